Source: an optimization exercise on an open RTL-to-GDS flow (aim: small area and few clock cycles). Production flows keep margins and buffers that such runs may drop. At most, simulation tests tie the RTL to the original design; equivalence was not proved. Runs are listed by start time; runs that overlapped did not see each other's results, and the first one shown may already differ from the original design. Some runs may be left out. An edit can pass the tests and still lose a function that they never use. For runs 3 and 4, only the layout was checked, not whether the RTL still works. No driver is modelled on the clock port, so clocking that relies on it looks cheaper here than on a real chip. Power is estimated from default activity; no workload was simulated.

[flow/run.sh]
#!/bin/bash
# synth_recipe.tcl (not shown) runs the flow's synth.tcl, then flattens the netlist and writes it again
# the make line also repeats each setting of config.mk as NAME=value (left out here)
make -C /OpenROAD-flow-scripts/flow DESIGN_CONFIG=/design/flow/config.mk WORK_HOME=/design/flow/orfs CLKGATE_MAP_FILE= SYNTH_SCRIPT=/design/flow/synth_recipe.tcl finish
[flow/constraint.sdc]
create_clock -name core_clock -period 12.0 [get_ports {clk}]
set_input_delay 2.4000 -clock core_clock [delete_from_list [all_inputs] [get_ports {clk}]]
set_output_delay 2.4000 -clock core_clock [all_outputs]
set_load 0.01 [all_outputs]
[flow/design.v]
`default_nettype none
package gcs_pkg;
    localparam int unsigned MaxTextLen = 65535;
    localparam int unsigned QDepth     = 4;
    localparam int unsigned QPtrW      = $clog2(QDepth);
    localparam logic [16:0] ColMax = 17'd131070;
    localparam logic [5:0] LB_BK = 6'd0;
    localparam logic [5:0] LB_NL = 6'd1;
    localparam logic [5:0] LB_SP = 6'd2;
    localparam logic [5:0] LB_ZW = 6'd3;
    localparam logic [5:0] LB_WJ = 6'd4;
    localparam logic [5:0] LB_SA = 6'd5;
    localparam logic [5:0] LB_CM = 6'd6;
    localparam logic [5:0] LB_AL = 6'd7;
    localparam logic [3:0] GB_CR     = 4'd1;
    localparam logic [3:0] GB_LF     = 4'd2;
    localparam logic [3:0] GB_CTRL   = 4'd3;
    localparam logic [3:0] GB_EXT    = 4'd4;
    localparam logic [3:0] GB_SPMARK = 4'd5;
    localparam logic [3:0] GB_PRE    = 4'd6;
    localparam logic [3:0] GB_L      = 4'd7;
    localparam logic [3:0] GB_V      = 4'd8;
    localparam logic [3:0] GB_T      = 4'd9;
    localparam logic [3:0] GB_LV     = 4'd10;
    localparam logic [3:0] GB_LVT    = 4'd11;
    localparam logic [1:0] WIDTH_ZERO = 2'd0;
    localparam logic [1:0] WIDTH_WIDE = 2'd2;
    localparam logic [1:0] MODE_IDLE = 2'd0;
    localparam logic [1:0] MODE_CR   = 2'd1;
    localparam logic [1:0] MODE_RUN  = 2'd2;
    localparam logic [1:0] MODE_GEN  = 2'd3;
    localparam int unsigned ResW = 57;
    localparam int unsigned EntW = 2 * ResW + 1;
    function automatic logic [16:0] sat_add(input logic [16:0] a, input logic [16:0] b);
        logic [17:0] s;
        logic [16:0] r;
        s = {1'b0, a} + {1'b0, b};
        r = (s > {1'b0, ColMax}) ? ColMax : s[16:0];
        sat_add = r;
    endfunction
    function automatic logic [1:0] cols_of(input logic [1:0] w);
        if (w == WIDTH_WIDE)
            cols_of = 2'd2;
        else if (w == WIDTH_ZERO)
            cols_of = 2'd0;
        else
            cols_of = 2'd1;
    endfunction
    function automatic logic hangul_joins(input logic [3:0] prev, input logic [3:0] nxt);
        logic j;
        if (prev == GB_L)
            j = (nxt == GB_L || nxt == GB_V || nxt == GB_LV || nxt == GB_LVT);
        else if (prev == GB_LV || prev == GB_V)
            j = (nxt == GB_V || nxt == GB_T);
        else if (prev == GB_LVT || prev == GB_T)
            j = (nxt == GB_T);
        else
            j = 1'b0;
        hangul_joins = j;
    endfunction
    function automatic logic [56:0] make_result(
        input logic [15:0] start,
        input logic [15:0] length,
        input logic [16:0] base_cols,
        input logic [16:0] prep_cols,
        input logic [16:0] ext_cols,
        input logic [5:0]  head_lb,
        input logic [3:0]  head_gb,
        input logic        head_th,
        input logic        thai_on,
        input logic        done
    );
        logic [5:0] cls;
        cls = head_lb;
        if (head_lb == LB_SA && !(thai_on && head_th))
            cls = (head_gb == GB_EXT || head_gb == GB_SPMARK) ? LB_CM : LB_AL;
        make_result = {start, length, sat_add(sat_add(base_cols, prep_cols), ext_cols),
                       cls, done, 1'b0};
    endfunction
endpackage
`default_nettype wire
`default_nettype none
module gcs_front #(
    parameter int unsigned MAX_TEXT_LEN = gcs_pkg::MaxTextLen
) (
    input  wire logic               clk,
    input  wire logic               rst_n,
    input  wire logic               accept,
    input  wire logic [5:0]         lb_class,
    input  wire logic [1:0]         width_class,
    input  wire logic [3:0]         gb_class,
    input  wire logic               is_thai,
    input  wire logic               end_of_text,
    input  wire logic               thai_support,
    output logic [gcs_pkg::EntW-1:0] push_entry,
    output logic                    push
);
    localparam int unsigned LenCapInt = (MAX_TEXT_LEN < 65535) ? MAX_TEXT_LEN : 65535;
    localparam logic [15:0] LenCap    = 16'(LenCapInt);
    logic [1:0]           mode_reg;
    logic [1:0]           mode_next;
    logic [15:0] idx_reg;
    logic [15:0] idx_next;
    logic [15:0] start_reg;
    logic [15:0] start_next;
    logic [15:0] len_reg;
    logic [15:0] len_next;
    logic [5:0]  hlb_reg;
    logic [5:0]  hlb_next;
    logic [3:0]  hgb_reg;
    logic [3:0]  hgb_next;
    logic        hth_reg;
    logic        hth_next;
    logic [3:0]  prev_reg;
    logic [3:0]  prev_next;
    logic [16:0] base_reg;
    logic [16:0] base_next;
    logic [16:0] prep_reg;
    logic [16:0] prep_next;
    logic [16:0] ext_reg;
    logic [16:0] ext_next;
    logic [56:0]          res0;
    logic [56:0]          res1;
    logic [56:0]          res_new;
    logic [1:0]  n_res;
    logic        joined;
    logic [16:0] col;
    assign col = {15'd0, gcs_pkg::cols_of(width_class)};
    always_comb
    begin
        mode_next  = mode_reg;
        idx_next   = idx_reg;
        start_next = start_reg;
        len_next   = len_reg;
        hlb_next   = hlb_reg;
        hgb_next   = hgb_reg;
        hth_next   = hth_reg;
        prev_next  = prev_reg;
        base_next  = base_reg;
        prep_next  = prep_reg;
        ext_next   = ext_reg;
        res0       = '0;
        res1       = '0;
        res_new    = '0;
        n_res      = 2'd0;
        joined     = 1'b0;
        if (mode_reg != gcs_pkg::MODE_IDLE && len_reg < LenCap)
        begin
            case (mode_reg)
                gcs_pkg::MODE_CR:
                begin
                    if (gb_class == gcs_pkg::GB_LF)
                    begin
                        len_next = len_reg + 16'd1;
                        joined   = 1'b1;
                        res_new = gcs_pkg::make_result(start_next, len_next, base_next,
                            prep_next, ext_next, hlb_next, hgb_next, hth_next,
                            thai_support, end_of_text);
                        if (n_res[0])
                            res1 = res_new;
                        else
                            res0 = res_new;
                        n_res     = n_res + 2'd1;
                        mode_next = gcs_pkg::MODE_IDLE;
                        len_next  = '0;
                    end
                end
                gcs_pkg::MODE_RUN:
                begin
                    if (lb_class == hlb_reg)
                    begin
                        len_next  = len_reg + 16'd1;
                        base_next = gcs_pkg::sat_add(base_reg, col);
                        joined    = 1'b1;
                    end
                end
                default:
                begin
                    if (!(gb_class == gcs_pkg::GB_CTRL || gb_class == gcs_pkg::GB_CR || gb_class == gcs_pkg::GB_LF))
                    begin
                        if (gcs_pkg::hangul_joins(prev_reg, gb_class))
                        begin
                            base_next = 17'd2;
                            prev_next = gb_class;
                            joined    = 1'b1;
                        end
                        else if (gb_class == gcs_pkg::GB_EXT || gb_class == gcs_pkg::GB_SPMARK)
                        begin
                            ext_next = gcs_pkg::sat_add(ext_reg, col);
                            joined   = 1'b1;
                        end
                        else if (prev_reg == gcs_pkg::GB_PRE)
                        begin
                            hlb_next  = lb_class;
                            hgb_next  = gb_class;
                            hth_next  = is_thai;
                            prep_next = gcs_pkg::sat_add(prep_reg, base_reg);
                            base_next = col;
                            prev_next = gb_class;
                            joined    = 1'b1;
                        end
                        if (joined)
                            len_next = len_reg + 16'd1;
                    end
                end
            endcase
        end
        if (!joined)
        begin
            if (mode_next != gcs_pkg::MODE_IDLE)
            begin
                res_new = gcs_pkg::make_result(start_next, len_next, base_next,
                    prep_next, ext_next, hlb_next, hgb_next, hth_next,
                    thai_support, 1'b0);
                if (n_res[0])
                    res1 = res_new;
                else
                    res0 = res_new;
                n_res     = n_res + 2'd1;
                mode_next = gcs_pkg::MODE_IDLE;
                len_next  = '0;
            end
            start_next = idx_reg;
            len_next   = 16'd1;
            hlb_next   = lb_class;
            hgb_next   = gb_class;
            hth_next   = is_thai;
            prev_next  = gb_class;
            base_next  = col;
            prep_next  = '0;
            ext_next   = '0;
            if (lb_class == gcs_pkg::LB_BK || lb_class == gcs_pkg::LB_NL || gb_class == gcs_pkg::GB_LF)
            begin
                res_new = gcs_pkg::make_result(start_next, len_next, base_next,
                    prep_next, ext_next, hlb_next, hgb_next, hth_next,
                    thai_support, end_of_text);
                if (n_res[0])
                    res1 = res_new;
                else
                    res0 = res_new;
                n_res     = n_res + 2'd1;
                mode_next = gcs_pkg::MODE_IDLE;
                len_next  = '0;
            end
            else if (gb_class == gcs_pkg::GB_CR)
                mode_next = gcs_pkg::MODE_CR;
            else if (lb_class == gcs_pkg::LB_SP || lb_class == gcs_pkg::LB_ZW || lb_class == gcs_pkg::LB_WJ)
                mode_next = gcs_pkg::MODE_RUN;
            else if (gb_class == gcs_pkg::GB_CTRL)
            begin
                res_new = gcs_pkg::make_result(start_next, len_next, base_next,
                    prep_next, ext_next, hlb_next, hgb_next, hth_next,
                    thai_support, end_of_text);
                if (n_res[0])
                    res1 = res_new;
                else
                    res0 = res_new;
                n_res     = n_res + 2'd1;
                mode_next = gcs_pkg::MODE_IDLE;
                len_next  = '0;
            end
            else
                mode_next = gcs_pkg::MODE_GEN;
        end
        idx_next = idx_reg + 16'd1;
        if (end_of_text)
        begin
            if (mode_next != gcs_pkg::MODE_IDLE)
            begin
                res_new = gcs_pkg::make_result(start_next, len_next, base_next,
                    prep_next, ext_next, hlb_next, hgb_next, hth_next,
                    thai_support, 1'b1);
                if (n_res[0])
                    res1 = res_new;
                else
                    res0 = res_new;
                n_res     = n_res + 2'd1;
                mode_next = gcs_pkg::MODE_IDLE;
                len_next  = '0;
            end
            idx_next = '0;
        end
    end
    always_comb
    begin
        push_entry = {res0[56:1], (n_res == 2'd1), res1[56:1], (n_res == 2'd2), (n_res == 2'd2)};
        push = accept && (n_res != 2'd0);
    end
    always_ff @(posedge clk or negedge rst_n)
    begin
        if (!rst_n)
        begin
            mode_reg  <= gcs_pkg::MODE_IDLE;
            idx_reg   <= '0;
            start_reg <= '0;
            len_reg   <= '0;
            hlb_reg   <= '0;
            hgb_reg   <= '0;
            hth_reg   <= 1'b0;
            prev_reg  <= '0;
            base_reg  <= '0;
            prep_reg  <= '0;
            ext_reg   <= '0;
        end
        else if (accept)
        begin
            mode_reg  <= mode_next;
            idx_reg   <= idx_next;
            start_reg <= start_next;
            len_reg   <= len_next;
            hlb_reg   <= hlb_next;
            hgb_reg   <= hgb_next;
            hth_reg   <= hth_next;
            prev_reg  <= prev_next;
            base_reg  <= base_next;
            prep_reg  <= prep_next;
            ext_reg   <= ext_next;
        end
    end
endmodule
`default_nettype wire
`default_nettype none
module gcs_queue (
    input  wire logic            clk,
    input  wire logic            rst_n,
    input  wire logic            push,
    input  wire logic [gcs_pkg::EntW-1:0] push_entry,
    input  wire logic            pop,
    output logic                 full,
    output logic                 empty,
    output logic [gcs_pkg::EntW-1:0] head
);
    logic [gcs_pkg::EntW-1:0] entries [gcs_pkg::QDepth];
    logic [gcs_pkg::QPtrW-1:0]   wr_ptr_reg;
    logic [gcs_pkg::QPtrW-1:0]   rd_ptr_reg;
    logic [gcs_pkg::QPtrW:0]     count_reg, count_next;
    localparam logic [gcs_pkg::QPtrW:0] CountFull = gcs_pkg::QPtrW'(gcs_pkg::QDepth - 1) + (gcs_pkg::QPtrW + 1)'(1);
    assign full         = (count_reg == CountFull);
    assign empty = (count_reg == '0);
    assign head = entries[rd_ptr_reg];
    always_comb
    begin
        count_next = count_reg;
        if (push && !pop)
            count_next = count_reg + (gcs_pkg::QPtrW + 1)'(1);
        else if (pop && !push)
            count_next = count_reg - (gcs_pkg::QPtrW + 1)'(1);
    end
    always_ff @(posedge clk)
    begin
        if (push)
            entries[wr_ptr_reg] <= push_entry;
    end
    always_ff @(posedge clk or negedge rst_n)
    begin
        if (!rst_n)
        begin
            wr_ptr_reg <= '0;
            rd_ptr_reg <= '0;
            count_reg  <= '0;
        end
        else
        begin
            if (push)
                wr_ptr_reg <= wr_ptr_reg + gcs_pkg::QPtrW'(1);
            if (pop)
                rd_ptr_reg <= rd_ptr_reg + gcs_pkg::QPtrW'(1);
            count_reg <= count_next;
        end
    end
endmodule
`default_nettype wire
`default_nettype none
module gcs_back (
    input  wire logic               clk,
    input  wire logic               rst_n,
    input  wire logic               empty,
    input  wire logic [gcs_pkg::EntW-1:0] head,
    output logic                    pop,
    input  wire logic               out_stall,
    output logic                    out_valid,
    output logic [gcs_pkg::ResW-1:0] out_res
);
    logic    valid_reg;
    logic    sel_reg, sel_next;
    logic [gcs_pkg::ResW-1:0] res_reg;
    logic    load;
    logic    take;
    assign load = !valid_reg || !out_stall;
    assign take = load && !empty;
    always_comb
    begin
        sel_next = sel_reg;
        pop      = 1'b0;
        if (take)
        begin
            if (head[0] && !sel_reg)
                sel_next = 1'b1;
            else
            begin
                sel_next = 1'b0;
                pop      = 1'b1;
            end
        end
    end
    always_ff @(posedge clk or negedge rst_n)
    begin
        if (!rst_n)
        begin
            valid_reg <= 1'b0;
            sel_reg   <= 1'b0;
        end
        else
        begin
            if (load)
                valid_reg <= !empty;
            sel_reg <= sel_next;
        end
    end
    always_ff @(posedge clk)
    begin
        if (take)
            res_reg <= sel_reg ? head[gcs_pkg::ResW:1] : head[gcs_pkg::EntW-1:gcs_pkg::ResW+1];
    end
    assign out_valid = valid_reg;
    assign out_res   = res_reg;
endmodule
`default_nettype wire
`default_nettype none
module grapheme_cluster_segmenter #(
    parameter int unsigned MAX_TEXT_LEN = gcs_pkg::MaxTextLen
) (
    input  wire logic        clk,
    input  wire logic        rst_n,
    input  wire logic        cfg_write_en,
    input  wire logic        cfg_write_data,
    input  wire logic        in_valid,
    output logic             in_stall,
    input  wire logic [5:0]  lb_class,
    input  wire logic [1:0]  width_class,
    input  wire logic [3:0]  gb_class,
    input  wire logic        is_thai,
    input  wire logic        end_of_text,
    output logic             out_valid,
    input  wire logic        out_stall,
    output logic [15:0]      cluster_start,
    output logic [15:0]      cluster_length,
    output logic [16:0]      cluster_columns,
    output logic [5:0]       cluster_break_class,
    output logic             text_done,
    output logic             last_of_run
);
    logic      thai_support_reg;
    logic      accept;
    logic      push;
    logic      pop;
    logic      full;
    logic [gcs_pkg::EntW-1:0] push_entry;
    logic      q_empty;
    logic [gcs_pkg::EntW-1:0] q_head;
    logic [gcs_pkg::ResW-1:0] out_res;
    always_ff @(posedge clk or negedge rst_n)
    begin
        if (!rst_n)
            thai_support_reg <= 1'b0;
        else if (cfg_write_en)
            thai_support_reg <= cfg_write_data;
    end
    assign in_stall = full;
    assign accept   = in_valid && !full;
    gcs_front #(
        .MAX_TEXT_LEN (MAX_TEXT_LEN)
    ) u_front (
        .clk          (clk),
        .rst_n        (rst_n),
        .accept       (accept),
        .lb_class     (lb_class),
        .width_class  (width_class),
        .gb_class     (gb_class),
        .is_thai      (is_thai),
        .end_of_text  (end_of_text),
        .thai_support (thai_support_reg),
        .push_entry   (push_entry),
        .push         (push)
    );
    gcs_queue u_queue (
        .clk        (clk),
        .rst_n      (rst_n),
        .push       (push),
        .push_entry (push_entry),
        .pop        (pop),
        .full       (full),
        .empty      (q_empty),
        .head       (q_head)
    );
    gcs_back u_back (
        .clk       (clk),
        .rst_n     (rst_n),
        .empty     (q_empty),
        .head      (q_head),
        .pop       (pop),
        .out_stall (out_stall),
        .out_valid (out_valid),
        .out_res   (out_res)
    );
    assign cluster_start       = out_res[56:41];
    assign cluster_length      = out_res[40:25];
    assign cluster_columns     = out_res[24:8];
    assign cluster_break_class = out_res[7:2];
    assign text_done           = out_res[1];
    assign last_of_run         = out_res[0];
endmodule
`default_nettype wire
[flow/config.mk]
export PLATFORM = sky130hd
export DESIGN_NAME = grapheme_cluster_segmenter
export DESIGN_NICKNAME = grapheme_cluster_segmenter
export VERILOG_FILES = /design/flow/design.v
export SDC_FILE = /design/flow/constraint.sdc
export NUM_CORES = 4
export LEC_CHECK = 0
export CAP_MARGIN = 20
export CORE_MARGIN = 2
export CORE_UTILIZATION = 40
export PLACE_DENSITY = 0.6
export SLEW_MARGIN = 20
==> flow_summary.toml, run 1 <==
[outcome]
status = "timing/DRC/antenna clean"

[global_routing]
grt_first_pass_wirelength_um = 148000
grt_pass1_vias = 24306
grt_max_degree = 115
antenna_found_initial = 1
grt_overflow = 0
grt_util_all_layers_pct = 21.4

[timing]
min_period_over_period_pct = 94.2
fmax_mhz = 88.4
rsz0062_at_grt = "no"
hold_viol = 0
min_period_ns = 11.31
worst_slew_pin_slew_ns = 1.09
holdWs_ns = 0.476
finalMaxSlewViolations = 0
relSlewSlack_pct = 27.1
finClkSkew_ns = 0.0379
finalSetupViolations = 0
fin_ws_ns = 0.690

[setup_path]
end_kind = "flop"
cpMostUsedCell = "or4_1"
cpLargestDelayFamily = "simple AND/OR/NAND/NOR gates"
cp-startpoint = "width_class[1]"
crit_type = "input pin to flop"
slowest_stage = "or4b_2"
crit_cells = 36
critPathLaunchType = "input pin"
worst_ep_arrival_time_ns = 11.67
path_max_fanout = 5
ff2ff_path_depth = 37
slowest_delay_ns = 0.62
cp_num_buf_inv = 5
r2r_start = "u_front.base_reg[0]$_DFFE_PN0P_"
critical_path_required_ns = 12.36

[synth]
synth_cell_types = 96
synth_most_common_cell = "edfxtp_1"
synth_edf_count = 513
ys_warn_count = 4
synth_common_cells = "513 x edfxtp_1, 441 x nand2_1, 208 x nor2_1"
syn_area_um2 = 34700
syn_avg_cell_area_um2 = 11.4
ys_ff_latch = 638
async_reset_ff_share_pct = 19.6
synth_area_leader_cell = "edfxtp_1"
ys_seq_area_share_pct = 53.4
syn-instance-count = 3052
yosys_most_used_dff = "edfxtp_1"
synth_top_area_share_pct = 44.4
synthTopCellsByArea = "edfxtp_1 44%, dfrtp_1 9.0%, mux4_2 7.5%, nand2_1 4.8%, ha_1 4.2%"

[routing]
ant_nets = 0
vias = 25180
drt_iter0_drc = 2279
firstDrtPassIters = 6
wirelength_um = 97000
post-route-drc-count = 0
routedWlPerCell_um = 22.1
viasPerCell = 5.74

[floorplan]
start_util_pct = 40.2
die_h_um = 299
core_um2 = 86300
rows = 108
fp.dieW_um = 299
dieArea_um2 = 89200
io_pins = 79

[pwr]
p_leak_nw = 15.0
p_per_area_nw_per_um2 = 199
ir_worst_vdd_mv = 0.139

[placement]
place.port_buffers = 78
place_hpwl_um = 67500
place_ws_ns = 0.207
placed_cell_area_um2 = 37200
finalWeightedCongestion = 0.938

[finish]
drive_gt1_share_pct = 11.0
area_delta_synth_final_pct = 13.9
seq_area_um2 = 18500
final.fill_count = 7830
multiInputGateArea_um2 = 15500
nNetsFinal = 3316
design_area_um2 = 39600
largest_register_ffs = 456

[clock_network]
clock_latency_ns = 0.63
clk_pin_slew_worst_paths_ns = 0.06
cts_max_level = 3
clock_tree.root_cell = "clkbuf_16"
cts_max_path_buffers = 3
cts_setup_buffers = 0
ctsHoldBuffers = 0
numCtsBuffers = 71
cts.sinks = 638
cts_tree = "done"

[min_path]
holdCritPathClass = "flop to flop"
hp-start = "u_front.start_reg[2]$_DFFE_PN0P_"
hold_depth = 2

[run]
drv_cap = 0
## cell type report
cell class                 instances  area share [%]
multi-input combinational       2223            39.3
inverter                          91           0.864
clock buffer                      98            4.93
antenna                            1         0.00633
timing repair buffer             146            3.33
tap                             1155            3.65
clock inverter                    32            1.08
sequential                       638            46.9
## final timing paths
kind / to / slack, ns
hold reg to reg: u_front.start_reg[2]$_DFFE_PN0P_ / 0.48
max in group asynchronous: u_queue.rd_ptr_reg[1]$_DFFE_PN0P_ / 8.83
hold / removal: u_front.start_reg[2]$_DFFE_PN0P_ / 0.48
setup / recovery: u_queue.entries[0][73]$_DFFE_PP_ / 0.69
min in group asynchronous: u_queue.count_reg[2]$_DFFE_PN0P_ / 1.76
setup reg to reg: u_queue.entries[0][73]$_DFFE_PP_ / 1.92
## layout by cell type, fill, tap and decap left out, types with 10 or more instances in the layout
cell type,instances
a22o_1,41
nand2_1,440
a22oi_1,10
a31oi_1,22
clkbuf_1,20
and2_1,63
mux2_2,23
ha_1,116
o31a_1,12
edfxtp_1,513
dfrtp_1,122
nor4_1,21
o211ai_1,30
or3_1,22
o31ai_1,16
o21ai_0,192
nor3b_1,10
clkbuf_16,71
buf_4,66
conb_1,60
nor3_1,53
nor2b_1,16
or4_1,16
o22ai_1,20
a21o_1,41
a211oi_1,41
clkdlybuf4s50_1,77
nand2b_1,33
mux4_2,115
and4_1,11
nor2_1,208
xnor2_1,53
o21a_1,35
and3_1,31
o21bai_1,13
a21oi_1,156
inv_1,90
xor2_1,42
nand4_1,25
nand3_1,66
## through the flow
step / TNS [ns] / instances / utilization (%) / power, mW
final: 0 / 4384 / 45.8 / 7.88
after global placement: -0.970 / 4253 / 43.0 / 5.73
after global routing: 0 / 4383 / 45.8 / 8.27
after CTS: 0 / 4383 / 45.8 / 7.96
after floorplan: 0 / 3111 / - / 4.82
after detailed placement: 0 / 4253 / 43.0 / 5.75
## power by group
part | total (mW) | leakage, nW | switching [mW] | internal [mW]
logic | 2.47 | 7.32 | 1.49 | 0.978
registers | 3.23 | 6.50 | 0.241 | 2.99
clock network | 2.18 | 1.14 | 0.916 | 1.27
## worst register-to-register path, delay by kind of cell (launching register included)
family / cells / cell delay [ns]
fa+ha+maj: 6 / 1.60
flops: 1 / 0.52
buf+inv: 4 / 0.45
xor+xnor: 1 / 0.09
compound gates: 10 / 2.76
simple gates: 16 / 4.40
## layer usage
layer	track usage (%)	wire length [µm]
met1	31.3	44700
met3	3.13	5970
met2	33.2	43900
met5	0	13
met4	5.89	2370
## what timing repair did
item / CTS / global route
gates resized for setup: 0 / 1
endpoints found under the setup margin: 0 / 4
hold endpoints to repair: 0 / 0
## kinds of logic (layout without fill, tap and decap cells)
family          Yosys count  after routing  share of synthesized area (%)
simple gates           1061           1061                           14.4
compound gates          739            739                           14.0
flops                   638            638                           53.4
buf+inv                 250            367                           2.76
mux                     143            143                           8.35
fa+ha+maj               125            125                           4.70
xor+xnor                 95             95                           2.40
other cells               1             61                         0.0108
Testbench counts, summed over its fixed seeds: cycles 49,388.
==> run 2, diff against run 1 <==
==> flow/design.v (replaced) <==
`default_nettype none
module grapheme_cluster_segmenter (
    input  wire logic        clk,
    input  wire logic        rst_n,
    input  wire logic        cfg_write_en,
    input  wire logic        cfg_write_data,
    input  wire logic        in_valid,
    output logic             in_stall,
    input  wire logic [5:0]  lb_class,
    input  wire logic [1:0]  width_class,
    input  wire logic [3:0]  gb_class,
    input  wire logic        is_thai,
    input  wire logic        end_of_text,
    output logic             out_valid,
    input  wire logic        out_stall,
    output logic [15:0]      cluster_start,
    output logic [15:0]      cluster_length,
    output logic [16:0]      cluster_columns,
    output logic [5:0]       cluster_break_class,
    output logic             text_done,
    output logic             last_of_run
);
    localparam logic [2:0] ST_NONE = 3'd0;
    localparam logic [2:0] ST_CR   = 3'd1;
    localparam logic [2:0] ST_RUN  = 3'd2;
    localparam logic [2:0] ST_GEN  = 3'd3;
    localparam logic [2:0] ST_L    = 3'd4;
    localparam logic [2:0] ST_V    = 3'd5;
    localparam logic [2:0] ST_T    = 3'd6;
    localparam logic [2:0] ST_PRE  = 3'd7;
    logic        thai_reg;
    logic [2:0]  s_st;
    logic        s_pend;
    logic        s_done;
    logic [15:0] s_len;
    logic [16:0] s_tot;
    logic [1:0]  s_base;
    logic [5:0]  s_hlb;
    logic        s_hext;
    logic        s_hth;
    logic        o_valid;
    logic [15:0] o_start;
    logic [15:0] o_len;
    logic [16:0] o_cols;
    logic [5:0]  o_cls;
    logic        o_done;
    logic        o_last;
    function automatic logic [5:0] resolve(input logic [5:0] lb, input logic ext,
                                           input logic th, input logic thai);
        if (lb == 6'd5 && !(thai && th))
            resolve = ext ? 6'd6 : 6'd7;
        else
            resolve = lb;
    endfunction
    function automatic logic [2:0] gen_state(input logic [3:0] gb);
        if (gb == 4'd7)
            gen_state = ST_L;
        else if (gb == 4'd8 || gb == 4'd10)
            gen_state = ST_V;
        else if (gb == 4'd9 || gb == 4'd11)
            gen_state = ST_T;
        else if (gb == 4'd6)
            gen_state = ST_PRE;
        else
            gen_state = ST_GEN;
    endfunction
    logic [1:0] cols;
    logic       g_cr, g_lf, g_ctrl, g_ext, g_l, g_v, g_t, g_lv, g_lvt;
    logic       l_bknl, l_run;
    assign cols   = {width_class == 2'd2, width_class[0]};
    assign g_cr   = gb_class == 4'd1;
    assign g_lf   = gb_class == 4'd2;
    assign g_ctrl = gb_class == 4'd3;
    assign g_ext  = gb_class == 4'd4 || gb_class == 4'd5;
    assign g_l    = gb_class == 4'd7;
    assign g_v    = gb_class == 4'd8;
    assign g_t    = gb_class == 4'd9;
    assign g_lv   = gb_class == 4'd10;
    assign g_lvt  = gb_class == 4'd11;
    assign l_bknl = lb_class == 6'd0 || lb_class == 6'd1;
    assign l_run  = lb_class == 6'd2 || lb_class == 6'd3 || lb_class == 6'd4;
    logic is_open, cap_ok, in_gen, hj, j_cr, j_run, j_gen, j_pre, joined;
    assign is_open = s_st != ST_NONE;
    assign cap_ok  = ~&s_len;
    assign in_gen  = s_st[2] || s_st == ST_GEN;
    assign hj      = (s_st == ST_L && (g_l || g_v || g_lv || g_lvt))
                  || (s_st == ST_V && (g_v || g_t))
                  || (s_st == ST_T && g_t);
    assign j_cr    = s_st == ST_CR && g_lf;
    assign j_run   = s_st == ST_RUN && lb_class == s_hlb;
    assign j_gen   = in_gen && !(g_ctrl || g_cr || g_lf) && (hj || g_ext || s_st == ST_PRE);
    assign j_pre   = !hj && !g_ext;
    assign joined  = cap_ok && (j_cr || j_run || j_gen);
    logic o_free, accept, fresh, n_close, j_close, from_s, o_load, to_pend;
    assign o_free   = !o_valid || !out_stall;
    assign in_stall = !joined && (is_open || s_pend) && !o_free;
    assign accept   = in_valid && !in_stall;
    assign fresh    = accept && !joined;
    assign n_close  = l_bknl || g_lf || end_of_text || (g_ctrl && !g_cr && !l_run);
    assign j_close  = accept && joined && (j_cr || end_of_text);
    assign from_s  = o_free && (s_pend || (fresh && is_open));
    logic [15:0] x_len;
    logic [16:0] x_tot;
    logic [1:0]  x_base;
    logic [5:0]  x_hlb;
    logic        x_hext, x_hth;
    logic [2:0]  x_st;
    logic [1:0]  add;
    logic [5:0]  x_cls;
    logic        x_close;
    always_comb
    begin
        if (j_cr)
            add = 2'd0;
        else if (hj)
            add = 2'd2 - s_base;
        else
            add = cols;
        x_len  = fresh ? 16'd1 : s_len + 16'd1;
        x_tot  = fresh ? {15'd0, cols} : s_tot + {15'd0, add};
        if (fresh || (j_gen && j_pre))
        begin
            x_hlb  = lb_class;
            x_hext = g_ext;
            x_hth  = is_thai;
        end
        else
        begin
            x_hlb  = s_hlb;
            x_hext = s_hext;
            x_hth  = s_hth;
        end
        if (fresh)
            x_base = cols;
        else if (hj)
            x_base = 2'd2;
        else if (j_gen && j_pre)
            x_base = cols;
        else
            x_base = s_base;
        if (fresh)
        begin
            if (g_cr)
                x_st = ST_CR;
            else if (l_run)
                x_st = ST_RUN;
            else
                x_st = gen_state(gb_class);
        end
        else if (j_gen && (hj || !g_ext))
            x_st = gen_state(gb_class);
        else
            x_st = s_st;
        x_close = fresh ? n_close : (j_cr || end_of_text);
        x_cls   = resolve(x_hlb, x_hext, x_hth, thai_reg);
    end
    assign to_pend = accept && x_close && (from_s || !o_free);
    assign o_load  = from_s || (accept && x_close && o_free);
    always_ff @(posedge clk or negedge rst_n)
    begin
        if (!rst_n)
            thai_reg <= 1'b0;
        else if (cfg_write_en)
            thai_reg <= cfg_write_data;
    end
    always_ff @(posedge clk or negedge rst_n)
    begin
        if (!rst_n)
        begin
            s_st   <= ST_NONE;
            s_pend <= 1'b0;
        end
        else if (accept)
        begin
            s_st   <= x_close ? ST_NONE : x_st;
            s_pend <= to_pend;
        end
        else if (from_s)
            s_pend <= 1'b0;
    end
    always_ff @(posedge clk)
    begin
        if (accept)
        begin
            s_len  <= x_len;
            s_tot  <= x_tot;
            s_base <= x_base;
            s_hlb  <= to_pend ? x_cls : x_hlb;
            s_hext <= x_hext;
            s_hth  <= x_hth;
            s_done <= end_of_text;
        end
    end
    always_ff @(posedge clk or negedge rst_n)
    begin
        if (!rst_n)
        begin
            o_valid <= 1'b0;
            o_done  <= 1'b1;
        end
        else
        begin
            if (o_free)
                o_valid <= o_load;
            if (o_load)
                o_done <= from_s ? (s_pend && s_done) : end_of_text;
        end
    end
    always_ff @(posedge clk)
    begin
        if (o_load)
        begin
            o_start <= o_done ? 16'd0 : o_start + o_len;
            if (from_s)
            begin
                o_len  <= s_len;
                o_cols <= s_tot;
                o_cls  <= s_pend ? s_hlb : resolve(s_hlb, s_hext, s_hth, thai_reg);
                o_last <= s_pend || !(accept && n_close);
            end
            else
            begin
                o_len  <= x_len;
                o_cols <= x_tot;
                o_cls  <= x_cls;
                o_last <= 1'b1;
            end
        end
    end
    assign out_valid           = o_valid;
    assign cluster_start       = o_start;
    assign cluster_length      = o_len;
    assign cluster_columns     = o_cols;
    assign cluster_break_class = o_cls;
    assign text_done           = o_done;
    assign last_of_run         = o_last;
endmodule
`default_nettype wire
==> flow_summary.toml, run 2 <==
[synth]
synth_top_area_share_pct = 50.0
syn_avg_cell_area_um2 = 11.5
yosys_most_used_dff = "edfxtp_1"
ys_seq_area_share_pct = 52.9
async_reset_ff_share_pct = 6.54
syn_area_um2 = 6010
syn-instance-count = 522
synthTopCellsByArea = "edfxtp_1 50%, mux2_2 7.5%, xor2_1 4.2%, nor2_1 4.0%, ha_1 3.8%"
synth_area_leader_cell = "edfxtp_1"
ys_ff_latch = 107
synth_most_common_cell = "edfxtp_1"
synth_cell_types = 60
synth_common_cells = "100 x edfxtp_1, 64 x nor2_1, 40 x mux2_2"
ys_warn_count = 1
synth_edf_count = 100

[setup_path]
ff2ff_setup_slack_ns = 8.30
crit_type = "input pin to output port"
worst_ep_arrival_time_ns = 4.91
slowest_delay_ns = 0.73
worstPathCellList = "clkdlybuf4s50_1 -> nor2b_1 -> o21a_1 -> o221ai_2 -> a22oi_1 -> nand2b_1 -> inv_1 -> clkdlybuf4s50_1"
r2r_end = "o_done$_DFFE_PN1P_"
path_max_fanout = 13
critPathLaunchType = "input pin"
cpLargestDelayFamily = "buffers and inverters"
slowest_stage = "clkdlybuf4s50_1"
r2r_start = "s_len[0]$_DFFE_PP_"
critical_path_required_ns = 9.60
end_kind = "output port"
cp_num_buf_inv = 3
ff2ff_path_depth = 10
cpMostUsedCell = "clkdlybuf4s50_1"

[min_path]
holdCritPathClass = "flop to flop"
worstHoldEndpoint = "thai_reg$_DFFE_PN0P_"
hp-start = "thai_reg$_DFFE_PN0P_"
hold_depth = 1

[clock_network]
cts_max_level = 3
clock_tree.root_cell = "clkbuf_16"
clock_latency_ns = 0.36
cts.sinks = 107
ctsHoldBuffers = 0
cts_setup_buffers = 0
cts_tree = "done"
numCtsBuffers = 9
clk_pin_slew_worst_paths_ns = 0.07
cts_max_path_buffers = 2
ctsResizeCount = 0

[routing]
vias = 4189
post-route-drc-count = 0
routed.top_layer = "met4"
routedWlPerCell_um = 15.9
drt_iter0_drc = 210
wl_met2_um = 5730
firstDrtPassIters = 4
viasPerCell = 5.32
wirelength_um = 12500
ant_nets = 0
wl_met1_um = 6050
dr_wl_met3_um = 602

[global_routing]
grt_max_degree = 48
antenna_found_initial = 0
grt_util_all_layers_pct = 16.2
grt_first_pass_wirelength_um = 20700
grt_overflow = 0
grt_pass1_vias = 4089

[finish]
drive_gt1_share_pct = 12.3
seq_area_um2 = 3180
final_common_cell = "edfxtp_1"
final_cell_mix = "100 x edfxtp_1, 78 x clkdlybuf4s50_1, 64 x nor2_1"
final.fill_count = 1327
area_delta_synth_final_pct = 20.8
finalNonFillerCells = 788
multiInputGateArea_um2 = 2700
n_antenna_cell = 0
nNetsFinal = 639

[pwr]
swShare_pct = 36.4
internal_power_mw = 1.29
p_leak_nw = 2.67
clock_power_share_pct = 14.1
ir_worst_vdd_mv = 0.101
seq_power_share_pct = 38.5
p_per_area_nw_per_um2 = 280
pwr-share-comb_pct = 47.3
power.net_switching_mw = 0.740

[placement]
dp.cells = 772
place_hpwl_um = 8640
place.port_buffers = 78
finalWeightedCongestion = 0.820

[timing]
min_period_ns = 7.31
rsz0062_at_grt = "no"
worst_slew_pin_slew_ns = 0.643
holdWs_ns = 0.584
relSlewSlack_pct = 57.0
fin_setup_tns_ns = 0
finClkSkew_ns = 0.0120
hold_viol = 0
finalSetupViolations = 0
min_period_over_period_pct = 60.9
fmax_mhz = 137
finalMaxSlewViolations = 0

[floorplan]
io_pins = 79
die_h_um = 127
core_um2 = 14600
fp.dieW_um = 127
start_util_pct = 41.2
rows = 44
dieArea_um2 = 16000

[outcome]
status = "timing/DRC/antenna clean"

[run]
drv_cap = 0
[run 2: routing by layer]
layer	vias to the layer above	global-route usage, %
li1	2071	-
met1	2019	22.4
met2	88	24.9
met3	11	4.09
met4	0	5.37
met5	-	0
[run 2: logic make-up after synthesis]
kind of cell               count (synthesis)  synth area share (%)
DFF                                      107                  52.9
muxes                                     49                  9.23
buffers and inverters                     31                  2.27
AOI/OAI and AO/OA                         74                  8.37
adders and majority gates                 20                  4.42
and+or+nand+nor                          195                  16.1
xor gates and xnor gates                  46                  6.71
[run 2: layout make-up]
type	instances	share of cell area, %
clock buffers	12	3.40
clock inverters	4	0.466
inverters	15	0.776
multi-input cells	384	37.2
flip-flops and latches	107	43.8
well taps	184	3.17
repair buffers	82	11.2
[run 2: per-stage QoR]
step	instance area [µm²]	total power, mW	utilization [%]	setup WS, ns
after floorplan	6010	1.41	-	6.08
after global placement	6970	1.74	47.8	4.76
after detailed placement	6970	1.76	47.8	4.69
after CTS	7250	2.06	49.7	4.67
after global routing	7250	2.19	49.7	4.45
final	7250	2.03	49.7	4.69
[run 2: how the worst max path moves through the flow]
| stage | cells after the start | slack [ns] | start | to |
|---|---|---|---|---|
| 2_1_floorplan | 7 | 6.08 | gb_class[2] | in_stall |
| 3_3_place_gp | 8 | 4.76 | gb_class[0] | in_stall |
| 3_5_place_dp | 8 | 4.69 | gb_class[0] | in_stall |
| 4_1_cts | 8 | 4.67 | gb_class[0] | in_stall |
| 5_1_grt | 8 | 4.45 | gb_class[0] | in_stall |
| 6_report | 8 | 4.69 | gb_class[0] | in_stall |
[run 2: power groups by stage]
stage	logic [mW]	registers, mW	clock network, mW
after floorplan	0.596	0.812	0
after global placement	0.955	0.789	0
after detailed placement	0.967	0.795	0
after CTS	0.975	0.787	0.298
after global routing	1.07	0.812	0.310
final	0.962	0.784	0.287
Testbench counts for the RTL of run 2, summed over its fixed seeds: cycles 52,860.
==> run 3, diff against run 2 <==
--- a/flow/design.v
+++ b/flow/design.v
@@ -46,8 +46,8 @@
     logic        o_done;
     logic        o_last;
     function automatic logic [5:0] resolve(input logic [5:0] lb, input logic ext,
-                                           input logic th, input logic thai);
-        if (lb == 6'd5 && !(thai && th))
+                                           input logic th);
+        if (lb == 6'd5 && !th)
             resolve = ext ? 6'd6 : 6'd7;
         else
             resolve = lb;
@@ -106,7 +106,6 @@
     logic        x_hext, x_hth;
     logic [2:0]  x_st;
     logic [1:0]  add;
-    logic [5:0]  x_cls;
     logic        x_close;
     always_comb
     begin
@@ -152,10 +151,9 @@
         else
             x_st = s_st;
         x_close = fresh ? n_close : (j_cr || end_of_text);
-        x_cls   = resolve(x_hlb, x_hext, x_hth, thai_reg);
-    end
-    assign to_pend = accept && x_close && (from_s || !o_free);
-    assign o_load  = from_s || (accept && x_close && o_free);
+    end
+    assign to_pend = accept && x_close;
+    assign o_load  = from_s;
     always_ff @(posedge clk or negedge rst_n)
     begin
         if (!rst_n)
@@ -185,9 +183,9 @@
             s_len  <= x_len;
             s_tot  <= x_tot;
             s_base <= x_base;
-            s_hlb  <= to_pend ? x_cls : x_hlb;
+            s_hlb  <= x_hlb;
             s_hext <= x_hext;
-            s_hth  <= x_hth;
+            s_hth  <= x_hth && (thai_reg || !to_pend);
             s_done <= end_of_text;
         end
     end
@@ -203,7 +201,7 @@
             if (o_free)
                 o_valid <= o_load;
             if (o_load)
-                o_done <= from_s ? (s_pend && s_done) : end_of_text;
+                o_done <= s_pend && s_done;
         end
     end
     always_ff @(posedge clk)
@@ -211,20 +209,10 @@
         if (o_load)
         begin
             o_start <= o_done ? 16'd0 : o_start + o_len;
-            if (from_s)
-            begin
-                o_len  <= s_len;
-                o_cols <= s_tot;
-                o_cls  <= s_pend ? s_hlb : resolve(s_hlb, s_hext, s_hth, thai_reg);
-                o_last <= s_pend || !(accept && n_close);
-            end
-            else
-            begin
-                o_len  <= x_len;
-                o_cols <= x_tot;
-                o_cls  <= x_cls;
-                o_last <= 1'b1;
-            end
+            o_len   <= s_len;
+            o_cols  <= s_tot;
+            o_cls   <= resolve(s_hlb, s_hext, s_hth && (s_pend || thai_reg));
+            o_last  <= s_pend || !n_close;
         end
     end
     assign out_valid           = o_valid;
==> flow/flow/run.sh (new file) <==
#!/bin/bash
# The standard layout, with the smallest buffer on the ports instead of clkdlybuf4s50_1.
set -euo pipefail
echo 'export BUFFER_PORTS_ARGS = -buffer_cell sky130_fd_sc_hd__buf_1' >> config.mk
bash standard.sh finish > standard_flow.log 2>&1
==> flow/standard.sh (new file) <==
#!/bin/bash
# synth_recipe.tcl (not shown) runs the flow's synth.tcl, then flattens the netlist and writes it again
# the make line also repeats each setting of config.mk as NAME=value (left out here)
make -C /OpenROAD-flow-scripts/flow DESIGN_CONFIG=/design/flow/config.mk WORK_HOME=/design/flow/orfs CLKGATE_MAP_FILE= SYNTH_SCRIPT=/design/flow/synth_recipe.tcl "${@:-finish}"
--- a/flow/config.mk
+++ b/flow/config.mk
@@ -7,6 +7,7 @@
 export LEC_CHECK = 0
 export CAP_MARGIN = 20
 export CORE_MARGIN = 2
-export CORE_UTILIZATION = 40
-export PLACE_DENSITY = 0.6
+export CORE_UTILIZATION = 70
+export PLACE_DENSITY = 0.75
 export SLEW_MARGIN = 20
+export BUFFER_PORTS_ARGS = -buffer_cell sky130_fd_sc_hd__buf_1
removed: flow/run.sh
==> flow_summary.toml, run 3 <==
[finish]
multiInputGateArea_um2 = 2050
final.fill_count = 476
nNetsFinal = 571
area_delta_synth_final_pct = 9.92
seq_area_um2 = 3180
final_common_cell = "edfxtp_1"
drive_gt1_share_pct = 5.41
n_antenna_cell = 0
final_cell_mix = "100 x edfxtp_1, 78 x buf_1, 73 x nor2_1"

[synth]
syn_avg_cell_area_um2 = 11.9
synth_edf_count = 100
synth_area_leader_cell = "edfxtp_1"
ys_seq_area_share_pct = 59.0
synth_common_cells = "100 x edfxtp_1, 73 x nor2_1, 25 x xnor2_1"
synthTopCellsByArea = "edfxtp_1 56%, nor2_1 5.1%, ha_1 4.2%, xnor2_1 4.1%, xor2_1 3.7%"
synth_most_common_cell = "edfxtp_1"
syn_area_um2 = 5390
ys_warn_count = 1
async_reset_ff_share_pct = 6.54
ys_ff_latch = 107
yosys_most_used_dff = "edfxtp_1"
syn-instance-count = 453
synth_cell_types = 53
synth_top_area_share_pct = 55.7

[setup_path]
cpLargestDelayFamily = "compound AO/OA/AOI/OAI gates"
worst_ep_arrival_time_ns = 4.05
cpMostUsedCell = "buf_1"
slowest_stage = "buf_1"
cp_num_buf_inv = 2
crit_type = "input pin to output port"
worstPathCellList = "buf_1 -> and4bb_1 -> o21ai_1 -> o211a_1 -> a221o_1 -> nand2_1 -> nor3_1 -> buf_1"
critPathLaunchType = "input pin"
critical_path_required_ns = 9.60
end_kind = "output port"
path_max_fanout = 11
slowest_delay_ns = 0.30

[timing]
rsz0062_at_grt = "no"
min_period_ns = 6.45
hold_viol = 0
relSlewSlack_pct = 47.3
finalSetupViolations = 0
fmax_mhz = 155
finClkSkew_ns = 0.0127
holdWs_ns = 0.504
finalMaxSlewViolations = 0
worst_slew_pin_slew_ns = 0.770
fin_setup_tns_ns = 0
min_period_over_period_pct = 53.7

[global_routing]
grt_overflow = 0
busiest_layer = "met2"
grt_util_all_layers_pct = 25.9
grt_max_degree = 42
grt_use_met1_pct = 34.9
antenna_found_initial = 0
grt_first_pass_wirelength_um = 17000
grtUsageMet3_pct = 4.19
grtUsageMet2_pct = 41.5
grt_pass1_vias = 3630

[floorplan]
io_pins = 79
rows = 31
die_h_um = 91.7
core_um2 = 7370
fp.dieW_um = 91.7
start_util_pct = 73.1
dieArea_um2 = 8410

[clock_network]
cts_max_path_buffers = 2
cts_setup_buffers = 0
clk_pin_slew_worst_paths_ns = 0.10
ctsHoldBuffers = 0
cts_tree = "done"
clock_latency_ns = 0.38
cts.sinks = 107
ctsResizeCount = 0
numCtsBuffers = 9
cts_max_level = 3
clock_tree.root_cell = "clkbuf_8"

[routing]
ant_nets = 0
viasPerCell = 5.91
post-route-drc-count = 0
vias = 3750
firstDrtPassIters = 5
drt_iter0_drc = 315
wirelength_um = 10200
routedWlPerCell_um = 16.1

[placement]
finalWeightedCongestion = 0.924
place.port_buffers = 78
place_hpwl_um = 7290

[pwr]
p_per_area_nw_per_um2 = 264
ir_worst_vdd_mv = 0.120
p_leak_nw = 2.17

[min_path]
holdCritPathClass = "flop to flop"

[run]
drv_cap = 0

[outcome]
status = "timing/DRC/antenna clean"
-- run 3: area by class of cell --
| cell class | instances | area share [%] |
|---|---|---|
| clock buffer | 9 | 2.09 |
| clock inverter | 7 | 0.993 |
| inverter | 18 | 1.14 |
| sequential | 107 | 53.7 |
| tap | 99 | 2.09 |
| multi-input combinational | 314 | 34.7 |
| timing repair buffer | 81 | 5.33 |
-- run 3: kinds of logic (layout without fill, tap and decap cells) --
group | Yosys count | in the layout | synth area share, %
flip-flops | 107 | 107 | 59.0
adder cells (fa/ha/maj) | 20 | 20 | 4.92
AO/OA/AOI/OAI | 68 | 68 | 8.59
AND/OR/NAND/NOR | 170 | 170 | 15.2
multiplexers | 8 | 8 | 1.58
buffers and inverters | 32 | 115 | 2.90
XOR/XNOR | 48 | 48 | 7.80
-- run 3: final timing paths --
kind,start,end,slack (ns),cells after the start
min in group asynchronous,rst_n,s_st[0]$_DFFE_PN0P_,1.92,1
max in group asynchronous,rst_n,o_done$_DFFE_PN1P_,9.73,1
hold reg to reg,s_tot[16]$_SDFFCE_PP0P_,o_cols[16]$_DFFE_PP_,0.50,0
setup reg to reg,s_len[0]$_SDFFCE_PP1P_,o_start[6]$_SDFFCE_PP0P_,8.56,8
setup / recovery,gb_class[2],in_stall,5.55,8
hold / removal,s_tot[16]$_SDFFCE_PP0P_,o_cols[16]$_DFFE_PP_,0.50,0
-- run 3: per-stage QoR --
stage	area [µm²]	util [%]	cells	power [mW]	setup slack, ns
detailed placement	5740	77.9	619	1.36	5.58
floorplan	5390	-	453	1.18	6.03
finish	5920	80.3	635	1.56	5.55
global route	5920	80.3	635	1.67	5.39
CTS	5920	80.3	635	1.56	5.58
global placement	5740	77.9	619	1.33	5.66
-- run 3: layer usage --
layer / up-vias / part of all wire [%]
met1: 1790 / 45
met4: 0 / 2.2
met2: 133 / 47
li1: 1805 / -
met5: - / 0
met3: 22 / 6.3
-- run 3: where the power goes --
group / switching (mW) / leakage [nW] / internal [mW]
Combinational: 0.374 / 1.04 / 0.246
Sequential: 0.111 / 1.05 / 0.623
Clock: 0.131 / 0.0873 / 0.0788
Total: 0.616 / 2.17 / 0.947
==> run 4, diff against run 3 <==
--- a/flow/config.mk
+++ b/flow/config.mk
@@ -7,7 +7,8 @@
 export LEC_CHECK = 0
 export CAP_MARGIN = 20
 export CORE_MARGIN = 2
-export CORE_UTILIZATION = 70
-export PLACE_DENSITY = 0.75
+export CORE_UTILIZATION = 80
+export CTS_BUF_LIST = sky130_fd_sc_hd__clkbuf_8
+export PLACE_DENSITY = 0.85
 export SLEW_MARGIN = 20
 export BUFFER_PORTS_ARGS = -buffer_cell sky130_fd_sc_hd__buf_1
==> flow_summary.toml, run 4 <==
[timing]
relSlewSlack_pct = 49.5
fmax_mhz = 155
worst_slew_pin_slew_ns = 0.751
finClkSkew_ns = 0.0174
rsz0062_at_grt = "no"
finalSetupViolations = 0
min_period_over_period_pct = 53.9
fin_ws_ns = 5.53
hold_viol = 0
min_period_ns = 6.47
fin_setup_tns_ns = 0
finalMaxSlewViolations = 0

[placement]
finalWeightedCongestion = 0.953
place_hpwl_um = 8280
place.port_buffers = 78
dp.cells = 597
place_ws_ns = 5.56

[clock_network]
cts_setup_buffers = 0
ctsHoldBuffers = 0
numCtsBuffers = 9
clock_tree.root_cell = "clkbuf_8"
cts_tree = "done"
ctsResizeCount = 0
clock_latency_ns = 0.38
cts_max_level = 3
cts_max_path_buffers = 2
cts.sinks = 107
clk_pin_slew_worst_paths_ns = 0.12

[global_routing]
grt_use_met1_pct = 45.1
grt_util_all_layers_pct = 34.9
antenna_found_initial = 0
grtUsageMet3_pct = 7.03
grt_overflow = 0
grtUsageMet2_pct = 58.8
grt_pass1_vias = 3921
grt_max_degree = 42
busiest_layer = "met2"
grt_first_pass_wirelength_um = 19600

[finish]
utilization_pct = 92.1
n_antenna_cell = 0
final_common_cell = "edfxtp_1"
drive_gt1_share_pct = 5.60
nNetsFinal = 571
seq_area_um2 = 3180
area_delta_synth_final_pct = 9.80
final_cell_mix = "100 x edfxtp_1, 78 x buf_1, 73 x nor2_1"
multiInputGateArea_um2 = 2050
final.fill_count = 250
finalNonFillerCells = 613

[routing]
vias = 4105
ant_nets = 0
wirelength_um = 12200
firstDrtPassIters = 8
drt_iter0_drc = 560
post-route-drc-count = 0
viasPerCell = 6.70
routedWlPerCell_um = 19.9

[synth]
syn-instance-count = 453
ys_seq_area_share_pct = 59.0
synth_area_leader_cell = "edfxtp_1"
ys_ff_latch = 107
synth_cell_types = 53
syn_avg_cell_area_um2 = 11.9
yosys_most_used_dff = "edfxtp_1"
synthTopCellsByArea = "edfxtp_1 56%, nor2_1 5.1%, ha_1 4.2%, xnor2_1 4.1%, xor2_1 3.7%"
async_reset_ff_share_pct = 6.54
synth_top_area_share_pct = 55.7
synth_common_cells = "100 x edfxtp_1, 73 x nor2_1, 25 x xnor2_1"
synth_edf_count = 100
ys_warn_count = 1
synth_most_common_cell = "edfxtp_1"
syn_area_um2 = 5390

[pwr]
p_per_area_nw_per_um2 = 274
p_leak_nw = 2.18
ir_worst_vdd_mv = 0.178

[run]
drv_cap = 0

[min_path]
holdCritPathClass = "flop to flop"

[outcome]
status = "timing/DRC/antenna clean"

[setup_path]
end_kind = "output port"
worst_ep_arrival_time_ns = 4.07
path_max_fanout = 10
critical_path_required_ns = 9.60
critPathLaunchType = "input pin"
crit_type = "input pin to output port"

[floorplan]
fp.dieW_um = 86.1
die_h_um = 86.1
dieArea_um2 = 7410
start_util_pct = 83.9
io_pins = 79
rows = 29
core_um2 = 6420
[run 4: logic make-up (layout without fill, tap and decap cells)]
kind of cell | count (synthesis) | in the layout | synth area share [%]
xor+xnor | 48 | 48 | 7.80
flops | 107 | 107 | 59.0
simple gates | 170 | 170 | 15.2
mux | 8 | 8 | 1.58
fa+ha+maj | 20 | 20 | 4.92
buf+inv | 32 | 115 | 2.90
compound gates | 68 | 68 | 8.59
[run 4: layer usage]
metal,vias up,routed length [µm]
met2,325,6140
li1,1813,-
met1,1905,4390
met4,0,420
met5,-,0
met3,62,1250
[run 4: worst paths after layout]
kind	cells past startpoint	end	slack, ns	start
max in group asynchronous	1	o_done$_DFFE_PN1P_	9.72	rst_n
min in group asynchronous	1	thai_reg$_DFFE_PN0P_	1.94	rst_n
min reg2reg	0	o_cols[16]$_DFFE_PP_	0.51	s_tot[16]$_SDFFCE_PP0P_
max	7	in_stall	5.53	gb_class[1]
min	0	o_cols[16]$_DFFE_PP_	0.51	s_tot[16]$_SDFFCE_PP0P_
max reg2reg	8	o_start[11]$_SDFFCE_PP0P_	8.45	s_len[0]$_SDFFCE_PP1P_
[run 4: final cells by class]
| cell class | instances | share of cell area (%) |
|---|---|---|
| clock inverters | 7 | 1.35 |
| inverters | 18 | 1.14 |
| well taps | 77 | 1.63 |
| flip-flops and latches | 107 | 53.8 |
| clock buffers | 9 | 2.09 |
| repair buffers | 81 | 5.33 |
| multi-input cells | 314 | 34.7 |
[run 4: critical path: stages]
cell	delay [ns]
buf_1	0.27
nand2_1	0.17
nor4_1	0.58
o21bai_1	0.28
nand2_1	0.19
nor3_1	0.06
buf_1	0.13
[run 4: metrics by stage]
stage	area [µm²]	power (mW)	hold slack, ns
after floorplan	5390	1.18	0.433
after global placement	5710	1.32	0.465
after detailed placement	5710	1.38	0.463
after CTS	5910	1.61	0.508
after global routing	5910	1.71	0.515
final	5910	1.62	0.507
[run 4: report_power, final]
| group | switching (mW) | internal (mW) |
|---|---|---|
| Clock | 0.136 | 0.0830 |
| Combinational | 0.412 | 0.248 |
| Sequential | 0.119 | 0.623 |
| Total | 0.666 | 0.954 |
==> run 5, diff against run 4 <==
--- a/flow/design.v
+++ b/flow/design.v
@@ -31,7 +31,6 @@
     logic        thai_reg;
     logic [2:0]  s_st;
     logic        s_pend;
-    logic        s_done;
     logic [15:0] s_len;
     logic [16:0] s_tot;
     logic [1:0]  s_base;
@@ -87,7 +86,7 @@
                   || (s_st == ST_V && (g_v || g_t))
                   || (s_st == ST_T && g_t);
     assign j_cr    = s_st == ST_CR && g_lf;
-    assign j_run   = s_st == ST_RUN && lb_class == s_hlb;
+    assign j_run   = s_st == ST_RUN && lb_class[5:3] == 3'd0 && lb_class[2:0] == s_hlb[2:0];
     assign j_gen   = in_gen && !(g_ctrl || g_cr || g_lf) && (hj || g_ext || s_st == ST_PRE);
     assign j_pre   = !hj && !g_ext;
     assign joined  = cap_ok && (j_cr || j_run || j_gen);
@@ -106,6 +105,34 @@
     logic        x_hext, x_hth;
     logic [2:0]  x_st;
     logic [1:0]  add;
+    logic [16:0] tot_sum;
+    logic [15:0] start_sum, len_inc;
+    logic [16:0] start_c, len_c;
+    always_comb
+    begin
+        start_c[0] = 1'b0;
+        len_c[0]   = 1'b1;
+        for (int i = 0; i < 16; i++)
+        begin
+            start_sum[i]  = o_start[i] ^ o_len[i] ^ start_c[i];
+            start_c[i+1]  = (o_start[i] & o_len[i]) | (start_c[i] & (o_start[i] ^ o_len[i]));
+            len_inc[i]    = s_len[i] ^ len_c[i];
+            len_c[i+1]    = s_len[i] & len_c[i];
+        end
+    end
+    logic [17:0] tot_c;
+    always_comb
+    begin
+        tot_sum[0] = s_tot[0] ^ add[0];
+        tot_c[1]   = s_tot[0] & add[0];
+        tot_sum[1] = s_tot[1] ^ add[1] ^ tot_c[1];
+        tot_c[2]   = (s_tot[1] & add[1]) | (tot_c[1] & (s_tot[1] ^ add[1]));
+        for (int i = 2; i < 17; i++)
+        begin
+            tot_sum[i] = s_tot[i] ^ tot_c[i];
+            tot_c[i+1] = s_tot[i] & tot_c[i];
+        end
+    end
     logic        x_close;
     always_comb
     begin
@@ -115,8 +142,8 @@
             add = 2'd2 - s_base;
         else
             add = cols;
-        x_len  = fresh ? 16'd1 : s_len + 16'd1;
-        x_tot  = fresh ? {15'd0, cols} : s_tot + {15'd0, add};
+        x_len  = fresh ? 16'd1 : len_inc;
+        x_tot  = fresh ? {15'd0, cols} : tot_sum;
         if (fresh || (j_gen && j_pre))
         begin
             x_hlb  = lb_class;
@@ -182,11 +209,10 @@
         begin
             s_len  <= x_len;
             s_tot  <= x_tot;
-            s_base <= x_base;
+            s_base <= to_pend ? {1'b0, end_of_text} : x_base;
             s_hlb  <= x_hlb;
             s_hext <= x_hext;
             s_hth  <= x_hth && (thai_reg || !to_pend);
-            s_done <= end_of_text;
         end
     end
     always_ff @(posedge clk or negedge rst_n)
@@ -201,14 +227,14 @@
             if (o_free)
                 o_valid <= o_load;
             if (o_load)
-                o_done <= s_pend && s_done;
+                o_done <= s_pend && s_base[0];
         end
     end
     always_ff @(posedge clk)
     begin
         if (o_load)
         begin
-            o_start <= o_done ? 16'd0 : o_start + o_len;
+            o_start <= o_done ? 16'd0 : start_sum;
             o_len   <= s_len;
             o_cols  <= s_tot;
             o_cls   <= resolve(s_hlb, s_hext, s_hth && (s_pend || thai_reg));
--- a/flow/config.mk
+++ b/flow/config.mk
@@ -7,8 +7,7 @@
 export LEC_CHECK = 0
 export CAP_MARGIN = 20
 export CORE_MARGIN = 2
-export CORE_UTILIZATION = 80
-export CTS_BUF_LIST = sky130_fd_sc_hd__clkbuf_8
-export PLACE_DENSITY = 0.85
+export CORE_UTILIZATION = 70
+export PLACE_DENSITY = 0.75
 export SLEW_MARGIN = 20
 export BUFFER_PORTS_ARGS = -buffer_cell sky130_fd_sc_hd__buf_1
==> flow_summary.toml, run 5 <==
[synth]
synth_area_leader_cell = "edfxtp_1"
async_reset_ff_share_pct = 6.60
syn-instance-count = 329
synth_most_common_cell = "edfxtp_1"
ys_seq_area_share_pct = 63.0
synth_common_cells = "99 x edfxtp_1, 30 x ha_1, 28 x and2_1"
syn_area_um2 = 5000
synth_top_area_share_pct = 59.5
yosys_most_used_dff = "edfxtp_1"
ys_ff_latch = 106
synthTopCellsByArea = "edfxtp_1 59%, ha_1 7.5%, fa_1 6.0%, and2_1 3.5%, dfrtp_1 3.0%"
synth_cell_types = 54
synth_edf_count = 99
ys_warn_count = 1
syn_avg_cell_area_um2 = 15.2

[timing]
worst_slew_pin_slew_ns = 0.839
rsz0062_at_grt = "no"
fmax_mhz = 146
finalMaxSlewViolations = 0
fin_setup_tns_ns = 0
min_period_over_period_pct = 57.2
finalSetupViolations = 0
relSlewSlack_pct = 44.0
hold_viol = 0
holdWs_ns = 0.466
fin_ws_ns = 5.13
finClkSkew_ns = 0.00725
min_period_ns = 6.87

[setup_path]
r2r_end = "o_start[15]$_SDFFCE_PP0P_"
end_kind = "flop"
slowest_delay_ns = 0.39
ff2ff_setup_slack_ns = 5.15
critical_path_required_ns = 12.10
r2r_start = "o_start[0]$_SDFFCE_PP0P_"
ff2ff_path_depth = 18
worst_ep_arrival_time_ns = 6.97
path_max_fanout = 8
crit_type = "input pin to flop"
cpMostUsedCell = "ha_1"
critPathLaunchType = "input pin"
slowest_stage = "or3b_1"

[routing]
drt_iter0_drc = 189
post-route-drc-count = 0
routedWlPerCell_um = 17.2
wirelength_um = 8770
firstDrtPassIters = 4
viasPerCell = 5.74
ant_nets = 0
vias = 2926

[floorplan]
io_pins = 79
start_util_pct = 72.8
core_um2 = 6870
die_h_um = 88.5
dieArea_um2 = 7830
rows = 30
fp.dieW_um = 88.5

[min_path]
hp-start = "s_tot[3]$_SDFFCE_PP0P_"
hold_depth = 0
worstHoldEndpoint = "o_cols[3]$_DFFE_PP_"
holdCritPathClass = "flop to flop"

[placement]
dp.cells = 494
place_ws_ns = 4.80
place.port_buffers = 78
finalWeightedCongestion = 0.842
place_hpwl_um = 6250

[finish]
final_cell_mix = "99 x edfxtp_1, 78 x buf_1, 30 x ha_1"
n_antenna_cell = 0
final_common_cell = "edfxtp_1"
area_delta_synth_final_pct = 10.9
nNetsFinal = 474
utilization_pct = 80.7
finalNonFillerCells = 510
drive_gt1_share_pct = 7.97

[clock_network]
ctsResizeCount = 0
cts_max_level = 3
ctsHoldBuffers = 0
cts.sinks = 106
clock_tree.root_cell = "clkbuf_8"
cts_setup_buffers = 0
numCtsBuffers = 9
cts_max_path_buffers = 2
clock_latency_ns = 0.36
cts_tree = "done"
clk_pin_slew_worst_paths_ns = 0.10

[pwr]
p_leak_nw = 2.05
ir_worst_vdd_mv = 0.150
p_per_area_nw_per_um2 = 238

[global_routing]
grt_first_pass_wirelength_um = 14300
grt_util_all_layers_pct = 24.8
grt_overflow = 0
antenna_found_initial = 0
grt_pass1_vias = 2901
grt_max_degree = 35

[outcome]
status = "timing/DRC/antenna clean"

[run]
drv_cap = 0
run 5: logic make-up after synthesis:
logic type / after synthesis / synth area share (%)
adders and majority gates: 45 / 13.5
AOI/OAI and AO/OA: 34 / 5.58
DFF: 106 / 63.0
xor gates and xnor gates: 10 / 1.75
buffers and inverters: 23 / 2.20
and+or+nand+nor: 104 / 12.5
muxes: 7 / 1.43
run 5: power breakdown:
| part | total, mW | switching, mW | internal [mW] |
|---|---|---|---|
| logic | 0.419 | 0.242 | 0.177 |
| registers | 0.702 | 0.0996 | 0.603 |
| clock network | 0.197 | 0.121 | 0.0760 |
run 5: worst max path at each step:
stage / cells after the start / slack, ns / endpoint / from
after CTS: 18 / 5.09 / o_start[15]$_SDFFCE_PP0P_ / o_start[0]$_SDFFCE_PP0P_
final: 27 / 5.13 / s_tot[16]$_SDFFCE_PP0P_ / gb_class[1]
after global routing: 27 / 4.86 / s_tot[16]$_SDFFCE_PP0P_ / gb_class[1]
after floorplan: 8 / 5.08 / o_cls[0]$_DFFE_PP_ / gb_class[0]
after global placement: 27 / 5.04 / s_tot[16]$_SDFFCE_PP0P_ / gb_class[1]
after detailed placement: 27 / 4.80 / s_tot[16]$_SDFFCE_PP0P_ / gb_class[1]
run 5: worst max-delay path, delay by kind of cell:
family,cells,cell delay [ns]
AO/OA/AOI/OAI,2,0.29
buffers and inverters,3,0.32
AND/OR/NAND/NOR,4,0.65
XOR/XNOR,1,0.18
adder cells (fa/ha/maj),16,2.90
multiplexers,1,0.21
run 5: per-layer routing:
| metal | track usage, % | part of all wire, % |
|---|---|---|
| met5 | 0 | 0 |
| met4 | 7.44 | 0.81 |
| met3 | 5.04 | 4.7 |
| met2 | 39.6 | 50 |
| met1 | 35.2 | 44 |
run 5: through the flow:
stage                     cell area, µm²  power (mW)
after floorplan                     5000       0.981
after global placement              5370        1.10
after detailed placement            5370        1.13
after CTS                           5540        1.33
after global routing                5540        1.42
final                               5540        1.32
run 5: final cells by class:
class	instances	area, µm²
inverter	12	45.0
tap	96	120
clock buffer	10	128
sequential	106	3150
clock inverter	6	42.5
multi-input combinational	200	1750
timing repair buffer	80	308
fill	414	1330
Testbench counts for the RTL of run 5, summed over its fixed seeds: cycles 52,865.
==> run 6, diff against run 5 <==
==> flow/flow/run.sh (replaced) <==
#!/bin/bash
# The standard layout, with the smallest buffer on the ports instead of clkdlybuf4s50_1,
# and a clock tree of small buffers without dummy loads.
set -euo pipefail
cat >> config.mk <<'EOC'
export BUFFER_PORTS_ARGS = -buffer_cell sky130_fd_sc_hd__buf_1
export CTS_ARGS = -sink_clustering_enable -repair_clock_nets -dont_use_dummy_load -buf_list {sky130_fd_sc_hd__clkbuf_4 sky130_fd_sc_hd__clkbuf_8} -sink_clustering_size 16 -sink_clustering_max_diameter 60
EOC
bash standard.sh finish > standard_flow.log 2>&1
--- a/flow/config.mk
+++ b/flow/config.mk
@@ -11,3 +11,4 @@
 export PLACE_DENSITY = 0.75
 export SLEW_MARGIN = 20
 export BUFFER_PORTS_ARGS = -buffer_cell sky130_fd_sc_hd__buf_1
+export CTS_ARGS = -sink_clustering_enable -repair_clock_nets -dont_use_dummy_load -buf_list {sky130_fd_sc_hd__clkbuf_4 sky130_fd_sc_hd__clkbuf_8} -sink_clustering_size 16 -sink_clustering_max_diameter 60
==> flow_summary.toml, run 6 <==
[setup_path]
ff2ff_path_depth = 18
critical_path_required_ns = 12.09
path_max_fanout = 2
critPathLaunchType = "flop"
crit_type = "flop to flop"
end_kind = "flop"
worst_ep_arrival_time_ns = 6.97

[timing]
min_period_over_period_pct = 57.3
finalMaxSlewViolations = 0
rsz0062_at_grt = "no"
relSlewSlack_pct = 44.3
fin_setup_tns_ns = 0
fmax_mhz = 145
hold_viol = 0
worst_slew_pin_slew_ns = 0.833
finClkSkew_ns = 0.0266
fin_ws_ns = 5.12
finalSetupViolations = 0
min_period_ns = 6.88

[routing]
viasPerCell = 5.74
ant_nets = 0
wirelength_um = 8720
routedWlPerCell_um = 17.3
drt_iter0_drc = 206
vias = 2889
post-route-drc-count = 0
firstDrtPassIters = 4

[synth]
syn-instance-count = 329
synthTopCellsByArea = "edfxtp_1 59%, ha_1 7.5%, fa_1 6.0%, and2_1 3.5%, dfrtp_1 3.0%"
synth_most_common_cell = "edfxtp_1"
synth_common_cells = "99 x edfxtp_1, 30 x ha_1, 28 x and2_1"
syn_avg_cell_area_um2 = 15.2
ys_ff_latch = 106
synth_edf_count = 99
async_reset_ff_share_pct = 6.60
ys_warn_count = 1
synth_cell_types = 54
ys_seq_area_share_pct = 63.0
synth_area_leader_cell = "edfxtp_1"
synth_top_area_share_pct = 59.5
syn_area_um2 = 5000
yosys_most_used_dff = "edfxtp_1"

[clock_network]
cts_max_level = 3
ctsResizeCount = 0
clk_pin_slew_worst_paths_ns = 0.10
cts_setup_buffers = 0
ctsHoldBuffers = 0
numCtsBuffers = 9
clock_latency_ns = 0.36
cts_max_path_buffers = 2
clock_tree.root_cell = "clkbuf_8"
cts_tree = "done"
cts.sinks = 106

[finish]
utilization_pct = 80.0
area_delta_synth_final_pct = 9.96
design_area_um2 = 5500
n_antenna_cell = 0
drive_gt1_share_pct = 6.88
nNetsFinal = 474
final_common_cell = "edfxtp_1"
final_cell_mix = "99 x edfxtp_1, 78 x buf_1, 30 x ha_1"

[pwr]
swShare_pct = 34.4
ir_worst_vdd_mv = 0.148
finalPower_mw = 1.29
internal_power_mw = 0.848
power.net_switching_mw = 0.445
p_per_area_nw_per_um2 = 235
p_leak_nw = 2.04
clock_power_share_pct = 13.3
seq_power_share_pct = 54.3
pwr-share-comb_pct = 32.4

[floorplan]
core_um2 = 6870
fp.dieW_um = 88.5
dieArea_um2 = 7830
rows = 30
start_util_pct = 72.8
io_pins = 79
die_h_um = 88.5

[global_routing]
antenna_found_initial = 0
grt_util_all_layers_pct = 24.6
grt_overflow = 0
grt_pass1_vias = 2909
grt_first_pass_wirelength_um = 14200
grt_max_degree = 35

[placement]
placed_cell_area_um2 = 5370
place_hpwl_um = 6250
finalWeightedCongestion = 0.842
place.port_buffers = 78
place_ws_ns = 4.80

[outcome]
status = "timing/DRC/antenna clean"

[min_path]
hold_depth = 0
holdCritPathClass = "flop to flop"

[run]
drv_cap = 0
## run 6: worst max-delay path, stage by stage (launching register included)
cell and delay (ns):
edfxtp_1 0.41, ha_1 0.24, fa_1 0.38, fa_1 0.39
fa_1 0.39, fa_1 0.42, fa_1 0.41, fa_1 0.40
fa_1 0.39, fa_1 0.39, fa_1 0.40, fa_1 0.41
fa_1 0.40, fa_1 0.40, fa_1 0.40, fa_1 0.39
xor2_1 0.18, xnor2_1 0.13, nor2_1 0.05
## run 6: kinds of logic after synthesis
kind of cell | Yosys count | synth area share (%)
flops | 106 | 63.0
buf+inv | 23 | 2.20
xor+xnor | 10 | 1.75
simple gates | 104 | 12.5
fa+ha+maj | 45 | 13.5
compound gates | 34 | 5.58
mux | 7 | 1.43
## run 6: layer usage
| layer | GRT usage, % | share of wire, % |
|---|---|---|
| met5 | 0 | 0 |
| met2 | 39.8 | 50 |
| met1 | 34.6 | 45 |
| met3 | 5.13 | 3.6 |
| met4 | 7.02 | 1.1 |
## run 6: power by group through the flow
| stage | clock (mW) | combinational (mW) | sequential (mW) |
|---|---|---|---|
| floorplan | 0 | 0.252 | 0.730 |
| global placement | 0 | 0.394 | 0.703 |
| global route | 0.185 | 0.484 | 0.724 |
| detailed placement | 0 | 0.423 | 0.710 |
| CTS | 0.174 | 0.427 | 0.704 |
| finish | 0.172 | 0.418 | 0.702 |
## run 6: through the flow
| step | hold WS [ns] | instances |
|---|---|---|
| 2_1_floorplan | 0.426 | 329 |
| 3_3_place_gp | 0.438 | 494 |
| 3_5_place_dp | 0.443 | 494 |
| 4_1_cts | 0.453 | 503 |
| 5_1_grt | 0.457 | 503 |
| 6_report | 0.457 | 503 |
## run 6: area by class of cell
| type | instances | area [µm²] |
|---|---|---|
| Sequential cell | 106 | 3150 |
| Multi-Input combinational cell | 200 | 1750 |
| Fill cell | 420 | 1370 |
| Timing Repair Buffer | 80 | 308 |
| Clock buffer | 9 | 124 |
| Tap cell | 96 | 120 |
| Inverter | 12 | 45.0 |
## run 6: final timing paths
check,start,end,slack (ns)
worst max-delay path,o_start[0]$_SDFFCE_PP0P_,o_start[15]$_SDFFCE_PP0P_,5.12
worst min-delay path,s_tot[2]$_SDFFCE_PP0P_,o_cols[2]$_DFFE_PP_,0.46
worst max register to register,o_start[0]$_SDFFCE_PP0P_,o_start[15]$_SDFFCE_PP0P_,5.12
worst min register to register,s_tot[2]$_SDFFCE_PP0P_,o_cols[2]$_DFFE_PP_,0.46
max in group asynchronous,rst_n,o_done$_DFFE_PN1P_,9.73
min in group asynchronous,rst_n,o_valid$_DFFE_PN0P_,1.94
==> run 7, diff against run 6 <==
==> flow/flow/run.sh (replaced) <==
#!/bin/bash
# The standard layout, with the smallest buffer on the ports instead of clkdlybuf4s50_1,
# and a clock tree of small buffers without dummy loads.
set -euo pipefail
cat >> config.mk <<'EOC'
export BUFFER_PORTS_ARGS = -buffer_cell sky130_fd_sc_hd__buf_1
export CTS_ARGS = -sink_clustering_enable -repair_clock_nets -dont_use_dummy_load -root_buf sky130_fd_sc_hd__clkbuf_8 -buf_list sky130_fd_sc_hd__clkbuf_4 -sink_clustering_size 12 -sink_clustering_max_diameter 40
EOC
bash standard.sh finish > standard_flow.log 2>&1
--- a/flow/config.mk
+++ b/flow/config.mk
@@ -11,4 +11,4 @@
 export PLACE_DENSITY = 0.75
 export SLEW_MARGIN = 20
 export BUFFER_PORTS_ARGS = -buffer_cell sky130_fd_sc_hd__buf_1
-export CTS_ARGS = -sink_clustering_enable -repair_clock_nets -dont_use_dummy_load -buf_list {sky130_fd_sc_hd__clkbuf_4 sky130_fd_sc_hd__clkbuf_8} -sink_clustering_size 16 -sink_clustering_max_diameter 60
+export CTS_ARGS = -sink_clustering_enable -repair_clock_nets -dont_use_dummy_load -root_buf sky130_fd_sc_hd__clkbuf_8 -buf_list sky130_fd_sc_hd__clkbuf_4 -sink_clustering_size 12 -sink_clustering_max_diameter 40
==> flow_summary.toml, run 7 <==
[pwr]
p_per_area_nw_per_um2 = 235
p_leak_nw = 2.04
ir_worst_vdd_mv = 0.148

[clock_network]
clk_pin_slew_worst_paths_ns = 0.10
ctsResizeCount = 0
cts.sinks = 106
clock_tree.root_cell = "clkbuf_8"
clock_latency_ns = 0.36
cts_max_path_buffers = 2
ctsHoldBuffers = 0
numCtsBuffers = 9
cts_setup_buffers = 0
cts_max_level = 3
cts_tree = "done"

[global_routing]
grt_overflow = 0
grt_util_all_layers_pct = 24.6
grtUsageMet2_pct = 39.8
grtUsageMet3_pct = 5.13
grt_first_pass_wirelength_um = 14200
grt_pass1_vias = 2909
antenna_found_initial = 0
grt_use_met1_pct = 34.6
busiest_layer = "met2"
grt_max_degree = 35

[synth]
syn_area_um2 = 5000
ys_warn_count = 1
synth_most_common_cell = "edfxtp_1"
synth_common_cells = "99 x edfxtp_1, 30 x ha_1, 28 x and2_1"
ys_ff_latch = 106
synthTopCellsByArea = "edfxtp_1 59%, ha_1 7.5%, fa_1 6.0%, and2_1 3.5%, dfrtp_1 3.0%"
synth_edf_count = 99
ys_seq_area_share_pct = 63.0
syn-instance-count = 329
yosys_most_used_dff = "edfxtp_1"
async_reset_ff_share_pct = 6.60
syn_avg_cell_area_um2 = 15.2
synth_cell_types = 54
synth_area_leader_cell = "edfxtp_1"
synth_top_area_share_pct = 59.5

[placement]
place.port_buffers = 78
finalWeightedCongestion = 0.842
placed_cell_area_um2 = 5370
place_hpwl_um = 6250

[floorplan]
rows = 30
die_h_um = 88.5
start_util_pct = 72.8
io_pins = 79
core_um2 = 6870
dieArea_um2 = 7830
fp.dieW_um = 88.5

[routing]
viasPerCell = 5.74
wirelength_um = 8720
ant_nets = 0
drt_iter0_drc = 206
routedWlPerCell_um = 17.3
vias = 2889
firstDrtPassIters = 4
post-route-drc-count = 0

[timing]
fin_setup_tns_ns = 0
rsz0062_at_grt = "no"
fmax_mhz = 145
worst_slew_pin_slew_ns = 0.833
finClkSkew_ns = 0.0266
finalSetupViolations = 0
min_period_over_period_pct = 57.3
hold_viol = 0
relSlewSlack_pct = 44.3
finalMaxSlewViolations = 0
holdWs_ns = 0.457
min_period_ns = 6.88

[finish]
design_area_um2 = 5500
drive_gt1_share_pct = 6.88
seq_area_um2 = 3150
multiInputGateArea_um2 = 1750
final_cell_mix = "99 x edfxtp_1, 78 x buf_1, 30 x ha_1"
final.fill_count = 420
final_common_cell = "edfxtp_1"
nNetsFinal = 474
n_antenna_cell = 0
area_delta_synth_final_pct = 9.96

[outcome]
status = "timing/DRC/antenna clean"

[setup_path]
cpMostUsedCell = "fa_1"
path_max_fanout = 2
critical_path_required_ns = 12.09
crit_type = "flop to flop"
worst_ep_arrival_time_ns = 6.97
critPathLaunchType = "flop"
ff2ff_setup_slack_ns = 5.12
slowest_delay_ns = 0.42
slowest_stage = "fa_1"
worstPathCellList = "ha_1 -> fa_1 -> fa_1 -> fa_1 -> fa_1 -> fa_1 -> fa_1 -> fa_1 -> fa_1 -> fa_1 -> fa_1 -> fa_1 -> fa_1 -> fa_1 -> fa_1 -> xor2_1 -> xnor2_1 -> nor2_1"
end_kind = "flop"

[run]
drv_cap = 0

[min_path]
holdCritPathClass = "flop to flop"
## run 7: cell type report
| cell class | instances | area share (%) |
|---|---|---|
| clock buffers | 9 | 2.25 |
| inverters | 12 | 0.820 |
| multi-input cells | 200 | 31.8 |
| flip-flops and latches | 106 | 57.3 |
| well taps | 96 | 2.19 |
| repair buffers | 80 | 5.60 |
## run 7: metrics by stage
step           utilization (%)  std cells  power, mW  worst slack, ns
2_1_floorplan                -        329      0.981             5.08
3_3_place_gp              78.2        494       1.10             5.04
3_5_place_dp              78.2        494       1.13             4.80
4_1_cts                   80.0        503       1.30             5.07
5_1_grt                   80.0        503       1.39             4.84
6_report                  80.0        503       1.29             5.12
## run 7: path summary, 6_finish.rpt
path	from	cells past startpoint	end
worst max-delay path	o_start[0]$_SDFFCE_PP0P_	18	o_start[15]$_SDFFCE_PP0P_
worst min-delay path	s_tot[2]$_SDFFCE_PP0P_	0	o_cols[2]$_DFFE_PP_
worst max register to register	o_start[0]$_SDFFCE_PP0P_	18	o_start[15]$_SDFFCE_PP0P_
worst min register to register	s_tot[2]$_SDFFCE_PP0P_	0	o_cols[2]$_DFFE_PP_
max in group asynchronous	rst_n	1	o_done$_DFFE_PN1P_
min in group asynchronous	rst_n	1	o_valid$_DFFE_PN0P_
## run 7: metal layers
metal | routed length [µm] | up-vias
met1 | 3940 | 1454
met5 | 0 | -
met4 | 92 | 0
met3 | 315 | 9
li1 | - | 1362
met2 | 4380 | 64
## run 7: cell families after synthesis
kind of cell             Yosys count  share of synthesized area [%]
XOR/XNOR                          10                           1.75
AND/OR/NAND/NOR                  104                           12.5
adder cells (fa/ha/maj)           45                           13.5
buffers and inverters             23                           2.20
multiplexers                       7                           1.43
flip-flops                       106                           63.0
AO/OA/AOI/OAI                     34                           5.58
## run 7: power by group
group          total (mW)  leakage (nW)  switching (mW)  internal [mW]
logic               0.418         0.931           0.241          0.177
registers           0.702          1.04          0.0993          0.603
clock network       0.172        0.0647           0.105         0.0677
## run 7: worst max-delay path, delay by kind of cell, from the launching register on
kind / cells / cell delay [ns]
adders and majority gates: 15 / 5.81
DFF: 1 / 0.41
and+or+nand+nor: 1 / 0.05
xor gates and xnor gates: 2 / 0.31
==> run 8, diff against run 7 <==
--- a/flow/design.v
+++ b/flow/design.v
@@ -33,10 +33,8 @@
     logic        s_pend;
     logic [15:0] s_len;
     logic [16:0] s_tot;
-    logic [1:0]  s_base;
-    logic [5:0]  s_hlb;
-    logic        s_hext;
-    logic        s_hth;
+    logic [1:0]  s_base;     
+    logic [5:0]  s_cls;
     logic        o_valid;
     logic [15:0] o_start;
     logic [15:0] o_len;
@@ -44,13 +42,6 @@
     logic [5:0]  o_cls;
     logic        o_done;
     logic        o_last;
-    function automatic logic [5:0] resolve(input logic [5:0] lb, input logic ext,
-                                           input logic th);
-        if (lb == 6'd5 && !th)
-            resolve = ext ? 6'd6 : 6'd7;
-        else
-            resolve = lb;
-    endfunction
     function automatic logic [2:0] gen_state(input logic [3:0] gb);
         if (gb == 4'd7)
             gen_state = ST_L;
@@ -66,6 +57,7 @@
     logic [1:0] cols;
     logic       g_cr, g_lf, g_ctrl, g_ext, g_l, g_v, g_t, g_lv, g_lvt;
     logic       l_bknl, l_run;
+    logic [5:0] c_cls;
     assign cols   = {width_class == 2'd2, width_class[0]};
     assign g_cr   = gb_class == 4'd1;
     assign g_lf   = gb_class == 4'd2;
@@ -78,6 +70,7 @@
     assign g_lvt  = gb_class == 4'd11;
     assign l_bknl = lb_class == 6'd0 || lb_class == 6'd1;
     assign l_run  = lb_class == 6'd2 || lb_class == 6'd3 || lb_class == 6'd4;
+    assign c_cls  = (lb_class == 6'd5 && !(thai_reg && is_thai)) ? (g_ext ? 6'd6 : 6'd7) : lb_class;
     logic is_open, cap_ok, in_gen, hj, j_cr, j_run, j_gen, j_pre, joined;
     assign is_open = s_st != ST_NONE;
     assign cap_ok  = ~&s_len;
@@ -86,43 +79,33 @@
                   || (s_st == ST_V && (g_v || g_t))
                   || (s_st == ST_T && g_t);
     assign j_cr    = s_st == ST_CR && g_lf;
-    assign j_run   = s_st == ST_RUN && lb_class[5:3] == 3'd0 && lb_class[2:0] == s_hlb[2:0];
+    assign j_run   = s_st == ST_RUN && lb_class[5:3] == 3'd0 && lb_class[2:0] == s_cls[2:0];
     assign j_gen   = in_gen && !(g_ctrl || g_cr || g_lf) && (hj || g_ext || s_st == ST_PRE);
     assign j_pre   = !hj && !g_ext;
     assign joined  = cap_ok && (j_cr || j_run || j_gen);
-    logic o_free, accept, fresh, n_close, j_close, from_s, o_load, to_pend;
+    logic o_free, accept, fresh, n_close, from_s;
     assign o_free   = !o_valid || !out_stall;
     assign in_stall = !joined && (is_open || s_pend) && !o_free;
     assign accept   = in_valid && !in_stall;
     assign fresh    = accept && !joined;
-    assign n_close  = l_bknl || g_lf || end_of_text || (g_ctrl && !g_cr && !l_run);
-    assign j_close  = accept && joined && (j_cr || end_of_text);
-    assign from_s  = o_free && (s_pend || (fresh && is_open));
-    logic [15:0] x_len;
-    logic [16:0] x_tot;
-    logic [1:0]  x_base;
-    logic [5:0]  x_hlb;
-    logic        x_hext, x_hth;
-    logic [2:0]  x_st;
+    assign n_close  = l_bknl || g_lf || end_of_text || (g_ctrl && !l_run);
+    assign from_s   = o_free && (s_pend || (fresh && is_open));
     logic [1:0]  add;
-    logic [16:0] tot_sum;
     logic [15:0] start_sum, len_inc;
     logic [16:0] start_c, len_c;
+    logic [16:0] tot_sum;
+    logic [17:0] tot_c;
     always_comb
     begin
         start_c[0] = 1'b0;
         len_c[0]   = 1'b1;
         for (int i = 0; i < 16; i++)
         begin
-            start_sum[i]  = o_start[i] ^ o_len[i] ^ start_c[i];
-            start_c[i+1]  = (o_start[i] & o_len[i]) | (start_c[i] & (o_start[i] ^ o_len[i]));
-            len_inc[i]    = s_len[i] ^ len_c[i];
-            len_c[i+1]    = s_len[i] & len_c[i];
-        end
-    end
-    logic [17:0] tot_c;
-    always_comb
-    begin
+            start_sum[i] = o_start[i] ^ o_len[i] ^ start_c[i];
+            start_c[i+1] = (o_start[i] & o_len[i]) | (start_c[i] & (o_start[i] ^ o_len[i]));
+            len_inc[i]   = s_len[i] ^ len_c[i];
+            len_c[i+1]   = s_len[i] & len_c[i];
+        end
         tot_sum[0] = s_tot[0] ^ add[0];
         tot_c[1]   = s_tot[0] & add[0];
         tot_sum[1] = s_tot[1] ^ add[1] ^ tot_c[1];
@@ -133,6 +116,11 @@
             tot_c[i+1] = s_tot[i] & tot_c[i];
         end
     end
+    logic [15:0] x_len;
+    logic [16:0] x_tot;
+    logic [1:0]  x_base;
+    logic [5:0]  x_cls;
+    logic [2:0]  x_st;
     logic        x_close;
     always_comb
     begin
@@ -142,26 +130,13 @@
             add = 2'd2 - s_base;
         else
             add = cols;
-        x_len  = fresh ? 16'd1 : len_inc;
-        x_tot  = fresh ? {15'd0, cols} : tot_sum;
+        x_len = fresh ? 16'd1 : len_inc;
+        x_tot = fresh ? {15'd0, cols} : tot_sum;
+        x_cls = (fresh || (j_gen && j_pre)) ? c_cls : s_cls;
         if (fresh || (j_gen && j_pre))
-        begin
-            x_hlb  = lb_class;
-            x_hext = g_ext;
-            x_hth  = is_thai;
-        end
-        else
-        begin
-            x_hlb  = s_hlb;
-            x_hext = s_hext;
-            x_hth  = s_hth;
-        end
-        if (fresh)
             x_base = cols;
         else if (hj)
             x_base = 2'd2;
-        else if (j_gen && j_pre)
-            x_base = cols;
         else
             x_base = s_base;
         if (fresh)
@@ -179,8 +154,6 @@
             x_st = s_st;
         x_close = fresh ? n_close : (j_cr || end_of_text);
     end
-    assign to_pend = accept && x_close;
-    assign o_load  = from_s;
     always_ff @(posedge clk or negedge rst_n)
     begin
         if (!rst_n)
@@ -198,7 +171,7 @@
         else if (accept)
         begin
             s_st   <= x_close ? ST_NONE : x_st;
-            s_pend <= to_pend;
+            s_pend <= x_close;
         end
         else if (from_s)
             s_pend <= 1'b0;
@@ -209,10 +182,8 @@
         begin
             s_len  <= x_len;
             s_tot  <= x_tot;
-            s_base <= to_pend ? {1'b0, end_of_text} : x_base;
-            s_hlb  <= x_hlb;
-            s_hext <= x_hext;
-            s_hth  <= x_hth && (thai_reg || !to_pend);
+            s_base <= x_close ? {1'b0, end_of_text} : x_base;
+            s_cls  <= x_cls;
         end
     end
     always_ff @(posedge clk or negedge rst_n)
@@ -225,19 +196,19 @@
         else
         begin
             if (o_free)
-                o_valid <= o_load;
-            if (o_load)
+                o_valid <= from_s;
+            if (from_s)
                 o_done <= s_pend && s_base[0];
         end
     end
     always_ff @(posedge clk)
     begin
-        if (o_load)
+        if (from_s)
         begin
             o_start <= o_done ? 16'd0 : start_sum;
             o_len   <= s_len;
             o_cols  <= s_tot;
-            o_cls   <= resolve(s_hlb, s_hext, s_hth && (s_pend || thai_reg));
+            o_cls   <= s_cls;
             o_last  <= s_pend || !n_close;
         end
     end
==> flow/flow/run.sh (replaced) <==
#!/bin/bash
# The standard layout, with the smallest buffer on the ports instead of clkdlybuf4s50_1,
# and a clock tree of small buffers without dummy loads.
set -euo pipefail
cat >> config.mk <<'EOC'
export BUFFER_PORTS_ARGS = -buffer_cell sky130_fd_sc_hd__buf_1
export CTS_ARGS = -sink_clustering_enable -repair_clock_nets -dont_use_dummy_load -buf_list {sky130_fd_sc_hd__clkbuf_4 sky130_fd_sc_hd__clkbuf_8} -sink_clustering_size 16 -sink_clustering_max_diameter 60
EOC
bash standard.sh finish > standard_flow.log 2>&1
--- a/flow/config.mk
+++ b/flow/config.mk
@@ -11,4 +11,4 @@
 export PLACE_DENSITY = 0.75
 export SLEW_MARGIN = 20
 export BUFFER_PORTS_ARGS = -buffer_cell sky130_fd_sc_hd__buf_1
-export CTS_ARGS = -sink_clustering_enable -repair_clock_nets -dont_use_dummy_load -root_buf sky130_fd_sc_hd__clkbuf_8 -buf_list sky130_fd_sc_hd__clkbuf_4 -sink_clustering_size 12 -sink_clustering_max_diameter 40
+export CTS_ARGS = -sink_clustering_enable -repair_clock_nets -dont_use_dummy_load -buf_list {sky130_fd_sc_hd__clkbuf_4 sky130_fd_sc_hd__clkbuf_8} -sink_clustering_size 16 -sink_clustering_max_diameter 60
==> flow_summary.toml, run 8 <==
[setup_path]
slowest_delay_ns = 0.38
critPathLaunchType = "input pin"
worst_ep_arrival_time_ns = 7.13
critical_path_required_ns = 12.08
slowest_stage = "o21ai_0"
end_kind = "flop"
path_max_fanout = 9
cp-startpoint = "gb_class[1]"
r2r_start = "o_start[0]$_SDFFCE_PP0P_"
crit_type = "input pin to flop"
cpMostUsedCell = "ha_1"

[clock_network]
clk_pin_slew_worst_paths_ns = 0.08
cts.sinks = 104
cts_max_path_buffers = 2
clock_latency_ns = 0.36
numCtsBuffers = 9
clock_tree.root_cell = "clkbuf_8"
cts_tree = "done"
ctsResizeCount = 0
cts_max_level = 3
ctsHoldBuffers = 0
cts_setup_buffers = 0

[floorplan]
rows = 30
io_pins = 79
die_h_um = 87.5
fp.dieW_um = 87.5
core_um2 = 6760
dieArea_um2 = 7660
start_util_pct = 72.2

[synth]
syn_avg_cell_area_um2 = 15.1
synthTopCellsByArea = "edfxtp_1 60%, ha_1 7.7%, fa_1 6.2%, nor2b_1 6.0%, dfrtp_1 3.1%"
yosys.area_share.simple_pct = 11.5
ys_seq_area_share_pct = 63.3
yosys_most_used_dff = "edfxtp_1"
synth_top_area_share_pct = 59.7
synthXorXnorAreaFrac_pct = 1.44
synth_cell_types = 51
ys_ff_latch = 104
synth_edf_count = 97
synth_common_cells = "97 x edfxtp_1, 47 x nor2b_1, 30 x ha_1"
synth_most_common_cell = "edfxtp_1"
ys_warn_count = 1
synth_adder_area_share_pct = 13.8
async_reset_ff_share_pct = 6.73
synth_comb_area_leader = "adder cells"
synth_compound_area_share_pct = 5.82
syn-instance-count = 324
synthMuxAreaShare_pct = 1.74
syn_area_um2 = 4880
synth_area_leader_cell = "edfxtp_1"

[global_routing]
grtUsageMet2_pct = 40.8
antenna_found_initial = 0
grt_util_all_layers_pct = 24.2
grt_max_degree = 45
grt_use_met1_pct = 31.8
grt_overflow = 0
grt_first_pass_wirelength_um = 13700
grt_pass1_vias = 2820
grtUsageMet3_pct = 5.50
busiest_layer = "met2"

[placement]
place.port_buffers = 78
place_hpwl_um = 6060
finalWeightedCongestion = 0.853

[timing]
fin_setup_tns_ns = 0
worst_slew_pin_slew_ns = 0.817
min_period_over_period_pct = 58.8
relSlewSlack_pct = 45.5
rsz0062_at_grt = "no"
holdWs_ns = 0.431
hold_viol = 0
finalSetupViolations = 0
min_period_ns = 7.05
finalMaxSlewViolations = 0
finClkSkew_ns = 0.0271
fmax_mhz = 142

[finish]
area_delta_synth_final_pct = 9.82
final.fill_count = 420
final_cell_mix = "97 x edfxtp_1, 78 x buf_1, 47 x nor2b_1"
nNetsFinal = 468
final_common_cell = "edfxtp_1"
drive_gt1_share_pct = 6.23
n_antenna_cell = 0

[routing]
viasPerCell = 5.85
routedWlPerCell_um = 18.0
post-route-drc-count = 0
ant_nets = 0
vias = 2813
firstDrtPassIters = 4
drt_iter0_drc = 163
wirelength_um = 8670

[pwr]
p_per_area_nw_per_um2 = 245
p_leak_nw = 2.01
finalPower_mw = 1.31
ir_worst_vdd_mv = 0.120

[min_path]
hp-start = "s_cls[3]$_SDFFCE_PP0P_"
holdCritPathClass = "flop to flop"

[outcome]
status = "timing/DRC/antenna clean"

[run]
drv_cap = 0
run 8: changes by cell type after synthesis, sizes merged, moves of 3 or more:
cell,before,now
o21ai,9,6
nor3b,5,0
buf,4,8
and2,29,3
mux2,1,4
nor2b,17,47
run 8: stage by stage:
stage	instances	worst slack [ns]	instance area, µm²	utilization, %
after CTS	481	4.95	5360	79.3
final	481	4.95	5360	79.3
after global routing	481	4.49	5360	79.3
after detailed placement	472	4.60	5240	77.5
after global placement	472	4.83	5240	77.5
after floorplan	324	5.03	4880	-
run 8: critical path: cells and delay by family:
kind / cells / cell delay, ns
buffers and inverters: 3 / 0.42
multiplexers: 1 / 0.24
AND/OR/NAND/NOR: 4 / 0.40
XOR/XNOR: 1 / 0.20
AO/OA/AOI/OAI: 3 / 0.62
adder cells (fa/ha/maj): 16 / 2.83
run 8: area by class of cell:
| type | instances | area [µm²] | share of cell area [%] |
|---|---|---|---|
| inverter | 12 | 45.0 | 0.840 |
| timing repair buffer | 81 | 315 | 5.88 |
| tap | 80 | 100 | 1.87 |
| sequential | 104 | 3090 | 57.6 |
| multi-input combinational | 195 | 1690 | 31.5 |
| clock buffer | 9 | 124 | 2.31 |
run 8: cell families after synthesis:
family	after synthesis
flops	104
simple gates	99
fa+ha+maj	45
mux	8
compound gates	35
buf+inv	25
xor+xnor	8
run 8: path summary, 6_finish.rpt:
path                            depth (start not counted)  slack (ns)                        end
min in group asynchronous                               1        1.96        s_st[0]$_DFFE_PN0P_
worst max-delay path                                   28        4.95    s_tot[16]$_SDFFCE_PP0P_
worst min register to register                          0        0.43         o_cls[3]$_DFFE_PP_
worst min-delay path                                    0        0.43         o_cls[3]$_DFFE_PP_
worst max register to register                         18        5.03  o_start[15]$_SDFFCE_PP0P_
max in group asynchronous                               1        9.70         o_done$_DFFE_PN1P_
run 8: power by group:
group / internal, mW / switching (mW)
Sequential: 0.602 / 0.101
Combinational: 0.183 / 0.259
Clock: 0.0675 / 0.0993
run 8: per-layer routing:
layer / vias up / wire, µm
li1: 1335 / -
met1: 1360 / 3620
met2: 105 / 4450
met3: 13 / 463
met4: 0 / 131
met5: - / 0
Testbench counts for the RTL of run 8, summed over its fixed seeds: cycles 52,865.
==> run 9, diff against run 8 <==
--- a/flow/design.v
+++ b/flow/design.v
@@ -1,5 +1,8 @@
 `default_nettype none
-module grapheme_cluster_segmenter (
+module grapheme_cluster_segmenter #(
+    parameter int unsigned KL = 2,    
+    parameter int unsigned KC = 2     
+) (
     input  wire logic        clk,
     input  wire logic        rst_n,
     input  wire logic        cfg_write_en,
@@ -31,14 +34,16 @@
     logic        thai_reg;
     logic [2:0]  s_st;
     logic        s_pend;
-    logic [15:0] s_len;
-    logic [16:0] s_tot;
+    logic [KL-1:0] s_len;
+    logic [KC-1:0] s_tot;
+    logic [15:KL]  u_len;
+    logic [16:KC]  u_tot;
     logic [1:0]  s_base;     
     logic [5:0]  s_cls;
     logic        o_valid;
     logic [15:0] o_start;
-    logic [15:0] o_len;
-    logic [16:0] o_cols;
+    logic [KL-1:0] o_len;
+    logic [KC-1:0] o_cols;
     logic [5:0]  o_cls;
     logic        o_done;
     logic        o_last;
@@ -73,7 +78,7 @@
     assign c_cls  = (lb_class == 6'd5 && !(thai_reg && is_thai)) ? (g_ext ? 6'd6 : 6'd7) : lb_class;
     logic is_open, cap_ok, in_gen, hj, j_cr, j_run, j_gen, j_pre, joined;
     assign is_open = s_st != ST_NONE;
-    assign cap_ok  = ~&s_len;
+    assign cap_ok  = o_valid || ~&{u_len, s_len};
     assign in_gen  = s_st[2] || s_st == ST_GEN;
     assign hj      = (s_st == ST_L && (g_l || g_v || g_lv || g_lvt))
                   || (s_st == ST_V && (g_v || g_t))
@@ -83,9 +88,10 @@
     assign j_gen   = in_gen && !(g_ctrl || g_cr || g_lf) && (hj || g_ext || s_st == ST_PRE);
     assign j_pre   = !hj && !g_ext;
     assign joined  = cap_ok && (j_cr || j_run || j_gen);
-    logic o_free, accept, fresh, n_close, from_s;
+    logic o_free, take, accept, fresh, n_close, from_s, grow;
     assign o_free   = !o_valid || !out_stall;
-    assign in_stall = !joined && (is_open || s_pend) && !o_free;
+    assign take     = o_valid && !out_stall;
+    assign in_stall = joined ? (o_valid && grow) : ((is_open || s_pend) && !o_free);
     assign accept   = in_valid && !in_stall;
     assign fresh    = accept && !joined;
     assign n_close  = l_bknl || g_lf || end_of_text || (g_ctrl && !l_run);
@@ -101,10 +107,10 @@
         len_c[0]   = 1'b1;
         for (int i = 0; i < 16; i++)
         begin
-            start_sum[i] = o_start[i] ^ o_len[i] ^ start_c[i];
-            start_c[i+1] = (o_start[i] & o_len[i]) | (start_c[i] & (o_start[i] ^ o_len[i]));
-            len_inc[i]   = s_len[i] ^ len_c[i];
-            len_c[i+1]   = s_len[i] & len_c[i];
+            start_sum[i] = o_start[i] ^ cluster_length[i] ^ start_c[i];
+            start_c[i+1] = (o_start[i] & cluster_length[i]) | (start_c[i] & (o_start[i] ^ cluster_length[i]));
+            len_inc[i]   = ((i < KL) ? s_len[i % KL] : u_len[i]) ^ len_c[i];
+            len_c[i+1]   = ((i < KL) ? s_len[i % KL] : u_len[i]) & len_c[i];
         end
         tot_sum[0] = s_tot[0] ^ add[0];
         tot_c[1]   = s_tot[0] & add[0];
@@ -112,10 +118,11 @@
         tot_c[2]   = (s_tot[1] & add[1]) | (tot_c[1] & (s_tot[1] ^ add[1]));
         for (int i = 2; i < 17; i++)
         begin
-            tot_sum[i] = s_tot[i] ^ tot_c[i];
-            tot_c[i+1] = s_tot[i] & tot_c[i];
-        end
-    end
+            tot_sum[i] = ((i < KC) ? s_tot[i % KC] : u_tot[i]) ^ tot_c[i];
+            tot_c[i+1] = ((i < KC) ? s_tot[i % KC] : u_tot[i]) & tot_c[i];
+        end
+    end
+    assign grow = len_c[KL] || tot_c[KC];
     logic [15:0] x_len;
     logic [16:0] x_tot;
     logic [1:0]  x_base;
@@ -178,10 +185,18 @@
     end
     always_ff @(posedge clk)
     begin
+        if (take || (!o_valid && accept && !from_s))
+        begin
+            u_len <= take ? '0 : x_len[15:KL];
+            u_tot <= take ? '0 : x_tot[16:KC];
+        end
+    end
+    always_ff @(posedge clk)
+    begin
         if (accept)
         begin
-            s_len  <= x_len;
-            s_tot  <= x_tot;
+            s_len  <= x_len[KL-1:0];
+            s_tot  <= x_tot[KC-1:0];
             s_base <= x_close ? {1'b0, end_of_text} : x_base;
             s_cls  <= x_cls;
         end
@@ -191,21 +206,21 @@
         if (!rst_n)
         begin
             o_valid <= 1'b0;
-            o_done  <= 1'b1;
+            o_start <= '0;
         end
         else
         begin
             if (o_free)
                 o_valid <= from_s;
-            if (from_s)
-                o_done <= s_pend && s_base[0];
+            if (take)
+                o_start <= o_done ? 16'd0 : start_sum;
         end
     end
     always_ff @(posedge clk)
     begin
         if (from_s)
         begin
-            o_start <= o_done ? 16'd0 : start_sum;
+            o_done  <= s_pend && s_base[0];
             o_len   <= s_len;
             o_cols  <= s_tot;
             o_cls   <= s_cls;
@@ -214,8 +229,8 @@
     end
     assign out_valid           = o_valid;
     assign cluster_start       = o_start;
-    assign cluster_length      = o_len;
-    assign cluster_columns     = o_cols;
+    assign cluster_length      = {u_len, o_len};
+    assign cluster_columns     = {u_tot, o_cols};
     assign cluster_break_class = o_cls;
     assign text_done           = o_done;
     assign last_of_run         = o_last;
==> flow_summary.toml, run 9 <==
[finish]
final_cell_mix = "78 x buf_1, 53 x edfxtp_1, 34 x inv_1"
final_common_cell = "buf_1"
largest_register_ffs = 16
drive_gt1_share_pct = 8.41
nNetsFinal = 495
largest-register = "o_start"
area_delta_synth_final_pct = 10.1
n_antenna_cell = 0

[setup_path]
cpLargestDelayFamily = "compound AO/OA/AOI/OAI gates"
r2r_start = "o_len[0]$_DFFE_PP_"
ff2ff_setup_slack_ns = 5.67
ff2ff_path_depth = 26
r2r_end = "o_start[15]$_DFFE_PN0P_"
critical_path_required_ns = 9.60
cp-endpoint = "in_stall"
crit_type = "input pin to output port"
cp_num_buf_inv = 2
crit_cells = 10
cp-startpoint = "gb_class[0]"
slowest_delay_ns = 0.58
slowest_stage = "a2111oi_0"
cpMostUsedCell = "buf_1"
end_kind = "output port"
worst_ep_arrival_time_ns = 5.05
critPathLaunchType = "input pin"
path_max_fanout = 10
worstPathCellList = "buf_1 -> nand3b_1 -> a2111oi_0 -> a31o_2 -> o31ai_1 -> ha_1 -> fa_1 -> o21ai_0 -> mux2i_1 -> buf_1"

[routing]
firstDrtPassIters = 4
post-route-drc-count = 0
routedWlPerCell_um = 17.2
ant_nets = 0
vias = 2996
viasPerCell = 5.96
drt_iter0_drc = 214
wirelength_um = 8650

[synth]
synth_cell_types = 65
synthTopCellsByArea = "edfxtp_1 37%, dfrtp_1 13%, ha_1 8.7%, fa_1 7.0%, and3_1 4.2%"
ys_ff_latch = 75
async_reset_ff_share_pct = 29.3
synth_most_common_cell = "edfxtp_1"
synth_edf_count = 53
ys_warn_count = 1
syn_avg_cell_area_um2 = 12.0
yosys_most_used_dff = "edfxtp_1"
synth_area_leader_cell = "edfxtp_1"
synth_top_area_share_pct = 37.1
synth_common_cells = "53 x edfxtp_1, 34 x inv_1, 32 x nand2_1"
syn_area_um2 = 4290
ys_seq_area_share_pct = 49.9
syn-instance-count = 358

[clock_network]
cts_max_level = 3
ctsResizeCount = 0
cts_max_path_buffers = 2
cts_tree = "done"
cts_setup_buffers = 0
ctsHoldBuffers = 0
numCtsBuffers = 9
clock_tree.root_cell = "clkbuf_8"
clock_latency_ns = 0.34
cts.sinks = 75
clk_pin_slew_worst_paths_ns = 0.08

[global_routing]
grt_util_all_layers_pct = 27.4
antenna_found_initial = 0
grt_pass1_vias = 2810
grt_first_pass_wirelength_um = 13600
grt_overflow = 0
grt_max_degree = 62

[floorplan]
core_um2 = 5920
dieArea_um2 = 6780
start_util_pct = 72.5
rows = 28
die_h_um = 82.3
fp.dieW_um = 82.3
io_pins = 79

[timing]
finalMaxSlewViolations = 0
relSlewSlack_pct = 29.8
finClkSkew_ns = 0.0181
fmax_mhz = 134
min_period_ns = 7.45
fin_setup_tns_ns = 0
rsz0062_at_grt = "no"
hold_viol = 0
holdWs_ns = 0.424
worst_slew_pin_slew_ns = 1.05
min_period_over_period_pct = 62.1
finalSetupViolations = 0

[pwr]
finalPower_mw = 1.09
p_leak_nw = 1.96
p_per_area_nw_per_um2 = 231
ir_worst_vdd_mv = 0.129

[placement]
place.port_buffers = 78
finalWeightedCongestion = 0.879
place_hpwl_um = 6370

[outcome]
status = "timing/DRC/antenna clean"

[run]
drv_cap = 0

[min_path]
holdCritPathClass = "flop to flop"
[run 9: worst min path at each step]
stage | cells past startpoint | slack, ns | startpoint | to
after CTS | 0 | 0.43 | s_cls[3]$_SDFFCE_PP0P_ | o_cls[3]$_DFFE_PP_
after global routing | 0 | 0.43 | s_cls[3]$_SDFFCE_PP0P_ | o_cls[3]$_DFFE_PP_
final | 0 | 0.42 | s_cls[3]$_SDFFCE_PP0P_ | o_cls[3]$_DFFE_PP_
after global placement | 0 | 0.40 | s_cls[5]$_SDFFCE_PP0P_ | o_cls[5]$_DFFE_PP_
after detailed placement | 0 | 0.42 | s_cls[4]$_SDFFCE_PP0P_ | o_cls[4]$_DFFE_PP_
after floorplan | 0 | 0.40 | s_cls[3]$_SDFFCE_PP0P_ | o_cls[3]$_DFFE_PP_
[run 9: routing by layer]
metal	wire length [µm]	track usage, %
met4	196	11.0
met5	0	0
met2	4080	42.3
met1	3810	37.7
met3	563	6.30
[run 9: cell families (layout without fill, tap and decap cells)]
| group | count (synthesis) | after routing | synth area share (%) |
|---|---|---|---|
| AO/OA/AOI/OAI | 58 | 58 | 10.5 |
| XOR/XNOR | 7 | 7 | 1.43 |
| adder cells (fa/ha/maj) | 45 | 45 | 15.7 |
| buffers and inverters | 54 | 124 | 5.65 |
| flip-flops | 75 | 75 | 49.9 |
| multiplexers | 3 | 3 | 0.758 |
| AND/OR/NAND/NOR | 116 | 116 | 16.0 |
[run 9: report_power, final]
group / leakage [nW] / switching (mW) / total (mW) / internal [mW]
clock: 0.0647 / 0.0806 / 0.148 / 0.0670
sequential: 0.796 / 0.0962 / 0.510 / 0.414
combinational: 1.10 / 0.266 / 0.436 / 0.170
total: 1.96 / 0.443 / 1.09 / 0.650
[run 9: metrics by stage]
stage	utilization [%]	std cells	cell area, µm²	setup WS, ns
after global routing	79.9	503	4730	4.16
after CTS	79.9	503	4730	4.56
after global placement	77.8	494	4600	4.69
after floorplan	-	358	4290	4.93
final	79.9	503	4730	4.55
after detailed placement	77.8	494	4600	4.59
[run 9: final cells by class]
type	instances	area (µm²)
tap	75	93.8
multi-input combinational	229	1930
fill	383	1190
sequential	75	2140
timing repair buffer	81	315
inverter	34	128
clock buffer	9	124
Testbench counts for the RTL of run 9, summed over its fixed seeds: cycles 52,865.
==> run 10, diff against run 9 <==
--- a/flow/design.v
+++ b/flow/design.v
@@ -1,8 +1,5 @@
 `default_nettype none
-module grapheme_cluster_segmenter #(
-    parameter int unsigned KL = 2,    
-    parameter int unsigned KC = 2     
-) (
+module grapheme_cluster_segmenter (
     input  wire logic        clk,
     input  wire logic        rst_n,
     input  wire logic        cfg_write_en,
@@ -23,6 +20,8 @@
     output logic             text_done,
     output logic             last_of_run
 );
+    localparam int unsigned KL = 2;    
+    localparam int unsigned KC = 2;    
     localparam logic [2:0] ST_NONE = 3'd0;
     localparam logic [2:0] ST_CR   = 3'd1;
     localparam logic [2:0] ST_RUN  = 3'd2;
@@ -201,26 +200,33 @@
             s_cls  <= x_cls;
         end
     end
+    logic o_first;
     always_ff @(posedge clk or negedge rst_n)
     begin
         if (!rst_n)
         begin
             o_valid <= 1'b0;
-            o_start <= '0;
+            o_first <= 1'b1;
+            o_done  <= 1'b1;
         end
         else
         begin
             if (o_free)
                 o_valid <= from_s;
-            if (take)
-                o_start <= o_done ? 16'd0 : start_sum;
-        end
+            o_first <= 1'b0;
+            if (from_s)
+                o_done <= s_pend && s_base[0];
+        end
+    end
+    always_ff @(posedge clk)
+    begin
+        if (take || o_first)
+            o_start <= o_done ? 16'd0 : start_sum;
     end
     always_ff @(posedge clk)
     begin
         if (from_s)
         begin
-            o_done  <= s_pend && s_base[0];
             o_len   <= s_len;
             o_cols  <= s_tot;
             o_cls   <= s_cls;
==> flow_summary.toml, run 10 <==
[setup_path]
r2r_end = "o_start[15]$_SDFFCE_PP0P_"
ff2ff_path_depth = 18
ff2ff_setup_slack_ns = 5.17
crit_type = "input pin to output port"
slowest_delay_ns = 0.45
r2r_start = "o_start[0]$_SDFFCE_PP0P_"
cp-startpoint = "gb_class[1]"
end_kind = "output port"
worst_ep_arrival_time_ns = 4.97
critical_path_required_ns = 9.60
worstPathCellList = "buf_1 -> and3b_1 -> o21ai_0 -> a21oi_1 -> o21ai_1 -> mux2i_1 -> nor2_1 -> ha_1 -> fa_1 -> o21ai_0 -> mux2i_1 -> buf_1"
slowest_stage = "buf_1"
critPathLaunchType = "input pin"
path_max_fanout = 16
cp-endpoint = "in_stall"

[timing]
fin_setup_tns_ns = 0
hold_viol = 0
relSlewSlack_pct = 27.0
finalSetupViolations = 0
fmax_mhz = 136
finClkSkew_ns = 0.0262
worst_slew_pin_slew_ns = 1.10
finalMaxSlewViolations = 0
min_period_ns = 7.37
min_period_over_period_pct = 61.4
rsz0062_at_grt = "no"

[placement]
finalWeightedCongestion = 0.865
dp.cells = 451
place_hpwl_um = 5820
place.port_buffers = 78

[synth]
synth_area_leader_cell = "edfxtp_1"
async_reset_ff_share_pct = 10.5
synth_common_cells = "68 x edfxtp_1, 30 x ha_1, 29 x and2_1"
syn_avg_cell_area_um2 = 13.3
synth_cell_types = 55
synth_top_area_share_pct = 49.3
ys_ff_latch = 76
synthTopCellsByArea = "edfxtp_1 49%, ha_1 9.1%, fa_1 7.3%, and2_1 4.4%, dfrtp_1 3.6%"
ys_seq_area_share_pct = 54.2
synth_most_common_cell = "edfxtp_1"
synth_edf_count = 68
yosys_most_used_dff = "edfxtp_1"
ys_warn_count = 1
syn-instance-count = 311
syn_area_um2 = 4140

[routing]
firstDrtPassIters = 5
ant_nets = 0
drt_iter0_drc = 179
wirelength_um = 7830
post-route-drc-count = 0
viasPerCell = 5.86
vias = 2696
routedWlPerCell_um = 17.0

[clock_network]
cts_max_level = 3
ctsResizeCount = 0
clock_tree.root_cell = "clkbuf_8"
numCtsBuffers = 9
cts_tree = "done"
cts.sinks = 76
cts_max_path_buffers = 2
ctsHoldBuffers = 0
clock_latency_ns = 0.34
cts_setup_buffers = 0
clk_pin_slew_worst_paths_ns = 0.08

[finish]
area_delta_synth_final_pct = 10.9
largest-register = "o_start"
n_antenna_cell = 0
drive_gt1_share_pct = 7.53
largest_register_ffs = 16
finalNonFillerCells = 460
final_cell_mix = "78 x buf_1, 68 x edfxtp_1, 30 x ha_1"
final_common_cell = "buf_1"
nNetsFinal = 452

[floorplan]
start_util_pct = 71.2
io_pins = 79
core_um2 = 5820
dieArea_um2 = 6550
die_h_um = 80.9
fp.dieW_um = 80.9
rows = 28

[pwr]
p_leak_nw = 1.84
p_per_area_nw_per_um2 = 259
ir_worst_vdd_mv = 0.143
finalPower_mw = 1.19

[min_path]
holdCritPathClass = "flop to flop"
hold_depth = 0
hp-start = "s_cls[3]$_SDFFCE_PP0P_"

[global_routing]
grt_overflow = 0
grt_max_degree = 30
antenna_found_initial = 0
grt_pass1_vias = 2532
grt_first_pass_wirelength_um = 12500
grt_util_all_layers_pct = 25.9

[run]
drv_cap = 0

[outcome]
status = "timing/DRC/antenna clean"
run 10: power breakdown:
part / switching, mW / internal [mW] / total [mW]
clock: 0.0799 / 0.0670 / 0.147
sequential: 0.112 / 0.464 / 0.576
combinational: 0.261 / 0.203 / 0.464
run 10: routing by layer:
metal | part of all wire (%) | GRT usage, %
met1 | 43 | 37.2
met2 | 48 | 39.3
met3 | 6.7 | 6.00
met4 | 1.8 | 9.15
met5 | 0 | 0
run 10: cell families after synthesis:
family                   synth area share, %
adder cells (fa/ha/maj)                 16.3
XOR/XNOR                                1.90
AO/OA/AOI/OAI                           7.52
flip-flops                              54.2
multiplexers                            2.18
other                                 0.0906
buffers and inverters                   2.96
AND/OR/NAND/NOR                         14.8
run 10: through the flow:
| stage | area, µm² | utilization (%) | hold WS (ns) | worst slack [ns] |
|---|---|---|---|---|
| 2_1_floorplan | 4140 | - | 0.400 | 4.80 |
| 3_3_place_gp | 4470 | 76.8 | 0.401 | 4.53 |
| 3_5_place_dp | 4470 | 76.8 | 0.421 | 4.40 |
| 4_1_cts | 4590 | 78.9 | 0.439 | 4.63 |
| 5_1_grt | 4590 | 78.9 | 0.453 | 4.28 |
| 6_report | 4590 | 78.9 | 0.432 | 4.63 |
run 10: worst min path at each step:
stage	to	slack [ns]
floorplan	o_cls[3]$_DFFE_PP_	0.40
global placement	o_cls[3]$_DFFE_PP_	0.40
detailed placement	o_cls[3]$_DFFE_PP_	0.42
CTS	o_cls[3]$_DFFE_PP_	0.44
global route	o_cls[3]$_DFFE_PP_	0.45
finish	o_cls[3]$_DFFE_PP_	0.43
run 10: layout make-up:
cell class | count | area, µm²
tap | 75 | 93.8
multi-input combinational | 210 | 1790
sequential | 76 | 2240
timing repair buffer | 79 | 300
fill | 374 | 1220
clock buffer | 9 | 124
inverter | 11 | 41.3
run 10: worst max-delay path: cells and delay by family:
family,cells,cell delay (ns)
AO/OA/AOI/OAI,4,0.75
multiplexers,2,0.35
adder cells (fa/ha/maj),2,0.57
buffers and inverters,2,0.59
AND/OR/NAND/NOR,2,0.30
Testbench counts for the RTL of run 10, summed over its fixed seeds: cycles 52,865.
==> run 11, diff against run 10 <==
==> flow/flow/run.sh (replaced) <==
#!/bin/bash
# The standard layout, with the smallest buffer on the ports instead of clkdlybuf4s50_1,
# and a clock tree of small buffers without dummy loads.
set -euo pipefail
cat >> config.mk <<'EOC'
export BUFFER_PORTS_ARGS = -buffer_cell sky130_fd_sc_hd__buf_1
export CTS_ARGS = -sink_clustering_enable -repair_clock_nets -dont_use_dummy_load -buf_list {sky130_fd_sc_hd__clkbuf_4 sky130_fd_sc_hd__clkbuf_8} -sink_clustering_size 30 -sink_clustering_max_diameter 120
EOC
bash standard.sh finish > standard_flow.log 2>&1
==> flow/config.mk (replaced) <==
export PLATFORM = sky130hd
export DESIGN_NAME = grapheme_cluster_segmenter
export DESIGN_NICKNAME = grapheme_cluster_segmenter
export VERILOG_FILES = /design/flow/design.v
export SDC_FILE = /design/flow/constraint.sdc
export NUM_CORES = 4
export LEC_CHECK = 0
export CAP_MARGIN = 20
export CORE_MARGIN = 2
export CORE_UTILIZATION = 75
export PLACE_DENSITY = 0.8
export SLEW_MARGIN = 20
export BUFFER_PORTS_ARGS = -buffer_cell sky130_fd_sc_hd__buf_1
export CTS_ARGS = -sink_clustering_enable -repair_clock_nets -dont_use_dummy_load -buf_list {sky130_fd_sc_hd__clkbuf_4 sky130_fd_sc_hd__clkbuf_8} -sink_clustering_size 30 -sink_clustering_max_diameter 120
==> flow_summary.toml, run 11 <==
[outcome]
status = "timing/DRC/antenna clean"

[pwr]
p_leak_nw = 1.84
ir_worst_vdd_mv = 0.167
p_per_area_nw_per_um2 = 269

[synth]
synth_common_cells = "68 x edfxtp_1, 30 x ha_1, 29 x and2_1"
async_reset_ff_share_pct = 10.5
synth_adder_area_share_pct = 16.3
syn_avg_cell_area_um2 = 13.3
yosys_most_used_dff = "edfxtp_1"
synthXorXnorAreaFrac_pct = 1.90
synth_area_leader_cell = "edfxtp_1"
synth_comb_area_leader = "adder cells"
syn_area_um2 = 4140
synth_most_common_cell = "edfxtp_1"
synth_compound_area_share_pct = 7.52
ys_ff_latch = 76
yosys.area_share.simple_pct = 14.8
synth_edf_count = 68
synthTopCellsByArea = "edfxtp_1 49%, ha_1 9.1%, fa_1 7.3%, and2_1 4.4%, dfrtp_1 3.6%"
syn-instance-count = 311
synthMuxAreaShare_pct = 2.18
synth_cell_types = 55
synth_top_area_share_pct = 49.3
ys_seq_area_share_pct = 54.2
ys_warn_count = 1

[clock_network]
cts_max_path_buffers = 2
ctsResizeCount = 0
numCtsBuffers = 9
clock_tree.root_cell = "clkbuf_8"
ctsHoldBuffers = 0
clk_pin_slew_worst_paths_ns = 0.08
clock_latency_ns = 0.35
cts_tree = "done"
cts.sinks = 76
cts_max_level = 3
cts_setup_buffers = 0

[finish]
final_common_cell = "buf_1"
n_antenna_cell = 0
largest_register_ffs = 16
drive_gt1_share_pct = 7.79
largest-register = "o_start"
nNetsFinal = 452
area_delta_synth_final_pct = 10.9
final_cell_mix = "78 x buf_1, 68 x edfxtp_1, 30 x ha_1"

[setup_path]
end_kind = "output port"
slowest_stage = "buf_1"
crit_type = "input pin to output port"
worstPathCellList = "buf_1 -> and3b_1 -> o21ai_0 -> a21oi_1 -> o21ai_1 -> mux2i_1 -> nor2_1 -> ha_1 -> fa_1 -> o21ai_0 -> mux2i_1 -> buf_1"
slowest_delay_ns = 0.45
worst_ep_arrival_time_ns = 5.16
critPathLaunchType = "input pin"
critical_path_required_ns = 9.60
path_max_fanout = 16

[routing]
post-route-drc-count = 0
viasPerCell = 6.40
firstDrtPassIters = 12
ant_nets = 0
drt_iter0_drc = 415
routedWlPerCell_um = 20.8
vias = 2924
wirelength_um = 9490

[timing]
fin_setup_tns_ns = 0
finalSetupViolations = 0
fmax_mhz = 132
fin_ws_ns = 4.44
min_period_over_period_pct = 63.0
finalMaxSlewViolations = 0
hold_viol = 0
worst_slew_pin_slew_ns = 0.906
rsz0062_at_grt = "no"
min_period_ns = 7.56
relSlewSlack_pct = 39.6
finClkSkew_ns = 0.0181

[placement]
place.port_buffers = 78
place_ws_ns = 4.31
place_hpwl_um = 6520
finalWeightedCongestion = 0.892

[floorplan]
dieArea_um2 = 6130
rows = 27
start_util_pct = 76.6
fp.dieW_um = 78.3
io_pins = 79
die_h_um = 78.3
core_um2 = 5410

[global_routing]
antenna_found_initial = 0
grt_overflow = 0
grt_pass1_vias = 2851
grt_util_all_layers_pct = 33.0
grt_first_pass_wirelength_um = 15000
grt_max_degree = 30

[min_path]
holdCritPathClass = "flop to flop"

[run]
drv_cap = 0
==> run 11: cell count changes in the layout (fill, tap and decap cells not counted) <==
| cell | before | now |
|---|---|---|
| a21oi_2 | 0 | 1 |
| a21oi_1 | 4 | 3 |
==> run 11: layout make-up <==
type,count,area [µm²]
sequential,76,2240
multi-input combinational,210,1790
fill,265,815
timing repair buffer,79,300
clock buffer,9,124
tap,72,90.1
inverter,11,41.3
==> run 11: kinds of logic after synthesis <==
kind of cell,Yosys count
XOR/XNOR,9
other,1
flip-flops,76
AND/OR/NAND/NOR,104
AO/OA/AOI/OAI,43
buffers and inverters,25
multiplexers,8
adder cells (fa/ha/maj),45
==> run 11: final timing paths <==
kind	start	to	slack, ns	cells past startpoint
setup / recovery	gb_class[1]	in_stall	4.44	12
hold / removal	s_cls[4]$_SDFFCE_PP0P_	o_cls[4]$_DFFE_PP_	0.43	0
setup reg to reg	o_start[0]$_SDFFCE_PP0P_	o_start[15]$_SDFFCE_PP0P_	4.93	18
hold reg to reg	s_cls[4]$_SDFFCE_PP0P_	o_cls[4]$_DFFE_PP_	0.43	0
max in group asynchronous	rst_n	o_done$_DFFE_PN1P_	9.69	1
min in group asynchronous	rst_n	o_valid$_DFFE_PN0P_	1.96	1
==> run 11: metal layers <==
layer	GRT usage (%)	up-vias	wire length [µm]
met3	7.82	34	927
met5	0	-	0
met4	14.2	0	377
li1	-	1276	-
met2	54.4	231	4700
met1	42.4	1383	3480
==> run 11: power breakdown <==
group          internal, mW  total [mW]  switching [mW]
clock                0.0669       0.148          0.0806
combinational         0.212       0.499           0.288
sequential            0.464       0.586           0.121
==> run 11: metrics by stage <==
step / total power, mW / cells / util (%) / hold WS, ns / cell area, µm²
2_1_floorplan: 0.875 / 311 / - / 0.400 / 4140
3_3_place_gp: 0.999 / 448 / 82.6 / 0.402 / 4460
3_5_place_dp: 1.05 / 448 / 82.6 / 0.416 / 4460
4_1_cts: 1.22 / 457 / 84.9 / 0.435 / 4590
5_1_grt: 1.30 / 457 / 84.9 / 0.438 / 4590
6_report: 1.23 / 457 / 84.9 / 0.433 / 4590
==> run 11: worst max-delay path, delay by kind of cell <==
kind | cells | cell delay, ns
multiplexers | 2 | 0.41
buffers and inverters | 2 | 0.60
AO/OA/AOI/OAI | 4 | 0.86
adder cells (fa/ha/maj) | 2 | 0.59
AND/OR/NAND/NOR | 2 | 0.30
==> run 12, diff against run 11 <==
==> flow/flow/run.sh (replaced) <==
#!/bin/bash
# The standard layout, with the smallest buffer on the ports instead of clkdlybuf4s50_1,
# and a clock tree of small buffers without dummy loads.
set -euo pipefail
cat >> config.mk <<'EOC'
export BUFFER_PORTS_ARGS = -buffer_cell sky130_fd_sc_hd__buf_1
export CTS_ARGS = -repair_clock_nets -dont_use_dummy_load -root_buf sky130_fd_sc_hd__clkbuf_16 -buf_list sky130_fd_sc_hd__clkbuf_16
EOC
bash standard.sh finish > standard_flow.log 2>&1
==> flow/config.mk (replaced) <==
export PLATFORM = sky130hd
export DESIGN_NAME = grapheme_cluster_segmenter
export DESIGN_NICKNAME = grapheme_cluster_segmenter
export VERILOG_FILES = /design/flow/design.v
export SDC_FILE = /design/flow/constraint.sdc
export NUM_CORES = 4
export LEC_CHECK = 0
export CAP_MARGIN = 20
export CORE_MARGIN = 2
export CORE_UTILIZATION = 70
export PLACE_DENSITY = 0.75
export SLEW_MARGIN = 20
export BUFFER_PORTS_ARGS = -buffer_cell sky130_fd_sc_hd__buf_1
export CTS_ARGS = -repair_clock_nets -dont_use_dummy_load -root_buf sky130_fd_sc_hd__clkbuf_16 -buf_list sky130_fd_sc_hd__clkbuf_16
==> flow_summary.toml, run 12 <==
[finish]
final.fill_count = 358
largest-register = "o_start"
final_common_cell = "buf_1"
largest_register_ffs = 16
final_cell_mix = "78 x buf_1, 68 x edfxtp_1, 30 x ha_1"
area_delta_synth_final_pct = 13.3
design_area_um2 = 4690
nNetsFinal = 452
n_antenna_cell = 0
drive_gt1_share_pct = 7.53

[synth]
syn_area_um2 = 4140
yosys_most_used_dff = "edfxtp_1"
syn_avg_cell_area_um2 = 13.3
ys_ff_latch = 76
ys_warn_count = 1
synthTopCellsByArea = "edfxtp_1 49%, ha_1 9.1%, fa_1 7.3%, and2_1 4.4%, dfrtp_1 3.6%"
synth_area_leader_cell = "edfxtp_1"
synth_common_cells = "68 x edfxtp_1, 30 x ha_1, 29 x and2_1"
ys_seq_area_share_pct = 54.2
synth_cell_types = 55
synth_top_area_share_pct = 49.3
syn-instance-count = 311
async_reset_ff_share_pct = 10.5
synth_edf_count = 68
synth_most_common_cell = "edfxtp_1"

[placement]
placed_cell_area_um2 = 4470
place_hpwl_um = 5820
place.port_buffers = 78
place_ws_ns = 4.40
finalWeightedCongestion = 0.865

[clock_network]
ctsHoldBuffers = 0
cts_setup_buffers = 0
clk_pin_slew_worst_paths_ns = 0.06
ctsResizeCount = 0
cts_tree = "done"
cts_max_path_buffers = 2
cts_max_level = 3
numCtsBuffers = 9
clock_latency_ns = 0.33
clock_tree.root_cell = "clkbuf_16"
cts.sinks = 76

[global_routing]
grt_max_degree = 30
grt_first_pass_wirelength_um = 13000
antenna_found_initial = 0
grt_overflow = 0
grt_util_all_layers_pct = 27.4
grt_pass1_vias = 2580

[timing]
hold_viol = 0
min_period_over_period_pct = 61.5
holdWs_ns = 0.427
fin_setup_tns_ns = 0
finalMaxSlewViolations = 0
fin_ws_ns = 4.62
rsz0062_at_grt = "no"
worst_slew_pin_slew_ns = 1.11
min_period_ns = 7.38
relSlewSlack_pct = 25.9
fmax_mhz = 135
finClkSkew_ns = 0.0177
finalSetupViolations = 0

[routing]
firstDrtPassIters = 6
vias = 2782
drt_iter0_drc = 221
post-route-drc-count = 0
routedWlPerCell_um = 18.2
ant_nets = 0
viasPerCell = 6.05
wirelength_um = 8350

[floorplan]
die_h_um = 80.9
start_util_pct = 71.2
fp.dieW_um = 80.9
io_pins = 79
core_um2 = 5820
rows = 28
dieArea_um2 = 6550

[pwr]
p_leak_nw = 1.88
ir_worst_vdd_mv = 0.214
p_per_area_nw_per_um2 = 273

[setup_path]
slowest_stage = "buf_1"
slowest_delay_ns = 0.46
worstPathCellList = "buf_1 -> and3b_1 -> o21ai_0 -> a21oi_1 -> o21ai_1 -> mux2i_1 -> nor2_1 -> ha_1 -> fa_1 -> o21ai_0 -> mux2i_1 -> buf_1"
end_kind = "output port"
cpLargestDelayFamily = "compound AO/OA/AOI/OAI gates"
critPathLaunchType = "input pin"
path_max_fanout = 16
cp_num_buf_inv = 2
crit_type = "input pin to output port"
critical_path_required_ns = 9.60
worst_ep_arrival_time_ns = 4.98

[run]
drv_cap = 0

[outcome]
status = "timing/DRC/antenna clean"

[min_path]
holdCritPathClass = "flop to flop"
[run 12: cell counts after synthesis]
No cell type changed its count.
[run 12: worst paths after layout]
kind,from,to,slack (ns),cells past startpoint
worst max-delay path,gb_class[1],in_stall,4.62,12
worst min-delay path,s_cls[3]$_SDFFCE_PP0P_,o_cls[3]$_DFFE_PP_,0.43,0
worst max register to register,o_start[0]$_SDFFCE_PP0P_,o_start[15]$_SDFFCE_PP0P_,5.11,18
worst min register to register,s_cls[3]$_SDFFCE_PP0P_,o_cls[3]$_DFFE_PP_,0.43,0
max in group asynchronous,rst_n,o_first$_DFF_PN1_,9.68,1
min in group asynchronous,rst_n,thai_reg$_DFFE_PN0P_,1.98,1
[run 12: layer usage]
metal	track usage [%]	vias up	part of all wire, %
met5	0	-	0
met4	12.0	0	1.9
met3	6.11	17	7.8
met2	42.2	136	50
met1	38.0	1354	41
li1	-	1275	-
[run 12: stage by stage]
step                      cells  util, %  power [mW]
final                       460     80.7        1.28
after detailed placement    451     76.8        1.04
after CTS                   460     80.7        1.29
after global placement      451     76.8        1.00
after global routing        460     80.7        1.37
after floorplan             311        -       0.875
[run 12: cell families (layout without fill, tap and decap cells)]
logic type	Yosys count	count (layout)	share of synthesized area (%)
flops	76	76	54.2
fa+ha+maj	45	45	16.3
simple gates	104	104	14.8
other cells	1	1	0.0906
xor+xnor	9	9	1.90
buf+inv	25	99	2.96
mux	8	8	2.18
compound gates	43	43	7.52
[run 12: final cells by class]
| class | instances | area, µm² | area share, % |
|---|---|---|---|
| Inverter | 11 | 41.3 | 0.880 |
| Multi-Input combinational cell | 210 | 1790 | 38.1 |
| Clock buffer | 9 | 225 | 4.80 |
| Tap cell | 75 | 93.8 | 2.00 |
| Timing Repair Buffer | 79 | 300 | 6.40 |
| Sequential cell | 76 | 2240 | 47.8 |
[run 12: report_power, final]
group	internal [mW]	switching [mW]	total, mW	leakage (nW)
clock	0.131	0.0884	0.220	0.111
sequential	0.465	0.116	0.581	0.763
combinational	0.207	0.273	0.479	1.01
==> run 13, diff against run 12 <==
==> flow/flow/run.sh (replaced) <==
#!/bin/bash
# The standard layout, with the smallest buffer on the ports instead of clkdlybuf4s50_1,
# and a clock tree of small buffers without dummy loads.
set -euo pipefail
cat >> config.mk <<'EOC'
export BUFFER_PORTS_ARGS = -buffer_cell sky130_fd_sc_hd__buf_1
export CTS_ARGS = -sink_clustering_enable -repair_clock_nets -dont_use_dummy_load -root_buf sky130_fd_sc_hd__clkbuf_16 -buf_list sky130_fd_sc_hd__clkbuf_16 -sink_clustering_size 40 -sink_clustering_max_diameter 300 -sink_clustering_levels 1
EOC
bash standard.sh finish > standard_flow.log 2>&1
--- a/flow/config.mk
+++ b/flow/config.mk
@@ -11,4 +11,4 @@
 export PLACE_DENSITY = 0.75
 export SLEW_MARGIN = 20
 export BUFFER_PORTS_ARGS = -buffer_cell sky130_fd_sc_hd__buf_1
-export CTS_ARGS = -repair_clock_nets -dont_use_dummy_load -root_buf sky130_fd_sc_hd__clkbuf_16 -buf_list sky130_fd_sc_hd__clkbuf_16
+export CTS_ARGS = -sink_clustering_enable -repair_clock_nets -dont_use_dummy_load -root_buf sky130_fd_sc_hd__clkbuf_16 -buf_list sky130_fd_sc_hd__clkbuf_16 -sink_clustering_size 40 -sink_clustering_max_diameter 300 -sink_clustering_levels 1
==> flow_summary.toml, run 13 <==
[outcome]
status = "timing/DRC/antenna clean"

[clock_network]
clock_latency_ns = 0.33
cts_max_level = 3
numCtsBuffers = 9
ctsHoldBuffers = 0
cts_max_path_buffers = 2
clock_tree.root_cell = "clkbuf_16"
cts_setup_buffers = 0
cts.sinks = 76
ctsResizeCount = 0
clk_pin_slew_worst_paths_ns = 0.06
cts_tree = "done"

[finish]
final_cell_mix = "78 x buf_1, 68 x edfxtp_1, 30 x ha_1"
final_common_cell = "buf_1"
drive_gt1_share_pct = 7.53
nNetsFinal = 452
largest-register = "o_start"
n_antenna_cell = 0
largest_register_ffs = 16
area_delta_synth_final_pct = 13.3

[synth]
synthTopCellsByArea = "edfxtp_1 49%, ha_1 9.1%, fa_1 7.3%, and2_1 4.4%, dfrtp_1 3.6%"
syn-instance-count = 311
synth_area_leader_cell = "edfxtp_1"
syn_avg_cell_area_um2 = 13.3
synth_top_area_share_pct = 49.3
yosys_most_used_dff = "edfxtp_1"
synth_edf_count = 68
ys_ff_latch = 76
async_reset_ff_share_pct = 10.5
ys_warn_count = 1
synth_cell_types = 55
ys_seq_area_share_pct = 54.2
synth_common_cells = "68 x edfxtp_1, 30 x ha_1, 29 x and2_1"
syn_area_um2 = 4140
synth_most_common_cell = "edfxtp_1"

[setup_path]
path_max_fanout = 16
worst_ep_arrival_time_ns = 4.98
slowest_delay_ns = 0.46
slowest_stage = "buf_1"
critPathLaunchType = "input pin"
end_kind = "output port"
worstPathCellList = "buf_1 -> and3b_1 -> o21ai_0 -> a21oi_1 -> o21ai_1 -> mux2i_1 -> nor2_1 -> ha_1 -> fa_1 -> o21ai_0 -> mux2i_1 -> buf_1"
crit_type = "input pin to output port"
critical_path_required_ns = 9.60

[routing]
routedWlPerCell_um = 18.2
wirelength_um = 8350
viasPerCell = 6.05
firstDrtPassIters = 6
post-route-drc-count = 0
ant_nets = 0
drt_iter0_drc = 221
vias = 2782

[floorplan]
core_um2 = 5820
fp.dieW_um = 80.9
die_h_um = 80.9
start_util_pct = 71.2
dieArea_um2 = 6550
rows = 28
io_pins = 79

[timing]
fmax_mhz = 135
fin_setup_tns_ns = 0
fin_ws_ns = 4.62
min_period_ns = 7.38
hold_viol = 0
finalSetupViolations = 0
worst_slew_pin_slew_ns = 1.11
min_period_over_period_pct = 61.5
finClkSkew_ns = 0.0177
rsz0062_at_grt = "no"
finalMaxSlewViolations = 0
relSlewSlack_pct = 25.9

[run]
drv_cap = 0

[global_routing]
grt_overflow = 0
grt_first_pass_wirelength_um = 13000
grt_max_degree = 30
grt_pass1_vias = 2580
antenna_found_initial = 0
grt_util_all_layers_pct = 27.4

[placement]
place_hpwl_um = 5820
place_ws_ns = 4.40
finalWeightedCongestion = 0.865
place.port_buffers = 78

[pwr]
p_per_area_nw_per_um2 = 273
finalPower_mw = 1.28
ir_worst_vdd_mv = 0.214
p_leak_nw = 1.88

[min_path]
holdCritPathClass = "flop to flop"
==> run 13: worst max-delay path, delay by kind of cell <==
kind                       cells  cell delay [ns]
buffers and inverters          2             0.60
adders and majority gates      2             0.58
muxes                          2             0.35
and+or+nand+nor                2             0.30
AOI/OAI and AO/OA              4             0.75
==> run 13: kinds of logic after synthesis <==
family,share of synthesized area (%)
DFF,54.2
muxes,2.18
buffers and inverters,2.96
AOI/OAI and AO/OA,7.52
other,0.0906
xor gates and xnor gates,1.90
adders and majority gates,16.3
and+or+nand+nor,14.8
==> run 13: final cells by class <==
type | instances | area [µm²]
flip-flops and latches | 76 | 2240
multi-input cells | 210 | 1790
fillers | 358 | 1120
repair buffers | 79 | 300
clock buffers | 9 | 225
well taps | 75 | 93.8
inverters | 11 | 41.3
==> run 13: path summary, 6_finish.rpt <==
path	from	to	slack, ns	cells after the start
worst max-delay path	gb_class[1]	in_stall	4.62	12
max in group asynchronous	rst_n	o_first$_DFF_PN1_	9.68	1
worst max register to register	o_start[0]$_SDFFCE_PP0P_	o_start[15]$_SDFFCE_PP0P_	5.11	18
min in group asynchronous	rst_n	thai_reg$_DFFE_PN0P_	1.98	1
worst min-delay path	s_cls[3]$_SDFFCE_PP0P_	o_cls[3]$_DFFE_PP_	0.43	0
worst min register to register	s_cls[3]$_SDFFCE_PP0P_	o_cls[3]$_DFFE_PP_	0.43	0
==> run 13: layer usage <==
layer	vias to the layer above	track usage, %	part of all wire [%]
met1	1354	38.0	41
met2	136	42.2	50
met4	0	12.0	1.9
met5	-	0	0
met3	17	6.11	7.8
li1	1275	-	-
==> run 13: per-stage QoR <==
stage | instance area, µm² | hold WS [ns] | util (%) | cells
after floorplan | 4140 | 0.400 | - | 311
after global placement | 4470 | 0.401 | 76.8 | 451
after detailed placement | 4470 | 0.421 | 76.8 | 451
after CTS | 4690 | 0.434 | 80.7 | 460
after global routing | 4690 | 0.448 | 80.7 | 460
final | 4690 | 0.427 | 80.7 | 460
==> run 13: power by group <==
part	internal, mW	switching, mW	total, mW
Sequential	0.465	0.116	0.581
Combinational	0.207	0.273	0.479
Clock	0.131	0.0884	0.220
==> run 14, diff against run 13 <==
--- a/flow/design.v
+++ b/flow/design.v
@@ -39,6 +39,7 @@
     logic [16:KC]  u_tot;
     logic [1:0]  s_base;     
     logic [5:0]  s_cls;
+    logic        s_sens;
     logic        o_valid;
     logic [15:0] o_start;
     logic [KL-1:0] o_len;
@@ -62,6 +63,7 @@
     logic       g_cr, g_lf, g_ctrl, g_ext, g_l, g_v, g_t, g_lv, g_lvt;
     logic       l_bknl, l_run;
     logic [5:0] c_cls;
+    logic       c_sens;
     assign cols   = {width_class == 2'd2, width_class[0]};
     assign g_cr   = gb_class == 4'd1;
     assign g_lf   = gb_class == 4'd2;
@@ -74,7 +76,8 @@
     assign g_lvt  = gb_class == 4'd11;
     assign l_bknl = lb_class == 6'd0 || lb_class == 6'd1;
     assign l_run  = lb_class == 6'd2 || lb_class == 6'd3 || lb_class == 6'd4;
-    assign c_cls  = (lb_class == 6'd5 && !(thai_reg && is_thai)) ? (g_ext ? 6'd6 : 6'd7) : lb_class;
+    assign c_cls  = (lb_class == 6'd5) ? (g_ext ? 6'd6 : 6'd7) : lb_class;
+    assign c_sens = lb_class == 6'd5 && is_thai;
     logic is_open, cap_ok, in_gen, hj, j_cr, j_run, j_gen, j_pre, joined;
     assign is_open = s_st != ST_NONE;
     assign cap_ok  = o_valid || ~&{u_len, s_len};
@@ -126,6 +129,7 @@
     logic [16:0] x_tot;
     logic [1:0]  x_base;
     logic [5:0]  x_cls;
+    logic        x_sens;
     logic [2:0]  x_st;
     logic        x_close;
     always_comb
@@ -138,7 +142,8 @@
             add = cols;
         x_len = fresh ? 16'd1 : len_inc;
         x_tot = fresh ? {15'd0, cols} : tot_sum;
-        x_cls = (fresh || (j_gen && j_pre)) ? c_cls : s_cls;
+        x_cls  = (fresh || (j_gen && j_pre)) ? c_cls : s_cls;
+        x_sens = (fresh || (j_gen && j_pre)) ? c_sens : s_sens;
         if (fresh || (j_gen && j_pre))
             x_base = cols;
         else if (hj)
@@ -198,6 +203,7 @@
             s_tot  <= x_tot[KC-1:0];
             s_base <= x_close ? {1'b0, end_of_text} : x_base;
             s_cls  <= x_cls;
+            s_sens <= x_sens && (thai_reg || !x_close);
         end
     end
     logic o_first;
@@ -229,7 +235,7 @@
         begin
             o_len   <= s_len;
             o_cols  <= s_tot;
-            o_cls   <= s_cls;
+            o_cls   <= (s_sens && (s_pend || thai_reg)) ? 6'd5 : s_cls;
             o_last  <= s_pend || !n_close;
         end
     end
==> flow/flow/run.sh (replaced) <==
#!/bin/bash
# The standard layout, with the smallest buffer on the ports instead of clkdlybuf4s50_1,
# and a clock tree of small buffers without dummy loads.
set -euo pipefail
cat >> config.mk <<'EOC'
export BUFFER_PORTS_ARGS = -buffer_cell sky130_fd_sc_hd__buf_1
export CTS_ARGS = -sink_clustering_enable -repair_clock_nets -dont_use_dummy_load -buf_list {sky130_fd_sc_hd__clkbuf_4 sky130_fd_sc_hd__clkbuf_8} -sink_clustering_size 16 -sink_clustering_max_diameter 60
EOC
bash standard.sh finish > standard_flow.log 2>&1
--- a/flow/config.mk
+++ b/flow/config.mk
@@ -11,4 +11,4 @@
 export PLACE_DENSITY = 0.75
 export SLEW_MARGIN = 20
 export BUFFER_PORTS_ARGS = -buffer_cell sky130_fd_sc_hd__buf_1
-export CTS_ARGS = -sink_clustering_enable -repair_clock_nets -dont_use_dummy_load -root_buf sky130_fd_sc_hd__clkbuf_16 -buf_list sky130_fd_sc_hd__clkbuf_16 -sink_clustering_size 40 -sink_clustering_max_diameter 300 -sink_clustering_levels 1
+export CTS_ARGS = -sink_clustering_enable -repair_clock_nets -dont_use_dummy_load -buf_list {sky130_fd_sc_hd__clkbuf_4 sky130_fd_sc_hd__clkbuf_8} -sink_clustering_size 16 -sink_clustering_max_diameter 60
==> flow_summary.toml, run 14 <==
[clock_network]
cts.sinks = 77
cts_max_level = 3
clk_pin_slew_worst_paths_ns = 0.06
cts_tree = "done"
clock_latency_ns = 0.34
cts_setup_buffers = 0
cts_max_path_buffers = 2
clock_tree.root_cell = "clkbuf_8"
ctsHoldBuffers = 0
numCtsBuffers = 9
ctsResizeCount = 0

[setup_path]
path_max_fanout = 8
critical_path_required_ns = 9.60
cp_num_buf_inv = 2
critPathLaunchType = "input pin"
slowest_stage = "mux2i_1"
cpLargestDelayFamily = "compound AO/OA/AOI/OAI gates"
crit_cells = 14
end_kind = "output port"
slowest_delay_ns = 0.53
cp-endpoint = "in_stall"
worst_ep_arrival_time_ns = 5.17
ff2ff_setup_slack_ns = 5.23
crit_type = "input pin to output port"
worstPathCellList = "buf_1 -> nand2b_1 -> or3b_1 -> o21ai_1 -> a22oi_1 -> nor2_1 -> o21ai_1 -> nand3b_1 -> o21ai_0 -> ha_1 -> fa_1 -> o21ai_0 -> mux2i_1 -> buf_1"
r2r_end = "o_start[15]$_SDFFCE_PP0P_"
ff2ff_path_depth = 18
r2r_start = "o_start[0]$_SDFFCE_PP0P_"
cp-startpoint = "gb_class[2]"

[timing]
fin_setup_tns_ns = 0
fin_ws_ns = 4.43
min_period_over_period_pct = 63.1
min_period_ns = 7.57
worst_slew_pin_slew_ns = 0.936
hold_viol = 0
finClkSkew_ns = 0.0221
relSlewSlack_pct = 37.6
rsz0062_at_grt = "no"
finalMaxSlewViolations = 0
finalSetupViolations = 0
fmax_mhz = 132

[finish]
utilization_pct = 79.2
final_common_cell = "buf_1"
largest_register_ffs = 16
design_area_um2 = 4630
final_cell_mix = "78 x buf_1, 69 x edfxtp_1, 31 x and3_1"
nNetsFinal = 452
largest-register = "o_start"
n_antenna_cell = 0
final.fill_count = 371
drive_gt1_share_pct = 7.27
area_delta_synth_final_pct = 10.5

[synth]
synth_edf_count = 69
ys_seq_area_share_pct = 54.3
synthTopCellsByArea = "edfxtp_1 49%, ha_1 9.0%, fa_1 7.2%, and3_1 4.6%, dfrtp_1 3.6%"
yosys_most_used_dff = "edfxtp_1"
ys_warn_count = 1
synth_top_area_share_pct = 49.4
synth_cell_types = 58
ys_ff_latch = 77
synth_most_common_cell = "edfxtp_1"
syn_avg_cell_area_um2 = 13.3
synth_common_cells = "69 x edfxtp_1, 31 x and3_1, 30 x ha_1"
syn_area_um2 = 4190
async_reset_ff_share_pct = 10.4
synth_area_leader_cell = "edfxtp_1"
syn-instance-count = 315

[floorplan]
core_um2 = 5850
dieArea_um2 = 6620
start_util_pct = 71.6
io_pins = 79
rows = 28
die_h_um = 81.4
fp.dieW_um = 81.4

[global_routing]
grt_first_pass_wirelength_um = 13000
grt_max_degree = 40
grt_util_all_layers_pct = 26.5
grt_overflow = 0
antenna_found_initial = 0
grt_pass1_vias = 2699

[routing]
viasPerCell = 6.11
routedWlPerCell_um = 18.1
ant_nets = 0
post-route-drc-count = 0
wirelength_um = 8320
vias = 2810
drt_iter0_drc = 185
firstDrtPassIters = 4

[placement]
place.port_buffers = 78
place_ws_ns = 4.35
placed_cell_area_um2 = 4510
place_hpwl_um = 6020
finalWeightedCongestion = 0.892

[outcome]
status = "timing/DRC/antenna clean"

[pwr]
finalPower_mw = 1.14
p_per_area_nw_per_um2 = 246
ir_worst_vdd_mv = 0.159
p_leak_nw = 1.89

[min_path]
holdCritPathClass = "flop to flop"
hp-start = "s_len[1]$_SDFFCE_PP0P_"

[run]
drv_cap = 0
-- run 14: changes by cell type after synthesis, sizes merged, moves of 4 or more --
cell	delta
and3	+26
and2	-23
nand2	+11
a31oi	-9
clkbuf	+7
a21o	-5
inv	-5
nand2b	+5
nor2	-4
-- run 14: layout make-up --
cell class | instances | area, µm² | area share [%]
Inverter | 6 | 22.5 | 0.486
Tap cell | 75 | 93.8 | 2.03
Multi-Input combinational cell | 213 | 1810 | 39.1
Timing Repair Buffer | 80 | 308 | 6.65
Clock buffer | 9 | 124 | 2.67
Sequential cell | 77 | 2270 | 49.1
-- run 14: worst min path at each step --
stage / endpoint / slack [ns] / depth (start not counted)
2_1_floorplan: o_cols[0]$_DFFE_PP_ / 0.43 / 0
3_3_place_gp: o_len[1]$_DFFE_PP_ / 0.44 / 0
3_5_place_dp: o_len[1]$_DFFE_PP_ / 0.46 / 0
4_1_cts: o_len[1]$_DFFE_PP_ / 0.48 / 0
5_1_grt: o_len[1]$_DFFE_PP_ / 0.48 / 0
6_report: o_len[1]$_DFFE_PP_ / 0.48 / 0
-- run 14: logic make-up (layout without fill, tap and decap cells) --
| kind of cell | after synthesis | in the layout | share of synthesized area [%] |
|---|---|---|---|
| simple gates | 118 | 118 | 16.7 |
| flops | 77 | 77 | 54.3 |
| fa+ha+maj | 45 | 45 | 16.1 |
| compound gates | 33 | 33 | 6.45 |
| buf+inv | 25 | 95 | 2.66 |
| xor+xnor | 8 | 8 | 1.67 |
| mux | 8 | 8 | 2.00 |
| other cells | 1 | 1 | 0.0895 |
-- run 14: worst register-to-register path, stage by stage, from the launching register on --
cell	delay, ns
edfxtp_1	0.39
ha_1	0.22
fa_1	0.39
fa_1	0.39
fa_1	0.39
fa_1	0.39
fa_1	0.41
fa_1	0.40
fa_1	0.40
fa_1	0.39
fa_1	0.40
fa_1	0.41
fa_1	0.40
fa_1	0.39
fa_1	0.40
fa_1	0.39
xor2_1	0.18
xnor2_1	0.13
nor2_1	0.05
-- run 14: routing by layer --
| layer | GRT usage, % | up-vias | routed length, µm |
|---|---|---|---|
| li1 | - | 1301 | - |
| met2 | 42.3 | 97 | 4200 |
| met4 | 10.7 | 0 | 86 |
| met5 | 0 | - | 0 |
| met3 | 4.33 | 10 | 506 |
| met1 | 36.5 | 1402 | 3530 |
-- run 14: stage by stage --
| step | hold WS (ns) | std cells |
|---|---|---|
| global route | 0.482 | 460 |
| global placement | 0.440 | 451 |
| detailed placement | 0.463 | 451 |
| finish | 0.477 | 460 |
| CTS | 0.478 | 460 |
| floorplan | 0.433 | 315 |
-- run 14: report_power, final --
part	switching [mW]	leakage [nW]	internal (mW)
Combinational	0.249	1.04	0.189
Sequential	0.103	0.778	0.454
Clock	0.0788	0.0647	0.0670
Testbench counts for the RTL of run 14, summed over its fixed seeds: cycles 52,865.
==> run 15, diff against run 14 <==
==> flow/flow/run.sh (replaced) <==
#!/bin/bash
# The standard layout, with the smallest buffer on the ports instead of clkdlybuf4s50_1,
# and a clock tree of small buffers without dummy loads.
set -euo pipefail
cat >> config.mk <<'EOC'
export BUFFER_PORTS_ARGS = -buffer_cell sky130_fd_sc_hd__buf_1
export CTS_ARGS = -sink_clustering_enable -repair_clock_nets -dont_use_dummy_load -root_buf sky130_fd_sc_hd__clkbuf_8 -buf_list sky130_fd_sc_hd__clkbuf_2 -sink_clustering_size 10 -sink_clustering_max_diameter 60
EOC
bash standard.sh finish > standard_flow.log 2>&1
--- a/flow/config.mk
+++ b/flow/config.mk
@@ -11,4 +11,4 @@
 export PLACE_DENSITY = 0.75
 export SLEW_MARGIN = 20
 export BUFFER_PORTS_ARGS = -buffer_cell sky130_fd_sc_hd__buf_1
-export CTS_ARGS = -sink_clustering_enable -repair_clock_nets -dont_use_dummy_load -buf_list {sky130_fd_sc_hd__clkbuf_4 sky130_fd_sc_hd__clkbuf_8} -sink_clustering_size 16 -sink_clustering_max_diameter 60
+export CTS_ARGS = -sink_clustering_enable -repair_clock_nets -dont_use_dummy_load -root_buf sky130_fd_sc_hd__clkbuf_8 -buf_list sky130_fd_sc_hd__clkbuf_2 -sink_clustering_size 10 -sink_clustering_max_diameter 60
==> flow_summary.toml, run 15 <==
[routing]
viasPerCell = 6.11
routedWlPerCell_um = 18.1
wirelength_um = 8320
vias = 2810
firstDrtPassIters = 4
post-route-drc-count = 0
drt_iter0_drc = 185
ant_nets = 0

[timing]
worst_slew_pin_slew_ns = 0.936
rsz0062_at_grt = "no"
finClkSkew_ns = 0.0221
holdWs_ns = 0.477
finalMaxSlewViolations = 0
min_period_ns = 7.57
relSlewSlack_pct = 37.6
min_period_over_period_pct = 63.1
fin_setup_tns_ns = 0
hold_viol = 0
fmax_mhz = 132
finalSetupViolations = 0

[floorplan]
rows = 28
core_um2 = 5850
die_h_um = 81.4
fp.dieW_um = 81.4
dieArea_um2 = 6620
io_pins = 79
start_util_pct = 71.6

[synth]
synth_cell_types = 58
synth_comb_area_leader = "simple AND/OR/NAND/NOR gates"
synth_compound_area_share_pct = 6.45
ys_warn_count = 1
yosys_most_used_dff = "edfxtp_1"
synthXorXnorAreaFrac_pct = 1.67
synth_adder_area_share_pct = 16.1
synthMuxAreaShare_pct = 2.00
ys_ff_latch = 77
yosys.area_share.simple_pct = 16.7
synth_area_leader_cell = "edfxtp_1"
synth_most_common_cell = "edfxtp_1"
synth_edf_count = 69
syn_area_um2 = 4190
synthTopCellsByArea = "edfxtp_1 49%, ha_1 9.0%, fa_1 7.2%, and3_1 4.6%, dfrtp_1 3.6%"
async_reset_ff_share_pct = 10.4
synth_common_cells = "69 x edfxtp_1, 31 x and3_1, 30 x ha_1"
syn-instance-count = 315
ys_seq_area_share_pct = 54.3
synth_top_area_share_pct = 49.4
syn_avg_cell_area_um2 = 13.3

[clock_network]
cts.sinks = 77
clk_pin_slew_worst_paths_ns = 0.06
clock_tree.root_cell = "clkbuf_8"
cts_setup_buffers = 0
numCtsBuffers = 9
ctsResizeCount = 0
cts_tree = "done"
clock_latency_ns = 0.34
ctsHoldBuffers = 0
cts_max_path_buffers = 2
cts_max_level = 3

[outcome]
status = "timing/DRC/antenna clean"

[finish]
finalNonFillerCells = 460
n_antenna_cell = 0
area_delta_synth_final_pct = 10.5
final_cell_mix = "78 x buf_1, 69 x edfxtp_1, 31 x and3_1"
largest_register_ffs = 16
drive_gt1_share_pct = 7.27
nNetsFinal = 452
final_common_cell = "buf_1"
largest-register = "o_start"
final.fill_count = 371

[pwr]
p_per_area_nw_per_um2 = 246
p_leak_nw = 1.89
ir_worst_vdd_mv = 0.159

[min_path]
holdCritPathClass = "flop to flop"

[global_routing]
busiest_layer = "met2"
grtUsageMet3_pct = 4.33
grt_use_met1_pct = 36.5
grt_overflow = 0
antenna_found_initial = 0
grt_pass1_vias = 2699
grt_max_degree = 40
grt_util_all_layers_pct = 26.5
grt_first_pass_wirelength_um = 13000
grtUsageMet2_pct = 42.3

[setup_path]
path_max_fanout = 8
worst_ep_arrival_time_ns = 5.17
end_kind = "output port"
critical_path_required_ns = 9.60
crit_type = "input pin to output port"
critPathLaunchType = "input pin"

[run]
drv_cap = 0

[placement]
dp.cells = 451
place_hpwl_um = 6020
finalWeightedCongestion = 0.892
place.port_buffers = 78
==> run 15: cell counts after synthesis <==
No cell type changed its count.
==> run 15: kinds of logic after synthesis <==
kind of cell | Yosys count
compound gates | 33
xor+xnor | 8
fa+ha+maj | 45
buf+inv | 25
flops | 77
mux | 8
other cells | 1
simple gates | 118
==> run 15: metrics by stage <==
step	setup WS, ns	util, %	total power, mW	area (µm²)
final	4.43	79.2	1.14	4630
after global routing	4.20	79.2	1.22	4630
after CTS	4.47	79.2	1.15	4630
after detailed placement	4.35	77.1	0.997	4510
after global placement	4.53	77.1	0.952	4510
after floorplan	4.82	-	0.832	4190
==> run 15: worst paths after layout <==
path	start	end	slack [ns]	depth (start not counted)
min reg2reg	s_len[1]$_SDFFCE_PP0P_	o_len[1]$_DFFE_PP_	0.48	0
max in group asynchronous	rst_n	o_done$_DFFE_PN1P_	9.65	1
min	s_len[1]$_SDFFCE_PP0P_	o_len[1]$_DFFE_PP_	0.48	0
min in group asynchronous	rst_n	o_valid$_DFFE_PN0P_	2.00	1
max	gb_class[2]	in_stall	4.43	14
max reg2reg	o_start[0]$_SDFFCE_PP0P_	o_start[15]$_SDFFCE_PP0P_	5.23	18
==> run 15: per-layer routing <==
layer  vias up  share of wire (%)
met5         -                  0
met4         0                1.0
met3        10                6.1
met2        97                 50
met1      1402                 42
li1       1301                  -
==> run 15: power breakdown <==
part	switching (mW)	internal (mW)	total, mW
combinational	0.249	0.189	0.438
clock	0.0788	0.0670	0.146
sequential	0.103	0.454	0.557
==> run 15: critical path, stage by stage <==
cell,delay [ns]
buf_1,0.17
nand2b_1,0.29
or3b_1,0.15
o21ai_1,0.06
a22oi_1,0.20
nor2_1,0.06
o21ai_1,0.41
nand3b_1,0.13
o21ai_0,0.11
ha_1,0.19
fa_1,0.19
o21ai_0,0.08
mux2i_1,0.53
buf_1,0.21
==> run 15: final cells by class <==
class	count	area, µm²	share of cell area (%)
Clock buffer	9	124	2.67
Inverter	6	22.5	0.486
Multi-Input combinational cell	213	1810	39.1
Sequential cell	77	2270	49.1
Tap cell	75	93.8	2.03
Timing Repair Buffer	80	308	6.65
==> run 16, diff against run 15 <==
--- a/flow/design.v
+++ b/flow/design.v
@@ -37,7 +37,7 @@
     logic [KC-1:0] s_tot;
     logic [15:KL]  u_len;
     logic [16:KC]  u_tot;
-    logic [1:0]  s_base;     
+    logic [1:0]  s_nb;       
     logic [5:0]  s_cls;
     logic        s_sens;
     logic        o_valid;
@@ -127,7 +127,7 @@
     assign grow = len_c[KL] || tot_c[KC];
     logic [15:0] x_len;
     logic [16:0] x_tot;
-    logic [1:0]  x_base;
+    logic [1:0]  x_nb;
     logic [5:0]  x_cls;
     logic        x_sens;
     logic [2:0]  x_st;
@@ -137,7 +137,7 @@
         if (j_cr)
             add = 2'd0;
         else if (hj)
-            add = 2'd2 - s_base;
+            add = s_nb;
         else
             add = cols;
         x_len = fresh ? 16'd1 : len_inc;
@@ -145,11 +145,11 @@
         x_cls  = (fresh || (j_gen && j_pre)) ? c_cls : s_cls;
         x_sens = (fresh || (j_gen && j_pre)) ? c_sens : s_sens;
         if (fresh || (j_gen && j_pre))
-            x_base = cols;
+            x_nb = {width_class == 2'd0, width_class[0]};
         else if (hj)
-            x_base = 2'd2;
-        else
-            x_base = s_base;
+            x_nb = 2'd0;
+        else
+            x_nb = s_nb;
         if (fresh)
         begin
             if (g_cr)
@@ -201,7 +201,7 @@
         begin
             s_len  <= x_len[KL-1:0];
             s_tot  <= x_tot[KC-1:0];
-            s_base <= x_close ? {1'b0, end_of_text} : x_base;
+            s_nb   <= x_close ? {1'b0, end_of_text} : x_nb;
             s_cls  <= x_cls;
             s_sens <= x_sens && (thai_reg || !x_close);
         end
@@ -221,7 +221,7 @@
                 o_valid <= from_s;
             o_first <= 1'b0;
             if (from_s)
-                o_done <= s_pend && s_base[0];
+                o_done <= s_pend && s_nb[0];
         end
     end
     always_ff @(posedge clk)
==> flow/flow/run.sh (replaced) <==
#!/bin/bash
# The standard layout, with the smallest buffer on the ports instead of clkdlybuf4s50_1,
# and a clock tree of small buffers without dummy loads.
set -euo pipefail
cat >> config.mk <<'EOC'
export BUFFER_PORTS_ARGS = -buffer_cell sky130_fd_sc_hd__buf_1
export CTS_ARGS = -sink_clustering_enable -repair_clock_nets -dont_use_dummy_load -buf_list {sky130_fd_sc_hd__clkbuf_4 sky130_fd_sc_hd__clkbuf_8} -sink_clustering_size 16 -sink_clustering_max_diameter 60
EOC
bash standard.sh finish > standard_flow.log 2>&1
--- a/flow/config.mk
+++ b/flow/config.mk
@@ -11,4 +11,4 @@
 export PLACE_DENSITY = 0.75
 export SLEW_MARGIN = 20
 export BUFFER_PORTS_ARGS = -buffer_cell sky130_fd_sc_hd__buf_1
-export CTS_ARGS = -sink_clustering_enable -repair_clock_nets -dont_use_dummy_load -root_buf sky130_fd_sc_hd__clkbuf_8 -buf_list sky130_fd_sc_hd__clkbuf_2 -sink_clustering_size 10 -sink_clustering_max_diameter 60
+export CTS_ARGS = -sink_clustering_enable -repair_clock_nets -dont_use_dummy_load -buf_list {sky130_fd_sc_hd__clkbuf_4 sky130_fd_sc_hd__clkbuf_8} -sink_clustering_size 16 -sink_clustering_max_diameter 60
==> flow_summary.toml, run 16 <==
[floorplan]
io_pins = 79
core_um2 = 5850
die_h_um = 81.2
fp.dieW_um = 81.2
dieArea_um2 = 6590
start_util_pct = 71.2
rows = 28

[routing]
drt_iter0_drc = 269
wirelength_um = 8780
firstDrtPassIters = 4
viasPerCell = 6.17
ant_nets = 0
post-route-drc-count = 0
routedWlPerCell_um = 19.4
vias = 2796

[clock_network]
cts_tree = "done"
cts_max_path_buffers = 2
clock_tree.root_cell = "clkbuf_8"
clk_pin_slew_worst_paths_ns = 0.07
ctsHoldBuffers = 0
clock_latency_ns = 0.35
cts_max_level = 3
cts.sinks = 77
cts_setup_buffers = 0
ctsResizeCount = 0
numCtsBuffers = 9

[setup_path]
critical_path_required_ns = 9.60
r2r_start = "o_start[0]$_SDFFCE_PP0P_"
end_kind = "output port"
r2r_end = "o_start[15]$_SDFFCE_PP0P_"
ff2ff_path_depth = 18
path_max_fanout = 8
cp-endpoint = "in_stall"
worst_ep_arrival_time_ns = 4.94
ff2ff_setup_slack_ns = 5.02
cp-startpoint = "gb_class[3]"
crit_type = "input pin to output port"
critPathLaunchType = "input pin"

[finish]
multiInputGateArea_um2 = 1820
final_common_cell = "buf_1"
final_cell_mix = "78 x buf_1, 69 x edfxtp_1, 31 x and3_1"
final.fill_count = 352
n_antenna_cell = 0
nNetsFinal = 445
largest-register = "o_start"
drive_gt1_share_pct = 9.26
largest_register_ffs = 16
design_area_um2 = 4640
area_delta_synth_final_pct = 11.3
seq_area_um2 = 2270

[pwr]
p_per_area_nw_per_um2 = 260
p_leak_nw = 1.92
clock_power_share_pct = 12.3
seq_power_share_pct = 48.1
internal_power_mw = 0.738
power.net_switching_mw = 0.467
ir_worst_vdd_mv = 0.197
pwr-share-comb_pct = 39.7
swShare_pct = 38.8

[synth]
synthTopCellsByArea = "edfxtp_1 50%, ha_1 9.0%, fa_1 7.2%, and3_1 4.7%, dfrtp_1 3.6%"
synth_most_common_cell = "edfxtp_1"
synth_top_area_share_pct = 49.7
syn-instance-count = 304
synth_common_cells = "69 x edfxtp_1, 31 x and3_1, 30 x ha_1"
ys_warn_count = 1
synth_edf_count = 69
ys_seq_area_share_pct = 54.6
synth_cell_types = 53
synth_area_leader_cell = "edfxtp_1"
syn_area_um2 = 4170
async_reset_ff_share_pct = 10.4
syn_avg_cell_area_um2 = 13.7
ys_ff_latch = 77
yosys_most_used_dff = "edfxtp_1"

[global_routing]
antenna_found_initial = 0
grt_max_degree = 32
grt_first_pass_wirelength_um = 13600
grt_overflow = 0
grt_util_all_layers_pct = 28.5
grt_pass1_vias = 2611

[placement]
placed_cell_area_um2 = 4510
finalWeightedCongestion = 0.861
place.port_buffers = 78
place_hpwl_um = 6170
place_ws_ns = 4.43

[timing]
finClkSkew_ns = 0.0205
fmax_mhz = 136
min_period_ns = 7.34
relSlewSlack_pct = 41.3
hold_viol = 0
holdWs_ns = 0.487
fin_ws_ns = 4.66
fin_setup_tns_ns = 0
min_period_over_period_pct = 61.2
finalMaxSlewViolations = 0
rsz0062_at_grt = "no"
worst_slew_pin_slew_ns = 0.880
finalSetupViolations = 0

[run]
drv_cap = 0

[min_path]
holdCritPathClass = "flop to flop"

[outcome]
status = "timing/DRC/antenna clean"
==> run 16: stage by stage <==
| stage | utilization, % | instances | total power, mW |
|---|---|---|---|
| finish | 79.3 | 453 | 1.20 |
| global route | 79.3 | 453 | 1.29 |
| CTS | 79.2 | 453 | 1.21 |
| detailed placement | 77.1 | 444 | 1.05 |
| global placement | 77.1 | 444 | 0.998 |
| floorplan | - | 304 | 0.865 |
==> run 16: final cells by class <==
class                   instances  area share [%]
flip-flops and latches         77            49.1
multi-input cells             207            39.3
repair buffers                 79            6.48
clock buffers                   9            2.67
well taps                      75            2.02
inverters                       6           0.486
==> run 16: how the worst min path moves through the flow <==
stage	from	end	slack [ns]	cells after the start
after floorplan	s_tot[0]$_DFFE_PP_	o_cols[0]$_DFFE_PP_	0.43	0
after global placement	s_len[1]$_SDFFCE_PP0P_	o_len[1]$_DFFE_PP_	0.45	0
after detailed placement	s_tot[0]$_DFFE_PP_	o_cols[0]$_DFFE_PP_	0.48	0
after CTS	s_len[1]$_SDFFCE_PP0P_	o_len[1]$_DFFE_PP_	0.48	0
after global routing	s_len[1]$_SDFFCE_PP0P_	o_len[1]$_DFFE_PP_	0.50	0
final	s_len[1]$_SDFFCE_PP0P_	o_len[1]$_DFFE_PP_	0.49	0
==> run 16: logic make-up after synthesis <==
family	Yosys count	share of synthesized area [%]
XOR/XNOR	7	1.47
flip-flops	77	54.6
multiplexers	10	2.73
AND/OR/NAND/NOR	114	16.9
AO/OA/AOI/OAI	30	6.09
adder cells (fa/ha/maj)	45	16.2
other	1	0.0900
buffers and inverters	20	1.89
==> run 16: metal layers <==
metal / up-vias / global-route usage [%] / wire length [µm]
met5: - / 0 / 0
met4: 0 / 8.31 / 97
met3: 14 / 8.00 / 637
met2: 112 / 45.1 / 4340
met1: 1398 / 39.0 / 3710
li1: 1272 / - / -
==> run 16: power groups by stage <==
stage	logic (mW)	registers, mW	clock network [mW]
after detailed placement	0.465	0.582	0
after floorplan	0.275	0.590	0
after CTS	0.480	0.579	0.150
after global placement	0.425	0.573	0
final	0.478	0.579	0.148
after global routing	0.535	0.595	0.158
==> run 16: critical path, cell delays in order <==
cell and delay, ns:
buf_1 0.22, or3b_1 0.37, o32a_1 0.37, o21ai_0 0.09
nand2_1 0.16, mux2i_1 0.19, nor2_1 0.06, ha_1 0.19
fa_1 0.39, o21ai_0 0.24, mux2i_1 0.12, buf_1 0.14
Testbench counts for the RTL of run 16, summed over its fixed seeds: cycles 52,865.
==> run 17, diff against run 16 <==
==> flow/flow/run.sh (replaced) <==
#!/bin/bash
# The standard layout, with the smallest buffer on the ports instead of clkdlybuf4s50_1,
# and a clock tree of small buffers without dummy loads.
set -euo pipefail
cat >> config.mk <<'EOC'
export BUFFER_PORTS_ARGS = -buffer_cell sky130_fd_sc_hd__buf_1
export CTS_ARGS = -sink_clustering_enable -repair_clock_nets -dont_use_dummy_load -root_buf sky130_fd_sc_hd__clkbuf_8 -buf_list sky130_fd_sc_hd__clkbuf_4 -sink_clustering_buffer sky130_fd_sc_hd__clkbuf_4 -tree_buf sky130_fd_sc_hd__clkbuf_4
EOC
bash standard.sh finish > standard_flow.log 2>&1
--- a/flow/config.mk
+++ b/flow/config.mk
@@ -11,4 +11,4 @@
 export PLACE_DENSITY = 0.75
 export SLEW_MARGIN = 20
 export BUFFER_PORTS_ARGS = -buffer_cell sky130_fd_sc_hd__buf_1
-export CTS_ARGS = -sink_clustering_enable -repair_clock_nets -dont_use_dummy_load -buf_list {sky130_fd_sc_hd__clkbuf_4 sky130_fd_sc_hd__clkbuf_8} -sink_clustering_size 16 -sink_clustering_max_diameter 60
+export CTS_ARGS = -sink_clustering_enable -repair_clock_nets -dont_use_dummy_load -root_buf sky130_fd_sc_hd__clkbuf_8 -buf_list sky130_fd_sc_hd__clkbuf_4 -sink_clustering_buffer sky130_fd_sc_hd__clkbuf_4 -tree_buf sky130_fd_sc_hd__clkbuf_4
==> flow_summary.toml, run 17 <==
[outcome]
status = "timing/DRC/antenna clean"

[finish]
area_delta_synth_final_pct = 11.3
n_antenna_cell = 0
nNetsFinal = 445
largest-register = "o_start"
multiInputGateArea_um2 = 1820
final.fill_count = 352
drive_gt1_share_pct = 9.26
seq_area_um2 = 2270
final_common_cell = "buf_1"
largest_register_ffs = 16
final_cell_mix = "78 x buf_1, 69 x edfxtp_1, 31 x and3_1"

[pwr]
seq_power_share_pct = 48.1
clock_power_share_pct = 12.3
pwr-share-comb_pct = 39.7
power.net_switching_mw = 0.467
swShare_pct = 38.8
internal_power_mw = 0.738
finalPower_mw = 1.20
p_leak_nw = 1.92
ir_worst_vdd_mv = 0.197
p_per_area_nw_per_um2 = 260

[clock_network]
cts.sinks = 77
ctsResizeCount = 0
cts_tree = "done"
ctsHoldBuffers = 0
cts_max_level = 3
clock_tree.root_cell = "clkbuf_8"
cts_setup_buffers = 0
cts_max_path_buffers = 2
clock_latency_ns = 0.35
clk_pin_slew_worst_paths_ns = 0.07
numCtsBuffers = 9

[min_path]
worstHoldEndpoint = "o_len[1]$_DFFE_PP_"
hp-start = "s_len[1]$_SDFFCE_PP0P_"
hold_depth = 0
holdCritPathClass = "flop to flop"

[floorplan]
rows = 28
die_h_um = 81.2
start_util_pct = 71.2
core_um2 = 5850
fp.dieW_um = 81.2
io_pins = 79
dieArea_um2 = 6590

[placement]
finalWeightedCongestion = 0.861
place.port_buffers = 78
place_hpwl_um = 6170

[timing]
finClkSkew_ns = 0.0205
worst_slew_pin_slew_ns = 0.880
min_period_ns = 7.34
relSlewSlack_pct = 41.3
rsz0062_at_grt = "no"
hold_viol = 0
min_period_over_period_pct = 61.2
fmax_mhz = 136
fin_setup_tns_ns = 0
finalMaxSlewViolations = 0
finalSetupViolations = 0

[synth]
async_reset_ff_share_pct = 10.4
syn_area_um2 = 4170
ys_warn_count = 1
synth_top_area_share_pct = 49.7
synth_most_common_cell = "edfxtp_1"
synth_common_cells = "69 x edfxtp_1, 31 x and3_1, 30 x ha_1"
synth_cell_types = 53
ys_seq_area_share_pct = 54.6
synth_area_leader_cell = "edfxtp_1"
yosys_most_used_dff = "edfxtp_1"
synth_edf_count = 69
synthTopCellsByArea = "edfxtp_1 50%, ha_1 9.0%, fa_1 7.2%, and3_1 4.7%, dfrtp_1 3.6%"
syn-instance-count = 304
ys_ff_latch = 77
syn_avg_cell_area_um2 = 13.7

[setup_path]
ff2ff_setup_slack_ns = 5.02
crit_type = "input pin to output port"
path_max_fanout = 8
worst_ep_arrival_time_ns = 4.94
ff2ff_path_depth = 18
end_kind = "output port"
r2r_start = "o_start[0]$_SDFFCE_PP0P_"
critPathLaunchType = "input pin"
critical_path_required_ns = 9.60
r2r_end = "o_start[15]$_SDFFCE_PP0P_"

[global_routing]
grt_first_pass_wirelength_um = 13600
antenna_found_initial = 0
grt_pass1_vias = 2611
grt_util_all_layers_pct = 28.5
grt_overflow = 0
grt_max_degree = 32

[routing]
viasPerCell = 6.17
routedWlPerCell_um = 19.4
ant_nets = 0
firstDrtPassIters = 4
wirelength_um = 8780
post-route-drc-count = 0
drt_iter0_drc = 269
vias = 2796

[run]
drv_cap = 0
## run 17: cell counts after synthesis
No cell type changed its count.
## run 17: area by class of cell
cell class | instances | share of cell area [%]
Inverter | 6 | 0.486
Multi-Input combinational cell | 207 | 39.3
Tap cell | 75 | 2.02
Timing Repair Buffer | 79 | 6.48
Sequential cell | 77 | 49.1
Clock buffer | 9 | 2.67
## run 17: stage by stage
step / instance area (µm²) / hold slack (ns) / cells / util, % / worst slack, ns
2_1_floorplan: 4170 / 0.433 / 304 / - / 4.88
6_report: 4640 / 0.487 / 453 / 79.3 / 4.66
5_1_grt: 4640 / 0.497 / 453 / 79.3 / 4.48
4_1_cts: 4630 / 0.485 / 453 / 79.2 / 4.66
3_3_place_gp: 4510 / 0.447 / 444 / 77.1 / 4.57
3_5_place_dp: 4510 / 0.478 / 444 / 77.1 / 4.43
## run 17: worst max-delay path: stages
cell     delay (ns)
buf_1          0.22
or3b_1         0.37
o32a_1         0.37
o21ai_0        0.09
nand2_1        0.16
mux2i_1        0.19
nor2_1         0.06
ha_1           0.19
fa_1           0.39
o21ai_0        0.24
mux2i_1        0.12
buf_1          0.14
## run 17: cells by family after synthesis
| group | Yosys count | synth area share, % |
|---|---|---|
| flops | 77 | 54.6 |
| compound gates | 30 | 6.09 |
| fa+ha+maj | 45 | 16.2 |
| other cells | 1 | 0.0900 |
| mux | 10 | 2.73 |
| simple gates | 114 | 16.9 |
| xor+xnor | 7 | 1.47 |
| buf+inv | 20 | 1.89 |
## run 17: worst max-delay path by stage
stage | startpoint | to | slack [ns] | cells past startpoint
4_1_cts | gb_class[3] | in_stall | 4.66 | 12
3_3_place_gp | gb_class[3] | u_tot[16]$_SDFFCE_PP0P_ | 4.57 | 25
5_1_grt | gb_class[3] | u_tot[16]$_SDFFCE_PP0P_ | 4.48 | 25
2_1_floorplan | gb_class[2] | u_len[10]$_SDFFCE_PP0P_ | 4.88 | 12
6_report | gb_class[3] | in_stall | 4.66 | 12
3_5_place_dp | gb_class[3] | u_tot[16]$_SDFFCE_PP0P_ | 4.43 | 25
## run 17: power by group through the flow
| stage | combinational, mW | clock, mW | sequential (mW) |
|---|---|---|---|
| 6_report | 0.478 | 0.148 | 0.579 |
| 3_5_place_dp | 0.465 | 0 | 0.582 |
| 4_1_cts | 0.480 | 0.150 | 0.579 |
| 2_1_floorplan | 0.275 | 0 | 0.590 |
| 5_1_grt | 0.535 | 0.158 | 0.595 |
| 3_3_place_gp | 0.425 | 0 | 0.573 |
## run 17: metal layers
metal / up-vias / global-route usage [%] / share of wire [%]
li1: 1272 / - / -
met4: 0 / 8.31 / 1.1
met1: 1398 / 39.0 / 42
met5: - / 0 / 0
met2: 112 / 45.1 / 49
met3: 14 / 8.00 / 7.3
==> run 18, diff against run 17 <==
==> flow/flow/run.sh (replaced) <==
#!/bin/bash
# The standard layout, with the smallest buffer on the ports instead of clkdlybuf4s50_1,
# a clock tree without dummy loads, and its leaf buffers one size smaller.
set -euo pipefail
cat >> config.mk <<'EOC'
export BUFFER_PORTS_ARGS = -buffer_cell sky130_fd_sc_hd__buf_1
export CTS_ARGS = -sink_clustering_enable -repair_clock_nets -dont_use_dummy_load -buf_list {sky130_fd_sc_hd__clkbuf_4 sky130_fd_sc_hd__clkbuf_8} -sink_clustering_size 16 -sink_clustering_max_diameter 60
EOC
bash standard.sh cts > standard_flow_cts.log 2>&1
RES=orfs/results/sky130hd/grapheme_cluster_segmenter/base openroad -no_init -exit flow/shrink_clk.tcl > shrink_clk.log 2>&1
bash standard.sh finish > standard_flow.log 2>&1
==> flow/flow/shrink_clk.tcl (new file) <==
# Swap the clock tree's leaf buffers for the next smaller clock buffer; the root stays.
set res $::env(RES)
read_db $res/4_cts.odb
set lib [[ord::get_db] findMaster sky130_fd_sc_hd__clkbuf_4]
foreach inst [[ord::get_db_block] getInsts] {
  set m [[$inst getMaster] getName]
  if {$m eq "sky130_fd_sc_hd__clkbuf_8" && [string match clkbuf_*_*__f_* [$inst getName]]} {
    puts "swap [$inst getName]"
    $inst swapMaster $lib
  }
}
write_db $res/4_cts.odb
--- a/flow/config.mk
+++ b/flow/config.mk
@@ -11,4 +11,4 @@
 export PLACE_DENSITY = 0.75
 export SLEW_MARGIN = 20
 export BUFFER_PORTS_ARGS = -buffer_cell sky130_fd_sc_hd__buf_1
-export CTS_ARGS = -sink_clustering_enable -repair_clock_nets -dont_use_dummy_load -root_buf sky130_fd_sc_hd__clkbuf_8 -buf_list sky130_fd_sc_hd__clkbuf_4 -sink_clustering_buffer sky130_fd_sc_hd__clkbuf_4 -tree_buf sky130_fd_sc_hd__clkbuf_4
+export CTS_ARGS = -sink_clustering_enable -repair_clock_nets -dont_use_dummy_load -buf_list {sky130_fd_sc_hd__clkbuf_4 sky130_fd_sc_hd__clkbuf_8} -sink_clustering_size 16 -sink_clustering_max_diameter 60
==> flow_summary.toml, run 18 <==
[outcome]
status = "timing/DRC/antenna clean"

[floorplan]
io_pins = 79
start_util_pct = 71.2
die_h_um = 81.2
core_um2 = 5850
dieArea_um2 = 6590
fp.dieW_um = 81.2
rows = 28

[global_routing]
grt_first_pass_wirelength_um = 13600
antenna_found_initial = 0
grt_max_degree = 32
grt_overflow = 0
grt_util_all_layers_pct = 28.5
grt_pass1_vias = 2613

[routing]
ant_nets = 0
viasPerCell = 6.15
firstDrtPassIters = 6
routedWlPerCell_um = 19.4
vias = 2785
post-route-drc-count = 0
drt_iter0_drc = 257
wirelength_um = 8790

[min_path]
worstHoldEndpoint = "o_len[1]$_DFFE_PP_"
hold_depth = 0
hp-start = "s_len[1]$_SDFFCE_PP0P_"
holdCritPathClass = "flop to flop"

[synth]
synth_most_common_cell = "edfxtp_1"
synth_common_cells = "69 x edfxtp_1, 31 x and3_1, 30 x ha_1"
synthTopCellsByArea = "edfxtp_1 50%, ha_1 9.0%, fa_1 7.2%, and3_1 4.7%, dfrtp_1 3.6%"
syn_area_um2 = 4170
ys_ff_latch = 77
synth_area_leader_cell = "edfxtp_1"
async_reset_ff_share_pct = 10.4
syn_avg_cell_area_um2 = 13.7
yosys_most_used_dff = "edfxtp_1"
ys_warn_count = 1
synth_cell_types = 53
syn-instance-count = 304
ys_seq_area_share_pct = 54.6
synth_edf_count = 69
synth_top_area_share_pct = 49.7

[clock_network]
ctsHoldBuffers = 0
clock_latency_ns = 0.36
cts.sinks = 77
clk_pin_slew_worst_paths_ns = 0.10
cts_tree = "done"
ctsResizeCount = 0
cts_max_level = 3
numCtsBuffers = 9
cts_max_path_buffers = 2
cts_setup_buffers = 0
clock_tree.root_cell = "clkbuf_8"

[setup_path]
critPathLaunchType = "input pin"
path_max_fanout = 8
worstPathCellList = "buf_1 -> or3b_1 -> o32a_1 -> o21ai_0 -> nand2_1 -> mux2i_1 -> nor2_1 -> ha_1 -> fa_1 -> o21ai_0 -> mux2i_1 -> buf_1"
crit_type = "input pin to output port"
r2r_start = "o_start[0]$_SDFFCE_PP0P_"
ff2ff_setup_slack_ns = 5.01
critical_path_required_ns = 9.60
slowest_delay_ns = 0.39
end_kind = "output port"
r2r_end = "o_start[15]$_SDFFCE_PP0P_"
ff2ff_path_depth = 18
worst_ep_arrival_time_ns = 4.95
slowest_stage = "fa_1"

[finish]
drive_gt1_share_pct = 9.26
final.fill_count = 362
nNetsFinal = 445
final_cell_mix = "78 x buf_1, 69 x edfxtp_1, 31 x and3_1"
largest_register_ffs = 16
n_antenna_cell = 0
final_common_cell = "buf_1"
multiInputGateArea_um2 = 1820
largest-register = "o_start"
area_delta_synth_final_pct = 10.1
seq_area_um2 = 2270

[run]
drv_cap = 0

[timing]
relSlewSlack_pct = 40.7
rsz0062_at_grt = "no"
fin_setup_tns_ns = 0
finalMaxSlewViolations = 0
hold_viol = 0
finalSetupViolations = 0
holdWs_ns = 0.483
min_period_over_period_pct = 61.3
min_period_ns = 7.35
worst_slew_pin_slew_ns = 0.890
finClkSkew_ns = 0.0341
fmax_mhz = 136

[placement]
place.port_buffers = 78
place_hpwl_um = 6170
finalWeightedCongestion = 0.861

[pwr]
ir_worst_vdd_mv = 0.188
p_per_area_nw_per_um2 = 256
p_leak_nw = 1.90
## run 18: cell counts after synthesis
Identical to the previous run, type by type.
## run 18: report_power, final
group	internal, mW	switching, mW
registers	0.464	0.114
logic	0.207	0.273
clock network	0.0389	0.0761
## run 18: worst max-delay path by stage
| stage | startpoint | to | slack [ns] | cells past startpoint |
|---|---|---|---|---|
| final | gb_class[3] | in_stall | 4.65 | 12 |
| after global routing | gb_class[3] | in_stall | 4.48 | 12 |
| after CTS | gb_class[3] | in_stall | 4.66 | 12 |
| after detailed placement | gb_class[3] | u_tot[16]$_SDFFCE_PP0P_ | 4.43 | 25 |
| after global placement | gb_class[3] | u_tot[16]$_SDFFCE_PP0P_ | 4.57 | 25 |
| after floorplan | gb_class[2] | u_len[10]$_SDFFCE_PP0P_ | 4.88 | 12 |
## run 18: cell type report
| type | instances | share of cell area (%) |
|---|---|---|
| tap | 75 | 2.05 |
| inverter | 6 | 0.491 |
| multi-input combinational | 207 | 39.7 |
| timing repair buffer | 79 | 6.55 |
| sequential | 77 | 49.6 |
| clock buffer | 9 | 1.61 |
## run 18: worst max-delay path: cells and delay by family
kind,cells,cell delay (ns)
adders and majority gates,2,0.58
AOI/OAI and AO/OA,3,0.70
and+or+nand+nor,3,0.59
buffers and inverters,2,0.37
muxes,2,0.32
## run 18: layer usage
layer / up-vias / GRT usage [%] / wire (µm)
met4: 0 / 8.31 / 80
li1: 1270 / - / -
met5: - / 0 / 0
met1: 1379 / 39.1 / 3730
met3: 10 / 8.00 / 635
met2: 126 / 45.0 / 4340
## run 18: per-stage QoR
step	util (%)	std cells	cell area, µm²	power, mW	setup slack [ns]
floorplan	-	304	4170	0.865	4.88
global placement	77.1	444	4510	0.998	4.57
detailed placement	77.1	444	4510	1.05	4.43
CTS	79.2	453	4630	1.21	4.66
global route	78.4	453	4590	1.26	4.48
finish	78.4	453	4590	1.17	4.65
## run 18: cells by family (layout without fill, tap and decap cells)
family                     Yosys count  count (layout)  synth area share [%]
adders and majority gates           45              45                  16.2
DFF                                 77              77                  54.6
buffers and inverters               20              94                  1.89
xor gates and xnor gates             7               7                  1.47
and+or+nand+nor                    114             114                  16.9
other                                1               1                0.0900
AOI/OAI and AO/OA                   30              30                  6.09
muxes                               10              10                  2.73
==> run 19, diff against run 18 <==
--- a/flow/flow/run.sh
+++ b/flow/flow/run.sh
@@ -1,6 +1,6 @@
 #!/bin/bash
 # The standard layout, with the smallest buffer on the ports instead of clkdlybuf4s50_1,
-# a clock tree without dummy loads, and its leaf buffers one size smaller.
+# a clock tree without dummy loads, and its smaller leaf buffers one size smaller.
 set -euo pipefail
 cat >> config.mk <<'EOC'
 export BUFFER_PORTS_ARGS = -buffer_cell sky130_fd_sc_hd__buf_1
==> flow/flow/shrink_clk.tcl (replaced) <==
# Swap the clock tree's leaf buffers that drive at most 10 flip-flops for the next smaller
# clock buffer; the root and the larger leaves stay.
set res $::env(RES)
read_db $res/4_cts.odb
set lib [[ord::get_db] findMaster sky130_fd_sc_hd__clkbuf_4]
foreach inst [[ord::get_db_block] getInsts] {
  set m [[$inst getMaster] getName]
  if {$m eq "sky130_fd_sc_hd__clkbuf_8" && [string match clkbuf_*_*__f_* [$inst getName]]
      && [llength [[[$inst findITerm X] getNet] getITerms]] <= 11} {
    puts "swap [$inst getName]"
    $inst swapMaster $lib
  }
}
write_db $res/4_cts.odb
==> flow_summary.toml, run 19 <==
[min_path]
holdCritPathClass = "flop to flop"

[clock_network]
clock_latency_ns = 0.35
numCtsBuffers = 9
clock_tree.root_cell = "clkbuf_8"
cts_tree = "done"
clk_pin_slew_worst_paths_ns = 0.11
ctsHoldBuffers = 0
cts.sinks = 77
cts_setup_buffers = 0
cts_max_path_buffers = 2
cts_max_level = 3
ctsResizeCount = 0

[setup_path]
ff2ff_setup_slack_ns = 5.00
r2r_end = "o_start[15]$_SDFFCE_PP0P_"
end_kind = "output port"
critical_path_required_ns = 9.60
r2r_start = "o_start[0]$_SDFFCE_PP0P_"
critPathLaunchType = "input pin"
cpLargestDelayFamily = "compound AO/OA/AOI/OAI gates"
worstPathCellList = "buf_1 -> or3b_1 -> o32a_1 -> o21ai_0 -> nand2_1 -> mux2i_1 -> nor2_1 -> ha_1 -> fa_1 -> o21ai_0 -> mux2i_1 -> buf_1"
worst_ep_arrival_time_ns = 4.95
slowest_delay_ns = 0.39
cp-startpoint = "gb_class[3]"
crit_type = "input pin to output port"
cp_num_buf_inv = 2
ff2ff_path_depth = 18
slowest_stage = "fa_1"
crit_cells = 12
path_max_fanout = 8
cp-endpoint = "in_stall"

[synth]
syn_avg_cell_area_um2 = 13.7
async_reset_ff_share_pct = 10.4
ys_ff_latch = 77
yosys_most_used_dff = "edfxtp_1"
ys_seq_area_share_pct = 54.6
synth_most_common_cell = "edfxtp_1"
syn_area_um2 = 4170
synth_common_cells = "69 x edfxtp_1, 31 x and3_1, 30 x ha_1"
syn-instance-count = 304
ys_warn_count = 1
synthTopCellsByArea = "edfxtp_1 50%, ha_1 9.0%, fa_1 7.2%, and3_1 4.7%, dfrtp_1 3.6%"
synth_top_area_share_pct = 49.7
synth_edf_count = 69
synth_area_leader_cell = "edfxtp_1"
synth_cell_types = 53

[timing]
fmax_mhz = 136
hold_viol = 0
relSlewSlack_pct = 40.5
finalMaxSlewViolations = 0
min_period_ns = 7.35
finClkSkew_ns = 0.0285
fin_ws_ns = 4.65
fin_setup_tns_ns = 0
finalSetupViolations = 0
worst_slew_pin_slew_ns = 0.892
min_period_over_period_pct = 61.3
rsz0062_at_grt = "no"

[floorplan]
core_um2 = 5850
die_h_um = 81.2
start_util_pct = 71.2
fp.dieW_um = 81.2
dieArea_um2 = 6590
io_pins = 79
rows = 28

[finish]
final_common_cell = "buf_1"
final_cell_mix = "78 x buf_1, 69 x edfxtp_1, 31 x and3_1"
n_antenna_cell = 0
largest_register_ffs = 16
finalNonFillerCells = 453
area_delta_synth_final_pct = 10.4
final.fill_count = 364
largest-register = "o_start"
nNetsFinal = 445
drive_gt1_share_pct = 9.26

[global_routing]
grt_pass1_vias = 2613
grt_overflow = 0
grt_util_all_layers_pct = 28.5
grt_max_degree = 32
grt_first_pass_wirelength_um = 13600
antenna_found_initial = 0

[placement]
place_hpwl_um = 6170
place.port_buffers = 78
place_ws_ns = 4.43
finalWeightedCongestion = 0.861
dp.cells = 444

[routing]
post-route-drc-count = 0
wirelength_um = 8760
vias = 2801
firstDrtPassIters = 5
ant_nets = 0
drt_iter0_drc = 256
viasPerCell = 6.18
routedWlPerCell_um = 19.3

[outcome]
status = "timing/DRC/antenna clean"

[run]
drv_cap = 0

[pwr]
p_leak_nw = 1.91
p_per_area_nw_per_um2 = 256
finalPower_mw = 1.18
ir_worst_vdd_mv = 0.190
==> run 19: cell types whose count changed in the layout (fill, tap and decap cells not counted) <==
| cell | previous run | this run |
|---|---|---|
| clkbuf_4 | 8 | 6 |
| clkbuf_8 | 1 | 3 |
==> run 19: cell type report <==
class	count	area (µm²)	area share, %
Sequential cell	77	2270	49.5
Multi-Input combinational cell	207	1820	39.6
Timing Repair Buffer	79	300	6.53
Tap cell	75	93.8	2.04
Clock buffer	9	86.3	1.88
Inverter	6	22.5	0.490
==> run 19: worst reg2reg max path, delay by kind of cell, from the launching register on <==
family / cells / cell delay (ns)
XOR/XNOR: 2 / 0.30
flip-flops: 1 / 0.42
adder cells (fa/ha/maj): 15 / 5.95
AND/OR/NAND/NOR: 1 / 0.07
==> run 19: power breakdown <==
group	internal, mW	switching [mW]	total, mW
clock network	0.0460	0.0773	0.123
logic	0.206	0.271	0.478
registers	0.464	0.114	0.578
==> run 19: kinds of logic after synthesis <==
kind of cell,count (synthesis),share of synthesized area (%)
xor+xnor,7,1.47
compound gates,30,6.09
fa+ha+maj,45,16.2
other cells,1,0.0900
mux,10,2.73
buf+inv,20,1.89
simple gates,114,16.9
flops,77,54.6
==> run 19: worst min path at each step <==
stage | startpoint | to | cells after the start
floorplan | s_tot[0]$_DFFE_PP_ | o_cols[0]$_DFFE_PP_ | 0
global placement | s_len[1]$_SDFFCE_PP0P_ | o_len[1]$_DFFE_PP_ | 0
detailed placement | s_tot[0]$_DFFE_PP_ | o_cols[0]$_DFFE_PP_ | 0
CTS | s_len[1]$_SDFFCE_PP0P_ | o_len[1]$_DFFE_PP_ | 0
global route | s_len[1]$_SDFFCE_PP0P_ | o_len[1]$_DFFE_PP_ | 0
finish | s_len[1]$_SDFFCE_PP0P_ | o_len[1]$_DFFE_PP_ | 0
==> run 19: through the flow <==
step / hold slack [ns] / area [µm²] / utilization, %
finish: 0.485 / 4600 / 78.6
floorplan: 0.433 / 4170 / -
global route: 0.501 / 4600 / 78.6
detailed placement: 0.478 / 4510 / 77.1
CTS: 0.485 / 4630 / 79.2
global placement: 0.447 / 4510 / 77.1
==> run 19: routing by layer <==
metal  up-vias  routed length [µm]  global-route usage, %
met4         0                  96                   8.31
met2       134                4310                   45.0
li1       1270                   -                      -
met5         -                   0                      0
met3        13                 605                   8.00
met1      1384                3750                   39.1

[what the ideal ports hide]
Ports are ideal in the flow. The routed layouts listed here were re-timed in OpenROAD. Step 1 sets driving cells, clkbuf_16 on the clock port and buf_2 on the other inputs (assumed; they add their load-dependent delay and slew). Step 2, shift: input delay + t, output delay - t, t = (earliest + latest rising clock arrival at the registers) / 2. This alone moves slack from input paths to output paths. Slacks: no drivers / after step 1 / after step 2; pairs: no drivers / after step 1.
| run | t (ns) | slack for setup (ns) | hold slack, ns | worst setup path at the end | pins driven straight from the clock port |
|---|---|---|---|---|---|
| run 1 | 0.683 | 0.690 / 0.733 / 0.050 | 0.476 / 0.476 / 0.476 | input to register | 1 |
| run 2 | 0.391 | 4.692 / 4.668 / 4.668 | 0.584 / 0.584 / 0.584 | input to output | 1 |
| run 3 | 0.408 | 5.554 / 5.532 / 5.532 | 0.504 / 0.504 / 0.504 | input to output | 1 |
| run 4 | 0.403 | 5.528 / 5.507 / 5.507 | 0.507 / 0.507 / 0.507 | input to output | 1 |
| run 5 | 0.389 | 5.132 / 5.142 / 4.753 | 0.466 / 0.466 / 0.466 | input to register | 1 |
| run 6 | 0.379 | 5.122 / 5.122 / 4.759 | 0.457 / 0.457 / 0.457 | input to register | 1 |
| run 7 | 0.379 | 5.122 / 5.122 / 4.759 | 0.457 / 0.457 / 0.457 | input to register | 1 |
| run 8 | 0.376 | 4.950 / 4.961 / 4.585 | 0.431 / 0.431 / 0.431 | input to register | 1 |
| run 9 | 0.360 | 4.548 / 4.525 / 4.525 | 0.424 / 0.424 / 0.424 | input to output | 1 |
| run 10 | 0.361 | 4.629 / 4.606 / 4.418 | 0.432 / 0.432 / 0.432 | input to register | 1 |
| run 11 | 0.372 | 4.436 / 4.414 / 4.288 | 0.433 / 0.433 / 0.433 | input to register | 1 |
| run 12 | 0.357 | 4.617 / 4.594 / 4.374 | 0.427 / 0.427 / 0.427 | input to register | 1 |
| run 13 | 0.357 | 4.617 / 4.594 / 4.374 | 0.427 / 0.427 / 0.427 | input to register | 1 |
| run 14 | 0.364 | 4.427 / 4.405 / 4.325 | 0.477 / 0.477 / 0.477 | input to register | 1 |
| run 15 | 0.364 | 4.427 / 4.405 / 4.325 | 0.477 / 0.477 / 0.477 | input to register | 1 |
| run 16 | 0.373 | 4.657 / 4.634 / 4.399 | 0.487 / 0.487 / 0.487 | input to register | 1 |
| run 17 | 0.373 | 4.657 / 4.634 / 4.399 | 0.487 / 0.487 / 0.487 | input to register | 1 |
| run 18 | 0.371 | 4.650 / 4.627 / 4.409 | 0.483 / 0.483 / 0.483 | input to register | 1 |
| run 19 | 0.369 | 4.646 / 4.623 / 4.412 | 0.485 / 0.485 / 0.485 | input to register | 1 |
After both steps setup and hold are still met in every run listed. The setup slack of run 1, which loses most, moves by +0.043 ns with the drivers and by -0.640 ns with both steps.
